This design comes from an exercise in tuning for small area, a short achievable clock period and few clock cycles per item on the open sky130 flow, not from production work. RTL that was checked went through simulation tests only; none was proved equivalent to the original. The runs stand in the order in which they began. Some may have run side by side, so a run need not build on the results above it, and the first need not be the original design. The series may have gaps, and a smaller design here may also do less where the tests do not look. Function not checked in runs 4, 9 and 19: the RTL went through the layout flow alone. The flow treats the clock pin as an ideal source, which a real chip does not have. Power is estimated from default activity; no workload was simulated.

### run.sh
#!/bin/bash
# synth_recipe.tcl (not shown) runs the flow's synth.tcl, then flattens the netlist and writes it again
# the make line also repeats each setting of config.mk as NAME=value (left out here)
make -C /OpenROAD-flow-scripts/flow DESIGN_CONFIG=/design/flow/config.mk WORK_HOME=/design/flow/orfs CLKGATE_MAP_FILE= SYNTH_SCRIPT=/design/flow/synth_recipe.tcl finish
### constraint.sdc
create_clock -name core_clock -period 5.5 [get_ports {clk}]
set_input_delay 1.1000 -clock core_clock [delete_from_list [all_inputs] [get_ports {clk}]]
set_output_delay 1.1000 -clock core_clock [all_outputs]
set_load 0.01 [all_outputs]
### config.mk
export PLATFORM = sky130hd
export DESIGN_NAME = cache_2way
export DESIGN_NICKNAME = cache_2way
export VERILOG_FILES = /design/flow/design.v
export SDC_FILE = /design/flow/constraint.sdc
export NUM_CORES = 4
export LEC_CHECK = 0
export CAP_MARGIN = 20
export CORE_MARGIN = 2
export CORE_UTILIZATION = 40
export SLEW_MARGIN = 20
### design.v
`timescale 1ns/100ps
package cache_pkg;
	localparam int ADDR_W = 32;
	typedef logic [ADDR_W-1:0] addr_t;
	typedef enum logic {
		OP_WRITE = 1'b0,
		OP_READ  = 1'b1
	} cache_op_e;
	typedef enum logic [1:0] {
		IDLE,        
		WRITE_BACK,  
		FILL,        
		DONE         
	} ctrl_state_e;
endpackage
`timescale 1ns/100ps
module cache_way #(
	parameter int WIDTH = 128,
	parameter int DEPTH = 4,
	localparam int BYTES = WIDTH / 8,
	localparam int OFF_W = $clog2(BYTES),
	localparam int IDX_W = $clog2(DEPTH),
	localparam int TAG_W = cache_pkg::ADDR_W - OFF_W - IDX_W
) (
	input  logic             clk,
	input  logic             reset,
	input  cache_pkg::addr_t addr,
	input  logic [BYTES-1:0] byte_enable,
	input  logic [WIDTH-1:0] data_in,
	input  logic             write_en,
	input  logic             fill_en,
	input  cache_pkg::addr_t fill_addr,
	input  logic [WIDTH-1:0] fill_data,
	input  logic             clear_valid,
	output logic             way_hit,
	output logic             line_valid,
	output logic             line_dirty,
	output logic [TAG_W-1:0] line_tag,
	output logic [WIDTH-1:0] line_data
);
	logic [DEPTH-1:0] valid;
	logic [DEPTH-1:0] dirty;
	logic [TAG_W-1:0] tags  [DEPTH];
	logic [WIDTH-1:0] lines [DEPTH];
	logic [IDX_W-1:0] idx;
	logic [TAG_W-1:0] tag;
	logic [IDX_W-1:0] fill_idx;
	logic [TAG_W-1:0] fill_tag;
	logic [WIDTH-1:0] merged;
	assign idx      = addr[OFF_W +: IDX_W];
	assign tag      = addr[cache_pkg::ADDR_W-1 -: TAG_W];
	assign fill_idx = fill_addr[OFF_W +: IDX_W];
	assign fill_tag = fill_addr[cache_pkg::ADDR_W-1 -: TAG_W];
	assign line_valid = valid[idx];
	assign line_dirty = dirty[idx];
	assign line_tag   = tags[idx];
	assign line_data  = lines[idx];
	assign way_hit    = line_valid && (line_tag == tag);
	always_comb begin
		for (int b = 0; b < BYTES; b++) begin
			merged[8*b +: 8] = byte_enable[b] ? data_in[8*b +: 8] : line_data[8*b +: 8];
		end
	end
	always_ff @(posedge clk) begin
		if (reset) begin
			valid <= '0;
			dirty <= '0;
		end else begin
			if (clear_valid)
				valid[idx] <= 1'b0;  
			if (write_en)
				dirty[idx] <= 1'b1;
			if (fill_en) begin
				valid[fill_idx] <= 1'b1;
				dirty[fill_idx] <= 1'b0;
			end
		end
	end
	always_ff @(posedge clk) begin
		if (write_en)
			lines[idx] <= merged;
		if (fill_en) begin
			lines[fill_idx] <= fill_data;
			tags[fill_idx]  <= fill_tag;
		end
	end
endmodule
`timescale 1ns/100ps
module cache_ctrl #(
	parameter int WIDTH = 128,
	parameter int DEPTH = 4,
	localparam int BYTES = WIDTH / 8,
	localparam int OFF_W = $clog2(BYTES),
	localparam int IDX_W = $clog2(DEPTH),
	localparam int TAG_W = cache_pkg::ADDR_W - OFF_W - IDX_W
) (
	input  logic                  clk,
	input  logic                  reset,
	input  logic                  master_enable,
	input  cache_pkg::addr_t      addr,
	input  logic [1:0]            way_hit,
	input  logic [1:0]            line_valid,
	input  logic [1:0]            line_dirty,
	input  logic [1:0][TAG_W-1:0] line_tag,
	input  logic [1:0][WIDTH-1:0] line_data,
	output logic [1:0]            fill_en,
	output logic [1:0]            clear_valid,
	output cache_pkg::addr_t      fill_addr,
	output logic                  mem_write_req,
	output cache_pkg::addr_t      mem_write_addr,
	output logic [WIDTH-1:0]      mem_write_data,
	input  logic                  mem_write_ack,
	output logic                  mem_read_req,
	output cache_pkg::addr_t      mem_read_addr,
	input  logic                  mem_read_ack
);
	cache_pkg::ctrl_state_e state;
	logic [DEPTH-1:0] lru;  
	logic [IDX_W-1:0] idx;
	logic             any_hit;
	logic             take;
	logic             victim;
	logic             victim_next;
	logic             victim_dirty;
	assign idx     = addr[OFF_W +: IDX_W];
	assign any_hit = |way_hit;
	assign take = (state == cache_pkg::IDLE) && master_enable && !any_hit;
	always_comb begin
		if (!line_valid[0])
			victim_next = 1'b0;
		else if (!line_valid[1])
			victim_next = 1'b1;
		else
			victim_next = lru[idx];
	end
	assign victim_dirty = line_valid[victim_next] && line_dirty[victim_next];
	always_comb begin
		clear_valid = 2'b00;
		fill_en     = 2'b00;
		clear_valid[victim_next] = take && victim_dirty;
		fill_en[victim] = (state == cache_pkg::FILL) && mem_read_ack;  
	end
	assign fill_addr = mem_read_addr;
	always_ff @(posedge clk) begin
		if (reset)
			lru <= '0;
		else if (master_enable && any_hit)
			lru[idx] <= way_hit[0];
	end
	always_ff @(posedge clk) begin
		if (reset) begin
			state          <= cache_pkg::IDLE;
			victim         <= 1'b0;
			mem_write_req  <= 1'b0;
			mem_write_addr <= '0;
			mem_read_req   <= 1'b0;
			mem_read_addr  <= '0;
		end else begin
			case (state)
				cache_pkg::IDLE: begin
					if (take) begin
						victim        <= victim_next;
						mem_read_addr <= {addr[cache_pkg::ADDR_W-1:OFF_W], {OFF_W{1'b0}}};
						if (victim_dirty) begin
							mem_write_addr <= {line_tag[victim_next], idx, {OFF_W{1'b0}}};
							mem_write_req  <= 1'b1;
							state          <= cache_pkg::WRITE_BACK;
						end else begin
							state <= cache_pkg::FILL;
						end
					end
				end
				cache_pkg::WRITE_BACK: begin
					if (mem_write_ack) begin
						mem_write_req <= 1'b0;
						state         <= cache_pkg::FILL;
					end
				end
				cache_pkg::FILL: begin
					if (mem_read_ack) begin
						mem_read_req <= 1'b0;
						state        <= cache_pkg::DONE;
					end else begin
						mem_read_req <= 1'b1;  
					end
				end
				cache_pkg::DONE: begin
					state <= cache_pkg::IDLE;  
				end
				default: state <= cache_pkg::IDLE;
			endcase
		end
	end
	always_ff @(posedge clk) begin
		if (take && victim_dirty)
			mem_write_data <= line_data[victim_next];
	end
endmodule
`timescale 1ns/100ps
module cache_2way #(
	parameter int WIDTH = 128,
	parameter int DEPTH = 4,
	localparam int BYTES = WIDTH / 8
) (
	input  logic             clk,
	input  logic             reset,
	input  cache_pkg::addr_t addr,
	input  logic             read_write,
	input  logic             master_enable,
	input  logic [BYTES-1:0] byte_enable,
	input  logic [WIDTH-1:0] data_in,
	output logic [WIDTH-1:0] data_out,
	output logic             hit,
	output logic             mem_write_req,
	output cache_pkg::addr_t mem_write_addr,
	output logic [WIDTH-1:0] mem_write_data,
	input  logic             mem_write_ack,
	output logic             mem_read_req,
	output cache_pkg::addr_t mem_read_addr,
	input  logic [WIDTH-1:0] mem_read_data,
	input  logic             mem_read_ack
);
	localparam int OFF_W = $clog2(BYTES);
	localparam int IDX_W = $clog2(DEPTH);
	localparam int TAG_W = cache_pkg::ADDR_W - OFF_W - IDX_W;
	logic [1:0]            way_hit;
	logic [1:0]            line_valid;
	logic [1:0]            line_dirty;
	logic [1:0][TAG_W-1:0] line_tag;
	logic [1:0][WIDTH-1:0] line_data;
	logic [1:0]            fill_en;
	logic [1:0]            clear_valid;
	logic [1:0]            way_we;
	cache_pkg::addr_t      fill_addr;
	logic [WIDTH-1:0]      sel_line;
	logic [WIDTH-1:0]      merged;
	logic                  is_read;
	assign hit     = |way_hit;
	assign is_read = (read_write == cache_pkg::OP_READ);
	for (genvar w = 0; w < 2; w++) begin : g_way
		assign way_we[w] = master_enable && !is_read && way_hit[w];
		cache_way #(.WIDTH(WIDTH), .DEPTH(DEPTH)) u_way (
			.clk         (clk),
			.reset       (reset),
			.addr        (addr),
			.byte_enable (byte_enable),
			.data_in     (data_in),
			.write_en    (way_we[w]),
			.fill_en     (fill_en[w]),
			.fill_addr   (fill_addr),
			.fill_data   (mem_read_data),
			.clear_valid (clear_valid[w]),
			.way_hit     (way_hit[w]),
			.line_valid  (line_valid[w]),
			.line_dirty  (line_dirty[w]),
			.line_tag    (line_tag[w]),
			.line_data   (line_data[w])
		);
	end
	cache_ctrl #(.WIDTH(WIDTH), .DEPTH(DEPTH)) u_ctrl (
		.clk           (clk),
		.reset         (reset),
		.master_enable (master_enable),
		.addr          (addr),
		.way_hit       (way_hit),
		.line_valid    (line_valid),
		.line_dirty    (line_dirty),
		.line_tag      (line_tag),
		.line_data     (line_data),
		.fill_en       (fill_en),
		.clear_valid   (clear_valid),
		.fill_addr     (fill_addr),
		.mem_write_req  (mem_write_req),
		.mem_write_addr (mem_write_addr),
		.mem_write_data (mem_write_data),
		.mem_write_ack  (mem_write_ack),
		.mem_read_req   (mem_read_req),
		.mem_read_addr  (mem_read_addr),
		.mem_read_ack   (mem_read_ack)
	);
	assign sel_line = way_hit[1] ? line_data[1] : line_data[0];
	always_comb begin
		for (int b = 0; b < BYTES; b++) begin
			merged[8*b +: 8] = byte_enable[b] ? data_in[8*b +: 8] : sel_line[8*b +: 8];
		end
	end
	always_ff @(posedge clk) begin
		if (reset)
			data_out <= '0;
		else if (master_enable && hit)
			data_out <= is_read ? sel_line : merged;  
	end
endmodule
==> flow_summary.json, run 1 <==
{
  "ys_warn_count": 3,
  "slew-limit-headroom_pct": 22.43,
  "fmax_mhz": 190.4,
  "area_delta_synth_final_pct": 20.09,
  "wire_per_inst_um": 27.62,
  "first_global_vias": 56220,
  "synthTopCellsByCount": "edfxtp_1, mux2_2, nor2_1",
  "period_share_pct": 95.51,
  "synth_seq_cells": 1569,
  "crit_fanout": 44,
  "fin_setup_tns_ns": 0,
  "layout-drive-gt1-share_pct": 22.85,
  "cts.sinks": 1569,
  "ant_nets": 0,
  "clk_latency_ns": 0.84,
  "io_pins": 633,
  "finalCriticalPeriod_ns": 5.253,
  "status": "timing/DRC/antenna clean",
  "worst-path-buf-inv": 3,
  "synth_edf_count": 1360,
  "dr.pass1.iters": 8,
  "final-seq-area_um2": 45020,
  "syn_avg_cell_area_um2": 12.45,
  "cts_buffer_depth": 3,
  "rows": 161,
  "timing.hold.ws_ns": 0.4746,
  "worstHoldPathType": "reg2reg",
  "critPathTopFamily": "buffers and inverters",
  "slowest_delay_ns": 0.61,
  "synth.most_common_cell": "edfxtp_1",
  "setup_viol": 0,
  "numPortBuffers": 620,
  "grt_pass1_wl_mm": 380.9,
  "power.density_nw_per_um2": 312.0,
  "grtUsageTotal_pct": 25.81,
  "crit_chain": "buf_8 > mux2i_1 > o22ai_1 > or3_1 > a221oi_1 > and4_1 > a21oi_1 > inv_1 > clkdlybuf4s50_1",
  "grt_overflow": 0,
  "hold_viol_final": 0,
  "finClkSkew_ns": 0.03587,
  "root_buffer": "clkbuf_16",
  "post_cts_resized": 0,
  "utilization_pct": 48.43,
  "worstPathArrival_ns": 4.15,
  "drt-total-wl_mm": 260.6,
  "cp.required_ns": 4.40,
  "tightestPinTransition_ns": 1.134,
  "dpl.hpwl_mm": 159.2,
  "min_from": "u_ctrl.lru[0]",
  "place_inst": 9078,
  "viasPerCell": 5.884,
  "worst-setup-path-type": "in2out",
  "rsz0062_at_grt": "false",
  "core_um2": 193000,
  "startpoint_type": "input pin",
  "drt_iter0_drc": 5470,
  "yosysTopAreaCell": "edfxtp_1",
  "nets": 7049,
  "synth_seq_area_share_pct": 57.85,
  "crit_path_start": "addr[5]",
  "fin_cells": 9435,
  "postCtsHoldBufs": 0,
  "slew_viol_final": 0,
  "die_h_um": 445.1,
  "leakage_uw": 0.03119,
  "numCtsBuffers": 176,
  "ys_top_cells_by_area": "edfxtp_1, mux2_2, dfxtp_1",
  "antenna_found_initial": 38,
  "multi_input_area_um2": 29920,
  "path_clk_slew_ns": 0.06,
  "cp-end-kind": "primary output",
  "nFillCells": 16960,
  "post-place-ws_ns": 0.3307,
  "synth_area_um2": 77830,
  "drc": 0,
  "ir_worst_vdd_v": 0.0002339,
  "async_flop_share_pct": 0,
  "slowest_stage": "a221oi_1",
  "htreeDepth": 4,
  "initial_core_util_pct": 40.33,
  "dieArea_um2": 198100,
  "cts_tree": "done",
  "synth_cells": 6251,
  "gp_congestion": 0.8650,
  "setup_ws_ns": 0.2469,
  "synth_cell_type_count": 73,
  "die_w_um": 445.1,
  "r2r-start": "g_way[0].u_way.tags[3][17]",
  "vias": 55520,
  "post_cts_buffers": 0,
  "drv_cap": 0,
  "ys.flop_type": "edfxtp_1",
  "grt_max_degree": 178,
  "netlist.area_leader.share_pct": 52.47
}
[cell families after synthesis]
logic type,share of synthesized area (%)
AOI/OAI and AO/OA,9.842
xor gates and xnor gates,0.4389
adders and majority gates,0.1447
buffers and inverters,4.009
DFF,57.85
muxes,20.53
other,0.004818
and+or+nand+nor,7.183
[stage by stage]
step,cell area (um2),total power [uW]
2_1_floorplan,77860,15930
3_3_place_gp,87530,17320
3_5_place_dp,87530,17390
4_1_cts,93410,29340
5_1_grt,93460,30110
6_report,93470,29160
[report_power, final]
part           internal [uW]  leakage, uW  switching (uW)
logic                   1390       0.0143            2190
registers              13500       0.0140             143
clock network           6990      0.00287            4990
total                  21800       0.0312            7330
[flip-flops by register name, indices dropped and copies added (netlist names), 4 cells and up]
name and cells:
data_out 128, g_way.u_way.dirty 8, g_way.u_way.lines 1024, g_way.u_way.tags 208, g_way.u_way.valid 8, u_ctrl.lru 4, u_ctrl.mem_read_addr 28, u_ctrl.mem_write_addr 28
u_ctrl.mem_write_data 128
[cells in the final DEF (no fill, tap or decap), drive strengths merged, types with 4 or more instances in the layout]
master | synthesis | final
nand2b | 29 | 29
nor3 | 22 | 22
nor2b | 20 | 20
ha | 9 | 9
clkbuf | 317 | 266
and4 | 4 | 4
a211oi | 135 | 135
a21oi | 176 | 176
edfxtp | 1360 | 1360
clkdlybuf4s50 | 0 | 614
a31o | 5 | 5
o22ai | 4 | 4
diode | 0 | 25
buf | 181 | 177
nand3 | 12 | 12
o21ai | 533 | 533
dfxtp | 209 | 209
o31ai | 4 | 4
xnor2 | 37 | 37
a31oi | 9 | 9
and3 | 4 | 4
nand4 | 17 | 17
conb | 1 | 8
nand2 | 458 | 458
mux2 | 898 | 898
and2 | 4 | 4
mux4 | 170 | 170
o2111ai | 133 | 133
clkinv | 3 | 41
clkinvlp | 0 | 8
o32ai | 128 | 128
mux2i | 202 | 202
a2111oi | 5 | 5
inv | 271 | 281
a311oi | 20 | 20
nor2 | 825 | 825
bufinv | 0 | 11
[worst paths after layout]
kind	end	slack (ns)	cells past startpoint
worst max-delay path	hit	0.25	9
worst min-delay path	u_ctrl.lru[0]	0.47	2
worst min register to register	u_ctrl.lru[0]	0.47	2
worst max register to register	g_way[0].u_way.lines[1][44]	1.63	9
[area by class of cell]
type                       instances  share of cell area (%)
antenna                           25                 0.06693
clock buffer                     265                   5.500
clock inverter                    67                  0.7831
inverter                         274                   1.124
multi-input combinational       3917                   32.01
sequential                      1569                   48.17
tap                             2526                   3.381
timing repair buffer             792                   8.968
[layer usage]
layer	vias to the layer above	GRT usage, %	wire length (um)
li1	24430	-	-
met1	28060	33.46	105300
met2	2491	42.04	124900
met3	518	3.931	17490
met4	16	13.18	12790
met5	-	0	98
[worst min-delay path: stages (launching register included)]
cell and delay [ns]:
dfxtp_1 0.31, o31ai_1 0.06, a21oi_1 0.05
Testbench counts, summed over its fixed seeds: cycles 78,556, items 24,000.
==> inputs of run 2 (changes only) <==
==> design.v (replaced) <==
`timescale 1ns/100ps
package cache_pkg;
	localparam int ADDR_W = 32;
	typedef logic [ADDR_W-1:0] addr_t;
	typedef enum logic {
		OP_WRITE = 1'b0,
		OP_READ  = 1'b1
	} cache_op_e;
	typedef enum logic [1:0] {
		IDLE,        
		WRITE_BACK,  
		FILL,        
		DONE         
	} ctrl_state_e;
endpackage
`timescale 1ns/100ps
`timescale 1ns/100ps
`timescale 1ns/100ps
module cache_2way #(
	parameter int WIDTH = 128,
	parameter int DEPTH = 4,
	localparam int BYTES = WIDTH / 8
) (
	input  logic             clk,
	input  logic             reset,
	input  cache_pkg::addr_t addr,
	input  logic             read_write,
	input  logic             master_enable,
	input  logic [BYTES-1:0] byte_enable,
	input  logic [WIDTH-1:0] data_in,
	output logic [WIDTH-1:0] data_out,
	output logic             hit,
	output logic             mem_write_req,
	output cache_pkg::addr_t mem_write_addr,
	output logic [WIDTH-1:0] mem_write_data,
	input  logic             mem_write_ack,
	output logic             mem_read_req,
	output cache_pkg::addr_t mem_read_addr,
	input  logic [WIDTH-1:0] mem_read_data,
	input  logic             mem_read_ack
);
	localparam int OFF_W = $clog2(BYTES);
	localparam int IDX_W = $clog2(DEPTH);
	localparam int TAG_W = cache_pkg::ADDR_W - OFF_W - IDX_W;
	logic [1:0][TAG_W-1:0] tags  [DEPTH];
	logic [1:0][WIDTH-1:0] lines [DEPTH];
	logic [DEPTH-1:0][1:0] valid;
	logic [DEPTH-1:0][1:0] dirty;
	logic [DEPTH-1:0]      lru;       
	logic                  wb_done;   
	logic                  fill_held;  
	logic [WIDTH-1:0]      fill_buf;
	logic [IDX_W-1:0]      idx;
	logic [TAG_W-1:0]      tag;
	logic                  is_write;
	logic [1:0]            set_valid;
	logic [1:0]            set_dirty;
	logic [1:0][TAG_W-1:0] set_tag;
	logic [1:0][WIDTH-1:0] set_line;
	logic [1:0]            way_hit;
	logic                  lookup_hit;
	logic                  victim;
	logic                  victim_dirty;
	logic                  fill_ok;
	logic                  wb_ok;
	logic                  commit;
	logic                  way;
	logic [WIDTH-1:0]      hit_line;
	logic [WIDTH-1:0]      fill_line;
	logic [WIDTH-1:0]      base;
	logic [WIDTH-1:0]      line_new;
	assign idx      = addr[OFF_W +: IDX_W];
	assign tag      = addr[cache_pkg::ADDR_W-1 -: TAG_W];
	assign is_write = (read_write == cache_pkg::OP_WRITE);
	assign set_valid = valid[idx];
	assign set_dirty = dirty[idx];
	assign set_tag   = tags[idx];
	assign set_line  = lines[idx];
	for (genvar w = 0; w < 2; w++) begin : g_cmp
		assign way_hit[w] = set_valid[w] && (set_tag[w] == tag);
	end
	assign lookup_hit = |way_hit;
	always_comb begin
		if (!set_valid[0])
			victim = 1'b0;
		else if (!set_valid[1])
			victim = 1'b1;
		else
			victim = lru[idx];
	end
	assign victim_dirty = set_valid[victim] && set_dirty[victim];
	assign mem_write_req  = master_enable && !lookup_hit && victim_dirty && !wb_done;
	assign mem_write_addr = {set_tag[victim], idx, {OFF_W{1'b0}}};
	assign mem_write_data = set_line[victim];
	assign mem_read_req   = master_enable && !lookup_hit && !fill_held;
	assign mem_read_addr  = {addr[cache_pkg::ADDR_W-1:OFF_W], {OFF_W{1'b0}}};
	assign fill_ok = fill_held || mem_read_ack;
	assign wb_ok   = !victim_dirty || wb_done || mem_write_ack;
	assign hit     = lookup_hit || (fill_ok && wb_ok);
	assign commit  = master_enable && hit;
	assign way       = lookup_hit ? way_hit[1] : victim;
	assign hit_line  = way_hit[1] ? set_line[1] : set_line[0];
	assign fill_line = fill_held ? fill_buf : mem_read_data;
	assign base      = lookup_hit ? hit_line : fill_line;
	always_comb begin
		for (int b = 0; b < BYTES; b++)
			line_new[8*b +: 8] = (is_write && byte_enable[b]) ? data_in[8*b +: 8] : base[8*b +: 8];
	end
	for (genvar s = 0; s < DEPTH; s++) begin : g_set
		for (genvar w = 0; w < 2; w++) begin : g_way
			logic we;
			assign we = commit && (idx == s) && (way == w);
			always_ff @(posedge clk) begin
				if (we) begin
					lines[s][w] <= line_new;
					tags[s][w]  <= tag;
				end
			end
			always_ff @(posedge clk) begin
				if (reset)
					valid[s][w] <= 1'b0;
				else if (we)
					valid[s][w] <= 1'b1;
			end
			always_ff @(posedge clk) begin
				if (we)
					dirty[s][w] <= is_write || (lookup_hit && set_dirty[w]);
			end
		end
		always_ff @(posedge clk) begin
			if (commit && idx == s)
				lru[s] <= !way;
		end
	end
	always_ff @(posedge clk) begin
		if (mem_read_ack)
			fill_buf <= mem_read_data;
	end
	always_ff @(posedge clk) begin
		if (reset || commit) begin
			wb_done   <= 1'b0;
			fill_held <= 1'b0;
		end else begin
			if (mem_write_req && mem_write_ack)
				wb_done <= 1'b1;
			if (mem_read_req && mem_read_ack)
				fill_held <= 1'b1;
		end
	end
	always_ff @(posedge clk) begin
		if (reset)
			data_out <= '0;
		else if (commit)
			data_out <= line_new;  
	end
endmodule
==> flow_summary.json, run 2 <==
{
  "status": "timing/DRC/antenna clean",
  "regMostFlops": "lines",
  "yosys-mux-area-fraction_pct": 14.07,
  "slowest_stage": "clkdlybuf4s50_1",
  "slowest_delay_ns": 0.73,
  "p_sw_uw": 6235,
  "async_flop_share_pct": 0,
  "ant_nets": 0,
  "vias": 41040,
  "place_area_um2": 74000,
  "place_inst": 6792,
  "nets": 5196,
  "cts_tree": "done",
  "synth_seq_cells": 1510,
  "period_share_pct": 98.63,
  "p_comb_share_pct": 10.5,
  "ys.flop_type": "edfxtp_1",
  "worstPathArrival_ns": 4.32,
  "grt_overflow": 0,
  "grt_pass1_wl_mm": 278.7,
  "viasPerCell": 5.787,
  "setup_viol": 0,
  "rows": 146,
  "numCtsBuffers": 162,
  "power.density_nw_per_um2": 335.8,
  "numPortBuffers": 620,
  "first_global_vias": 40560,
  "layout-drive-gt1-share_pct": 16.54,
  "antenna_found_initial": 12,
  "crit_chain": "clkdlybuf4s50_1 > nor2b_1 > o2bb2ai_1 > nor4bb_1 > and4_1 > nand4b_1 > nor2_1 > nor4_1 > buf_4 > clkdlybuf4s50_1",
  "yosysTopAreaCell": "edfxtp_1",
  "synth_comb_area_leader": "multiplexers",
  "cts_buffer_depth": 3,
  "cp.required_ns": 4.40,
  "p_clk_share_pct": 40.3,
  "cts.sinks": 1510,
  "synthTopCellsByCount": "edfxtp_1, nand2_1, a21oi_1",
  "area_delta_synth_final_pct": 23.61,
  "fmax_mhz": 184.3,
  "drt-total-wl_mm": 192.3,
  "io_pins": 633,
  "ys_warn_count": 3,
  "yosys.area_share.simple_pct": 4.467,
  "crit_fanout": 10,
  "leakage_uw": 0.02657,
  "ys_top_cells_by_area": "edfxtp_1, mux4_2, dfxtp_1",
  "syn_avg_cell_area_um2": 15.17,
  "dr.pass1.iters": 6,
  "mostFrequentLayoutCell": "edfxtp_1",
  "design_area_um2": 79220,
  "dieArea_um2": 163400,
  "largest_reg_flops": 1024,
  "drc": 0,
  "p_seq_share_pct": 49.1,
  "grtUsageTotal_pct": 23.15,
  "cp-end-kind": "primary output",
  "synth_cells": 4224,
  "finalCriticalPeriod_ns": 5.425,
  "grt_max_degree": 89,
  "path_clk_slew_ns": 0.06,
  "startpoint_type": "input pin",
  "synth_seq_area_share_pct": 68.60,
  "switching_share_pct": 23.44,
  "dpl.hpwl_mm": 123.0,
  "initial_core_util_pct": 40.37,
  "die_w_um": 404.3,
  "synth.most_common_cell": "edfxtp_1",
  "slew-limit-headroom_pct": 25.22,
  "worst-setup-path-type": "in2out",
  "htreeDepth": 4,
  "wire_per_inst_um": 27.11,
  "p_int_uw": 20360,
  "final_cell_mix": "edfxtp_1, clkdlybuf4s50_1, nand2_1",
  "tightestPinTransition_ns": 1.122,
  "synth_compound_area_share_pct": 8.735,
  "netlist.area_leader.share_pct": 64.29,
  "yosys.area_share.adder_pct": 0,
  "top_regs": "lines: 1024 flops, tags: 208 flops",
  "finClkSkew_ns": 0.03486,
  "gp_congestion": 0.8400,
  "synth_cell_type_count": 60,
  "fin_cells": 7092,
  "root_buffer": "clkbuf_16",
  "drv_cap": 0,
  "rsz0062_at_grt": "false",
  "core_um2": 158700,
  "ir_worst_vdd_v": 0.0003057,
  "worstHoldPathType": "reg2reg",
  "timing.critical_path.mode_cell": "clkdlybuf4s50_1",
  "drt_iter0_drc": 4076,
  "clk_latency_ns": 0.80,
  "synth_edf_count": 1372,
  "hold_viol_final": 0,
  "die_h_um": 404.3,
  "synth_xor_area_share_pct": 0.4510,
  "synth_area_um2": 64080,
  "slew_viol_final": 0
}
==> run 2: cell count changes after synthesis, sizes merged, moves of 119 or more <==
| cell | before | now |
|---|---|---|
| mux2 | 898 | 10 |
| nor2 | 825 | 17 |
| a21oi | 176 | 392 |
| mux4 | 170 | 311 |
| a211oi | 135 | 2 |
| o21ai | 533 | 401 |
| o2111ai | 133 | 4 |
| inv | 271 | 147 |
| nand3 | 12 | 131 |
==> run 2: worst max-delay path, delay by kind of cell <==
kind	cells	cell delay (ns)
AND/OR/NAND/NOR	6	1.65
buffers and inverters	3	1.44
AO/OA/AOI/OAI	1	0.12
==> run 2: power by group through the flow <==
stage | registers (uW) | logic (uW) | clock network [uW]
after floorplan | 13300 | 1340 | 0
after global placement | 13300 | 2780 | 0
after detailed placement | 13300 | 2800 | 0
after CTS | 13100 | 2820 | 10900
after global routing | 13100 | 3000 | 11400
final | 13100 | 2800 | 10700
==> run 2: logic make-up after synthesis <==
group / Yosys count
buffers and inverters: 515
muxes: 511
xor gates and xnor gates: 33
AOI/OAI and AO/OA: 982
and+or+nand+nor: 672
other: 1
DFF: 1510
==> run 2: area by class of cell <==
cell class | instances | area [um2]
fill | 13280 | 79530
sequential | 1510 | 43970
multi-input combinational | 2206 | 18010
timing repair buffer | 859 | 8905
clock buffer | 212 | 4357
tap | 2072 | 2592
clock inverter | 85 | 837.1
inverter | 147 | 551.8
antenna | 1 | 2.502
==> run 2: worst paths after layout <==
path,start,to,slack [ns],depth (start not counted)
setup reg to reg,tags[1][27],lines[0][247],1.22,10
hold reg to reg,valid[4],valid[4],0.46,2
setup / recovery,addr[21],mem_read_req,0.08,10
hold / removal,valid[4],valid[4],0.46,2
==> run 2: through the flow <==
step           hold WS [ns]  power, uW  setup TNS (ns)  setup WS [ns]  utilization, %
6_report             0.4563      26600               0        0.07533           49.90
5_1_grt              0.4694      27470               0       0.009091           49.90
4_1_cts              0.4567      26810               0        0.03530           49.89
3_5_place_dp         0.4479      16110               0        0.07061           46.62
3_3_place_gp         0.4451      16080               0         0.1388           46.61
2_1_floorplan        0.4281      14660        -2648.43         -3.065               -
==> run 2: what timing repair did <==
item / CTS / global route
setup buffers: 0 / 2
endpoints found under the hold margin: 0 / 0
setup endpoints to repair: 0 / 2
gates resized for setup: 0 / 1
hold buffers: 0 / 0
==> run 2: layer usage <==
layer  GRT usage (%)  vias up  wire length, um
li1                -    17770                -
met5               0        -               16
met1           33.72    21060            83930
met4           5.381        2             3590
met2           35.62     1974            88130
met3           4.944      239            16590
Testbench counts for the RTL of run 2, summed over its fixed seeds: cycles 43,878, items 24,000.
==> inputs of run 3 (changes only) <==
--- a/config.mk
+++ b/config.mk
@@ -9,3 +9,4 @@
 export CORE_MARGIN = 2
-export CORE_UTILIZATION = 40
+export CORE_UTILIZATION = 55
+export SETUP_SLACK_MARGIN = 1.2
 export SLEW_MARGIN = 20
==> flow_summary.json, run 3 <==
{
  "status": "timing/DRC/antenna clean",
  "ant_nets": 0,
  "place_inst": 6246,
  "slowest_stage": "nor4_2",
  "startpoint_type": "input pin",
  "slew_viol_final": 0,
  "leakage_uw": 0.02779,
  "numCtsBuffers": 155,
  "timing.critical_path.mode_cell": "buf_4",
  "rows": 125,
  "synth_seq_cells": 1510,
  "grt_use_met1_pct": 44.62,
  "ir_worst_vdd_v": 0.0003304,
  "postCtsHoldBufs": 0,
  "htreeDepth": 4,
  "fmax_mhz": 214.7,
  "initial_core_util_pct": 55.30,
  "nets": 5305,
  "io_pins": 633,
  "timing.hold.ws_ns": 0.4601,
  "crit_fanout": 6,
  "path_clk_slew_ns": 0.06,
  "numPortBuffers": 620,
  "netlist.area_leader.share_pct": 64.29,
  "worstHoldPathType": "reg2reg",
  "met2_usage_pct": 49.72,
  "async_flop_share_pct": 0,
  "grt_overflow": 0,
  "critPathTopFamily": "buffers and inverters",
  "met3_usage_pct": 6.670,
  "grt_busiest_layer": "met2",
  "area_delta_synth_final_pct": 25.01,
  "root_buffer": "clkbuf_16",
  "synth_area_um2": 64080,
  "wire_per_inst_um": 28.93,
  "final_cell_mix": "edfxtp_1, nand2_1, clkdlybuf4s50_1",
  "regMostFlops": "lines",
  "dr.pass1.iters": 5,
  "synth.most_common_cell": "edfxtp_1",
  "setup_ws_ns": 0.8427,
  "first_global_vias": 41660,
  "hold_viol_final": 0,
  "nFillCells": 7999,
  "setup_viol": 0,
  "drv_cap": 0,
  "syn_avg_cell_area_um2": 15.17,
  "gp_congestion": 0.8414,
  "vias": 42180,
  "power.density_nw_per_um2": 329.4,
  "worstPathArrival_ns": 3.56,
  "dieArea_um2": 119300,
  "rsz0062_at_grt": "true",
  "tightestPinTransition_ns": 1.103,
  "crit_chain": "bufbuf_16 > buf_4 > mux2i_1 > mux2_2 > nor2_1 > nor4_2 > nor4bb_4 > buf_4 > buf_6 > nor4_2 > buf_4 > buf_6",
  "die_h_um": 345.3,
  "clk_latency_ns": 0.77,
  "synthTopCellsByCount": "edfxtp_1, nand2_1, a21oi_1",
  "cts.sinks": 1510,
  "cp.required_ns": 4.40,
  "yosysTopAreaCell": "edfxtp_1",
  "slew-limit-headroom_pct": 26.15,
  "worst-setup-path-type": "in2out",
  "synth_cells": 4224,
  "slowest_delay_ns": 0.36,
  "fin_cells": 6648,
  "ys.flop_type": "edfxtp_1",
  "p_total_uw": 26390,
  "grtUsageTotal_pct": 31.72,
  "worst-path-buf-inv": 6,
  "viasPerCell": 6.345,
  "finClkSkew_ns": 0.02247,
  "utilization_pct": 69.13,
  "drt_iter0_drc": 4558,
  "cp-end-kind": "primary output",
  "ys_warn_count": 3,
  "mostFrequentLayoutCell": "edfxtp_1",
  "ys_top_cells_by_area": "edfxtp_1, mux4_2, dfxtp_1",
  "top_regs": "lines: 1024 flops, tags: 208 flops",
  "die_w_um": 345.3,
  "post-place-ws_ns": -0.1534,
  "core_um2": 115900,
  "grt_pass1_wl_mm": 279.2,
  "dpl.hpwl_mm": 110.7,
  "synth_cell_type_count": 60,
  "finalCriticalPeriod_ns": 4.657,
  "period_share_pct": 84.68,
  "synth_seq_area_share_pct": 68.60,
  "drt-total-wl_mm": 192.3,
  "largest_reg_flops": 1024,
  "synth_edf_count": 1372,
  "cts_buffer_depth": 3,
  "grt_max_degree": 132,
  "cts_tree": "done",
  "layout-drive-gt1-share_pct": 23.05,
  "antenna_found_initial": 8,
  "drc": 0
}
[run 3: cell counts after synthesis]
No cell type changed its count.
[run 3: what timing repair did]
action	in CTS	in global routing
hold endpoints to repair	0	0
setup buffers	54	30
setup endpoints to repair	1755	1320
gates cloned	25	7
pin swaps	24	13
resized for setup	706	206
[run 3: cells by family (layout without fill, tap and decap cells)]
| logic type | count (synthesis) | in the layout | synth area share, % |
|---|---|---|---|
| flops | 1510 | 1510 | 68.60 |
| xor+xnor | 33 | 33 | 0.4510 |
| mux | 511 | 511 | 14.07 |
| buf+inv | 515 | 1403 | 3.667 |
| other cells | 1 | 13 | 0.005852 |
| compound gates | 982 | 982 | 8.735 |
| simple gates | 672 | 672 | 4.467 |
[run 3: through the flow]
stage               setup TNS, ns  instance area, um2
finish                          0               80110
global route                    0               80100
CTS                             0               79490
detailed placement         -39.42               73240
global placement           -27.82               73230
floorplan                -2648.43               64280
[run 3: worst paths after layout]
check                           cells past startpoint  slack [ns]        start       endpoint
worst max register to register                     11        1.20  tags[3][30]  lines[0][211]
worst min-delay path                                2        0.46     valid[2]       valid[2]
worst min register to register                      2        0.46     valid[2]       valid[2]
worst max-delay path                               12        0.84      addr[4]   mem_read_req
[run 3: where the power goes]
group	internal, uW	switching, uW	leakage (uW)	total [uW]
combinational	1270	1690	0.0117	2960
sequential	13000	113	0.0137	13100
clock	6020	4350	0.00245	10400
total	20200	6150	0.0278	26400
[run 3: cell type report]
type	instances	area [um2]	share of cell area, %
Clock buffer	203	4265	5.324
Tap cell	1524	1907	2.380
Sequential cell	1510	43970	54.88
Inverter	147	551.8	0.6888
Antenna cell	5	12.51	0.01562
Multi-Input combinational cell	2206	18500	23.09
Timing Repair Buffer	975	10200	12.74
Clock inverter	78	704.4	0.8793
[run 3: tightest hold or removal path: stages (launching register included)]
cell and delay, ns:
dfxtp_1 0.31, inv_1 0.05, o32ai_1 0.06
[run 3: layer usage]
| metal | share of wire, % | up-vias |
|---|---|---|
| li1 | - | 18020 |
| met1 | 40 | 21560 |
| met2 | 47 | 2273 |
| met3 | 9.8 | 325 |
| met4 | 3.1 | 2 |
| met5 | 0.0068 | - |
==> inputs of run 4 (changes only) <==
--- a/design.v
+++ b/design.v
@@ -55,3 +55,2 @@
 	logic                  is_write;
-	logic [1:0]            set_valid;
 	logic [1:0]            set_dirty;
@@ -74,3 +73,2 @@
 	assign is_write = (read_write == cache_pkg::OP_WRITE);
-	assign set_valid = valid[idx];
 	assign set_dirty = dirty[idx];
@@ -78,15 +76,16 @@
 	assign set_line  = lines[idx];
-	for (genvar w = 0; w < 2; w++) begin : g_cmp
-		assign way_hit[w] = set_valid[w] && (set_tag[w] == tag);
+	logic [DEPTH-1:0][1:0] match;
+	logic [DEPTH-1:0]      set_victim;
+	logic [DEPTH-1:0]      set_victim_dirty;
+	for (genvar s = 0; s < DEPTH; s++) begin : g_cmp
+		for (genvar w = 0; w < 2; w++) begin : g_way
+			assign match[s][w] = valid[s][w] && (tags[s][w] == tag);
+		end
+		assign set_victim[s]       = valid[s][0] && (!valid[s][1] || lru[s]);
+		assign set_victim_dirty[s] = valid[s][set_victim[s]] && dirty[s][set_victim[s]];
 	end
+	assign way_hit    = match[idx];
 	assign lookup_hit = |way_hit;
-	always_comb begin
-		if (!set_valid[0])
-			victim = 1'b0;
-		else if (!set_valid[1])
-			victim = 1'b1;
-		else
-			victim = lru[idx];
-	end
-	assign victim_dirty = set_valid[victim] && set_dirty[victim];
+	assign victim     = set_victim[idx];
+	assign victim_dirty = set_victim_dirty[idx];
 	assign mem_write_req  = master_enable && !lookup_hit && victim_dirty && !wb_done;
--- a/config.mk
+++ b/config.mk
@@ -10,3 +10,6 @@
 export CORE_UTILIZATION = 55
-export SETUP_SLACK_MARGIN = 1.2
+export CTS_BUF_LIST = sky130_fd_sc_hd__clkbuf_8
+export CTS_CLUSTER_SIZE = 30
+export SETUP_SLACK_MARGIN = 1.5
 export SLEW_MARGIN = 20
+export TNS_END_PERCENT = 5
==> flow_summary.json, run 4 <==
{
  "root_buffer": "clkbuf_8",
  "worstPathArrival_ns": 3.33,
  "area_delta_synth_final_pct": 25.21,
  "dieArea_um2": 117800,
  "ant_nets": 0,
  "htreeDepth": 4,
  "largest_reg_flops": 1024,
  "synth_edf_count": 1372,
  "ir_worst_vdd_v": 0.0002488,
  "grtUsageTotal_pct": 31.24,
  "synth_seq_area_share_pct": 69.46,
  "netlist.area_leader.share_pct": 65.10,
  "mostFrequentLayoutCell": "edfxtp_1",
  "r2r_slack_ns": 1.07,
  "cts_tree": "done",
  "crit_chain": "inv_2 > buf_6 > o21ai_2 > mux4_4 > buf_12 > buf_12 > buf_16 > mux4_2 > buf_6",
  "power.density_nw_per_um2": 312.5,
  "synth_seq_cells": 1510,
  "drt_iter0_drc": 4157,
  "finClkSkew_ns": 0.03018,
  "grt_max_degree": 94,
  "min_from": "data_out[84]",
  "die_w_um": 343.2,
  "yosysTopAreaCell": "edfxtp_1",
  "cp-end-kind": "primary output",
  "slowest_stage": "mux4_4",
  "met2_wirelength_mm": 89.03,
  "dpl.hpwl_mm": 108.8,
  "initial_core_util_pct": 55.42,
  "io_pins": 633,
  "nets": 4734,
  "wl_met3_mm": 16.24,
  "reg2reg_depth": 35,
  "status": "timing/DRC/antenna clean",
  "numPortBuffers": 620,
  "top_regs": "lines: 1024 flops, tags: 208 flops",
  "crit_fanout": 8,
  "setup_viol": 0,
  "first_global_vias": 38730,
  "vias": 38190,
  "die_h_um": 343.2,
  "tightestPinTransition_ns": 0.9986,
  "highest_layer": "met5",
  "numCtsBuffers": 233,
  "final_cell_mix": "edfxtp_1, clkdlybuf4s50_1, mux4_2",
  "r2r-start": "valid[1]",
  "startpoint_type": "register",
  "cts_buffer_depth": 3,
  "clk_latency_ns": 0.91,
  "slew-limit-headroom_pct": 33.14,
  "slowest_delay_ns": 0.66,
  "drt-total-wl_mm": 185.1,
  "async_flop_share_pct": 0,
  "layout-drive-gt1-share_pct": 30.10,
  "synth_area_um2": 63290,
  "ys_warn_count": 3,
  "drv_cap": 0,
  "wire_per_inst_um": 30.07,
  "nFillCells": 7569,
  "synth_cell_type_count": 41,
  "worstHoldPathType": "reg2reg",
  "place_area_um2": 71870,
  "worst-setup-path-type": "reg2out",
  "ys.flop_type": "edfxtp_1",
  "period_share_pct": 80.56,
  "hold_end": "data_out[84]",
  "synthTopCellsByCount": "edfxtp_1, mux4_2, mux2_2",
  "leakage_uw": 0.02681,
  "synth.most_common_cell": "edfxtp_1",
  "hold_viol_final": 0,
  "grt_pass1_wl_mm": 265.4,
  "drc": 0,
  "syn_avg_cell_area_um2": 17.80,
  "ys_top_cells_by_area": "edfxtp_1, mux4_2, mux2_2",
  "viasPerCell": 6.204,
  "fmax_mhz": 225.7,
  "path_clk_slew_ns": 0.06,
  "grt_overflow": 0,
  "gp_congestion": 0.8787,
  "rows": 124,
  "dr.pass1.iters": 5,
  "finalCriticalPeriod_ns": 4.431,
  "cts.sinks": 1510,
  "antenna_found_initial": 17,
  "cp.required_ns": 4.40,
  "holdPathStages": 1,
  "r2r_end": "valid[1]",
  "core_um2": 114200,
  "synth_cells": 3556,
  "design_area_um2": 79240,
  "utilization_pct": 69.40,
  "slew_viol_final": 0,
  "rsz0062_at_grt": "true",
  "regMostFlops": "lines",
  "wl_met1_mm": 74.24
}
## run 4: per-stage QoR
| stage | total power, uW | setup slack [ns] | cells | hold WS [ns] | TNS (ns) |
|---|---|---|---|---|---|
| floorplan | 14530 | -1.225 | 3563 | 0.4546 | -407.71 |
| global placement | 15700 | 0.1300 | 5553 | 0.4663 | 0 |
| detailed placement | 15750 | 0.07277 | 5553 | 0.4633 | 0 |
| CTS | 24870 | 1.144 | 6138 | 0.4273 | 0 |
| global route | 25540 | 1.050 | 6151 | 0.4974 | 0 |
| finish | 24760 | 1.069 | 6155 | 0.4802 | 0 |
## run 4: worst max-delay path, delay by kind of cell (launching register included)
kind	cells	cell delay (ns)
mux	2	1.19
buf+inv	6	0.82
flops	1	0.34
compound gates	1	0.07
## run 4: layout make-up
type / count / area (um2) / area share [%]
multi-input combinational: 1759 / 18910 / 23.87
timing repair buffer: 913 / 9894 / 12.49
clock buffer: 245 / 3372 / 4.255
tap: 1512 / 1892 / 2.387
antenna: 8 / 20.02 / 0.02526
inverter: 7 / 33.78 / 0.04263
sequential: 1510 / 43980 / 55.50
clock inverter: 201 / 1142 / 1.442
## run 4: timing repair
action / in CTS / in global routing
hold buffers: 0 / 0
cloned: 30 / 1
gates resized for setup: 724 / 140
endpoints found under the setup margin: 2194 / 632
pin swaps: 39 / 20
setup buffers: 109 / 8
## run 4: how the worst max path moves through the flow
stage	start	end	depth (start not counted)
3_5_place_dp	addr[27]	hit	11
4_1_cts	valid[7]	mem_write_data[123]	9
2_1_floorplan	addr[9]	dirty[0]	11
6_report	valid[1]	mem_write_addr[19]	9
5_1_grt	valid[1]	mem_write_addr[19]	9
3_3_place_gp	addr[19]	mem_write_req	10
## run 4: power breakdown
group          internal, uW  switching [uW]
clock                  4600            4440
combinational          1230            1440
sequential            12900             111
## run 4: routing by layer
metal,up-vias,GRT usage (%)
met5,-,0
met4,22,10.08
met3,334,5.847
met2,2027,49.39
met1,19820,44.47
li1,15990,-
## run 4: kinds of logic after synthesis
kind of cell              Yosys count  share of synthesized area [%]
xor gates and xnor gates          208                          2.878
muxes                             726                          17.63
and+or+nand+nor                   482                          3.640
buffers and inverters             294                          2.388
DFF                              1510                          69.46
AOI/OAI and AO/OA                 335                          3.997
other                               1                       0.005925
==> inputs of run 5 (changes only) <==
--- a/design.v
+++ b/design.v
@@ -48,4 +48,3 @@
 	logic [DEPTH-1:0][1:0] dirty;
-	logic [DEPTH-1:0]      lru;       
-	logic                  wb_done;   
+	logic                  wb_done;    
 	logic                  fill_held;  
@@ -58,5 +57,6 @@
 	logic [1:0][WIDTH-1:0] set_line;
-	logic [1:0]            way_hit;
+	logic [DEPTH-1:0][1:0] match;
+	logic [DEPTH-1:0]      set_victim_dirty;
+	logic [1:0]            slot_hit;
 	logic                  lookup_hit;
-	logic                  victim;
 	logic                  victim_dirty;
@@ -65,6 +65,2 @@
 	logic                  commit;
-	logic                  way;
-	logic [WIDTH-1:0]      hit_line;
-	logic [WIDTH-1:0]      fill_line;
-	logic [WIDTH-1:0]      base;
 	logic [WIDTH-1:0]      line_new;
@@ -76,19 +72,14 @@
 	assign set_line  = lines[idx];
-	logic [DEPTH-1:0][1:0] match;
-	logic [DEPTH-1:0]      set_victim;
-	logic [DEPTH-1:0]      set_victim_dirty;
 	for (genvar s = 0; s < DEPTH; s++) begin : g_cmp
-		for (genvar w = 0; w < 2; w++) begin : g_way
+		for (genvar w = 0; w < 2; w++) begin : g_slot
 			assign match[s][w] = valid[s][w] && (tags[s][w] == tag);
 		end
-		assign set_victim[s]       = valid[s][0] && (!valid[s][1] || lru[s]);
-		assign set_victim_dirty[s] = valid[s][set_victim[s]] && dirty[s][set_victim[s]];
+		assign set_victim_dirty[s] = valid[s][1] && dirty[s][1];
 	end
-	assign way_hit    = match[idx];
-	assign lookup_hit = |way_hit;
-	assign victim     = set_victim[idx];
+	assign slot_hit     = match[idx];
+	assign lookup_hit   = |slot_hit;
 	assign victim_dirty = set_victim_dirty[idx];
 	assign mem_write_req  = master_enable && !lookup_hit && victim_dirty && !wb_done;
-	assign mem_write_addr = {set_tag[victim], idx, {OFF_W{1'b0}}};
-	assign mem_write_data = set_line[victim];
+	assign mem_write_addr = {set_tag[1], idx, {OFF_W{1'b0}}};
+	assign mem_write_data = set_line[1];
 	assign mem_read_req   = master_enable && !lookup_hit && !fill_held;
@@ -99,29 +90,28 @@
 	assign commit  = master_enable && hit;
-	assign way       = lookup_hit ? way_hit[1] : victim;
-	assign hit_line  = way_hit[1] ? set_line[1] : set_line[0];
-	assign fill_line = fill_held ? fill_buf : mem_read_data;
-	assign base      = lookup_hit ? hit_line : fill_line;
 	always_comb begin
-		for (int b = 0; b < BYTES; b++)
-			line_new[8*b +: 8] = (is_write && byte_enable[b]) ? data_in[8*b +: 8] : base[8*b +: 8];
+		for (int b = 0; b < BYTES; b++) begin
+			logic wbe;
+			wbe = is_write && byte_enable[b];
+			line_new[8*b +: 8] = ({8{wbe}} & data_in[8*b +: 8])
+				| ({8{!wbe && slot_hit[0]}} & set_line[0][8*b +: 8])
+				| ({8{!wbe && slot_hit[1]}} & set_line[1][8*b +: 8])
+				| ({8{!wbe && !lookup_hit && !fill_held}} & mem_read_data[8*b +: 8])
+				| ({8{!wbe && !lookup_hit && fill_held}} & fill_buf[8*b +: 8]);
+		end
 	end
 	for (genvar s = 0; s < DEPTH; s++) begin : g_set
-		for (genvar w = 0; w < 2; w++) begin : g_way
-			logic we;
-			assign we = commit && (idx == s) && (way == w);
-			always_ff @(posedge clk) begin
-				if (we) begin
-					lines[s][w] <= line_new;
-					tags[s][w]  <= tag;
-				end
+		logic mru_we;  
+		logic lru_we;  
+		assign mru_we = commit && (idx == s);
+		assign lru_we = mru_we && !slot_hit[0];
+		always_ff @(posedge clk) begin
+			if (mru_we) begin
+				lines[s][0] <= line_new;
+				tags[s][0]  <= tag;
+				dirty[s][0] <= is_write || (|(slot_hit & set_dirty));
 			end
-			always_ff @(posedge clk) begin
-				if (reset)
-					valid[s][w] <= 1'b0;
-				else if (we)
-					valid[s][w] <= 1'b1;
-			end
-			always_ff @(posedge clk) begin
-				if (we)
-					dirty[s][w] <= is_write || (lookup_hit && set_dirty[w]);
+			if (lru_we) begin
+				lines[s][1] <= lines[s][0];
+				tags[s][1]  <= tags[s][0];
+				dirty[s][1] <= dirty[s][0];
 			end
@@ -129,4 +119,10 @@
 		always_ff @(posedge clk) begin
-			if (commit && idx == s)
-				lru[s] <= !way;
+			if (reset) begin
+				valid[s] <= '0;
+			end else begin
+				if (mru_we)
+					valid[s][0] <= 1'b1;
+				if (lru_we)
+					valid[s][1] <= valid[s][0];
+			end
 		end
--- a/config.mk
+++ b/config.mk
@@ -10,4 +10,2 @@
 export CORE_UTILIZATION = 55
-export CTS_BUF_LIST = sky130_fd_sc_hd__clkbuf_8
-export CTS_CLUSTER_SIZE = 30
 export SETUP_SLACK_MARGIN = 1.5
==> flow_summary.json, run 5 <==
{
  "crit_chain": "dlygate4sd2_1 > buf_6 > xor2_2 > nor4_1 > nand4_1 > o32ai_2 > buf_4 > mux2i_4 > and3_4 > nor2b_4 > buf_6",
  "htreeDepth": 4,
  "core_um2": 112200,
  "startpoint_type": "input pin",
  "dieArea_um2": 115400,
  "design_area_um2": 76810,
  "antenna_found_initial": 8,
  "setup_viol": 0,
  "gp_congestion": 0.8869,
  "final-seq-area_um2": 43850,
  "first_global_vias": 37830,
  "fmax_mhz": 240.8,
  "critPathTopFamily": "buffers and inverters",
  "nets": 4606,
  "slew-limit-headroom_pct": 26.83,
  "die_h_um": 339.7,
  "finClkSkew_ns": 0.01885,
  "path_clk_slew_ns": 0.06,
  "period_share_pct": 75.51,
  "initial_core_util_pct": 55.25,
  "mostFrequentLayoutCell": "edfxtp_1",
  "viasPerCell": 6.136,
  "layout-drive-gt1-share_pct": 18.95,
  "io_pins": 633,
  "p_sw_uw": 5771,
  "finalCriticalPeriod_ns": 4.153,
  "rsz0062_at_grt": "true",
  "worstPathArrival_ns": 3.05,
  "power.density_nw_per_um2": 336.6,
  "syn_avg_cell_area_um2": 17.31,
  "slew_viol_final": 0,
  "drc": 0,
  "area_delta_synth_final_pct": 23.92,
  "top_regs": "lines: 1024 flops, tags: 208 flops",
  "place_area_um2": 70850,
  "async_flop_share_pct": 0,
  "numPortBuffers": 620,
  "grt_max_degree": 173,
  "hold_viol_final": 0,
  "synth_cells": 3582,
  "ant_nets": 0,
  "cts.sinks": 1506,
  "ys_top_cells_by_area": "edfxtp_1, mux4_2, dfxtp_1",
  "synth_cell_type_count": 40,
  "cp-end-kind": "primary output",
  "synth.most_common_cell": "edfxtp_1",
  "final_cell_mix": "edfxtp_1, clkdlybuf4s50_1, mux4_2",
  "ys.flop_type": "edfxtp_1",
  "synth_seq_area_share_pct": 70.73,
  "drt_iter0_drc": 3455,
  "worst-path-buf-inv": 4,
  "synth_area_um2": 61990,
  "crit_fanout": 5,
  "slowest_stage": "dlygate4sd2_1",
  "root_buffer": "clkbuf_16",
  "grt_overflow": 0,
  "die_w_um": 339.7,
  "wire_per_inst_um": 29.49,
  "p_seq_share_pct": 50.4,
  "worstHoldPathType": "reg2reg",
  "numCtsBuffers": 157,
  "vias": 36380,
  "synth_edf_count": 1368,
  "leakage_uw": 0.02635,
  "fin_setup_tns_ns": 0,
  "postCtsHoldBufs": 0,
  "regMostFlops": "lines",
  "p_comb_share_pct": 9.2,
  "worst-setup-path-type": "in2out",
  "ir_worst_vdd_v": 0.0003193,
  "status": "timing/DRC/antenna clean",
  "netlist.area_leader.share_pct": 66.27,
  "largest_reg_flops": 1024,
  "p_clk_share_pct": 40.4,
  "grtUsageTotal_pct": 30.01,
  "synth_seq_cells": 1506,
  "cts_buffer_depth": 3,
  "cp.required_ns": 4.40,
  "p_int_uw": 20080,
  "cts_tree": "done",
  "dr.pass1.iters": 5,
  "drt-total-wl_mm": 174.8,
  "clk_latency_ns": 0.75,
  "nFillCells": 7453,
  "rows": 123,
  "drv_cap": 0,
  "ys_warn_count": 3,
  "p_total_uw": 25860,
  "synthTopCellsByCount": "edfxtp_1, mux4_2, nor2_1",
  "yosysTopAreaCell": "edfxtp_1",
  "tightestPinTransition_ns": 1.098,
  "timing.critical_path.mode_cell": "buf_6",
  "switching_share_pct": 22.32,
  "dpl.hpwl_mm": 108.6,
  "slowest_delay_ns": 0.31,
  "grt_pass1_wl_mm": 252.2,
  "multi_input_area_um2": 17280
}
[run 5: cell types whose count changed after synthesis, sizes merged, moves of 43 or more]
cell    delta
buf       -49
a22o     -128
nand3    -126
a21oi     -53
xor2      +43
mux2i     +78
mux2     -258
nand3b   +130
nor2     +193
xnor2     -43
o41ai    +128
o211ai   -129
and3     +129
nor3     +124
[run 5: cell families after synthesis]
family,count (synthesis),share of synthesized area [%]
compound gates,147,2.200
xor+xnor,208,2.939
buf+inv,285,2.255
flops,1506,70.73
mux,545,14.53
other cells,1,0.006050
simple gates,890,7.341
[run 5: power groups by stage]
stage | clock network, uW | logic, uW | registers (uW)
floorplan | 0 | 1120 | 13300
global placement | 0 | 2260 | 13200
detailed placement | 0 | 2290 | 13300
CTS | 10600 | 2380 | 13000
global route | 11100 | 2510 | 13100
finish | 10400 | 2380 | 13000
[run 5: stage by stage]
stage | setup slack (ns) | hold slack (ns) | util, % | std cells
floorplan | 0.08439 | 0.4207 | - | 3589
global placement | 0.1764 | 0.4212 | 63.15 | 5610
detailed placement | 0.1850 | 0.4274 | 63.15 | 5610
CTS | 1.363 | 0.4387 | 68.33 | 5922
global route | 1.272 | 0.4459 | 68.47 | 5928
finish | 1.347 | 0.4345 | 68.47 | 5929
[run 5: final cells by class]
type | instances | area share, %
Antenna cell | 2 | 0.006515
Sequential cell | 1506 | 57.08
Clock inverter | 72 | 0.8600
Timing Repair Buffer | 826 | 11.34
Clock buffer | 218 | 5.722
Inverter | 7 | 0.05375
Tap cell | 1500 | 2.443
Multi-Input combinational cell | 1798 | 22.49
[run 5: worst paths after layout]
check | start | end | slack (ns) | cells past startpoint
worst min-delay path | lines[0][22] | lines[0][150] | 0.43 | 0
worst max-delay path | addr[30] | mem_read_req | 1.35 | 11
worst max register to register | tags[2][51] | lines[1][3] | 1.70 | 13
worst min register to register | lines[0][22] | lines[0][150] | 0.43 | 0
[run 5: what timing repair did]
action | in CTS | in global routing
setup buffers | 10 | 3
pin swaps | 38 | 13
setup endpoints to repair | 1374 | 265
resized for setup | 210 | 28
gates cloned | 12 | 2
[run 5: per-layer routing]
| metal | GRT usage (%) | part of all wire (%) | vias up |
|---|---|---|---|
| met4 | 10.92 | 3.3 | 8 |
| met5 | 0 | 0.027 | - |
| met2 | 48.86 | 49 | 1677 |
| met3 | 7.028 | 8.2 | 291 |
| li1 | - | - | 15590 |
| met1 | 39.83 | 40 | 18820 |
Testbench counts for the RTL of run 5, summed over its fixed seeds: cycles 43,878, items 24,000.
==> inputs of run 6 (changes only) <==
--- a/config.mk
+++ b/config.mk
@@ -10,2 +10,4 @@
 export CORE_UTILIZATION = 55
+export CTS_CLUSTER_DIAMETER = 80
+export CTS_CLUSTER_SIZE = 30
 export SETUP_SLACK_MARGIN = 1.5
==> flow_summary.json, run 6 <==
{
  "p_clk_share_pct": 29.1,
  "largest_reg_flops": 1024,
  "dpl.hpwl_mm": 108.6,
  "synth_seq_area_share_pct": 70.73,
  "nets": 4511,
  "synth_cell_type_count": 40,
  "grt_pass1_wl_mm": 248.1,
  "synth_edf_count": 1368,
  "final_cell_mix": "edfxtp_1, clkdlybuf4s50_1, mux4_2",
  "regMostFlops": "lines",
  "core_um2": 112200,
  "nFillCells": 7754,
  "p_sw_uw": 5053,
  "cts.sinks": 1506,
  "slew-limit-headroom_pct": 26.55,
  "drt-total-wl_mm": 172.0,
  "ir_worst_vdd_v": 0.0002763,
  "synth_seq_cells": 1506,
  "ant_nets": 0,
  "fin_setup_tns_ns": 0,
  "leakage_uw": 0.02491,
  "status": "timing/DRC/antenna clean",
  "ys_top_cells_by_area": "edfxtp_1, mux4_2, dfxtp_1",
  "synthTopCellsByCount": "edfxtp_1, mux4_2, nor2_1",
  "period_share_pct": 75.29,
  "cp-end-kind": "primary output",
  "postCtsHoldBufs": 0,
  "grtUsageTotal_pct": 29.37,
  "area_delta_synth_final_pct": 19.18,
  "rows": 123,
  "layout-drive-gt1-share_pct": 16.51,
  "p_int_uw": 16640,
  "wire_per_inst_um": 29.91,
  "worst-setup-path-type": "in2out",
  "mostFrequentLayoutCell": "edfxtp_1",
  "crit_fanout": 5,
  "die_w_um": 339.7,
  "gp_congestion": 0.8869,
  "worstPathArrival_ns": 3.04,
  "hold_viol_final": 0,
  "path_clk_slew_ns": 0.11,
  "worstHoldPathType": "reg2reg",
  "ys_warn_count": 3,
  "clk_latency_ns": 0.69,
  "p_comb_share_pct": 10.9,
  "drv_cap": 0,
  "startpoint_type": "input pin",
  "htreeDepth": 3,
  "place_inst": 5610,
  "cts_tree": "done",
  "cp.required_ns": 4.40,
  "slew_viol_final": 0,
  "fmax_mhz": 241.5,
  "cts_buffer_depth": 3,
  "dr.pass1.iters": 7,
  "drc": 0,
  "io_pins": 633,
  "tightestPinTransition_ns": 1.102,
  "p_seq_share_pct": 60.0,
  "grt_overflow": 0,
  "initial_core_util_pct": 55.25,
  "vias": 35670,
  "numCtsBuffers": 66,
  "top_regs": "lines: 1024 flops, tags: 208 flops",
  "setup_viol": 0,
  "first_global_vias": 36790,
  "synth_cells": 3582,
  "synth.most_common_cell": "edfxtp_1",
  "antenna_found_initial": 5,
  "numPortBuffers": 620,
  "finalCriticalPeriod_ns": 4.141,
  "dieArea_um2": 115400,
  "switching_share_pct": 23.30,
  "drt_iter0_drc": 3554,
  "rsz0062_at_grt": "true",
  "diodes": 0,
  "grt_max_degree": 173,
  "synth_area_um2": 61990,
  "syn_avg_cell_area_um2": 17.31,
  "async_flop_share_pct": 0,
  "ys.flop_type": "edfxtp_1",
  "power.density_nw_per_um2": 293.6,
  "finClkSkew_ns": 0.02661,
  "root_buffer": "clkbuf_16",
  "netlist.area_leader.share_pct": 66.27,
  "die_h_um": 339.7,
  "viasPerCell": 6.201,
  "yosysTopAreaCell": "edfxtp_1",
  "fin_cells": 5752
}
-- run 6: cells by family after synthesis --
kind of cell	count (synthesis)	synth area share (%)
other cells	1	0.006050
xor+xnor	208	2.939
mux	545	14.53
simple gates	890	7.341
buf+inv	285	2.255
compound gates	147	2.200
flops	1506	70.73
-- run 6: power by group through the flow --
stage	clock [uW]	combinational, uW	sequential [uW]
detailed placement	0	2290	13300
floorplan	0	1120	13300
global route	6790	2500	13000
global placement	0	2260	13200
CTS	6430	2370	13000
finish	6310	2370	13000
-- run 6: through the flow --
stage	power [uW]	instance area, um2	hold WS (ns)	setup WS [ns]	util (%)
2_1_floorplan	14380	62140	0.4207	0.08439	-
3_3_place_gp	15510	70850	0.4212	0.1764	63.15
3_5_place_dp	15560	70850	0.4274	0.1850	63.15
4_1_cts	21810	73780	0.4397	1.384	65.76
5_1_grt	22340	73880	0.4541	1.304	65.85
6_report	21690	73880	0.4443	1.359	65.85
-- run 6: final timing paths --
path / startpoint / end / slack, ns / depth (start not counted)
hold reg to reg: lines[1][120] / lines[1][248] / 0.44 / 0
setup / recovery: addr[16] / mem_read_req / 1.36 / 11
hold / removal: lines[1][120] / lines[1][248] / 0.44 / 0
setup reg to reg: tags[2][51] / lines[0][3] / 1.68 / 13
-- run 6: cell type report --
class	count	area (um2)	share of cell area [%]
Clock inverter	26	325.3	0.4403
Inverter	7	41.29	0.05589
Timing Repair Buffer	822	8638	11.69
Multi-Input combinational cell	1798	17250	23.35
Tap cell	1500	1877	2.540
Clock buffer	93	1901	2.573
Sequential cell	1506	43850	59.35
-- run 6: worst max-delay path, cell delays in order --
cell	delay, ns
buf_2	0.15
buf_4	0.17
xor2_2	0.18
nor4_2	0.35
nand4_1	0.17
o32ai_2	0.15
buf_4	0.16
mux2i_4	0.10
and3_4	0.20
nor2b_4	0.14
buf_6	0.16
-- run 6: what timing repair did --
action                     4_1_cts  5_1_grt
gates resized for setup        214       13
pin swaps                       38        7
setup endpoints to repair     1477      212
gates cloned                    10        2
setup buffers                   11        0
-- run 6: per-layer routing --
layer  GRT usage [%]  vias to the layer above  routed length, um
met1           40.03                    18630              69440
li1                -                    15290                  -
met5               0                        -                 45
met2           49.20                     1530              85230
met3           5.505                      217              12830
met4           7.513                        8               4486
==> inputs of run 7 (changes only) <==
==> flow/run.sh (new file) <==
#!/bin/bash
# The standard layout, with two changes made through ORFS's own variables:
# - ports are buffered with the smallest buffer (buf_1) rather than the
#   delay buffer buffer_ports picks by default; timing repair still sizes
#   them up where paths need it;
# - clock tree synthesis clusters more sinks per leaf buffer and inserts no
#   dummy loads.
# Each make run writes its full output to a log of its own here, besides
# ORFS's per-step logs under orfs/logs.
set -euo pipefail
export BUFFER_PORTS_ARGS="-buffer_cell sky130_fd_sc_hd__buf_1"
export CTS_ARGS="-sink_clustering_enable -repair_clock_nets -dont_use_dummy_load -sink_clustering_size 26 -sink_clustering_max_diameter 80"
bash standard.sh > standard.log 2>&1
==> standard.sh (new file) <==
#!/bin/bash
# synth_recipe.tcl (not shown) runs the flow's synth.tcl, then flattens the netlist and writes it again
# the make line also repeats each setting of config.mk as NAME=value (left out here)
make -C /OpenROAD-flow-scripts/flow DESIGN_CONFIG=/design/flow/config.mk WORK_HOME=/design/flow/orfs CLKGATE_MAP_FILE= SYNTH_SCRIPT=/design/flow/synth_recipe.tcl "${@:-finish}"
--- a/config.mk
+++ b/config.mk
@@ -10,4 +10,2 @@
 export CORE_UTILIZATION = 55
-export CTS_CLUSTER_DIAMETER = 80
-export CTS_CLUSTER_SIZE = 30
 export SETUP_SLACK_MARGIN = 1.5
removed: run.sh
==> flow_summary.json, run 7 <==
{
  "dpl.hpwl_mm": 105.4,
  "root_buffer": "clkbuf_16",
  "ys_top_cells_by_area": "edfxtp_1, mux4_2, dfxtp_1",
  "largest_reg_flops": 1024,
  "worstHoldPathType": "reg2reg",
  "viasPerCell": 6.261,
  "slew-limit-headroom_pct": 21.11,
  "synth_seq_cells": 1506,
  "nFillCells": 8360,
  "synth_area_um2": 61990,
  "leakage_uw": 0.02285,
  "utilization_pct": 61.70,
  "power.density_nw_per_um2": 299.4,
  "period_share_pct": 74.67,
  "dieArea_um2": 115400,
  "p_comb_share_pct": 9.5,
  "core_um2": 112200,
  "path_clk_slew_ns": 0.10,
  "drc": 0,
  "clk_latency_ns": 0.68,
  "numPortBuffers": 620,
  "rsz0062_at_grt": "true",
  "ys_warn_count": 3,
  "ys.flop_type": "edfxtp_1",
  "p_int_uw": 15950,
  "cts.sinks": 1506,
  "synthTopCellsByCount": "edfxtp_1, mux4_2, nor2_1",
  "rows": 123,
  "vias": 35430,
  "setup_viol": 0,
  "die_w_um": 339.7,
  "postCtsHoldBufs": 0,
  "hold_viol_final": 0,
  "nets": 4469,
  "synth_cell_type_count": 40,
  "crit_path_start": "addr[29]",
  "cts_buffer_depth": 3,
  "finClkSkew_ns": 0.04231,
  "worstPathArrival_ns": 3.01,
  "synth_seq_area_share_pct": 70.73,
  "p_clk_share_pct": 27.7,
  "syn_avg_cell_area_um2": 17.31,
  "finalCriticalPeriod_ns": 4.107,
  "htreeDepth": 3,
  "multi_input_area_um2": 17250,
  "grtUsageTotal_pct": 28.68,
  "fmax_mhz": 243.5,
  "area_delta_synth_final_pct": 11.67,
  "gp_congestion": 0.8836,
  "timing.hold.ws_ns": 0.4290,
  "layout-drive-gt1-share_pct": 14.89,
  "netlist.area_leader.share_pct": 66.27,
  "numCtsBuffers": 72,
  "grt_overflow": 0,
  "cp.required_ns": 4.40,
  "final-seq-area_um2": 43850,
  "fin_setup_tns_ns": 0,
  "grt_max_degree": 135,
  "regMostFlops": "lines",
  "io_pins": 633,
  "yosysTopAreaCell": "edfxtp_1",
  "die_h_um": 339.7,
  "final_cell_mix": "edfxtp_1, buf_1, mux4_2",
  "p_sw_uw": 4773,
  "drt_iter0_drc": 3410,
  "grt_pass1_wl_mm": 243.5,
  "crit_fanout": 8,
  "ant_nets": 0,
  "async_flop_share_pct": 0,
  "ir_worst_vdd_v": 0.0002730,
  "initial_core_util_pct": 55.25,
  "min_from": "lines[2][51]",
  "startpoint_type": "input pin",
  "synth_edf_count": 1368,
  "synth_cells": 3582,
  "wire_per_inst_um": 29.45,
  "drv_cap": 0,
  "dr.pass1.iters": 7,
  "p_seq_share_pct": 62.8,
  "r2r-start": "tags[1][21]",
  "worst-setup-path-type": "in2out",
  "tightestPinTransition_ns": 1.183,
  "top_regs": "lines: 1024 flops, tags: 208 flops",
  "cts_tree": "done",
  "design_area_um2": 69220,
  "switching_share_pct": 23.03,
  "antenna_found_initial": 8,
  "first_global_vias": 36560,
  "status": "timing/DRC/antenna clean",
  "drt-total-wl_mm": 166.7,
  "mostFrequentLayoutCell": "edfxtp_1",
  "place_area_um2": 66470,
  "slew_viol_final": 0,
  "synth.most_common_cell": "edfxtp_1",
  "cp-end-kind": "primary output"
}
==> run 7: cell counts after synthesis <==
Identical to the previous run, type by type.
==> run 7: cell type report <==
cell class / instances / share of cell area, %
diodes: 2 / 0.007230
repair buffers: 774 / 6.350
inverters: 7 / 0.05965
flip-flops and latches: 1506 / 63.34
clock buffers: 72 / 2.603
multi-input cells: 1798 / 24.93
well taps: 1500 / 2.711
==> run 7: path summary, 6_finish.rpt <==
path	end	slack (ns)	depth (start not counted)
worst max-delay path	mem_read_req	1.39	11
worst min-delay path	lines[2][179]	0.43	0
worst max register to register	lines[2][20]	1.86	12
worst min register to register	lines[2][179]	0.43	0
==> run 7: logic make-up (layout without fill, tap and decap cells) <==
logic type / after synthesis / after routing / share of synthesized area [%]
DFF: 1506 / 1506 / 70.73
xor gates and xnor gates: 208 / 208 / 2.939
other: 1 / 10 / 0.006050
buffers and inverters: 285 / 853 / 2.255
AOI/OAI and AO/OA: 147 / 147 / 2.200
muxes: 545 / 545 / 14.53
and+or+nand+nor: 890 / 890 / 7.341
==> run 7: metrics by stage <==
stage / worst slack [ns] / total power [uW] / std cells
2_1_floorplan: 0.08439 / 14380 / 3589
3_3_place_gp: 0.6973 / 15110 / 5556
3_5_place_dp: 0.6235 / 15170 / 5556
4_1_cts: 1.433 / 20870 / 5655
5_1_grt: 1.321 / 21390 / 5658
6_report: 1.393 / 20730 / 5659
==> run 7: what timing repair did <==
item,4_1_cts,5_1_grt
setup endpoints to repair,115,23
resized for setup,117,13
setup buffers,21,2
gates cloned,6,0
pin swaps,29,8
==> run 7: critical path, cell delays in order <==
cell	delay (ns)
clkbuf_4	0.17
buf_4	0.20
xor2_2	0.19
nor4_1	0.24
nand4_1	0.19
o32ai_2	0.18
buf_4	0.16
mux2i_4	0.08
and3_4	0.19
nor2b_4	0.13
buf_6	0.16
==> run 7: power groups by stage <==
stage	clock [uW]	combinational [uW]	sequential, uW
floorplan	0	1120	13300
global placement	0	1870	13200
detailed placement	0	1890	13300
CTS	5880	1970	13000
global route	6240	2100	13000
finish	5750	1970	13000
==> run 7: routing by layer <==
layer	track usage (%)	share of wire, %	vias to the layer above
met3	4.542	7.3	204
met2	47.61	49	1441
met1	40.22	41	18620
met5	0	0.048	-
met4	7.024	2.5	12
li1	-	-	15150
==> inputs of run 8 (changes only) <==
==> run.sh (new file) <==
#!/bin/bash
# synth_recipe.tcl (not shown) runs the flow's synth.tcl, then flattens the netlist and writes it again
# the make line also repeats each setting of config.mk as NAME=value (left out here)
make -C /OpenROAD-flow-scripts/flow DESIGN_CONFIG=/design/flow/config.mk WORK_HOME=/design/flow/orfs CLKGATE_MAP_FILE= SYNTH_SCRIPT=/design/flow/synth_recipe.tcl finish
--- a/config.mk
+++ b/config.mk
@@ -9,3 +9,5 @@
 export CORE_MARGIN = 2
-export CORE_UTILIZATION = 55
+export CORE_UTILIZATION = 65
+export CTS_CLUSTER_DIAMETER = 80
+export CTS_CLUSTER_SIZE = 26
 export SETUP_SLACK_MARGIN = 1.5
removed: flow/run.sh
removed: standard.sh
==> flow_summary.json, run 8 <==
{
  "place_inst": 5357,
  "power.density_nw_per_um2": 290.6,
  "io_pins": 633,
  "p_total_uw": 21250,
  "final-seq-area_um2": 43850,
  "finalCriticalPeriod_ns": 4.209,
  "antenna_found_initial": 12,
  "numPortBuffers": 620,
  "period_share_pct": 76.54,
  "grt_max_degree": 147,
  "critPathCapture": "mem_read_req",
  "fmax_mhz": 237.6,
  "setup_viol": 0,
  "dr.pass1.iters": 5,
  "multi_input_area_um2": 17220,
  "synth_edf_count": 1368,
  "ys.flop_type": "edfxtp_1",
  "crit_path_start": "addr[12]",
  "root_buffer": "clkbuf_16",
  "ant_nets": 0,
  "yosysTopAreaCell": "edfxtp_1",
  "top_regs": "lines: 1024 flops, tags: 208 flops",
  "ys_top_cells_by_area": "edfxtp_1, mux4_2, dfxtp_1",
  "regMostFlops": "lines",
  "path_clk_slew_ns": 0.09,
  "synth_cells": 3582,
  "gp_congestion": 0.9218,
  "grt_pass1_wl_mm": 240.9,
  "synth_seq_area_share_pct": 70.73,
  "slew_viol_final": 0,
  "slew-limit-headroom_pct": 26.49,
  "synthTopCellsByCount": "edfxtp_1, mux4_2, nor2_1",
  "hold_viol_final": 0,
  "r2r_end": "data_out[79]",
  "layout-drive-gt1-share_pct": 15.83,
  "min_from": "lines[0][11]",
  "clk_latency_ns": 0.67,
  "initial_core_util_pct": 65.44,
  "cts_buffer_depth": 3,
  "synth_seq_cells": 1506,
  "first_global_vias": 37440,
  "nFillCells": 5429,
  "syn_avg_cell_area_um2": 17.31,
  "fin_setup_tns_ns": 0,
  "mostFrequentLayoutCell": "edfxtp_1",
  "postCtsHoldBufs": 0,
  "crit_fanout": 7,
  "viasPerCell": 6.566,
  "drt-total-wl_mm": 163.9,
  "cp-end-kind": "primary output",
  "startpoint_type": "input pin",
  "dpl.hpwl_mm": 102.8,
  "tightestPinTransition_ns": 1.103,
  "htreeDepth": 3,
  "core_um2": 94730,
  "final_cell_mix": "edfxtp_1, clkdlybuf4s50_1, mux4_2",
  "drc": 0,
  "die_w_um": 312.8,
  "area_delta_synth_final_pct": 17.99,
  "cp.required_ns": 4.40,
  "largest_reg_flops": 1024,
  "r2r-start": "tags[2][45]",
  "drt_iter0_drc": 4335,
  "dieArea_um2": 97850,
  "synth_area_um2": 61990,
  "drv_cap": 0,
  "ir_worst_vdd_v": 0.0002906,
  "design_area_um2": 73140,
  "finClkSkew_ns": 0.02162,
  "synth.most_common_cell": "edfxtp_1",
  "cts.sinks": 1506,
  "die_h_um": 312.8,
  "nets": 4505,
  "cts_tree": "done",
  "grt_overflow": 0,
  "rows": 113,
  "status": "timing/DRC/antenna clean",
  "reg2reg_depth": 14,
  "wire_per_inst_um": 29.69,
  "netlist.area_leader.share_pct": 66.27,
  "ys_warn_count": 3,
  "fin_cells": 5521,
  "place_area_um2": 70240,
  "grtUsageTotal_pct": 33.46,
  "r2r_slack_ns": 1.48,
  "numCtsBuffers": 69,
  "worstHoldPathType": "reg2reg",
  "leakage_uw": 0.02468,
  "synth_cell_type_count": 40,
  "rsz0062_at_grt": "true",
  "async_flop_share_pct": 0,
  "worstPathArrival_ns": 3.11,
  "vias": 36250,
  "worst-setup-path-type": "in2out"
}
-- run 8: changes by cell type in the layout (fill, tap and decap cells not counted), sizes merged --
cell | before | now
buf | 764 | 220
diode | 2 | 4
clkdlybuf4s50 | 0 | 586
clkinvlp | 4 | 6
clkinv | 0 | 1
inv | 3 | 13
clkbuf | 78 | 118
-- run 8: cell type report --
class                   count  share of cell area, %
repair buffers            813                  11.48
clock inverters            13                 0.1471
well taps                1265                  2.164
flip-flops and latches   1506                  59.95
inverters                   7                0.05645
multi-input cells        1798                  23.54
diodes                      4                0.01369
clock buffers             115                  2.655
-- run 8: worst min-delay path by stage --
stage | end | slack [ns] | depth (start not counted)
2_1_floorplan | dirty[5] | 0.42 | 0
3_3_place_gp | lines[3][213] | 0.42 | 0
3_5_place_dp | lines[2][182] | 0.43 | 0
4_1_cts | lines[0][139] | 0.44 | 0
5_1_grt | lines[0][139] | 0.45 | 0
6_report | lines[0][139] | 0.45 | 0
-- run 8: through the flow --
stage                     utilization (%)  hold slack (ns)  worst slack [ns]
final                               77.21           0.4452             1.291
after global routing                77.21           0.4542             1.237
after CTS                           76.98           0.4407             1.342
after detailed placement            74.15           0.4274            0.1693
after global placement              74.14           0.4214           0.07143
after floorplan                         -           0.4207           0.08439
-- run 8: critical path: stages --
cell     delay [ns]
buf_6          0.10
buf_12         0.13
xor2_4         0.17
nor4_2         0.30
nand4_1        0.18
o32ai_2        0.37
mux2i_4        0.14
buf_6          0.14
and3_4         0.18
nor2b_1        0.12
buf_2          0.17
-- run 8: layer usage --
metal,up-vias,share of wire [%],GRT usage [%]
li1,15290,-,-
met1,18580,37,46.16
met2,2078,50,55.00
met3,287,9.8,5.981
met4,10,3.4,11.12
met5,-,0.037,0
-- run 8: kinds of logic (layout without fill, tap and decap cells) --
logic type	after synthesis	count (layout)	share of synthesized area (%)
other	1	12	0.006050
flip-flops	1506	1506	70.73
buffers and inverters	285	948	2.255
XOR/XNOR	208	208	2.939
AND/OR/NAND/NOR	890	890	7.341
multiplexers	545	545	14.53
AO/OA/AOI/OAI	147	147	2.200
-- run 8: timing repair --
action,in CTS,in global routing
gates cloned,6,1
gates resized for setup,228,25
setup buffers,18,7
endpoints found under the setup margin,1795,253
pin swaps,35,9
-- run 8: where the power goes --
part	switching (uW)	internal [uW]	total [uW]
combinational	1230	1070	2310
sequential	162	12900	13000
clock	3430	2490	5920
==> inputs of run 9 (changes only) <==
--- a/design.v
+++ b/design.v
@@ -65,2 +65,3 @@
 	logic                  commit;
+	logic [IDX_W-1:0]      last_idx;   
 	logic [WIDTH-1:0]      line_new;
@@ -94,7 +95,7 @@
 			wbe = is_write && byte_enable[b];
-			line_new[8*b +: 8] = ({8{wbe}} & data_in[8*b +: 8])
-				| ({8{!wbe && slot_hit[0]}} & set_line[0][8*b +: 8])
-				| ({8{!wbe && slot_hit[1]}} & set_line[1][8*b +: 8])
-				| ({8{!wbe && !lookup_hit && !fill_held}} & mem_read_data[8*b +: 8])
-				| ({8{!wbe && !lookup_hit && fill_held}} & fill_buf[8*b +: 8]);
+			line_new[8*b +: 8] = ({8{!reset && wbe}} & data_in[8*b +: 8])
+				| ({8{!reset && !wbe && slot_hit[0]}} & set_line[0][8*b +: 8])
+				| ({8{!reset && !wbe && slot_hit[1]}} & set_line[1][8*b +: 8])
+				| ({8{!reset && !wbe && !lookup_hit && !fill_held}} & mem_read_data[8*b +: 8])
+				| ({8{!reset && !wbe && !lookup_hit && fill_held}} & fill_buf[8*b +: 8]);
 		end
@@ -104,4 +105,4 @@
 		logic lru_we;  
-		assign mru_we = commit && (idx == s);
-		assign lru_we = mru_we && !slot_hit[0];
+		assign mru_we = (commit && (idx == s)) || (reset && s == 0);
+		assign lru_we = commit && (idx == s) && !slot_hit[0];
 		always_ff @(posedge clk) begin
@@ -146,6 +147,7 @@
 		if (reset)
-			data_out <= '0;
+			last_idx <= '0;
 		else if (commit)
-			data_out <= line_new;  
+			last_idx <= idx;
 	end
+	assign data_out = lines[last_idx][0];
 endmodule
==> flow/run.sh (new file) <==
#!/bin/bash
# The standard layout, with two changes made through ORFS's own variables:
# - ports are buffered with the smallest buffer (buf_1) rather than the
#   delay buffer buffer_ports picks by default; timing repair still sizes
#   them up where paths need it;
# - clock tree synthesis clusters more sinks per leaf buffer and inserts no
#   dummy loads.
# Each make run writes its full output to a log of its own here, besides
# ORFS's per-step logs under orfs/logs.
set -euo pipefail
export BUFFER_PORTS_ARGS="-buffer_cell sky130_fd_sc_hd__buf_1"
export CTS_ARGS="-sink_clustering_enable -repair_clock_nets -dont_use_dummy_load -sink_clustering_size 26 -sink_clustering_max_diameter 80"
bash standard.sh > standard.log 2>&1
==> standard.sh (new file) <==
#!/bin/bash
# synth_recipe.tcl (not shown) runs the flow's synth.tcl, then flattens the netlist and writes it again
# the make line also repeats each setting of config.mk as NAME=value (left out here)
make -C /OpenROAD-flow-scripts/flow DESIGN_CONFIG=/design/flow/config.mk WORK_HOME=/design/flow/orfs CLKGATE_MAP_FILE= SYNTH_SCRIPT=/design/flow/synth_recipe.tcl "${@:-finish}"
--- a/config.mk
+++ b/config.mk
@@ -9,5 +9,3 @@
 export CORE_MARGIN = 2
-export CORE_UTILIZATION = 65
-export CTS_CLUSTER_DIAMETER = 80
-export CTS_CLUSTER_SIZE = 26
+export CORE_UTILIZATION = 55
 export SETUP_SLACK_MARGIN = 1.5
removed: run.sh
==> flow_summary.json, run 9 <==
{
  "status": "timing/DRC/antenna clean",
  "final_cell_mix": "edfxtp_1, buf_1, mux4_2",
  "ys_top_cells_by_area": "edfxtp_1, mux4_2, mux2i_1",
  "dr.pass1.iters": 5,
  "netlist.area_leader.share_pct": 68.13,
  "drt_iter0_drc": 3615,
  "worstHoldPathType": "reg2reg",
  "design_area_um2": 67520,
  "switching_share_pct": 24.23,
  "wire_per_inst_um": 34.46,
  "p_clk_share_pct": 26.9,
  "startpoint_type": "input pin",
  "synth_area_um2": 60300,
  "synth_seq_cells": 1380,
  "leakage_uw": 0.02163,
  "crit_path_start": "addr[21]",
  "fmax_mhz": 244.9,
  "io_pins": 633,
  "min_from": "dirty[4]",
  "grt_pass1_wl_mm": 257.7,
  "slew-limit-headroom_pct": 23.70,
  "numPortBuffers": 620,
  "drt-total-wl_mm": 180.5,
  "p_comb_share_pct": 11.8,
  "grt_max_degree": 107,
  "finClkSkew_ns": 0.04976,
  "cts_buffer_depth": 3,
  "crit_fanout": 6,
  "ant_nets": 0,
  "vias": 35120,
  "initial_core_util_pct": 55.39,
  "viasPerCell": 6.705,
  "syn_avg_cell_area_um2": 18.56,
  "rsz0062_at_grt": "true",
  "ys_warn_count": 3,
  "period_share_pct": 74.25,
  "core_um2": 108900,
  "ir_worst_vdd_v": 0.0002656,
  "cts.sinks": 1380,
  "top_regs": "lines: 1024 flops, tags: 208 flops, fill_buf: 128 flops",
  "grtUsageTotal_pct": 32.16,
  "cp.required_ns": 4.40,
  "nets": 4126,
  "path_clk_slew_ns": 0.09,
  "dpl.hpwl_mm": 111.1,
  "timing.hold.ws_ns": 0.4506,
  "drv_cap": 0,
  "worst-setup-path-type": "in2out",
  "first_global_vias": 36000,
  "grt_overflow": 0,
  "p_int_uw": 15020,
  "setup_viol": 0,
  "r2r-start": "tags[2][33]",
  "antenna_found_initial": 20,
  "hold_viol_final": 0,
  "htreeDepth": 3,
  "synth_edf_count": 1368,
  "postCtsHoldBufs": 0,
  "mostFrequentLayoutCell": "edfxtp_1",
  "numCtsBuffers": 66,
  "yosysTopAreaCell": "edfxtp_1",
  "p_seq_share_pct": 61.3,
  "synth.most_common_cell": "edfxtp_1",
  "fin_setup_tns_ns": 0,
  "gp_congestion": 0.8888,
  "synth_cells": 3248,
  "place_area_um2": 64590,
  "cts_tree": "done",
  "power.density_nw_per_um2": 293.6,
  "synthTopCellsByCount": "edfxtp_1, mux4_2, mux2i_1",
  "cp-end-kind": "primary output",
  "slew_viol_final": 0,
  "p_total_uw": 19820,
  "regMostFlops": "lines",
  "die_w_um": 335.1,
  "p_sw_uw": 4802,
  "drc": 0,
  "area_delta_synth_final_pct": 11.98,
  "worstPathArrival_ns": 2.98,
  "synth_seq_area_share_pct": 68.53,
  "synth_cell_type_count": 45,
  "clk_latency_ns": 0.68,
  "async_flop_share_pct": 0,
  "die_h_um": 335.1,
  "finalCriticalPeriod_ns": 4.083,
  "layout-drive-gt1-share_pct": 19.69,
  "tightestPinTransition_ns": 1.144,
  "ys.flop_type": "edfxtp_1",
  "root_buffer": "clkbuf_16",
  "dieArea_um2": 112300,
  "rows": 121,
  "largest_reg_flops": 1024
}
## run 9: layer usage
metal / track usage [%] / up-vias / part of all wire [%]
met5: 0 / - / 0.066
met4: 11.25 / 18 / 3.7
met3: 5.954 / 295 / 8.7
met2: 52.82 / 1784 / 49
met1: 43.69 / 18700 / 38
li1: - / 14320 / -
## run 9: final timing paths
path	to	cells past startpoint	slack, ns
max	mem_write_req	10	1.42
min	dirty[5]	0	0.45
max reg2reg	lines[3][40]	11	1.66
min reg2reg	dirty[5]	0	0.45
## run 9: kinds of logic (layout without fill, tap and decap cells)
logic type	count (synthesis)	count (layout)	share of synthesized area, %
buffers and inverters	272	831	2.397
other	1	17	0.006219
XOR/XNOR	208	208	3.021
flip-flops	1380	1380	68.53
multiplexers	673	673	19.72
AND/OR/NAND/NOR	429	429	3.553
AO/OA/AOI/OAI	285	285	2.770
## run 9: critical path, stage by stage
cell and delay (ns):
buf_1 0.11, buf_6 0.16, xor2_2 0.20, nor4_2 0.27
buf_4 0.17, nand4_1 0.17, o22ai_4 0.35, nor2_4 0.08
and4_4 0.23, buf_1 0.13
## run 9: repair_timing
| item | CTS | global route |
|---|---|---|
| endpoints found under the setup margin | 848 | 189 |
| setup buffers | 12 | 6 |
| pin swaps | 13 | 16 |
| cloned | 6 | 2 |
| gates resized for setup | 121 | 57 |
## run 9: final cells by class
cell class | instances | area, um2
inverter | 6 | 40.04
clock buffer | 66 | 1652
antenna | 9 | 22.52
tap | 1414 | 1769
sequential | 1380 | 41330
fill | 7975 | 41340
timing repair buffer | 759 | 4390
multi-input combinational | 1603 | 18310
## run 9: metrics by stage
step                      util, %  std cells  setup WS, ns
after floorplan                 -       3255        0.4251
after global placement      59.34       5136        0.6239
final                       62.02       5237         1.417
after detailed placement    59.34       5136        0.5682
after CTS                   61.70       5220         1.393
after global routing        62.02       5237         1.357
## run 9: power groups by stage
stage	Clock [uW]	Combinational, uW	Sequential [uW]
after floorplan	0	1340	12300
after global placement	0	2230	12300
after detailed placement	0	2240	12400
after CTS	5450	2320	12100
after global routing	5740	2460	12200
final	5340	2340	12100
==> inputs of run 10 (changes only) <==
--- a/design.v
+++ b/design.v
@@ -56,3 +56,3 @@
 	logic [1:0][TAG_W-1:0] set_tag;
-	logic [1:0][WIDTH-1:0] set_line;
+	logic [WIDTH-1:0]      lru_line;   
 	logic [DEPTH-1:0][1:0] match;
@@ -72,3 +72,3 @@
 	assign set_tag   = tags[idx];
-	assign set_line  = lines[idx];
+	assign lru_line  = lines[idx][1];
 	for (genvar s = 0; s < DEPTH; s++) begin : g_cmp
@@ -84,3 +84,3 @@
 	assign mem_write_addr = {set_tag[1], idx, {OFF_W{1'b0}}};
-	assign mem_write_data = set_line[1];
+	assign mem_write_data = lru_line;
 	assign mem_read_req   = master_enable && !lookup_hit && !fill_held;
@@ -96,4 +96,3 @@
 			line_new[8*b +: 8] = ({8{!reset && wbe}} & data_in[8*b +: 8])
-				| ({8{!reset && !wbe && slot_hit[0]}} & set_line[0][8*b +: 8])
-				| ({8{!reset && !wbe && slot_hit[1]}} & set_line[1][8*b +: 8])
+				| ({8{!reset && !wbe && slot_hit[1]}} & lru_line[8*b +: 8])
 				| ({8{!reset && !wbe && !lookup_hit && !fill_held}} & mem_read_data[8*b +: 8])
@@ -103,9 +102,16 @@
 	for (genvar s = 0; s < DEPTH; s++) begin : g_set
-		logic mru_we;  
-		logic lru_we;  
+		logic              mru_we;  
+		logic              lru_we;  
+		logic [BYTES-1:0]  byte_we;
 		assign mru_we = (commit && (idx == s)) || (reset && s == 0);
 		assign lru_we = commit && (idx == s) && !slot_hit[0];
+		for (genvar b = 0; b < BYTES; b++) begin : g_byte
+			assign byte_we[b] = mru_we && (!slot_hit[0] || (is_write && byte_enable[b]) || reset);
+			always_ff @(posedge clk) begin
+				if (byte_we[b])
+					lines[s][0][8*b +: 8] <= line_new[8*b +: 8];
+			end
+		end
 		always_ff @(posedge clk) begin
 			if (mru_we) begin
-				lines[s][0] <= line_new;
 				tags[s][0]  <= tag;
--- a/config.mk
+++ b/config.mk
@@ -10,3 +10,3 @@
 export CORE_UTILIZATION = 55
-export SETUP_SLACK_MARGIN = 1.5
+export SETUP_SLACK_MARGIN = 2.5
 export SLEW_MARGIN = 20
==> flow_summary.json, run 10 <==
{
  "dieArea_um2": 102700,
  "startpoint_type": "input pin",
  "mostFrequentLayoutCell": "edfxtp_1",
  "p_int_uw": 14820,
  "cts_tree": "done",
  "ys_top_cells_by_area": "edfxtp_1, mux4_2, xor2_1",
  "cp-end-kind": "primary output",
  "numPortBuffers": 620,
  "drc": 0,
  "hold_viol_final": 0,
  "switching_share_pct": 23.32,
  "slew-limit-headroom_pct": 29.56,
  "fin_setup_tns_ns": 0,
  "netlist.area_leader.share_pct": 74.55,
  "drt_iter0_drc": 3510,
  "postCtsHoldBufs": 0,
  "area_delta_synth_final_pct": 16.95,
  "nFillCells": 7013,
  "cp.required_ns": 4.40,
  "die_h_um": 320.5,
  "ant_nets": 0,
  "antenna_found_initial": 26,
  "grtUsageTotal_pct": 29.85,
  "p_seq_share_pct": 62.8,
  "slew_viol_final": 0,
  "regMostFlops": "lines",
  "numCtsBuffers": 60,
  "final_cell_mix": "edfxtp_1, buf_1, mux4_2",
  "rows": 116,
  "dpl.hpwl_mm": 103.4,
  "ys_warn_count": 3,
  "drv_cap": 0,
  "viasPerCell": 6.269,
  "top_regs": "lines: 1024 flops, tags: 208 flops, fill_buf: 128 flops",
  "synthTopCellsByCount": "edfxtp_1, mux4_2, xor2_1",
  "synth_cell_type_count": 47,
  "synth_seq_cells": 1380,
  "largest_reg_flops": 1024,
  "core_um2": 99710,
  "slowest_stage": "nor4_4",
  "ir_worst_vdd_v": 0.0002452,
  "finalCriticalPeriod_ns": 4.223,
  "synth_seq_area_share_pct": 74.98,
  "timing.hold.ws_ns": 0.4359,
  "async_flop_share_pct": 0,
  "syn_avg_cell_area_um2": 20.04,
  "fmax_mhz": 236.8,
  "grt_max_degree": 63,
  "htreeDepth": 2,
  "tightestPinTransition_ns": 1.057,
  "post-place-ws_ns": 0.1783,
  "p_sw_uw": 4507,
  "synth_area_um2": 55110,
  "finClkSkew_ns": 0.05783,
  "root_buffer": "clkbuf_16",
  "status": "timing/DRC/antenna clean",
  "dr.pass1.iters": 6,
  "yosysTopAreaCell": "edfxtp_1",
  "crit_chain": "buf_1 > buf_6 > buf_4 > buf_4 > xnor2_1 > nand4_1 > nor4_4 > buf_4 > nor2_4 > a21oi_4 > nor3_4 > buf_2",
  "grt_overflow": 0,
  "p_comb_share_pct": 11.4,
  "gp_congestion": 0.8635,
  "ys.flop_type": "edfxtp_1",
  "worstPathArrival_ns": 3.12,
  "io_pins": 633,
  "worstHoldPathType": "reg2reg",
  "slowest_delay_ns": 0.37,
  "wire_per_inst_um": 32.78,
  "timing.critical_path.mode_cell": "buf_4",
  "drt-total-wl_mm": 159.1,
  "grt_pass1_wl_mm": 215.7,
  "layout-drive-gt1-share_pct": 24.21,
  "initial_core_util_pct": 55.27,
  "setup_viol": 0,
  "path_clk_slew_ns": 0.10,
  "setup_ws_ns": 1.277,
  "vias": 30430,
  "clk_latency_ns": 0.73,
  "nets": 3852,
  "power.density_nw_per_um2": 299.9,
  "die_w_um": 320.5,
  "synth.most_common_cell": "edfxtp_1",
  "period_share_pct": 76.78,
  "first_global_vias": 30530,
  "cts_buffer_depth": 3,
  "synth_cells": 2750,
  "cts.sinks": 1380,
  "leakage_uw": 0.02060,
  "synth_edf_count": 1368,
  "crit_fanout": 8,
  "p_clk_share_pct": 25.8,
  "rsz0062_at_grt": "true",
  "worst-setup-path-type": "in2out"
}
run 10: through the flow:
step	instances	cell area, um2	utilization (%)	power, uW
floorplan	2757	55280	-	13390
global placement	4665	60140	60.32	14250
detailed placement	4665	60140	60.32	14310
CTS	4770	62720	62.90	19260
global route	4846	64430	64.61	19910
finish	4854	64450	64.63	19330
run 10: path summary, 6_finish.rpt:
path	depth (start not counted)	slack [ns]	endpoint	startpoint
hold / removal	0	0.44	lines[1][133]	lines[1][5]
setup / recovery	12	1.28	mem_read_req	addr[18]
setup reg to reg	13	1.74	lines[1][127]	tags[3][37]
hold reg to reg	0	0.44	lines[1][133]	lines[1][5]
run 10: critical path, delay by kind of cell:
family / cells / cell delay, ns
xor gates and xnor gates: 1 / 0.22
and+or+nand+nor: 4 / 0.70
buffers and inverters: 6 / 0.88
AOI/OAI and AO/OA: 1 / 0.20
run 10: layer usage:
layer / part of all wire (%) / track usage [%] / up-vias / wire (um)
met3: 8.9 / 6.466 / 221 / 14240
met1: 38 / 39.55 / 16090 / 60250
met4: 2.7 / 7.939 / 28 / 4248
met5: 0.11 / 0 / - / 178
li1: - / - / 12690 / -
met2: 50 / 50.54 / 1403 / 80220
run 10: timing repair:
action	in CTS	in global routing
setup buffers	33	50
gates cloned	12	18
gates resized for setup	111	284
pin swaps	14	33
setup endpoints to repair	2060	2054
run 10: layout make-up:
cell class | count | area [um2] | share of cell area [%]
flip-flops and latches | 1380 | 41330 | 64.13
inverters | 8 | 30.03 | 0.04659
repair buffers | 922 | 6452 | 10.01
well taps | 1298 | 1624 | 2.520
multi-input cells | 1170 | 13470 | 20.90
diodes | 16 | 40.04 | 0.06213
clock buffers | 60 | 1501 | 2.330
run 10: logic make-up (layout without fill, tap and decap cells):
logic type	Yosys count	in the layout	synth area share, %
flops	1380	1380	74.98
mux	418	418	14.04
compound gates	306	306	3.587
simple gates	230	230	2.286
xor+xnor	208	208	3.306
buf+inv	207	990	1.789
other cells	1	24	0.006805
run 10: power groups by stage:
stage | clock network, uW | logic [uW] | registers (uW)
2_1_floorplan | 0 | 1070 | 12300
3_3_place_gp | 0 | 1880 | 12400
3_5_place_dp | 0 | 1910 | 12400
4_1_cts | 5090 | 2010 | 12200
5_1_grt | 5430 | 2310 | 12200
6_report | 4990 | 2200 | 12100
Testbench counts for the RTL of run 10, summed over its fixed seeds: cycles 43,878, items 24,000.
==> inputs of run 11 (changes only) <==
--- a/config.mk
+++ b/config.mk
@@ -10,3 +10,3 @@
 export CORE_UTILIZATION = 55
-export SETUP_SLACK_MARGIN = 2.5
+export SETUP_SLACK_MARGIN = 1.5
 export SLEW_MARGIN = 20
==> flow_summary.json, run 11 <==
{
  "cts.sinks": 1380,
  "slowest_delay_ns": 0.44,
  "synthTopCellsByCount": "edfxtp_1, mux4_2, xor2_1",
  "fin_setup_tns_ns": 0,
  "die_w_um": 320.5,
  "p_seq_share_pct": 63.6,
  "drt_iter0_drc": 3024,
  "drc": 0,
  "syn_avg_cell_area_um2": 20.04,
  "synth_edf_count": 1368,
  "p_int_uw": 14670,
  "async_flop_share_pct": 0,
  "design_area_um2": 62650,
  "synth.most_common_cell": "edfxtp_1",
  "largest_reg_flops": 1024,
  "ant_nets": 0,
  "place_inst": 4665,
  "core_um2": 99710,
  "numCtsBuffers": 60,
  "clk_latency_ns": 0.72,
  "antenna_found_initial": 27,
  "setup_viol": 0,
  "initial_core_util_pct": 55.27,
  "ys_warn_count": 3,
  "multi_input_area_um2": 13410,
  "mostFrequentLayoutCell": "edfxtp_1",
  "die_h_um": 320.5,
  "final-seq-area_um2": 41330,
  "power.density_nw_per_um2": 304.9,
  "grtUsageTotal_pct": 29.22,
  "synth_seq_cells": 1380,
  "p_sw_uw": 4433,
  "switching_share_pct": 23.21,
  "cp.required_ns": 4.40,
  "drv_cap": 0,
  "io_pins": 633,
  "dieArea_um2": 102700,
  "place_area_um2": 60140,
  "drt-total-wl_mm": 151.8,
  "nets": 3770,
  "period_share_pct": 75.89,
  "nFillCells": 7184,
  "timing.hold.ws_ns": 0.4436,
  "synth_cell_type_count": 47,
  "p_comb_share_pct": 10.3,
  "layout-drive-gt1-share_pct": 20.16,
  "cts_tree": "done",
  "ys.flop_type": "edfxtp_1",
  "fmax_mhz": 239.6,
  "netlist.area_leader.share_pct": 74.55,
  "dr.pass1.iters": 6,
  "slowest_stage": "o41ai_4",
  "grt_overflow": 0,
  "ir_worst_vdd_v": 0.0002493,
  "wire_per_inst_um": 31.86,
  "finClkSkew_ns": 0.05097,
  "rsz0062_at_grt": "true",
  "viasPerCell": 6.218,
  "area_delta_synth_final_pct": 13.69,
  "first_global_vias": 30320,
  "synth_seq_area_share_pct": 74.98,
  "htreeDepth": 2,
  "worstHoldPathType": "reg2reg",
  "worst-setup-path-type": "in2out",
  "synth_area_um2": 55110,
  "final_cell_mix": "edfxtp_1, buf_1, mux4_2",
  "ys_top_cells_by_area": "edfxtp_1, mux4_2, xor2_1",
  "cts_buffer_depth": 3,
  "startpoint_type": "input pin",
  "postCtsHoldBufs": 0,
  "yosysTopAreaCell": "edfxtp_1",
  "leakage_uw": 0.01960,
  "slew-limit-headroom_pct": 30.02,
  "rows": 116,
  "fin_cells": 4765,
  "gp_congestion": 0.8635,
  "vias": 29630,
  "top_regs": "lines: 1024 flops, tags: 208 flops, fill_buf: 128 flops",
  "critPathTopFamily": "compound AO/OA/AOI/OAI gates",
  "worst-path-buf-inv": 4,
  "regMostFlops": "lines",
  "worstPathArrival_ns": 3.07,
  "timing.critical_path.mode_cell": "buf_4",
  "root_buffer": "clkbuf_16",
  "grt_pass1_wl_mm": 211.4,
  "crit_chain": "buf_1 > buf_4 > xnor2_1 > nand4_1 > o41ai_4 > buf_4 > nor2_2 > a21oi_4 > nor3_4 > buf_2",
  "synth_cells": 2750,
  "cp-end-kind": "primary output",
  "crit_fanout": 13,
  "slew_viol_final": 0,
  "status": "timing/DRC/antenna clean",
  "numPortBuffers": 620,
  "hold_viol_final": 0,
  "dpl.hpwl_mm": 103.4,
  "grt_max_degree": 85,
  "p_clk_share_pct": 26.0,
  "finalCriticalPeriod_ns": 4.174,
  "path_clk_slew_ns": 0.10,
  "tightestPinTransition_ns": 1.050
}
run 11: cell count changes in the layout (fill, tap and decap cells not counted), sizes merged:
| cell | previous run | this run |
|---|---|---|
| clkbuf | 112 | 67 |
| bufbuf | 5 | 0 |
| diode | 16 | 9 |
| buf | 865 | 833 |
run 11: path summary, 6_finish.rpt:
path | start | to | slack, ns | cells after the start
worst max register to register | tags[3][37] | lines[2][118] | 1.72 | 12
worst min register to register | lines[2][56] | lines[2][184] | 0.44 | 0
worst max-delay path | addr[22] | mem_read_req | 1.33 | 10
worst min-delay path | lines[2][56] | lines[2][184] | 0.44 | 0
run 11: cell type report:
cell class / count / share of cell area, %
timing repair buffer: 840 / 7.541
clock buffer: 60 / 2.397
multi-input combinational: 1170 / 21.41
antenna: 9 / 0.03595
tap: 1298 / 2.592
sequential: 1380 / 65.97
inverter: 8 / 0.04793
run 11: layer usage:
layer	up-vias	GRT usage, %	wire length, um
met2	1277	49.18	76770
met4	28	8.993	4679
met5	-	0	183
met1	15590	38.10	57310
li1	12510	-	-
met3	230	6.788	12850
run 11: cells by family (layout without fill, tap and decap cells):
kind of cell / after synthesis / after routing / synth area share (%)
mux: 418 / 418 / 14.04
compound gates: 306 / 306 / 3.587
simple gates: 230 / 230 / 2.286
flops: 1380 / 1380 / 74.98
other cells: 1 / 17 / 0.006805
buf+inv: 207 / 908 / 1.789
xor+xnor: 208 / 208 / 3.306
run 11: through the flow:
step	total power [uW]	utilization [%]	setup slack, ns
final	19100	62.83	1.326
after CTS	19190	62.22	1.216
after detailed placement	14310	60.32	0.1783
after global placement	14250	60.32	0.2226
after global routing	19700	62.83	1.261
after floorplan	13390	-	-2.700
run 11: repair_timing:
action / CTS / global route
setup endpoints to repair: 1374 / 412
cloned: 0 / 1
setup buffers: 15 / 15
gates resized for setup: 69 / 81
pin swaps: 11 / 33
endpoints found under the hold margin: 0 / 0
run 11: power groups by stage:
stage	combinational (uW)	sequential, uW	clock, uW
final	1970	12200	4970
after global routing	2090	12200	5420
after CTS	1940	12200	5090
after detailed placement	1910	12400	0
after global placement	1880	12400	0
after floorplan	1070	12300	0
==> inputs of run 12 (changes only) <==
--- a/design.v
+++ b/design.v
@@ -75,9 +75,13 @@
 		for (genvar w = 0; w < 2; w++) begin : g_slot
-			assign match[s][w] = valid[s][w] && (tags[s][w] == tag);
+			assign match[s][w] = valid[s][w] && (idx == s) && (tags[s][w] == tag);
 		end
-		assign set_victim_dirty[s] = valid[s][1] && dirty[s][1];
+		assign set_victim_dirty[s] = (idx == s) && valid[s][1] && dirty[s][1];
 	end
-	assign slot_hit     = match[idx];
+	always_comb begin
+		slot_hit = '0;
+		for (int s = 0; s < DEPTH; s++)
+			slot_hit = slot_hit | match[s];
+	end
 	assign lookup_hit   = |slot_hit;
-	assign victim_dirty = set_victim_dirty[idx];
+	assign victim_dirty = |set_victim_dirty;
 	assign mem_write_req  = master_enable && !lookup_hit && victim_dirty && !wb_done;
==> flow_summary.json, run 12 <==
{
  "synth_cells": 3044,
  "synth_cell_type_count": 45,
  "vias": 31820,
  "drv_cap": 0,
  "syn_avg_cell_area_um2": 18.60,
  "synthTopCellsByCount": "edfxtp_1, mux4_2, nand3_1, nor2_1, xor2_1",
  "hold_viol_final": 0,
  "synth_comb_area_leader": "multiplexers",
  "wire_per_inst_um": 31.58,
  "synth_compound_area_share_pct": 3.425,
  "fmax_mhz": 246.5,
  "cts_buffer_depth": 3,
  "rows": 117,
  "slowest_delay_ns": 0.34,
  "synth_xor_area_share_pct": 3.218,
  "htreeDepth": 3,
  "dieArea_um2": 105500,
  "period_share_pct": 73.77,
  "die_h_um": 324.8,
  "yosys.area_share.simple_pct": 4.276,
  "dr.pass1.iters": 5,
  "worstHoldPathType": "reg2reg",
  "worst-path-buf-inv": 3,
  "ys_warn_count": 3,
  "ir_worst_vdd_v": 0.0002505,
  "timing.hold.ws_ns": 0.4288,
  "yosys-mux-area-fraction_pct": 13.91,
  "first_global_vias": 32450,
  "synth.most_common_cell": "edfxtp_1",
  "dpl.hpwl_mm": 106.7,
  "setup_ws_ns": 1.443,
  "wl_met1_mm": 63.03,
  "grt_pass1_wl_mm": 227.8,
  "setup_viol": 0,
  "synth_edf_count": 1368,
  "cts.sinks": 1380,
  "io_pins": 633,
  "top_regs": "lines: 1024 flops, tags: 208 flops, fill_buf: 128 flops",
  "numPortBuffers": 620,
  "drt-total-wl_mm": 159.7,
  "gp_congestion": 0.9049,
  "met2_wirelength_mm": 78.82,
  "crit_chain": "buf_1 > xor2_1 > nor4_4 > nand4_1 > o22ai_4 > nor2_4 > and3_4 > inv_4 > buf_6",
  "synth_seq_cells": 1380,
  "ys.flop_type": "edfxtp_1",
  "core_um2": 101900,
  "largest_reg_flops": 1024,
  "drc": 0,
  "ys_top_cells_by_area": "edfxtp_1, mux4_2, mux2_2",
  "crit_fanout": 4,
  "fin_setup_tns_ns": 0,
  "place_area_um2": 61370,
  "antenna_found_initial": 7,
  "area_delta_synth_final_pct": 13.04,
  "grtUsageTotal_pct": 30.08,
  "path_clk_slew_ns": 0.10,
  "highest_layer": "met5",
  "numCtsBuffers": 66,
  "finalCriticalPeriod_ns": 4.057,
  "async_flop_share_pct": 0,
  "grt_max_degree": 98,
  "synth_seq_area_share_pct": 72.98,
  "nets": 3997,
  "wl_met3_mm": 13.12,
  "startpoint_type": "input pin",
  "layout-drive-gt1-share_pct": 21.82,
  "design_area_um2": 64000,
  "critPathTopFamily": "simple AND/OR/NAND/NOR gates",
  "ant_nets": 0,
  "slew-limit-headroom_pct": 24.36,
  "cp-end-kind": "primary output",
  "viasPerCell": 6.292,
  "initial_core_util_pct": 55.57,
  "leakage_uw": 0.02038,
  "yosysTopAreaCell": "edfxtp_1",
  "root_buffer": "clkbuf_16",
  "worst-setup-path-type": "in2out",
  "cts_tree": "done",
  "cp.required_ns": 4.40,
  "die_w_um": 324.8,
  "final_cell_mix": "edfxtp_1, buf_1, mux4_2",
  "synth_area_um2": 56620,
  "clk_latency_ns": 0.66,
  "finClkSkew_ns": 0.03625,
  "rsz0062_at_grt": "true",
  "netlist.area_leader.share_pct": 72.56,
  "power.density_nw_per_um2": 305.4,
  "yosys.area_share.adder_pct": 0,
  "worstPathArrival_ns": 2.96,
  "post-place-ws_ns": 0.3560,
  "regMostFlops": "lines",
  "mostFrequentLayoutCell": "edfxtp_1",
  "status": "timing/DRC/antenna clean",
  "grt_overflow": 0,
  "slew_viol_final": 0,
  "slowest_stage": "o22ai_4",
  "tightestPinTransition_ns": 1.135,
  "drt_iter0_drc": 3475
}
[run 12: changes by cell type in the layout (fill, tap and decap cells not counted), moves of 44 or more]
cell      before  now
mux2i_1      134    4
a21oi_1        2  130
xnor2_1       19   64
nor3_1        23   67
xor2_1       173  116
a22oi_1      128    0
o21ai_0      128    0
a211oi_1       0  127
mux2_2         0  128
nand3_1        6  139
nor2_1        60  136
[run 12: worst paths after layout]
| kind | from | to | slack (ns) | depth (start not counted) |
|---|---|---|---|---|
| worst max register to register | tags[3][41] | lines[1][11] | 1.77 | 9 |
| worst max-delay path | addr[21] | hit | 1.44 | 9 |
| worst min-delay path | lines[3][7] | lines[3][135] | 0.43 | 0 |
| worst min register to register | lines[3][7] | lines[3][135] | 0.43 | 0 |
[run 12: area by class of cell]
| type | instances | area [um2] |
|---|---|---|
| flip-flops and latches | 1380 | 41330 |
| fillers | 7476 | 37890 |
| clock buffers | 66 | 1652 |
| inverters | 4 | 21.27 |
| well taps | 1368 | 1712 |
| repair buffers | 830 | 4521 |
| multi-input cells | 1405 | 14750 |
| diodes | 4 | 10.01 |
[run 12: timing repair]
item	4_1_cts	5_1_grt
setup endpoints to repair	1476	125
cloned	1	1
setup buffers	5	8
gates resized for setup	98	64
endpoints found under the hold margin	0	0
pin swaps	17	27
hold buffers	0	0
[run 12: logic make-up after synthesis]
logic type / Yosys count
compound gates: 291
xor+xnor: 208
buf+inv: 266
flops: 1380
mux: 416
other cells: 1
simple gates: 482
[run 12: power breakdown]
group | leakage, uW | internal, uW | switching [uW]
Combinational | 0.00671 | 821 | 1340
Sequential | 0.0129 | 12000 | 161
Clock | 0.000813 | 2160 | 3100
[run 12: metrics by stage]
step                utilization [%]  std cells  total power, uW
CTS                           62.43       5044            19650
global placement              60.24       4972            14410
detailed placement            60.24       4972            14460
global route                  62.81       5056            20130
floorplan                         -       3051            13480
finish                        62.81       5057            19540
[run 12: metal layers]
metal	track usage (%)	vias up
met3	5.929	193
li1	-	13410
met5	0	-
met4	8.182	4
met2	49.49	1419
met1	41.50	16790
Testbench counts for the RTL of run 12, summed over its fixed seeds: cycles 43,878, items 24,000.
==> inputs of run 13 (changes only) <==
--- a/design.v
+++ b/design.v
@@ -75,13 +75,9 @@
 		for (genvar w = 0; w < 2; w++) begin : g_slot
-			assign match[s][w] = valid[s][w] && (idx == s) && (tags[s][w] == tag);
+			assign match[s][w] = valid[s][w] && (tags[s][w] == tag);
 		end
-		assign set_victim_dirty[s] = (idx == s) && valid[s][1] && dirty[s][1];
+		assign set_victim_dirty[s] = valid[s][1] && dirty[s][1];
 	end
-	always_comb begin
-		slot_hit = '0;
-		for (int s = 0; s < DEPTH; s++)
-			slot_hit = slot_hit | match[s];
-	end
+	assign slot_hit     = match[idx];
 	assign lookup_hit   = |slot_hit;
-	assign victim_dirty = |set_victim_dirty;
+	assign victim_dirty = set_victim_dirty[idx];
 	assign mem_write_req  = master_enable && !lookup_hit && victim_dirty && !wb_done;
--- a/flow/run.sh
+++ b/flow/run.sh
@@ -6,3 +6,5 @@
 # - clock tree synthesis clusters more sinks per leaf buffer and inserts no
-#   dummy loads.
+#   dummy loads;
+# - after clock tree synthesis, a few more setup repair passes on the worst
+#   paths (flow/post_cts.tcl).
 # Each make run writes its full output to a log of its own here, besides
@@ -12,2 +14,3 @@
 export CTS_ARGS="-sink_clustering_enable -repair_clock_nets -dont_use_dummy_load -sink_clustering_size 26 -sink_clustering_max_diameter 80"
+export POST_CTS_TCL="$PWD/flow/post_cts.tcl"
 bash standard.sh > standard.log 2>&1
==> flow/post_cts.tcl (new file) <==
# Extra setup repair passes after clock tree synthesis, aimed at the worst
# paths only, then legalise the placement again.
estimate_parasitics -placement
for {set i 0} {$i < 3} {incr i} {
  repair_timing -setup -setup_margin 2.0 -repair_tns 0 -verbose
}
detailed_placement
check_placement -verbose
==> flow_summary.json, run 13 <==
{
  "status": "timing/DRC/antenna clean",
  "mostFrequentLayoutCell": "edfxtp_1",
  "slew-limit-headroom_pct": 27.99,
  "synth.most_common_cell": "edfxtp_1",
  "grtUsageTotal_pct": 29.35,
  "nFillCells": 7189,
  "rows": 116,
  "yosys-mux-area-fraction_pct": 14.04,
  "startpoint_type": "input pin",
  "synthTopCellsByCount": "edfxtp_1, mux4_2, xor2_1",
  "power.density_nw_per_um2": 304.8,
  "place_area_um2": 60140,
  "drt-total-wl_mm": 151.8,
  "die_h_um": 320.5,
  "finalCriticalPeriod_ns": 4.232,
  "ys_warn_count": 3,
  "wire_per_inst_um": 31.79,
  "synth_edf_count": 1368,
  "yosys.area_share.adder_pct": 0,
  "initial_core_util_pct": 55.27,
  "cp-end-kind": "primary output",
  "synth_area_um2": 55110,
  "p_sw_uw": 4430,
  "crit_path_start": "addr[12]",
  "period_share_pct": 76.94,
  "nets": 3771,
  "ir_worst_vdd_v": 0.0002525,
  "finClkSkew_ns": 0.05363,
  "worst-setup-path-type": "in2out",
  "r2r-start": "tags[1][13]",
  "yosysTopAreaCell": "edfxtp_1",
  "min_from": "lines[0][116]",
  "drv_cap": 0,
  "dpl.hpwl_mm": 103.4,
  "rsz0062_at_grt": "true",
  "leakage_uw": 0.01961,
  "switching_share_pct": 23.20,
  "area_delta_synth_final_pct": 13.71,
  "path_clk_slew_ns": 0.10,
  "async_flop_share_pct": 0,
  "slew_viol_final": 0,
  "grt_max_degree": 85,
  "cts.sinks": 1380,
  "cts_tree": "done",
  "ys.flop_type": "edfxtp_1",
  "syn_avg_cell_area_um2": 20.04,
  "synth_comb_area_leader": "multiplexers",
  "clk_latency_ns": 0.72,
  "vias": 29700,
  "synth_cells": 2750,
  "fmax_mhz": 236.3,
  "synth_seq_area_share_pct": 74.98,
  "numPortBuffers": 620,
  "die_w_um": 320.5,
  "ys_top_cells_by_area": "edfxtp_1, mux4_2, xor2_1",
  "io_pins": 633,
  "gp_congestion": 0.8635,
  "design_area_um2": 62660,
  "p_clk_share_pct": 26.0,
  "yosys.area_share.simple_pct": 2.286,
  "synth_compound_area_share_pct": 3.587,
  "worstPathArrival_ns": 3.13,
  "first_global_vias": 30450,
  "drc": 0,
  "hold_viol_final": 0,
  "cp.required_ns": 4.40,
  "synth_cell_type_count": 47,
  "core_um2": 99710,
  "synth_seq_cells": 1380,
  "drt_iter0_drc": 3073,
  "timing.hold.ws_ns": 0.4365,
  "layout-drive-gt1-share_pct": 20.06,
  "dr.pass1.iters": 5,
  "antenna_found_initial": 27,
  "crit_fanout": 7,
  "final_cell_mix": "edfxtp_1, buf_1, mux4_2",
  "grt_pass1_wl_mm": 212.4,
  "netlist.area_leader.share_pct": 74.55,
  "ant_nets": 0,
  "worstHoldPathType": "reg2reg",
  "p_seq_share_pct": 63.6,
  "grt_overflow": 0,
  "p_comb_share_pct": 10.3,
  "synth_xor_area_share_pct": 3.306,
  "tightestPinTransition_ns": 1.080,
  "setup_viol": 0,
  "viasPerCell": 6.221,
  "top_regs": "lines: 1024 flops, tags: 208 flops, fill_buf: 128 flops",
  "dieArea_um2": 102700,
  "p_int_uw": 14670,
  "largest_reg_flops": 1024,
  "regMostFlops": "lines"
}
==> run 13: cells by family after synthesis <==
| logic type | after synthesis |
|---|---|
| other cells | 1 |
| xor+xnor | 208 |
| buf+inv | 207 |
| flops | 1380 |
| compound gates | 306 |
| simple gates | 230 |
| mux | 418 |
==> run 13: path summary, 6_finish.rpt <==
check | to | slack, ns | cells after the start
setup / recovery | mem_read_req | 1.27 | 11
hold / removal | lines[0][244] | 0.44 | 0
setup reg to reg | tags[2][25] | 1.68 | 10
hold reg to reg | lines[0][244] | 0.44 | 0
==> run 13: per-stage QoR <==
| step | setup TNS (ns) | utilization [%] | std cells | setup WS, ns | power [uW] |
|---|---|---|---|---|---|
| 2_1_floorplan | -1333.92 | - | 2757 | -2.700 | 13390 |
| 3_3_place_gp | 0 | 60.32 | 4665 | 0.2226 | 14250 |
| 3_5_place_dp | 0 | 60.32 | 4665 | 0.1783 | 14310 |
| 5_1_grt | 0 | 62.83 | 4770 | 1.245 | 19700 |
| 6_report | 0 | 62.84 | 4774 | 1.268 | 19100 |
==> run 13: metal layers <==
metal	GRT usage, %	vias to the layer above	part of all wire, %
met5	0	-	0.11
met2	49.31	1242	51
li1	-	12520	-
met1	38.31	15700	38
met4	9.108	26	2.9
met3	6.832	221	8.5
==> run 13: final cells by class <==
type | instances | area, um2 | share of cell area (%)
tap | 1298 | 1624 | 2.592
sequential | 1380 | 41330 | 65.96
clock buffer | 60 | 1501 | 2.396
antenna | 17 | 42.54 | 0.06789
timing repair buffer | 841 | 4721 | 7.534
inverter | 8 | 30.03 | 0.04792
multi-input combinational | 1170 | 13410 | 21.40
==> run 13: worst max-delay path, stage by stage <==
cell     delay (ns)
buf_8          0.10
buf_8          0.12
buf_12         0.13
xor2_1         0.19
nor4_2         0.42
nand4_1        0.15
o22a_2         0.29
buf_6          0.14
a21oi_4        0.23
nor3_4         0.07
buf_2          0.18
==> run 13: power by group through the flow <==
stage               logic, uW  registers (uW)  clock network (uW)
global placement         1880           12400                   0
finish                   1970           12200                4970
floorplan                1070           12300                   0
global route             2090           12200                5420
detailed placement       1910           12400                   0
Testbench counts for the RTL of run 13, summed over its fixed seeds: cycles 43,878, items 24,000.
==> inputs of run 14 (changes only) <==
--- a/design.v
+++ b/design.v
@@ -75,9 +75,13 @@
 		for (genvar w = 0; w < 2; w++) begin : g_slot
-			assign match[s][w] = valid[s][w] && (tags[s][w] == tag);
+			assign match[s][w] = valid[s][w] && (idx == s) && (tags[s][w] == tag);
 		end
-		assign set_victim_dirty[s] = valid[s][1] && dirty[s][1];
+		assign set_victim_dirty[s] = (idx == s) && valid[s][1] && dirty[s][1];
 	end
-	assign slot_hit     = match[idx];
+	always_comb begin
+		slot_hit = '0;
+		for (int s = 0; s < DEPTH; s++)
+			slot_hit = slot_hit | match[s];
+	end
 	assign lookup_hit   = |slot_hit;
-	assign victim_dirty = set_victim_dirty[idx];
+	assign victim_dirty = |set_victim_dirty;
 	assign mem_write_req  = master_enable && !lookup_hit && victim_dirty && !wb_done;
==> flow_summary.json, run 14 <==
{
  "cp-end-kind": "primary output",
  "status": "timing/DRC/antenna clean",
  "regMostFlops": "lines",
  "synth_seq_cells": 1380,
  "synth_seq_area_share_pct": 72.98,
  "synth_compound_area_share_pct": 3.425,
  "final-seq-area_um2": 41330,
  "die_w_um": 324.8,
  "crit_path_start": "addr[18]",
  "cts.sinks": 1380,
  "place_area_um2": 61370,
  "antenna_found_initial": 7,
  "rows": 117,
  "grtUsageTotal_pct": 30.26,
  "synth_cell_type_count": 45,
  "async_flop_share_pct": 0,
  "p_total_uw": 19580,
  "multi_input_area_um2": 14950,
  "synthTopCellsByCount": "edfxtp_1, mux4_2, nand3_1, nor2_1, xor2_1",
  "grt_overflow": 0,
  "final_cell_mix": "edfxtp_1, buf_1, mux4_2",
  "path_clk_slew_ns": 0.09,
  "cts_tree": "done",
  "ir_worst_vdd_v": 0.0002628,
  "slew-limit-headroom_pct": 21.78,
  "min_from": "lines[1][10]",
  "dr.pass1.iters": 5,
  "numPortBuffers": 620,
  "startpoint_type": "input pin",
  "setup_viol": 0,
  "yosys.area_share.adder_pct": 0,
  "slew_viol_final": 0,
  "synth_area_um2": 56620,
  "yosys-mux-area-fraction_pct": 13.91,
  "first_global_vias": 32580,
  "dieArea_um2": 105500,
  "drv_cap": 0,
  "finalCriticalPeriod_ns": 4.001,
  "period_share_pct": 72.75,
  "nFillCells": 7436,
  "top_regs": "lines: 1024 flops, tags: 208 flops, fill_buf: 128 flops",
  "fin_cells": 5070,
  "dpl.hpwl_mm": 106.7,
  "fmax_mhz": 249.9,
  "drt-total-wl_mm": 160.1,
  "clk_latency_ns": 0.66,
  "worstHoldPathType": "reg2reg",
  "drt_iter0_drc": 3507,
  "layout-drive-gt1-share_pct": 22.71,
  "setup_ws_ns": 1.499,
  "mostFrequentLayoutCell": "edfxtp_1",
  "gp_congestion": 0.9049,
  "synth.most_common_cell": "edfxtp_1",
  "fin_setup_tns_ns": 0,
  "synth_xor_area_share_pct": 3.218,
  "synth_comb_area_leader": "multiplexers",
  "die_h_um": 324.8,
  "grt_max_degree": 98,
  "syn_avg_cell_area_um2": 18.60,
  "ys_warn_count": 3,
  "design_area_um2": 64430,
  "tightestPinTransition_ns": 1.171,
  "largest_reg_flops": 1024,
  "r2r-start": "tags[3][41]",
  "cp.required_ns": 4.40,
  "leakage_uw": 0.02057,
  "wire_per_inst_um": 31.58,
  "place_inst": 4972,
  "viasPerCell": 6.298,
  "power.density_nw_per_um2": 303.9,
  "post-place-ws_ns": 0.3560,
  "crit_fanout": 9,
  "nets": 4010,
  "initial_core_util_pct": 55.57,
  "yosys.area_share.simple_pct": 4.276,
  "grt_pass1_wl_mm": 229.2,
  "rsz0062_at_grt": "true",
  "ys.flop_type": "edfxtp_1",
  "area_delta_synth_final_pct": 13.80,
  "netlist.area_leader.share_pct": 72.56,
  "core_um2": 101900,
  "synth_edf_count": 1368,
  "worst-setup-path-type": "in2out",
  "ant_nets": 0,
  "worstPathArrival_ns": 2.90,
  "drc": 0,
  "vias": 31930,
  "synth_cells": 3044,
  "hold_viol_final": 0,
  "io_pins": 633,
  "ys_top_cells_by_area": "edfxtp_1, mux4_2, mux2_2",
  "yosysTopAreaCell": "edfxtp_1",
  "finClkSkew_ns": 0.03387
}
run 14: cell types whose count changed in the layout (fill, tap and decap cells not counted), moves of 39 or more:
| cell | previous run | this run |
|---|---|---|
| a211oi_1 | 0 | 128 |
| a21oi_1 | 2 | 130 |
| a22oi_1 | 128 | 0 |
| mux2_2 | 0 | 128 |
| mux2i_1 | 134 | 4 |
| nand3_1 | 6 | 138 |
| nor2_1 | 60 | 135 |
| nor3_1 | 22 | 67 |
| o21ai_0 | 128 | 0 |
| xnor2_1 | 19 | 58 |
| xor2_1 | 176 | 105 |
run 14: worst max-delay path: stages:
cell and delay [ns]:
buf_6 0.13, xor2_2 0.16, nor4_4 0.41, nand4_1 0.30, o22ai_4 0.33, or2_4 0.21, nor3_2 0.05, buf_4 0.21
run 14: routing by layer:
| metal | GRT usage [%] | part of all wire, % | vias to the layer above |
|---|---|---|---|
| met4 | 8.293 | 2.8 | 4 |
| met1 | 41.64 | 39 | 16800 |
| li1 | - | - | 13440 |
| met2 | 49.76 | 49 | 1505 |
| met5 | 0 | 0.015 | - |
| met3 | 6.155 | 8.6 | 189 |
run 14: final timing paths:
path / depth (start not counted) / endpoint / slack, ns
worst max-delay path: 8 / mem_read_req / 1.50
worst min-delay path: 0 / lines[1][138] / 0.43
worst max register to register: 9 / lines[1][11] / 1.76
worst min register to register: 0 / lines[1][138] / 0.43
run 14: logic make-up (layout without fill, tap and decap cells):
kind of cell           count (synthesis)  in the layout
flip-flops                          1380           1380
AND/OR/NAND/NOR                      482            482
multiplexers                         416            416
AO/OA/AOI/OAI                        291            291
buffers and inverters                266            913
XOR/XNOR                             208            208
other                                  1             12
run 14: cell type report:
type | count | share of cell area (%)
antenna | 4 | 0.01554
clock buffer | 66 | 2.563
inverter | 4 | 0.03301
multi-input combinational | 1405 | 23.21
sequential | 1380 | 64.15
tap | 1368 | 2.657
timing repair buffer | 843 | 7.374
run 14: stage by stage:
stage / hold WS (ns) / utilization, %
floorplan: 0.4207 / -
global placement: 0.4215 / 60.24
detailed placement: 0.4285 / 60.24
global route: 0.4302 / 63.23
finish: 0.4330 / 63.24
run 14: report_power, final:
part	internal, uW	switching [uW]
Clock	2160	3100
Combinational	842	1360
Sequential	12000	157
Testbench counts for the RTL of run 14, summed over its fixed seeds: cycles 43,878, items 24,000.
==> inputs of run 15 (changes only) <==
--- a/flow/run.sh
+++ b/flow/run.sh
@@ -1,3 +1,4 @@
 #!/bin/bash
-# The standard layout, with two changes made through ORFS's own variables:
+# The standard layout, with these changes made through ORFS's own variables
+# and hooks:
 # - ports are buffered with the smallest buffer (buf_1) rather than the
==> flow_summary.json, run 15 <==
{
  "setup_viol": 0,
  "ant_nets": 0,
  "met2_wirelength_mm": 79.02,
  "viasPerCell": 6.298,
  "grtUsageTotal_pct": 30.26,
  "vias": 31930,
  "die_w_um": 324.8,
  "gp_congestion": 0.9049,
  "ys_warn_count": 3,
  "syn_avg_cell_area_um2": 18.60,
  "netlist.area_leader.share_pct": 72.56,
  "wl_met1_mm": 62.77,
  "place_inst": 4972,
  "yosysTopAreaCell": "edfxtp_1",
  "wire_per_inst_um": 31.58,
  "path_clk_slew_ns": 0.09,
  "cp.required_ns": 4.40,
  "numPortBuffers": 620,
  "die_h_um": 324.8,
  "fin_cells": 5070,
  "cts_tree": "done",
  "rows": 117,
  "synth_edf_count": 1368,
  "async_flop_share_pct": 0,
  "synth_comb_area_leader": "multiplexers",
  "antenna_found_initial": 7,
  "grt_overflow": 0,
  "cts.sinks": 1380,
  "rsz0062_at_grt": "true",
  "drt-total-wl_mm": 160.1,
  "dpl.hpwl_mm": 106.7,
  "drv_cap": 0,
  "fin_setup_tns_ns": 0,
  "startpoint_type": "input pin",
  "crit_fanout": 9,
  "synth_compound_area_share_pct": 3.425,
  "area_delta_synth_final_pct": 13.80,
  "hold_viol_final": 0,
  "r2r_slack_ns": 1.76,
  "synth_area_um2": 56620,
  "design_area_um2": 64430,
  "clk_latency_ns": 0.66,
  "layout-drive-gt1-share_pct": 22.71,
  "synth_cells": 3044,
  "synth_seq_area_share_pct": 72.98,
  "top_regs": "lines: 1024 flops, tags: 208 flops, fill_buf: 128 flops",
  "yosys.area_share.adder_pct": 0,
  "place_area_um2": 61370,
  "period_share_pct": 72.75,
  "synth_seq_cells": 1380,
  "grt_max_degree": 98,
  "cp-end-kind": "primary output",
  "dr.pass1.iters": 5,
  "largest_reg_flops": 1024,
  "grt_pass1_wl_mm": 229.2,
  "drt_iter0_drc": 3507,
  "fmax_mhz": 249.9,
  "worstHoldPathType": "reg2reg",
  "tightestPinTransition_ns": 1.171,
  "highest_layer": "met5",
  "synth_xor_area_share_pct": 3.218,
  "ir_worst_vdd_v": 0.0002628,
  "status": "timing/DRC/antenna clean",
  "worstPathArrival_ns": 2.90,
  "yosys.area_share.simple_pct": 4.276,
  "power.density_nw_per_um2": 303.9,
  "worst-setup-path-type": "in2out",
  "synth_cell_type_count": 45,
  "core_um2": 101900,
  "final_cell_mix": "edfxtp_1, buf_1, mux4_2",
  "setup_ws_ns": 1.499,
  "mostFrequentLayoutCell": "edfxtp_1",
  "ys_top_cells_by_area": "edfxtp_1, mux4_2, mux2_2",
  "regMostFlops": "lines",
  "p_total_uw": 19580,
  "nFillCells": 7436,
  "finalCriticalPeriod_ns": 4.001,
  "drc": 0,
  "yosys-mux-area-fraction_pct": 13.91,
  "slew-limit-headroom_pct": 21.78,
  "synthTopCellsByCount": "edfxtp_1, mux4_2, nand3_1, nor2_1, xor2_1",
  "leakage_uw": 0.02057,
  "post-place-ws_ns": 0.3560,
  "slew_viol_final": 0,
  "finClkSkew_ns": 0.03387,
  "ys.flop_type": "edfxtp_1",
  "synth.most_common_cell": "edfxtp_1",
  "wl_met3_mm": 13.76,
  "first_global_vias": 32580,
  "initial_core_util_pct": 55.57,
  "nets": 4010,
  "dieArea_um2": 105500,
  "io_pins": 633
}
[run 15: through the flow]
| step | hold WS (ns) | util [%] |
|---|---|---|
| after floorplan | 0.4207 | - |
| after global placement | 0.4215 | 60.24 |
| after detailed placement | 0.4285 | 60.24 |
| after global routing | 0.4302 | 63.23 |
| final | 0.4330 | 63.24 |
[run 15: path summary, 6_finish.rpt]
path	to	cells after the start	from
setup / recovery	mem_read_req	8	addr[18]
setup reg to reg	lines[1][11]	9	tags[3][41]
hold reg to reg	lines[1][138]	0	lines[1][10]
hold / removal	lines[1][138]	0	lines[1][10]
[run 15: cell type report]
class,count,area [um2],area share (%)
repair buffers,843,4751,7.374
multi-input cells,1405,14950,23.21
inverters,4,21.27,0.03301
clock buffers,66,1652,2.563
diodes,4,10.01,0.01554
well taps,1368,1712,2.657
flip-flops and latches,1380,41330,64.15
[run 15: worst max-delay path: stages]
cell and delay [ns]:
buf_6 0.13, xor2_2 0.16, nor4_4 0.41, nand4_1 0.30
o22ai_4 0.33, or2_4 0.21, nor3_2 0.05, buf_4 0.21
[run 15: cells by family after synthesis]
kind of cell,after synthesis
AND/OR/NAND/NOR,482
XOR/XNOR,208
AO/OA/AOI/OAI,291
other,1
buffers and inverters,266
flip-flops,1380
multiplexers,416
[run 15: report_power, final]
part	total, uW	internal, uW	switching, uW
Clock	5260	2160	3100
Sequential	12100	12000	157
Combinational	2200	842	1360
[run 15: routing by layer]
metal	vias to the layer above	global-route usage, %
li1	13440	-
met3	189	6.155
met4	4	8.293
met2	1505	49.76
met5	-	0
met1	16800	41.64
==> inputs of run 16 (changes only) <==
--- a/config.mk
+++ b/config.mk
@@ -9,3 +9,3 @@
 export CORE_MARGIN = 2
-export CORE_UTILIZATION = 55
+export CORE_UTILIZATION = 60
 export SETUP_SLACK_MARGIN = 1.5
==> flow_summary.json, run 16 <==
{
  "status": "timing/DRC/antenna clean",
  "p_seq_share_pct": 62.2,
  "hold_viol_final": 0,
  "syn_avg_cell_area_um2": 18.60,
  "power.density_nw_per_um2": 306.0,
  "startpoint_type": "input pin",
  "met2_usage_pct": 52.31,
  "grt_max_degree": 97,
  "synth_cell_type_count": 45,
  "ant_nets": 0,
  "ys.flop_type": "edfxtp_1",
  "drt_iter0_drc": 3788,
  "gp_congestion": 0.8925,
  "vias": 32140,
  "finClkSkew_ns": 0.06002,
  "initial_core_util_pct": 60.57,
  "async_flop_share_pct": 0,
  "r2r_slack_ns": 1.78,
  "path_clk_slew_ns": 0.09,
  "tightestPinTransition_ns": 1.205,
  "worst-setup-path-type": "in2out",
  "cts_tree": "done",
  "switching_share_pct": 23.36,
  "ir_worst_vdd_v": 0.0002841,
  "grt_use_met1_pct": 44.74,
  "nets": 3967,
  "worstPathArrival_ns": 2.96,
  "cts.sinks": 1380,
  "dr.pass1.iters": 5,
  "grt_pass1_wl_mm": 224.7,
  "core_um2": 93470,
  "p_sw_uw": 4548,
  "p_comb_share_pct": 10.9,
  "synth_cells": 3044,
  "synth_area_um2": 56620,
  "netlist.area_leader.share_pct": 72.56,
  "fin_setup_tns_ns": 0,
  "finalCriticalPeriod_ns": 4.064,
  "grt_busiest_layer": "met2",
  "synthTopCellsByCount": "edfxtp_1, mux4_2, nand3_1, nor2_1, xor2_1",
  "dieArea_um2": 96830,
  "final-seq-area_um2": 41330,
  "p_clk_share_pct": 26.8,
  "largest_reg_flops": 1024,
  "clk_latency_ns": 0.67,
  "antenna_found_initial": 14,
  "drt-total-wl_mm": 156.2,
  "dpl.hpwl_mm": 102.2,
  "wire_per_inst_um": 31.76,
  "cp-end-kind": "primary output",
  "ys_warn_count": 3,
  "slew_viol_final": 0,
  "final_cell_mix": "edfxtp_1, buf_1, mux4_2",
  "layout-drive-gt1-share_pct": 21.59,
  "crit_fanout": 7,
  "leakage_uw": 0.02021,
  "period_share_pct": 73.88,
  "top_regs": "lines: 1024 flops, tags: 208 flops, fill_buf: 128 flops",
  "met3_usage_pct": 6.785,
  "drv_cap": 0,
  "utilization_pct": 68.09,
  "nFillCells": 6410,
  "synth_edf_count": 1368,
  "p_int_uw": 14920,
  "area_delta_synth_final_pct": 12.41,
  "die_h_um": 311.2,
  "holdPathStages": 0,
  "fmax_mhz": 246.1,
  "reg2reg_depth": 12,
  "rows": 112,
  "yosysTopAreaCell": "edfxtp_1",
  "regMostFlops": "lines",
  "drc": 0,
  "multi_input_area_um2": 14870,
  "slew-limit-headroom_pct": 19.63,
  "grtUsageTotal_pct": 32.23,
  "setup_viol": 0,
  "first_global_vias": 32430,
  "mostFrequentLayoutCell": "edfxtp_1",
  "synth_seq_cells": 1380,
  "rsz0062_at_grt": "true",
  "viasPerCell": 6.534,
  "grt_overflow": 0,
  "synth_seq_area_share_pct": 72.98,
  "ys_top_cells_by_area": "edfxtp_1, mux4_2, mux2_2",
  "synth.most_common_cell": "edfxtp_1",
  "io_pins": 633,
  "die_w_um": 311.2,
  "cp.required_ns": 4.40,
  "numPortBuffers": 620,
  "worstHoldPathType": "reg2reg"
}
[run 16: changes by cell type in the layout (fill, tap and decap cells not counted), sizes merged]
cell    previous run  this run
bufbuf             1         0
a31o               1         2
buf              832       789
diode              4        10
[run 16: stage by stage]
step	instances	cell area, um2	worst slack [ns]	total power [uW]	hold slack, ns
global placement	4822	60820	0.5363	14340	0.4211
global route	4912	63620	1.389	20060	0.4382
detailed placement	4822	60820	0.5303	14400	0.4282
finish	4919	63640	1.436	19470	0.4159
floorplan	3051	56650	0.2751	13480	0.4207
[run 16: worst paths after layout]
kind                              startpoint            end
worst max-delay path                addr[17]            hit
worst min-delay path            lines[0][12]  lines[0][140]
worst max register to register   tags[2][11]   lines[2][13]
worst min register to register  lines[0][12]  lines[0][140]
[run 16: area by class of cell]
cell class	instances	area share (%)
inverters	4	0.03342
diodes	10	0.03932
multi-input cells	1406	23.37
flip-flops and latches	1380	64.94
repair buffers	799	6.553
clock buffers	66	2.595
well taps	1254	2.465
[run 16: routing by layer]
metal | part of all wire (%) | vias to the layer above
met5 | 0.054 | -
li1 | - | 13340
met3 | 10 | 231
met2 | 49 | 1759
met1 | 38 | 16800
met4 | 2.9 | 12
[run 16: worst max-delay path, stage by stage]
cell and delay (ns):
clkbuf_4 0.17, xnor2_1 0.35, nand4_1 0.28, nor4_4 0.37, a221oi_4 0.15, buf_4 0.17, and3_4 0.19, inv_4 0.06
buf_6 0.09
[run 16: power groups by stage]
stage / logic, uW / clock network, uW / registers [uW]
6_report: 2130 / 5230 / 12100
5_1_grt: 2240 / 5670 / 12200
3_5_place_dp: 2020 / 0 / 12400
3_3_place_gp: 2000 / 0 / 12300
2_1_floorplan: 1190 / 0 / 12300
[run 16: cell families after synthesis]
group / share of synthesized area, %
muxes: 13.91
other: 0.006624
buffers and inverters: 2.177
AOI/OAI and AO/OA: 3.425
DFF: 72.98
xor gates and xnor gates: 3.218
and+or+nand+nor: 4.276
==> inputs of run 17 (changes only) <==
--- a/config.mk
+++ b/config.mk
@@ -7,7 +7,7 @@
 export LEC_CHECK = 0
-export CAP_MARGIN = 20
+export CAP_MARGIN = 5
 export CORE_MARGIN = 2
-export CORE_UTILIZATION = 60
+export CORE_UTILIZATION = 55
 export SETUP_SLACK_MARGIN = 1.5
-export SLEW_MARGIN = 20
+export SLEW_MARGIN = 5
 export TNS_END_PERCENT = 5
==> flow_summary.json, run 17 <==
{
  "dr.pass1.iters": 5,
  "cp-end-kind": "primary output",
  "crit_path_start": "addr[18]",
  "grt_max_degree": 98,
  "clk_latency_ns": 0.66,
  "min_from": "lines[1][10]",
  "netlist.area_leader.share_pct": 72.56,
  "drc": 0,
  "ant_nets": 0,
  "mostFrequentLayoutCell": "edfxtp_1",
  "utilization_pct": 63.24,
  "finClkSkew_ns": 0.03387,
  "antenna_found_initial": 7,
  "gp_congestion": 0.9049,
  "synth_edf_count": 1368,
  "viasPerCell": 6.298,
  "cp.required_ns": 4.40,
  "final_cell_mix": "edfxtp_1, buf_1, mux4_2",
  "ir_worst_vdd_v": 0.0002628,
  "synth_cells": 3044,
  "synth_seq_area_share_pct": 72.98,
  "path_clk_slew_ns": 0.09,
  "grtUsageTotal_pct": 30.26,
  "place_inst": 4972,
  "status": "timing/DRC/antenna clean",
  "setup_viol": 0,
  "grt_pass1_wl_mm": 229.2,
  "drv_cap": 0,
  "top_regs": "lines: 1024 flops, tags: 208 flops, fill_buf: 128 flops",
  "rsz0062_at_grt": "true",
  "synth_cell_type_count": 45,
  "finalCriticalPeriod_ns": 4.001,
  "yosysTopAreaCell": "edfxtp_1",
  "cts.sinks": 1380,
  "syn_avg_cell_area_um2": 18.60,
  "dieArea_um2": 105500,
  "slew_viol_final": 0,
  "drt-total-wl_mm": 160.1,
  "async_flop_share_pct": 0,
  "p_total_uw": 19580,
  "fin_setup_tns_ns": 0,
  "wire_per_inst_um": 31.58,
  "r2r-start": "tags[3][41]",
  "dpl.hpwl_mm": 106.7,
  "drt_iter0_drc": 3507,
  "area_delta_synth_final_pct": 13.80,
  "rows": 117,
  "first_global_vias": 32580,
  "vias": 31930,
  "tightestPinTransition_ns": 1.171,
  "synth.most_common_cell": "edfxtp_1",
  "numPortBuffers": 620,
  "io_pins": 633,
  "initial_core_util_pct": 55.57,
  "synthTopCellsByCount": "edfxtp_1, mux4_2, nand3_1, nor2_1, xor2_1",
  "die_w_um": 324.8,
  "die_h_um": 324.8,
  "worst-setup-path-type": "in2out",
  "leakage_uw": 0.02057,
  "fmax_mhz": 249.9,
  "cts_tree": "done",
  "slew-limit-headroom_pct": 21.78,
  "fin_cells": 5070,
  "layout-drive-gt1-share_pct": 22.71,
  "hold_viol_final": 0,
  "worstHoldPathType": "reg2reg",
  "worstPathArrival_ns": 2.90,
  "startpoint_type": "input pin",
  "synth_seq_cells": 1380,
  "crit_fanout": 9,
  "ys.flop_type": "edfxtp_1",
  "power.density_nw_per_um2": 303.9,
  "synth_area_um2": 56620,
  "ys_top_cells_by_area": "edfxtp_1, mux4_2, mux2_2",
  "nets": 4010,
  "regMostFlops": "lines",
  "grt_overflow": 0,
  "core_um2": 101900,
  "ys_warn_count": 3,
  "largest_reg_flops": 1024,
  "period_share_pct": 72.75
}
## run 17: cell counts after synthesis
Identical to the previous run, type by type.
## run 17: path summary, 6_finish.rpt
kind                        end  cells past startpoint  slack, ns
hold / removal    lines[1][138]                      0       0.43
setup / recovery   mem_read_req                      8       1.50
hold reg to reg   lines[1][138]                      0       0.43
setup reg to reg   lines[1][11]                      9       1.76
## run 17: report_power, final
part / total (uW) / switching (uW) / internal [uW]
Combinational: 2200 / 1360 / 842
Sequential: 12100 / 157 / 12000
Clock: 5260 / 3100 / 2160
Total: 19600 / 4620 / 15000
## run 17: kinds of logic after synthesis
group	Yosys count	share of synthesized area, %
compound gates	291	3.425
xor+xnor	208	3.218
buf+inv	266	2.177
flops	1380	72.98
mux	416	13.91
other cells	1	0.006624
simple gates	482	4.276
## run 17: metrics by stage
stage / setup slack [ns] / hold slack (ns) / cell area [um2]
after floorplan: 0.2751 / 0.4207 / 56650
after global placement: 0.4541 / 0.4215 / 61370
after detailed placement: 0.3560 / 0.4285 / 61370
after global routing: 1.454 / 0.4302 / 64430
final: 1.499 / 0.4330 / 64430
## run 17: metal layers
layer	GRT usage (%)	vias up	wire (um)
met1	41.64	16800	62770
met5	0	-	24
met4	8.293	4	4552
li1	-	13440	-
met3	6.155	189	13760
met2	49.76	1505	79020
## run 17: critical path, stage by stage
cell	delay, ns
buf_6	0.13
xor2_2	0.16
nor4_4	0.41
nand4_1	0.30
o22ai_4	0.33
or2_4	0.21
nor3_2	0.05
buf_4	0.21
## run 17: layout make-up
cell class,count,area [um2]
Sequential cell,1380,41330
Inverter,4,21.27
Tap cell,1368,1712
Fill cell,7436,37460
Clock buffer,66,1652
Antenna cell,4,10.01
Multi-Input combinational cell,1405,14950
Timing Repair Buffer,843,4751
==> inputs of run 18 (changes only) <==
--- a/flow/run.sh
+++ b/flow/run.sh
@@ -14,3 +14,3 @@
 export BUFFER_PORTS_ARGS="-buffer_cell sky130_fd_sc_hd__buf_1"
-export CTS_ARGS="-sink_clustering_enable -repair_clock_nets -dont_use_dummy_load -sink_clustering_size 26 -sink_clustering_max_diameter 80"
+export CTS_ARGS="-sink_clustering_enable -repair_clock_nets -dont_use_dummy_load -sink_clustering_size 34 -sink_clustering_max_diameter 70"
 export POST_CTS_TCL="$PWD/flow/post_cts.tcl"
--- a/config.mk
+++ b/config.mk
@@ -7,3 +7,3 @@
 export LEC_CHECK = 0
-export CAP_MARGIN = 5
+export CAP_MARGIN = 20
 export CORE_MARGIN = 2
@@ -11,3 +11,3 @@
 export SETUP_SLACK_MARGIN = 1.5
-export SLEW_MARGIN = 5
+export SLEW_MARGIN = 20
 export TNS_END_PERCENT = 5
==> flow_summary.json, run 18 <==
{
  "status": "timing/DRC/antenna clean",
  "hold_end": "lines[2][225]",
  "ys_top_cells_by_area": "edfxtp_1, mux4_2, mux2_2",
  "worstHoldPathType": "reg2reg",
  "netlist.area_leader.share_pct": 72.56,
  "critPathTopFamily": "simple AND/OR/NAND/NOR gates",
  "ys_warn_count": 3,
  "setup_viol": 0,
  "die_h_um": 324.8,
  "die_w_um": 324.8,
  "dr.pass1.iters": 6,
  "r2r-start": "tags[0][12]",
  "leakage_uw": 0.02065,
  "r2r_end": "lines[0][8]",
  "reg2reg_depth": 12,
  "top_regs": "lines: 1024 flops, tags: 208 flops, fill_buf: 128 flops",
  "slew-limit-headroom_pct": 21.66,
  "startpoint_type": "input pin",
  "grt_pass1_wl_mm": 229.6,
  "synth.most_common_cell": "edfxtp_1",
  "place_inst": 4972,
  "tightestPinTransition_ns": 1.173,
  "power.density_nw_per_um2": 308.4,
  "core_um2": 101900,
  "vias": 32080,
  "dieArea_um2": 105500,
  "dpl.hpwl_mm": 106.7,
  "area_delta_synth_final_pct": 14.14,
  "hold_viol_final": 0,
  "mostFrequentLayoutCell": "edfxtp_1",
  "synth_cells": 3044,
  "drt_iter0_drc": 3657,
  "drt-total-wl_mm": 160.7,
  "cp.required_ns": 4.40,
  "rows": 117,
  "drv_cap": 0,
  "rsz0062_at_grt": "true",
  "finClkSkew_ns": 0.07057,
  "slowest_stage": "nor4_4",
  "fin_cells": 5082,
  "antenna_found_initial": 7,
  "cts_tree": "done",
  "cts.sinks": 1380,
  "worst-path-buf-inv": 2,
  "r2r_slack_ns": 1.85,
  "io_pins": 633,
  "regMostFlops": "lines",
  "cp-end-kind": "primary output",
  "holdPathStages": 0,
  "numPortBuffers": 620,
  "synth_area_um2": 56620,
  "drc": 0,
  "grt_overflow": 0,
  "async_flop_share_pct": 0,
  "setup_ws_ns": 1.464,
  "initial_core_util_pct": 55.57,
  "finalCriticalPeriod_ns": 4.036,
  "min_from": "lines[2][97]",
  "fin_setup_tns_ns": 0,
  "ir_worst_vdd_v": 0.0002520,
  "first_global_vias": 32680,
  "syn_avg_cell_area_um2": 18.60,
  "synth_edf_count": 1368,
  "viasPerCell": 6.312,
  "grt_max_degree": 98,
  "ys.flop_type": "edfxtp_1",
  "post-place-ws_ns": 0.3560,
  "worst-setup-path-type": "in2out",
  "synth_seq_area_share_pct": 72.98,
  "synth_cell_type_count": 45,
  "grtUsageTotal_pct": 30.29,
  "synthTopCellsByCount": "edfxtp_1, mux4_2, nand3_1, nor2_1, xor2_1",
  "slowest_delay_ns": 0.40,
  "nets": 4021,
  "final_cell_mix": "edfxtp_1, buf_1, mux4_2",
  "worstPathArrival_ns": 2.94,
  "largest_reg_flops": 1024,
  "gp_congestion": 0.9049,
  "slew_viol_final": 0,
  "timing.hold.ws_ns": 0.4047,
  "fmax_mhz": 247.8,
  "synth_seq_cells": 1380,
  "ant_nets": 0,
  "crit_fanout": 4,
  "clk_latency_ns": 0.68,
  "wire_per_inst_um": 31.63,
  "layout-drive-gt1-share_pct": 22.81,
  "period_share_pct": 73.39,
  "crit_chain": "buf_8 > xor2_4 > nor4_4 > nand4_1 > o22ai_4 > or2_4 > nor3_2 > buf_4",
  "path_clk_slew_ns": 0.10,
  "yosysTopAreaCell": "edfxtp_1"
}
## run 18: worst register-to-register path, stage by stage (launching register included)
cell	delay, ns
edfxtp_1	0.42
xnor2_1	0.36
nand4_1	0.32
nor4_4	0.35
a221oi_4	0.15
buf_4	0.16
buf_4	0.12
buf_4	0.15
buf_4	0.14
buf_4	0.17
or3b_1	0.19
buf_4	0.25
o211a_1	0.50
## run 18: worst max-delay path by stage
| stage | slack, ns | startpoint | endpoint | cells after the start |
|---|---|---|---|---|
| after floorplan | 0.28 | addr[4] | dirty[5] | 8 |
| after global placement | 0.45 | addr[18] | lines[2][30] | 10 |
| final | 1.46 | addr[21] | mem_read_req | 8 |
| after global routing | 1.40 | addr[6] | mem_read_req | 11 |
| after detailed placement | 0.36 | addr[18] | lines[3][11] | 10 |
## run 18: cells by family (layout without fill, tap and decap cells)
family | count (synthesis) | in the layout | synth area share [%]
other | 1 | 13 | 0.006624
and+or+nand+nor | 482 | 482 | 4.276
muxes | 416 | 416 | 13.91
buffers and inverters | 266 | 924 | 2.177
DFF | 1380 | 1380 | 72.98
xor gates and xnor gates | 208 | 208 | 3.218
AOI/OAI and AO/OA | 291 | 291 | 3.425
## run 18: power breakdown
| part | switching [uW] | internal, uW |
|---|---|---|
| Sequential | 157 | 12000 |
| Clock | 3170 | 2440 |
| Combinational | 1360 | 840 |
| Total | 4690 | 15200 |
## run 18: layout make-up
cell class | instances | area, um2
well taps | 1368 | 1712
fillers | 7412 | 37270
diodes | 5 | 12.51
repair buffers | 845 | 4740
clock buffers | 75 | 1877
multi-input cells | 1405 | 14930
inverters | 4 | 21.27
flip-flops and latches | 1380 | 41330
## run 18: per-stage QoR
step,instance area (um2),utilization (%),power [uW]
2_1_floorplan,56650,-,13480
3_3_place_gp,61370,60.24,14410
3_5_place_dp,61370,60.24,14460
5_1_grt,64610,63.42,20500
6_report,64620,63.42,19930
## run 18: layer usage
metal / GRT usage [%] / vias to the layer above / part of all wire [%]
li1: - / 13460 / -
met1: 41.78 / 16860 / 39
met2: 49.48 / 1537 / 49
met3: 6.113 / 212 / 8.7
met4: 8.877 / 4 / 3.1
met5: 0 / - / 0.016
==> inputs of run 19 (changes only) <==
--- a/design.v
+++ b/design.v
@@ -75,13 +75,13 @@
 		for (genvar w = 0; w < 2; w++) begin : g_slot
-			assign match[s][w] = valid[s][w] && (idx == s) && (tags[s][w] == tag);
+			assign match[s][w] = valid[s][w] && (tags[s][w] == tag);
 		end
-		assign set_victim_dirty[s] = (idx == s) && valid[s][1] && dirty[s][1];
+		assign set_victim_dirty[s] = valid[s][1] && dirty[s][1];
 	end
+	assign slot_hit     = match[idx];
 	always_comb begin
-		slot_hit = '0;
+		lookup_hit = 1'b0;
 		for (int s = 0; s < DEPTH; s++)
-			slot_hit = slot_hit | match[s];
+			lookup_hit = lookup_hit || ((idx == s) && (|match[s]));
 	end
-	assign lookup_hit   = |slot_hit;
-	assign victim_dirty = |set_victim_dirty;
+	assign victim_dirty = set_victim_dirty[idx];
 	assign mem_write_req  = master_enable && !lookup_hit && victim_dirty && !wb_done;
--- a/flow/run.sh
+++ b/flow/run.sh
@@ -14,3 +14,3 @@
 export BUFFER_PORTS_ARGS="-buffer_cell sky130_fd_sc_hd__buf_1"
-export CTS_ARGS="-sink_clustering_enable -repair_clock_nets -dont_use_dummy_load -sink_clustering_size 34 -sink_clustering_max_diameter 70"
+export CTS_ARGS="-sink_clustering_enable -repair_clock_nets -dont_use_dummy_load -sink_clustering_size 26 -sink_clustering_max_diameter 80"
 export POST_CTS_TCL="$PWD/flow/post_cts.tcl"
==> flow_summary.json, run 19 <==
{
  "status": "timing/DRC/antenna clean",
  "vias": 31540,
  "synth_cells": 2876,
  "layout-drive-gt1-share_pct": 19.59,
  "synth_seq_area_share_pct": 73.53,
  "worst-setup-path-type": "in2out",
  "tightestPinTransition_ns": 1.128,
  "fin_setup_tns_ns": 0,
  "slowest_stage": "or4_4",
  "dpl.hpwl_mm": 104.2,
  "grt_overflow": 0,
  "nets": 3865,
  "async_flop_share_pct": 0,
  "drt-total-wl_mm": 156.8,
  "synth_area_um2": 56190,
  "grt_pass1_wl_mm": 218.3,
  "p_total_uw": 19470,
  "dieArea_um2": 104700,
  "worstPathArrival_ns": 3.58,
  "finClkSkew_ns": 0.04664,
  "nFillCells": 7357,
  "grtUsageTotal_pct": 29.45,
  "cts_tree": "done",
  "top_regs": "lines: 1024 flops, tags: 208 flops, fill_buf: 128 flops",
  "slew-limit-headroom_pct": 24.82,
  "design_area_um2": 63620,
  "place_area_um2": 61060,
  "cts.sinks": 1380,
  "viasPerCell": 6.395,
  "cp.required_ns": 4.40,
  "die_w_um": 323.6,
  "path_clk_slew_ns": 0.10,
  "yosysTopAreaCell": "edfxtp_1",
  "synth_seq_cells": 1380,
  "setup_viol": 0,
  "mostFrequentLayoutCell": "edfxtp_1",
  "slew_viol_final": 0,
  "slowest_delay_ns": 0.53,
  "ir_worst_vdd_v": 0.0002484,
  "clk_latency_ns": 0.72,
  "finalCriticalPeriod_ns": 4.680,
  "startpoint_type": "input pin",
  "ys.flop_type": "edfxtp_1",
  "wire_per_inst_um": 31.79,
  "ys_top_cells_by_area": "edfxtp_1, mux4_2, mux2i_1",
  "io_pins": 633,
  "numPortBuffers": 620,
  "gp_congestion": 0.8889,
  "crit_fanout": 6,
  "die_h_um": 323.6,
  "area_delta_synth_final_pct": 13.22,
  "worstHoldPathType": "reg2reg",
  "drc": 0,
  "netlist.area_leader.share_pct": 73.10,
  "rsz0062_at_grt": "true",
  "rows": 117,
  "regMostFlops": "lines",
  "drt_iter0_drc": 3380,
  "fmax_mhz": 213.7,
  "final_cell_mix": "edfxtp_1, buf_1, mux4_2",
  "period_share_pct": 85.10,
  "crit_chain": "buf_2 > buf_4 > xnor2_1 > nand4_1 > nor4_2 > nand4_1 > and3_4 > or4_4 > and3_4 > buf_6",
  "dr.pass1.iters": 8,
  "synthTopCellsByCount": "edfxtp_1, mux4_2, mux2i_1",
  "core_um2": 101600,
  "hold_viol_final": 0,
  "syn_avg_cell_area_um2": 19.54,
  "ant_nets": 0,
  "ys_warn_count": 3,
  "power.density_nw_per_um2": 306.0,
  "leakage_uw": 0.01942,
  "antenna_found_initial": 21,
  "synth.most_common_cell": "edfxtp_1",
  "initial_core_util_pct": 55.31,
  "drv_cap": 0,
  "grt_max_degree": 147,
  "first_global_vias": 31340,
  "synth_edf_count": 1368,
  "synth_cell_type_count": 44,
  "cp-end-kind": "primary output",
  "largest_reg_flops": 1024
}
[run 19: critical path: cells and delay by family]
family,cells,cell delay (ns)
xor+xnor,1,0.24
simple gates,6,1.81
buf+inv,3,0.42
[run 19: path summary, 6_finish.rpt]
check,cells past startpoint,startpoint,endpoint,slack (ns)
max,10,addr[17],mem_write_req,0.82
min,0,lines[1][58],lines[1][186],0.43
max reg2reg,12,tags[1][30],lines[3][55],1.17
min reg2reg,0,lines[1][58],lines[1][186],0.43
[run 19: per-layer routing]
layer | global-route usage [%] | up-vias | share of wire, %
met5 | 0 | - | 0.092
met2 | 48.22 | 1460 | 49
met4 | 8.642 | 20 | 3.1
met1 | 39.93 | 16590 | 39
li1 | - | 13230 | -
met3 | 6.787 | 238 | 9.0
[run 19: cell type report]
type / count / area, um2 / area share, %
sequential: 1380 / 41330 / 64.96
multi-input combinational: 1262 / 14340 / 22.54
timing repair buffer: 844 / 4664 / 7.331
tap: 1368 / 1712 / 2.690
clock buffer: 61 / 1526 / 2.399
antenna: 11 / 27.53 / 0.04326
inverter: 6 / 22.52 / 0.03540
[run 19: report_power, final]
| group | internal (uW) | switching [uW] |
|---|---|---|
| Combinational | 809 | 1390 |
| Sequential | 12100 | 180 |
| Clock | 1980 | 3040 |
| Total | 14800 | 4620 |
[run 19: cell families (layout without fill, tap and decap cells)]
| family | after synthesis | count (layout) | share of synthesized area [%] |
|---|---|---|---|
| flip-flops | 1380 | 1380 | 73.53 |
| multiplexers | 418 | 418 | 13.79 |
| AND/OR/NAND/NOR | 341 | 341 | 3.284 |
| AO/OA/AOI/OAI | 287 | 287 | 4.081 |
| buffers and inverters | 241 | 911 | 2.064 |
| XOR/XNOR | 208 | 208 | 3.242 |
| other | 1 | 19 | 0.006673 |
[run 19: through the flow]
stage          instances  utilization, %  hold WS, ns  setup slack [ns]
6_report            4932           62.62       0.4292            0.8195
5_1_grt             4929           62.62       0.4328            0.7783
3_5_place_dp        4819           60.10       0.4270            0.2312
3_3_place_gp        4819           60.10       0.4223            0.2767
2_1_floorplan       2883               -       0.4207             1.169
==> inputs of run 20 (changes only) <==
--- a/design.v
+++ b/design.v
@@ -75,13 +75,13 @@
 		for (genvar w = 0; w < 2; w++) begin : g_slot
-			assign match[s][w] = valid[s][w] && (tags[s][w] == tag);
+			assign match[s][w] = valid[s][w] && (idx == s) && (tags[s][w] == tag);
 		end
-		assign set_victim_dirty[s] = valid[s][1] && dirty[s][1];
+		assign set_victim_dirty[s] = (idx == s) && valid[s][1] && dirty[s][1];
 	end
-	assign slot_hit     = match[idx];
 	always_comb begin
-		lookup_hit = 1'b0;
+		slot_hit = '0;
 		for (int s = 0; s < DEPTH; s++)
-			lookup_hit = lookup_hit || ((idx == s) && (|match[s]));
+			slot_hit = slot_hit | match[s];
 	end
-	assign victim_dirty = set_victim_dirty[idx];
+	assign lookup_hit   = |slot_hit;
+	assign victim_dirty = |set_victim_dirty;
 	assign mem_write_req  = master_enable && !lookup_hit && victim_dirty && !wb_done;
--- a/flow/post_cts.tcl
+++ b/flow/post_cts.tcl
@@ -4,3 +4,3 @@
 for {set i 0} {$i < 3} {incr i} {
-  repair_timing -setup -setup_margin 2.0 -repair_tns 0 -verbose
+  repair_timing -setup -setup_margin 2.5 -repair_tns 0 -verbose
 }
--- a/config.mk
+++ b/config.mk
@@ -10,3 +10,3 @@
 export CORE_UTILIZATION = 55
-export SETUP_SLACK_MARGIN = 1.5
+export SETUP_SLACK_MARGIN = 2.0
 export SLEW_MARGIN = 20
==> flow_summary.json, run 20 <==
{
  "status": "timing/DRC/antenna clean",
  "die_w_um": 324.8,
  "drt_iter0_drc": 3496,
  "ys.flop_type": "edfxtp_1",
  "finalCriticalPeriod_ns": 4.028,
  "synthTopCellsByCount": "edfxtp_1, mux4_2, nand3_1, nor2_1, xor2_1",
  "yosysTopAreaCell": "edfxtp_1",
  "cts.sinks": 1380,
  "largest_reg_flops": 1024,
  "syn_avg_cell_area_um2": 18.60,
  "rsz0062_at_grt": "true",
  "slowest_delay_ns": 0.35,
  "period_share_pct": 73.23,
  "r2r_slack_ns": 1.91,
  "grtUsageTotal_pct": 30.50,
  "synth.most_common_cell": "edfxtp_1",
  "initial_core_util_pct": 55.57,
  "first_global_vias": 32630,
  "fmax_mhz": 248.3,
  "finClkSkew_ns": 0.04016,
  "gp_congestion": 0.8920,
  "vias": 32170,
  "slew_viol_final": 0,
  "r2r_end": "lines[2][120]",
  "synth_area_um2": 56620,
  "drt-total-wl_mm": 162.3,
  "cp.required_ns": 4.40,
  "worstPathArrival_ns": 2.93,
  "io_pins": 633,
  "slowest_stage": "nor4_4",
  "timing.hold.ws_ns": 0.4301,
  "viasPerCell": 6.362,
  "worstHoldPathType": "reg2reg",
  "synth_seq_area_share_pct": 72.98,
  "layout-drive-gt1-share_pct": 22.71,
  "tightestPinTransition_ns": 1.037,
  "synth_cell_type_count": 45,
  "cp-end-kind": "primary output",
  "core_um2": 101900,
  "grt_max_degree": 135,
  "startpoint_type": "input pin",
  "ys_warn_count": 3,
  "slew-limit-headroom_pct": 30.74,
  "numPortBuffers": 620,
  "synth_edf_count": 1368,
  "clk_latency_ns": 0.72,
  "final_cell_mix": "edfxtp_1, buf_1, mux4_2",
  "regMostFlops": "lines",
  "drc": 0,
  "mostFrequentLayoutCell": "edfxtp_1",
  "dieArea_um2": 105500,
  "worst-path-buf-inv": 6,
  "hold_viol_final": 0,
  "grt_pass1_wl_mm": 230.8,
  "dr.pass1.iters": 5,
  "area_delta_synth_final_pct": 14.08,
  "ant_nets": 0,
  "timing.critical_path.mode_cell": "buf_6",
  "wire_per_inst_um": 32.09,
  "rows": 117,
  "drv_cap": 0,
  "leakage_uw": 0.02062,
  "critPathTopFamily": "simple AND/OR/NAND/NOR gates",
  "holdPathStages": 0,
  "nets": 3998,
  "grt_overflow": 0,
  "setup_viol": 0,
  "dpl.hpwl_mm": 104.6,
  "synth_cells": 3044,
  "async_flop_share_pct": 0,
  "antenna_found_initial": 13,
  "ys_top_cells_by_area": "edfxtp_1, mux4_2, mux2_2",
  "die_h_um": 324.8,
  "crit_chain": "buf_12 > buf_8 > buf_6 > xnor2_4 > nand4_1 > nor4_4 > o2bb2ai_4 > buf_6 > nor2_4 > and3_4 > inv_4 > buf_6",
  "ir_worst_vdd_v": 0.0003071,
  "top_regs": "lines: 1024 flops, tags: 208 flops, fill_buf: 128 flops",
  "path_clk_slew_ns": 0.10,
  "cts_tree": "done",
  "synth_seq_cells": 1380,
  "min_from": "lines[2][74]",
  "reg2reg_depth": 10,
  "crit_fanout": 4,
  "netlist.area_leader.share_pct": 72.56,
  "hold_end": "lines[2][202]",
  "worst-setup-path-type": "in2out",
  "r2r-start": "tags[3][41]",
  "power.density_nw_per_um2": 299.7,
  "fin_setup_tns_ns": 0
}
==> run 20: changes by cell type in the layout (fill, tap and decap cells not counted), moves of 23 or more <==
| cell | previous run | this run |
|---|---|---|
| a211oi_1 | 1 | 126 |
| a21oi_1 | 17 | 130 |
| mux2_2 | 0 | 128 |
| mux2i_1 | 132 | 4 |
| nor2_1 | 38 | 136 |
| nor3_1 | 38 | 61 |
| o2111ai_1 | 128 | 0 |
| o211ai_1 | 129 | 0 |
| xnor2_2 | 28 | 5 |
==> run 20: worst reg2reg max path, cell delays in order, from the launching register on <==
cell and delay (ns):
edfxtp_1 0.45, xor2_2 0.24, nor4_4 0.35, nand4_1 0.25, o22ai_2 0.31, buf_6 0.16
or2_4 0.15, buf_4 0.13, buf_4 0.36, a21oi_1 0.17, a211oi_1 0.72
==> run 20: logic make-up after synthesis <==
logic type	after synthesis	share of synthesized area [%]
simple gates	482	4.276
compound gates	291	3.425
other cells	1	0.006624
xor+xnor	208	3.218
mux	416	13.91
flops	1380	72.98
buf+inv	266	2.177
==> run 20: worst max path at each step <==
stage / start / to / slack [ns] / depth (start not counted)
final: addr[12] / hit / 1.47 / 12
after global routing: addr[12] / mem_write_req / 1.46 / 11
after detailed placement: addr[23] / hit / 0.55 / 10
after global placement: addr[23] / hit / 0.60 / 10
after floorplan: addr[4] / dirty[5] / 0.28 / 8
==> run 20: power breakdown <==
group	switching (uW)	internal [uW]	leakage (uW)	total [uW]
sequential	150	12000	0.0129	12100
combinational	1370	879	0.00702	2250
clock	3050	1950	0.000739	5000
==> run 20: final cells by class <==
class / instances / area, um2
Antenna cell: 3 / 7.507
Clock buffer: 60 / 1501
Fill cell: 7333 / 37300
Inverter: 4 / 21.27
Multi-Input combinational cell: 1405 / 14840
Sequential cell: 1380 / 41330
Tap cell: 1368 / 1712
Timing Repair Buffer: 837 / 5171
==> run 20: routing by layer <==
metal / GRT usage [%] / share of wire [%]
met2: 50.20 / 49
met1: 42.51 / 39
met4: 8.444 / 2.8
met3: 5.319 / 8.8
met5: 0 / 0.064
==> run 20: metrics by stage <==
stage               std cells  instance area (um2)  setup slack [ns]  power [uW]  utilization (%)
floorplan                3051                56650            0.2751       13480                -
global placement         4939                61130            0.5984       14380            59.99
detailed placement       4939                61130            0.5530       14430            59.99
global route             5056                64580             1.461       19920            63.39
finish                   5057                64590             1.472       19360            63.39
Testbench counts for the RTL of run 20, summed over its fixed seeds: cycles 43,878, items 24,000.

[re-timing with driven ports]
The results above use ideal ports. As a check the final layouts listed here were re-extracted and re-timed, cells and wires unchanged. Step 1, drivers: a clkbuf_16 drives clk and a buf_2 each remaining input, both assumed. Step 2 times the ports against the registers' clock, not the clock port: input delays grow and output delays shrink by t, the midpoint of the rising clock arrivals with the driver on. Slacks: ideal ports / drivers / drivers and shift; pairs: ideal ports / drivers.
run | t, ns | setup WS [ns] | cell pins on the clock port's net
run 1 | 0.905 | 0.247 / 0.190 / 0.190 | 1
run 2 | 0.861 | 0.075 / 0.046 / -0.017 | 1
run 3 | 0.839 | 0.843 / 0.603 / -0.064 | 1
run 4 | 0.973 | 1.069 / 0.948 / 0.498 | 1
run 5 | 0.819 | 1.347 / 1.249 / 0.735 | 1
run 6 | 0.752 | 1.359 / 1.244 / 0.754 | 1
run 7 | 0.736 | 1.393 / 1.242 / 0.855 | 1
run 8 | 0.735 | 1.291 / 1.183 / 0.638 | 1
run 9 | 0.734 | 1.417 / 1.393 / 0.845 | 1
run 10 | 0.774 | 1.277 / 1.257 / 0.900 | 1
run 11 | 0.764 | 1.326 / 1.296 / 0.862 | 1
run 12 | 0.714 | 1.443 / 1.223 / 0.855 | 1
run 13 | 0.766 | 1.268 / 1.220 / 0.799 | 1
run 14 | 0.716 | 1.499 / 1.309 / 0.978 | 1
run 15 | 0.716 | 1.499 / 1.309 / 0.978 | 1
run 16 | 0.711 | 1.436 / 1.407 / 0.904 | 1
run 17 | 0.716 | 1.499 / 1.309 / 0.978 | 1
run 18 | 0.718 | 1.464 / 1.305 / 0.907 | 1
run 19 | 0.775 | 0.820 / 0.778 / 0.328 | 1
run 20 | 0.770 | 1.472 / 1.426 / 1.089 | 1
Met with ideal ports but missed after step 2: setup timing in run 2 and run 3. The setup slack of run 3, which loses most, moves by -0.240 ns with the drivers and by -0.907 ns with both steps.
